Context: an optimization exercise on an open-source flow, tuned for small area, a short achievable clock period and few clock cycles. The choices shown serve that exercise and are no tape-out recipe. The RTL was checked by simulation tests, not by an equivalence proof against the original design. Order is by start time. A run may have started before the one above it ended, and the first run may already hold edits. The series may have gaps, and a smaller design here may also do less where the tests do not look. No activity file was given, so power comes from the tool's default toggle rates.

==> design.v <==
package acf_pkg;
    typedef logic signed [16-1:0] sample_t;
    typedef logic signed [43-1:0]    acf_sum_t;
    typedef struct packed {
        logic        sign;
        logic [7:0]  exponent;
        logic [22:0] fraction;
    } fp32_t;
    typedef struct packed {
        acf_sum_t [4:0] sums;
    } acf_block_t;
    typedef struct packed {
        logic [4-1:0] lag;
        acf_sum_t                  raw_sum;
        fp32_t                     norm;
    } acf_coef_t;
    typedef enum logic [2:0] {
        NORM_IDLE,
        NORM_CONV_DEN,
        NORM_CONV_NUM,
        NORM_DIVIDE,
        NORM_EMIT
    } norm_state_e;
endpackage
module acf_accumulator (
    input  logic                iClock,
    input  logic                rst_n,
    input  logic                sample_valid,
    input  acf_pkg::sample_t    sample,
    output logic                snapshot_valid,
    output acf_pkg::acf_block_t snapshot
);
    localparam int CNT_W  = $clog2(64);
    localparam int PROD_W = 2 * 16;
    localparam logic [CNT_W-1:0] LAST_IDX = CNT_W'(64 - 1);
    acf_pkg::sample_t         hist [0:4];
    logic signed [PROD_W-1:0] prod [0:4];
    acf_pkg::acf_sum_t        sums [0:4];
    logic [CNT_W-1:0]         count;
    logic                     hist_new;
    logic                     hist_last;
    logic                     prod_new;
    logic                     prod_last;
    always_ff @(posedge iClock or negedge rst_n) begin
        if (!rst_n) begin
            for (int i = 0; i <= 4; i++) begin
                hist[i] <= '0;
            end
            count     <= '0;
            hist_new  <= 1'b0;
            hist_last <= 1'b0;
        end else begin
            hist_new  <= sample_valid;
            hist_last <= sample_valid && (count == LAST_IDX);
            if (sample_valid) begin
                count <= (count == LAST_IDX) ? '0 : count + 1'b1;
            end
            if (hist_last) begin
                for (int i = 1; i <= 4; i++) begin
                    hist[i] <= '0;
                end
                hist[0] <= sample_valid ? sample : '0;
            end else if (sample_valid) begin
                hist[0] <= sample;
                for (int i = 1; i <= 4; i++) begin
                    hist[i] <= hist[i-1];
                end
            end
        end
    end
    always_ff @(posedge iClock or negedge rst_n) begin
        if (!rst_n) begin
            for (int i = 0; i <= 4; i++) begin
                prod[i] <= '0;
            end
            prod_new  <= 1'b0;
            prod_last <= 1'b0;
        end else begin
            prod_new  <= hist_new;
            prod_last <= hist_last;
            if (hist_new) begin
                for (int i = 0; i <= 4; i++) begin
                    prod[i] <= hist[0] * hist[i];
                end
            end
        end
    end
    always_ff @(posedge iClock or negedge rst_n) begin
        if (!rst_n) begin
            for (int i = 0; i <= 4; i++) begin
                sums[i] <= '0;
            end
            snapshot_valid <= 1'b0;
        end else begin
            snapshot_valid <= prod_new && prod_last;
            if (prod_new) begin
                for (int i = 0; i <= 4; i++) begin
                    if (prod_last) begin
                        sums[i] <= '0;
                    end else begin
                        sums[i] <= sums[i] + prod[i];
                    end
                end
            end
        end
    end
    always_ff @(posedge iClock) begin
        if (prod_new && prod_last) begin
            for (int i = 0; i <= 4; i++) begin
                snapshot.sums[i] <= sums[i] + prod[i];
            end
        end
    end
endmodule
module int_to_float (
    input  logic              iClock,
    input  logic              rst_n,
    input  logic              in_valid,
    input  acf_pkg::acf_sum_t value,
    output logic              out_valid,
    output acf_pkg::fp32_t    result
);
    localparam int SUM_W = 43;
    localparam int POS_W = $clog2(SUM_W);
    logic [SUM_W-1:0] mag_in;
    logic             stage1_valid;
    logic             stage1_sign;
    logic [SUM_W-1:0] stage1_mag;
    logic [POS_W-1:0] stage1_pos;
    logic [SUM_W-1:0] norm_mag;
    function automatic logic [POS_W-1:0] lead_one(input logic [SUM_W-1:0] v);
        logic [POS_W-1:0] p;
        p = '0;
        for (int i = 0; i < SUM_W; i++) begin
            if (v[i]) begin
                p = POS_W'(i);
            end
        end
        lead_one = p;
    endfunction
    assign mag_in   = value[SUM_W-1] ? ~value + 1'b1 : value;
    assign norm_mag = stage1_mag << (POS_W'(SUM_W - 1) - stage1_pos);
    always_ff @(posedge iClock or negedge rst_n) begin
        if (!rst_n) begin
            stage1_valid <= 1'b0;
            out_valid    <= 1'b0;
        end else begin
            stage1_valid <= in_valid;
            out_valid    <= stage1_valid;
        end
    end
    always_ff @(posedge iClock) begin
        stage1_sign <= value[SUM_W-1];
        stage1_mag  <= mag_in;
        stage1_pos  <= lead_one(mag_in);
        if (stage1_mag == '0) begin
            result <= '0;
        end else begin
            result.sign     <= stage1_sign;
            result.exponent <= 8'd127 + 8'(stage1_pos);
            result.fraction <= norm_mag[SUM_W-2 -: 23];
        end
    end
endmodule
module fp_divider (
    input  logic           iClock,
    input  logic           rst_n,
    input  logic           div_start,
    input  acf_pkg::fp32_t numerator,
    input  acf_pkg::fp32_t denominator,
    output logic           div_done,
    output acf_pkg::fp32_t quotient
);
    localparam int SIG_W = 24;
    localparam int Q_W   = SIG_W + 1;
    logic              busy;
    logic [4:0]        step;
    logic [Q_W-1:0]    rem;
    logic [SIG_W-1:0]  divisor;
    logic [Q_W-1:0]    q_bits;
    logic signed [9:0] exp_base;
    logic              q_sign;
    logic              operand_zero;
    logic              rem_ge;
    logic [Q_W-1:0]    rem_sub;
    logic [Q_W-1:0]    q_next;
    assign operand_zero = (numerator.exponent == 8'd0) || (denominator.exponent == 8'd0);
    assign rem_ge  = rem >= {1'b0, divisor};
    assign rem_sub = rem_ge ? rem - {1'b0, divisor} : rem;
    assign q_next  = {q_bits[Q_W-2:0], rem_ge};
    always_ff @(posedge iClock or negedge rst_n) begin
        if (!rst_n) begin
            busy     <= 1'b0;
            step     <= '0;
            div_done <= 1'b0;
        end else begin
            div_done <= 1'b0;
            if (div_start) begin
                busy     <= !operand_zero;
                step     <= '0;
                div_done <= operand_zero;
            end else if (busy) begin
                step <= step + 1'b1;
                if (step == 5'(Q_W - 1)) begin
                    busy     <= 1'b0;
                    div_done <= 1'b1;
                end
            end
        end
    end
    always_ff @(posedge iClock) begin
        if (div_start) begin
            rem      <= {2'b01, numerator.fraction};
            divisor  <= {1'b1, denominator.fraction};
            q_bits   <= '0;
            exp_base <= $signed({2'b00, numerator.exponent})
                        - $signed({2'b00, denominator.exponent}) + 10'sd126;
            q_sign   <= numerator.sign ^ denominator.sign;
            if (operand_zero) begin
                quotient <= '0;
            end
        end else if (busy) begin
            q_bits <= q_next;
            rem    <= {rem_sub[Q_W-2:0], 1'b0};
            if (step == 5'(Q_W - 1)) begin
                quotient.sign <= q_sign;
                if (q_next[Q_W-1]) begin
                    quotient.exponent <= 8'(exp_base + 10'sd1);
                    quotient.fraction <= q_next[Q_W-2:1];
                end else begin
                    quotient.exponent <= 8'(exp_base);
                    quotient.fraction <= q_next[Q_W-3:0];
                end
            end
        end
    end
endmodule
module acf_normalizer (
    input  logic                iClock,
    input  logic                rst_n,
    input  logic                snapshot_valid,
    input  acf_pkg::acf_block_t snapshot,
    output logic                conv_valid,
    output acf_pkg::acf_sum_t   conv_value,
    input  logic                conv_done,
    input  acf_pkg::fp32_t      conv_result,
    output logic                div_start,
    output acf_pkg::fp32_t      div_num,
    output acf_pkg::fp32_t      div_den,
    input  logic                div_done,
    input  acf_pkg::fp32_t      div_quotient,
    output logic                coef_valid,
    output acf_pkg::acf_coef_t  coef,
    output logic                block_done,
    output logic                overrun
);
    localparam int LAG_W = 4;
    localparam logic [LAG_W-1:0] LAST_LAG = LAG_W'(4);
    acf_pkg::norm_state_e state;
    acf_pkg::acf_block_t  blk;
    logic [LAG_W-1:0]     lag;
    logic                 last_lag;
    assign last_lag = (lag == LAST_LAG);
    assign conv_value = blk.sums[lag];
    always_ff @(posedge iClock or negedge rst_n) begin
        if (!rst_n) begin
            state      <= acf_pkg::NORM_IDLE;
            lag        <= '0;
            conv_valid <= 1'b0;
            div_start  <= 1'b0;
            coef_valid <= 1'b0;
            block_done <= 1'b0;
            overrun    <= 1'b0;
        end else begin
            conv_valid <= 1'b0;
            div_start  <= 1'b0;
            coef_valid <= 1'b0;
            block_done <= 1'b0;
            overrun    <= snapshot_valid && (state != acf_pkg::NORM_IDLE);
            case (state)
                acf_pkg::NORM_IDLE: begin
                    if (snapshot_valid) begin
                        lag        <= '0;
                        conv_valid <= 1'b1;
                        state      <= acf_pkg::NORM_CONV_DEN;
                    end
                end
                acf_pkg::NORM_CONV_DEN: begin
                    if (conv_done) begin
                        conv_valid <= 1'b1;
                        state      <= acf_pkg::NORM_CONV_NUM;
                    end
                end
                acf_pkg::NORM_CONV_NUM: begin
                    if (conv_done) begin
                        div_start <= 1'b1;
                        state     <= acf_pkg::NORM_DIVIDE;
                    end
                end
                acf_pkg::NORM_DIVIDE: begin
                    if (div_done) begin
                        coef_valid <= 1'b1;
                        block_done <= last_lag;
                        state      <= acf_pkg::NORM_EMIT;
                    end
                end
                acf_pkg::NORM_EMIT: begin
                    if (last_lag) begin
                        state <= acf_pkg::NORM_IDLE;
                    end else begin
                        lag        <= lag + 1'b1;
                        conv_valid <= 1'b1;
                        state      <= acf_pkg::NORM_CONV_NUM;
                    end
                end
                default: state <= acf_pkg::NORM_IDLE;
            endcase
        end
    end
    always_ff @(posedge iClock) begin
        if (state == acf_pkg::NORM_IDLE && snapshot_valid) begin
            blk <= snapshot;
        end
        if (state == acf_pkg::NORM_CONV_DEN && conv_done) begin
            div_den <= conv_result;
        end
        if (state == acf_pkg::NORM_CONV_NUM && conv_done) begin
            div_num <= conv_result;
        end
        if (state == acf_pkg::NORM_DIVIDE && div_done) begin
            coef.lag     <= lag;
            coef.raw_sum <= blk.sums[lag];
            coef.norm    <= div_quotient;
        end
    end
endmodule
module autocorrelation_top (
    input  logic               iClock,
    input  logic               rst_n,
    input  logic               sample_valid,
    input  acf_pkg::sample_t   sample,
    output logic               coef_valid,
    output acf_pkg::acf_coef_t coef,
    output logic               block_done,
    output logic               overrun
);
    logic                snapshot_valid;
    acf_pkg::acf_block_t snapshot;
    logic                conv_valid;
    acf_pkg::acf_sum_t   conv_value;
    logic                conv_done;
    acf_pkg::fp32_t      conv_result;
    logic                div_start;
    acf_pkg::fp32_t      div_num;
    acf_pkg::fp32_t      div_den;
    logic                div_done;
    acf_pkg::fp32_t      div_quotient;
    acf_accumulator acc0 (
        .iClock         (iClock),
        .rst_n          (rst_n),
        .sample_valid   (sample_valid),
        .sample         (sample),
        .snapshot_valid (snapshot_valid),
        .snapshot       (snapshot)
    );
    acf_normalizer norm0 (
        .iClock         (iClock),
        .rst_n          (rst_n),
        .snapshot_valid (snapshot_valid),
        .snapshot       (snapshot),
        .conv_valid     (conv_valid),
        .conv_value     (conv_value),
        .conv_done      (conv_done),
        .conv_result    (conv_result),
        .div_start      (div_start),
        .div_num        (div_num),
        .div_den        (div_den),
        .div_done       (div_done),
        .div_quotient   (div_quotient),
        .coef_valid     (coef_valid),
        .coef           (coef),
        .block_done     (block_done),
        .overrun        (overrun)
    );
    int_to_float conv0 (
        .iClock    (iClock),
        .rst_n     (rst_n),
        .in_valid  (conv_valid),
        .value     (conv_value),
        .out_valid (conv_done),
        .result    (conv_result)
    );
    fp_divider div0 (
        .iClock      (iClock),
        .rst_n       (rst_n),
        .div_start   (div_start),
        .numerator   (div_num),
        .denominator (div_den),
        .div_done    (div_done),
        .quotient    (div_quotient)
    );
endmodule
==> run.sh <==
#!/bin/bash
# synth_recipe.tcl (not shown) runs the flow's synth.tcl, then flattens the netlist and writes it again
# the make line also repeats each setting of config.mk as NAME=value (left out here)
make -C /OpenROAD-flow-scripts/flow DESIGN_CONFIG=/design/flow/config.mk WORK_HOME=/design/flow/orfs CLKGATE_MAP_FILE= SYNTH_SCRIPT=/design/flow/synth_recipe.tcl finish
==> config.mk <==
export PLATFORM = sky130hd
export DESIGN_NAME = autocorrelation_top
export DESIGN_NICKNAME = autocorrelation_top
export VERILOG_FILES = /design/flow/design.v
export SDC_FILE = /design/flow/constraint.sdc
export NUM_CORES = 4
export LEC_CHECK = 0
export CAP_MARGIN = 20
export CORE_MARGIN = 2
export CORE_UTILIZATION = 40
export SLEW_MARGIN = 20
==> constraint.sdc <==
create_clock -name core_clock -period 7.5 [get_ports {iClock}]
set_input_delay 1.5000 -clock core_clock [delete_from_list [all_inputs] [get_ports {iClock}]]
set_output_delay 1.5000 -clock core_clock [all_outputs]
set_load 0.01 [all_outputs]
==> metrics.csv, run 1 <==
metric,value,unit
crit_path_end_kind,flip-flop,
drt_iter0_drc,5202,
synth_adder_area_share,0.321,
numCtsBuffers,143,
drc_errors,0,
grt_max_degree,168,
die_area,271000,um^2
hpwlAfterDp,230000,um
synth_area_leaders,"fa_1, edfxtp_1, dfrtp_1, ha_1, inv_1",
drv_slew,0,
synth_comb_area_leader,adder cells,
post-place-cells,13400,
synth-xor-area-share,0.0352,
post-route-period-util,0.959,
worst_pin_slew,1.20,ns
setup_viol,0,
cpLargestDelayFamily,adder cells,
ios,101,
worstRegToRegCells,23,
rsz0062_at_grt,no,
synth_top_area_frac,0.243,
instances_no_fill,13700,
n_fill_cell,24600,
yosysMostFrequentCell,inv_1,
synth_area_leader_cell,fa_1,
place.port_buffers,100,
status,timing/DRC/antenna clean,
antenna_found_initial,16,
drt_pass1_iterations,6,
fin_ws,0.306,ns
r2r-end,acc0.prod[0][31],
worstSetupStartpoint,acc0.hist[0][8],
initial_core_util,0.402,
grt-ovfl-total,0,
grt_pass1_vias,75300,
antenna_left,0,
cp.depth,23,
wl_per_cell,21.6,um
worstSkewPairLatency,0.81,ns
clock_sinks,1254,
yosys.area_share.simple,0.105,
row_count,189,
cp.required,8.14,ns
syn_area,107000,um^2
ys_warn_count,7,
critPathMaxStageDelay,0.54,ns
final_cell_area,118000,um^2
cts_root_buf,clkbuf_16,
area_growth,10.4,%
final_nets,12000,
slowest_stage,dfrtp_2,
rrSetupSlack,0.31,ns
cp_max_fo,15,
crit_top_cell,fa_1,
core_area,265000,um^2
cap_violations,0,
globalplace.congestion,0.906,
cts_buffer_depth,3,
r2r_start,acc0.hist[0][8],
yosysSeqAreaShare,0.320,
period_needed,7.19,ns
ys_ff_latch,1254,
cts_tree,built,
clock_skew,0.0591,ns
die_h,520,um
drive_above_1_share,0.0779,
syn_inst,9963,
min_path_type,flip-flop to flip-flop,
crit_path_end,acc0.prod[0][31],
synth_edf_count,660,
grt_first_pass_wirelength,457000,um
hold_viol_final,0,
synth_area_per_cell,10.7,um^2
ys_types,95,
synth_compound_area_frac,0.0988,
path_class,flip-flop to flip-flop,
vias_per_cell,5.32,
arrival,7.83,ns
synthFlopType,edfxtp_1,
fmax,139,MHz
htree_num_levels,4,
post_dp_cell_area,112000,um^2
wl,296000,um
path_cells,"buf_4, inv_1, nor2_1, fa_1, inv_1, fa_1, inv_1, fa_1, fa_1, inv_1, fa_1, inv_1, fa_1, ha_1, or3_1, a211o_1, or3_1, o2111ai_1, a31oi_1, or4_1, a31oi_1, xnor2_1, mux2_2",
slew_headroom,0.203,
synth.mux.area_fraction,0.0471,
chipWidth,520,um
path_clk_slew,0.06,ns
async_flop_share,0.388,
grt_usage,0.219,
yosys-top-cells-count,"inv_1, fa_1, nand2_1, ha_1, edfxtp_1",
startpoint_type,flip-flop,
cp.buffers_inverters,6,
vias,72600,
dp_slack,-0.128,ns
## state kept, by name, indices dropped and copies added (netlist names), 43 cells and up
signal and count:
conv0.stage1_mag 43, acc0.hist 80, acc0.sums 215, acc0.snapshot 215, norm0.coef 79, norm0.blk 215, acc0.prod 159
## timing repair
item | 4_1_cts | 5_1_grt
setup endpoints to repair | 5 | 8
endpoints found under the hold margin | 0 | 0
hold buffers | 0 | 0
gates cloned | 0 | 1
setup buffers | 0 | 5
resized for setup | 1 | 10
pin swaps | 0 | 0
## stage by stage
stage	utilization	TNS (ns)	hold WS, ns
floorplan	-	0	0.331
global placement	0.424	-0.155	0.334
detailed placement	0.424	-0.214	0.346
CTS	0.443	0	0.355
global route	0.444	0	0.370
finish	0.444	0	0.351
## cells by family after synthesis
| family | count (synthesis) |
|---|---|
| muxes | 397 |
| DFF | 1254 |
| and+or+nand+nor | 2339 |
| buffers and inverters | 2045 |
| adders and majority gates | 1961 |
| AOI/OAI and AO/OA | 1538 |
| xor gates and xnor gates | 429 |
## layout make-up
type,count,area [um^2],share of cell area
clock buffers,175,3890,0.0331
inverters,1615,6070,0.0515
clock inverters,90,1210,0.0103
diodes,4,10.0,0.0000850
multi-input cells,6664,64900,0.552
flip-flops and latches,1254,34200,0.291
well taps,3533,4420,0.0376
repair buffers,319,2960,0.0252
## cells in the final DEF, fill, tap and decap left out, drive strengths merged, types with 322 or more instances in the layout
master  Yosys  routed
inv      1609    1623
edfxtp    660     660
a21oi     377     377
nor2      468     468
xnor2     322     322
ha        667     667
fa       1294    1294
and2      461     461
nand2     875     875
dfrtp     486     486
## worst min path at each step
stage	from	end	slack (ns)	depth (start not counted)
detailed placement	norm0.conv_valid	conv0.stage1_valid	0.35	0
CTS	conv0.stage1_valid	conv0.out_valid	0.36	0
finish	conv0.stage1_valid	conv0.out_valid	0.35	0
global placement	conv0.stage1_valid	conv0.out_valid	0.33	0
global route	norm0.conv_valid	conv0.stage1_valid	0.37	0
floorplan	conv0.stage1_valid	conv0.out_valid	0.33	0
## metal layers
layer / global-route usage / wire [um]
met1: 0.300 / 129000
met2: 0.355 / 138000
met3: 0.0354 / 17200
met4: 0.0729 / 10800
met5: 0 / 27
Testbench counts, summed over its fixed seeds: cycles 50,419.
Power of run 1 is not shown: default switching activity piles up to over one toggle a cycle in this logic, so the estimate is an artifact.
==> inputs of run 2 (changes only) <==
==> design.v (replaced) <==
package acf_pkg;
    typedef logic signed [16-1:0] sample_t;
    typedef logic signed [43-1:0]    acf_sum_t;
    localparam int ACC_W = 37;
    typedef logic [ACC_W-1:0] acc_t;
    typedef struct packed {
        logic        sign;
        logic [7:0]  exponent;
        logic [22:0] fraction;
    } fp32_t;
    typedef struct packed {
        logic [4-1:0] lag;
        acf_sum_t                  raw_sum;
        fp32_t                     norm;
    } acf_coef_t;
endpackage
module acf_accumulator (
    input  logic                              iClock,
    input  logic                              rst_n,
    input  logic                              sample_valid,
    input  acf_pkg::sample_t                  sample,
    output logic                              fin,
    output acf_pkg::acc_t [4:0]       sum_a,
    output acf_pkg::acc_t [4:0]       sum_b
);
    localparam int CNT_W = $clog2(64);
    localparam int NDIG  = 16 / 2;
    logic [CNT_W-1:0] cnt;      
    logic             first;    
    logic             last;     
    acf_pkg::sample_t x;        
    acf_pkg::sample_t hist [1:4];
    logic [NDIG-1:0]  neg, one, two;    
    logic [NDIG-1:0]  neg_d, one_d, two_d;
    always_ff @(posedge iClock or negedge rst_n) begin
        if (!rst_n) begin
            cnt <= '0;
            fin <= 1'b0;
        end else begin
            fin <= last;
            if (sample_valid) begin
                cnt <= cnt + 1'b1;
            end
        end
    end
    always_comb begin
        for (int i = 0; i < NDIG; i++) begin
            logic b2, b1, b0;
            b2 = sample[2*i+1];
            b1 = sample[2*i];
            b0 = (i == 0) ? 1'b0 : sample[2*i-1];
            neg_d[i] = sample_valid & b2;
            one_d[i] = sample_valid & (b1 ^ b0);
            two_d[i] = sample_valid & ((b2 & ~b1 & ~b0) | (~b2 & b1 & b0));
        end
    end
    always_ff @(posedge iClock) begin
        first <= sample_valid && (cnt == '0);
        last  <= sample_valid && (cnt == '1);
        neg   <= neg_d;
        one   <= one_d;
        two   <= two_d;
        if (sample_valid) begin
            x <= sample;
            for (int i = 1; i <= 4; i++) begin
                hist[i] <= (cnt == '0) ? '0 : ((i == 1) ? x : hist[i-1]);
            end
        end
    end
    for (genvar k = 0; k <= 4; k++) begin : g_mac
        acf_pkg::sample_t h;
        acf_pkg::acc_t    na, nb;
        if (k == 0) begin : g_h0
            assign h = x;
        end else begin : g_hk
            assign h = hist[k];
        end
        acf_mac mac (
            .neg (neg),
            .one (one),
            .two (two),
            .h   (h),
            .nf  (!first),
            .sa  (sum_a[k]),
            .sb  (sum_b[k]),
            .na  (na),
            .nb  (nb)
        );
        always_ff @(posedge iClock) begin
            sum_a[k] <= na;
            sum_b[k] <= nb;
        end
    end
endmodule
module acf_mac (
    input  logic [7:0]  neg,
    input  logic [7:0]  one,
    input  logic [7:0]  two,
    input  logic [15:0] h,
    input  logic        nf,
    input  logic [36:0] sa,
    input  logic [36:0] sb,
    output logic [36:0] na,
    output logic [36:0] nb
);
    logic pp0_0;
    logic pp0_1;
    logic pp0_2;
    logic pp0_3;
    logic pp0_4;
    logic pp0_5;
    logic pp0_6;
    logic pp0_7;
    logic pp0_8;
    logic pp0_9;
    logic pp0_10;
    logic pp0_11;
    logic pp0_12;
    logic pp0_13;
    logic pp0_14;
    logic pp0_15;
    logic pp0_16;
    logic pp1_0;
    logic pp1_1;
    logic pp1_2;
    logic pp1_3;
    logic pp1_4;
    logic pp1_5;
    logic pp1_6;
    logic pp1_7;
    logic pp1_8;
    logic pp1_9;
    logic pp1_10;
    logic pp1_11;
    logic pp1_12;
    logic pp1_13;
    logic pp1_14;
    logic pp1_15;
    logic pp1_16;
    logic pp2_0;
    logic pp2_1;
    logic pp2_2;
    logic pp2_3;
    logic pp2_4;
    logic pp2_5;
    logic pp2_6;
    logic pp2_7;
    logic pp2_8;
    logic pp2_9;
    logic pp2_10;
    logic pp2_11;
    logic pp2_12;
    logic pp2_13;
    logic pp2_14;
    logic pp2_15;
    logic pp2_16;
    logic pp3_0;
    logic pp3_1;
    logic pp3_2;
    logic pp3_3;
    logic pp3_4;
    logic pp3_5;
    logic pp3_6;
    logic pp3_7;
    logic pp3_8;
    logic pp3_9;
    logic pp3_10;
    logic pp3_11;
    logic pp3_12;
    logic pp3_13;
    logic pp3_14;
    logic pp3_15;
    logic pp3_16;
    logic pp4_0;
    logic pp4_1;
    logic pp4_2;
    logic pp4_3;
    logic pp4_4;
    logic pp4_5;
    logic pp4_6;
    logic pp4_7;
    logic pp4_8;
    logic pp4_9;
    logic pp4_10;
    logic pp4_11;
    logic pp4_12;
    logic pp4_13;
    logic pp4_14;
    logic pp4_15;
    logic pp4_16;
    logic pp5_0;
    logic pp5_1;
    logic pp5_2;
    logic pp5_3;
    logic pp5_4;
    logic pp5_5;
    logic pp5_6;
    logic pp5_7;
    logic pp5_8;
    logic pp5_9;
    logic pp5_10;
    logic pp5_11;
    logic pp5_12;
    logic pp5_13;
    logic pp5_14;
    logic pp5_15;
    logic pp5_16;
    logic pp6_0;
    logic pp6_1;
    logic pp6_2;
    logic pp6_3;
    logic pp6_4;
    logic pp6_5;
    logic pp6_6;
    logic pp6_7;
    logic pp6_8;
    logic pp6_9;
    logic pp6_10;
    logic pp6_11;
    logic pp6_12;
    logic pp6_13;
    logic pp6_14;
    logic pp6_15;
    logic pp6_16;
    logic pp7_0;
    logic pp7_1;
    logic pp7_2;
    logic pp7_3;
    logic pp7_4;
    logic pp7_5;
    logic pp7_6;
    logic pp7_7;
    logic pp7_8;
    logic pp7_9;
    logic pp7_10;
    logic pp7_11;
    logic pp7_12;
    logic pp7_13;
    logic pp7_14;
    logic pp7_15;
    logic pp7_16;
    logic s0, c0;
    logic s1, c1;
    logic s2, c2;
    logic s3, c3;
    logic s4, c4;
    logic s5, c5;
    logic s6, c6;
    logic s7, c7;
    logic s8, c8;
    logic s9, c9;
    logic s10, c10;
    logic s11, c11;
    logic s12, c12;
    logic s13, c13;
    logic s14, c14;
    logic s15, c15;
    logic s16, c16;
    logic s17, c17;
    logic s18, c18;
    logic s19, c19;
    logic s20, c20;
    logic s21, c21;
    logic s22, c22;
    logic s23, c23;
    logic s24, c24;
    logic s25, c25;
    logic s26, c26;
    logic s27, c27;
    logic s28, c28;
    logic s29, c29;
    logic s30, c30;
    logic s31, c31;
    logic s32, c32;
    logic s33, c33;
    logic s34, c34;
    logic s35, c35;
    logic s36, c36;
    logic s37, c37;
    logic s38, c38;
    logic s39, c39;
    logic s40, c40;
    logic s41, c41;
    logic s42, c42;
    logic s43, c43;
    logic s44, c44;
    logic s45, c45;
    logic s46, c46;
    logic s47, c47;
    logic s48, c48;
    logic s49, c49;
    logic s50, c50;
    logic s51, c51;
    logic s52, c52;
    logic s53, c53;
    logic s54, c54;
    logic s55, c55;
    logic s56, c56;
    logic s57, c57;
    logic s58, c58;
    logic s59, c59;
    logic s60, c60;
    logic s61, c61;
    logic s62, c62;
    logic s63, c63;
    logic s64, c64;
    logic s65, c65;
    logic s66, c66;
    logic s67, c67;
    logic s68, c68;
    logic s69, c69;
    logic s70, c70;
    logic s71, c71;
    logic s72, c72;
    logic s73, c73;
    logic s74, c74;
    logic s75, c75;
    logic s76, c76;
    logic s77, c77;
    logic s78, c78;
    logic s79, c79;
    logic s80, c80;
    logic s81, c81;
    logic s82, c82;
    logic s83, c83;
    logic s84, c84;
    logic s85, c85;
    logic s86, c86;
    logic s87, c87;
    logic s88, c88;
    logic s89, c89;
    logic s90, c90;
    logic s91, c91;
    logic s92, c92;
    logic s93, c93;
    logic s94, c94;
    logic s95, c95;
    logic s96, c96;
    logic s97, c97;
    logic s98, c98;
    logic s99, c99;
    logic s100, c100;
    logic s101, c101;
    logic s102, c102;
    logic s103, c103;
    logic s104, c104;
    logic s105, c105;
    logic s106, c106;
    logic s107, c107;
    logic s108, c108;
    logic s109, c109;
    logic s110, c110;
    logic s111, c111;
    logic s112, c112;
    logic s113, c113;
    logic s114, c114;
    logic s115, c115;
    logic s116, c116;
    logic s117, c117;
    logic s118, c118;
    logic s119, c119;
    logic s120, c120;
    logic s121, c121;
    logic s122, c122;
    logic s123, c123;
    logic s124, c124;
    logic s125, c125;
    logic s126, c126;
    logic s127, c127;
    logic s128, c128;
    logic s129, c129;
    logic s130, c130;
    logic s131, c131;
    logic s132, c132;
    logic s133, c133;
    logic s134, c134;
    logic s135, c135;
    logic s136, c136;
    logic s137, c137;
    logic s138, c138;
    logic s139, c139;
    logic s140, c140;
    logic s141, c141;
    logic s142, c142;
    logic s143, c143;
    logic s144, c144;
    logic s145, c145;
    logic s146, c146;
    logic s147, c147;
    logic s148, c148;
    logic s149, c149;
    logic s150, c150;
    logic s151, c151;
    logic s152, c152;
    logic s153, c153;
    logic s154, c154;
    logic s155, c155;
    logic s156, c156;
    logic s157, c157;
    logic s158, c158;
    logic s159, c159;
    logic s160, c160;
    logic s161, c161;
    logic s162, c162;
    logic s163, c163;
    logic s164, c164;
    logic s165, c165;
    logic s166, c166;
    logic s167, c167;
    logic s168, c168;
    logic s169, c169;
    logic s170, c170;
    logic s171, c171;
    logic s172, c172;
    logic s173, c173;
    logic s174, c174;
    logic s175, c175;
    logic s176, c176;
    logic s177, c177;
    logic s178, c178;
    logic s179, c179;
    logic s180, c180;
    logic s181, c181;
    logic s182, c182;
    logic s183, c183;
    logic s184, c184;
    logic s185, c185;
    assign pp0_0 = ((one[0] & h[0]) ^ neg[0]);
    assign pp0_1 = (((one[0] & h[1]) | (two[0] & h[0])) ^ neg[0]);
    assign pp0_2 = (((one[0] & h[2]) | (two[0] & h[1])) ^ neg[0]);
    assign pp0_3 = (((one[0] & h[3]) | (two[0] & h[2])) ^ neg[0]);
    assign pp0_4 = (((one[0] & h[4]) | (two[0] & h[3])) ^ neg[0]);
    assign pp0_5 = (((one[0] & h[5]) | (two[0] & h[4])) ^ neg[0]);
    assign pp0_6 = (((one[0] & h[6]) | (two[0] & h[5])) ^ neg[0]);
    assign pp0_7 = (((one[0] & h[7]) | (two[0] & h[6])) ^ neg[0]);
    assign pp0_8 = (((one[0] & h[8]) | (two[0] & h[7])) ^ neg[0]);
    assign pp0_9 = (((one[0] & h[9]) | (two[0] & h[8])) ^ neg[0]);
    assign pp0_10 = (((one[0] & h[10]) | (two[0] & h[9])) ^ neg[0]);
    assign pp0_11 = (((one[0] & h[11]) | (two[0] & h[10])) ^ neg[0]);
    assign pp0_12 = (((one[0] & h[12]) | (two[0] & h[11])) ^ neg[0]);
    assign pp0_13 = (((one[0] & h[13]) | (two[0] & h[12])) ^ neg[0]);
    assign pp0_14 = (((one[0] & h[14]) | (two[0] & h[13])) ^ neg[0]);
    assign pp0_15 = (((one[0] & h[15]) | (two[0] & h[14])) ^ neg[0]);
    assign pp0_16 = ~(((one[0] & h[15]) | (two[0] & h[15])) ^ neg[0]);
    assign pp1_0 = ((one[1] & h[0]) ^ neg[1]);
    assign pp1_1 = (((one[1] & h[1]) | (two[1] & h[0])) ^ neg[1]);
    assign pp1_2 = (((one[1] & h[2]) | (two[1] & h[1])) ^ neg[1]);
    assign pp1_3 = (((one[1] & h[3]) | (two[1] & h[2])) ^ neg[1]);
    assign pp1_4 = (((one[1] & h[4]) | (two[1] & h[3])) ^ neg[1]);
    assign pp1_5 = (((one[1] & h[5]) | (two[1] & h[4])) ^ neg[1]);
    assign pp1_6 = (((one[1] & h[6]) | (two[1] & h[5])) ^ neg[1]);
    assign pp1_7 = (((one[1] & h[7]) | (two[1] & h[6])) ^ neg[1]);
    assign pp1_8 = (((one[1] & h[8]) | (two[1] & h[7])) ^ neg[1]);
    assign pp1_9 = (((one[1] & h[9]) | (two[1] & h[8])) ^ neg[1]);
    assign pp1_10 = (((one[1] & h[10]) | (two[1] & h[9])) ^ neg[1]);
    assign pp1_11 = (((one[1] & h[11]) | (two[1] & h[10])) ^ neg[1]);
    assign pp1_12 = (((one[1] & h[12]) | (two[1] & h[11])) ^ neg[1]);
    assign pp1_13 = (((one[1] & h[13]) | (two[1] & h[12])) ^ neg[1]);
    assign pp1_14 = (((one[1] & h[14]) | (two[1] & h[13])) ^ neg[1]);
    assign pp1_15 = (((one[1] & h[15]) | (two[1] & h[14])) ^ neg[1]);
    assign pp1_16 = ~(((one[1] & h[15]) | (two[1] & h[15])) ^ neg[1]);
    assign pp2_0 = ((one[2] & h[0]) ^ neg[2]);
    assign pp2_1 = (((one[2] & h[1]) | (two[2] & h[0])) ^ neg[2]);
    assign pp2_2 = (((one[2] & h[2]) | (two[2] & h[1])) ^ neg[2]);
    assign pp2_3 = (((one[2] & h[3]) | (two[2] & h[2])) ^ neg[2]);
    assign pp2_4 = (((one[2] & h[4]) | (two[2] & h[3])) ^ neg[2]);
    assign pp2_5 = (((one[2] & h[5]) | (two[2] & h[4])) ^ neg[2]);
    assign pp2_6 = (((one[2] & h[6]) | (two[2] & h[5])) ^ neg[2]);
    assign pp2_7 = (((one[2] & h[7]) | (two[2] & h[6])) ^ neg[2]);
    assign pp2_8 = (((one[2] & h[8]) | (two[2] & h[7])) ^ neg[2]);
    assign pp2_9 = (((one[2] & h[9]) | (two[2] & h[8])) ^ neg[2]);
    assign pp2_10 = (((one[2] & h[10]) | (two[2] & h[9])) ^ neg[2]);
    assign pp2_11 = (((one[2] & h[11]) | (two[2] & h[10])) ^ neg[2]);
    assign pp2_12 = (((one[2] & h[12]) | (two[2] & h[11])) ^ neg[2]);
    assign pp2_13 = (((one[2] & h[13]) | (two[2] & h[12])) ^ neg[2]);
    assign pp2_14 = (((one[2] & h[14]) | (two[2] & h[13])) ^ neg[2]);
    assign pp2_15 = (((one[2] & h[15]) | (two[2] & h[14])) ^ neg[2]);
    assign pp2_16 = ~(((one[2] & h[15]) | (two[2] & h[15])) ^ neg[2]);
    assign pp3_0 = ((one[3] & h[0]) ^ neg[3]);
    assign pp3_1 = (((one[3] & h[1]) | (two[3] & h[0])) ^ neg[3]);
    assign pp3_2 = (((one[3] & h[2]) | (two[3] & h[1])) ^ neg[3]);
    assign pp3_3 = (((one[3] & h[3]) | (two[3] & h[2])) ^ neg[3]);
    assign pp3_4 = (((one[3] & h[4]) | (two[3] & h[3])) ^ neg[3]);
    assign pp3_5 = (((one[3] & h[5]) | (two[3] & h[4])) ^ neg[3]);
    assign pp3_6 = (((one[3] & h[6]) | (two[3] & h[5])) ^ neg[3]);
    assign pp3_7 = (((one[3] & h[7]) | (two[3] & h[6])) ^ neg[3]);
    assign pp3_8 = (((one[3] & h[8]) | (two[3] & h[7])) ^ neg[3]);
    assign pp3_9 = (((one[3] & h[9]) | (two[3] & h[8])) ^ neg[3]);
    assign pp3_10 = (((one[3] & h[10]) | (two[3] & h[9])) ^ neg[3]);
    assign pp3_11 = (((one[3] & h[11]) | (two[3] & h[10])) ^ neg[3]);
    assign pp3_12 = (((one[3] & h[12]) | (two[3] & h[11])) ^ neg[3]);
    assign pp3_13 = (((one[3] & h[13]) | (two[3] & h[12])) ^ neg[3]);
    assign pp3_14 = (((one[3] & h[14]) | (two[3] & h[13])) ^ neg[3]);
    assign pp3_15 = (((one[3] & h[15]) | (two[3] & h[14])) ^ neg[3]);
    assign pp3_16 = ~(((one[3] & h[15]) | (two[3] & h[15])) ^ neg[3]);
    assign pp4_0 = ((one[4] & h[0]) ^ neg[4]);
    assign pp4_1 = (((one[4] & h[1]) | (two[4] & h[0])) ^ neg[4]);
    assign pp4_2 = (((one[4] & h[2]) | (two[4] & h[1])) ^ neg[4]);
    assign pp4_3 = (((one[4] & h[3]) | (two[4] & h[2])) ^ neg[4]);
    assign pp4_4 = (((one[4] & h[4]) | (two[4] & h[3])) ^ neg[4]);
    assign pp4_5 = (((one[4] & h[5]) | (two[4] & h[4])) ^ neg[4]);
    assign pp4_6 = (((one[4] & h[6]) | (two[4] & h[5])) ^ neg[4]);
    assign pp4_7 = (((one[4] & h[7]) | (two[4] & h[6])) ^ neg[4]);
    assign pp4_8 = (((one[4] & h[8]) | (two[4] & h[7])) ^ neg[4]);
    assign pp4_9 = (((one[4] & h[9]) | (two[4] & h[8])) ^ neg[4]);
    assign pp4_10 = (((one[4] & h[10]) | (two[4] & h[9])) ^ neg[4]);
    assign pp4_11 = (((one[4] & h[11]) | (two[4] & h[10])) ^ neg[4]);
    assign pp4_12 = (((one[4] & h[12]) | (two[4] & h[11])) ^ neg[4]);
    assign pp4_13 = (((one[4] & h[13]) | (two[4] & h[12])) ^ neg[4]);
    assign pp4_14 = (((one[4] & h[14]) | (two[4] & h[13])) ^ neg[4]);
    assign pp4_15 = (((one[4] & h[15]) | (two[4] & h[14])) ^ neg[4]);
    assign pp4_16 = ~(((one[4] & h[15]) | (two[4] & h[15])) ^ neg[4]);
    assign pp5_0 = ((one[5] & h[0]) ^ neg[5]);
    assign pp5_1 = (((one[5] & h[1]) | (two[5] & h[0])) ^ neg[5]);
    assign pp5_2 = (((one[5] & h[2]) | (two[5] & h[1])) ^ neg[5]);
    assign pp5_3 = (((one[5] & h[3]) | (two[5] & h[2])) ^ neg[5]);
    assign pp5_4 = (((one[5] & h[4]) | (two[5] & h[3])) ^ neg[5]);
    assign pp5_5 = (((one[5] & h[5]) | (two[5] & h[4])) ^ neg[5]);
    assign pp5_6 = (((one[5] & h[6]) | (two[5] & h[5])) ^ neg[5]);
    assign pp5_7 = (((one[5] & h[7]) | (two[5] & h[6])) ^ neg[5]);
    assign pp5_8 = (((one[5] & h[8]) | (two[5] & h[7])) ^ neg[5]);
    assign pp5_9 = (((one[5] & h[9]) | (two[5] & h[8])) ^ neg[5]);
    assign pp5_10 = (((one[5] & h[10]) | (two[5] & h[9])) ^ neg[5]);
    assign pp5_11 = (((one[5] & h[11]) | (two[5] & h[10])) ^ neg[5]);
    assign pp5_12 = (((one[5] & h[12]) | (two[5] & h[11])) ^ neg[5]);
    assign pp5_13 = (((one[5] & h[13]) | (two[5] & h[12])) ^ neg[5]);
    assign pp5_14 = (((one[5] & h[14]) | (two[5] & h[13])) ^ neg[5]);
    assign pp5_15 = (((one[5] & h[15]) | (two[5] & h[14])) ^ neg[5]);
    assign pp5_16 = ~(((one[5] & h[15]) | (two[5] & h[15])) ^ neg[5]);
    assign pp6_0 = ((one[6] & h[0]) ^ neg[6]);
    assign pp6_1 = (((one[6] & h[1]) | (two[6] & h[0])) ^ neg[6]);
    assign pp6_2 = (((one[6] & h[2]) | (two[6] & h[1])) ^ neg[6]);
    assign pp6_3 = (((one[6] & h[3]) | (two[6] & h[2])) ^ neg[6]);
    assign pp6_4 = (((one[6] & h[4]) | (two[6] & h[3])) ^ neg[6]);
    assign pp6_5 = (((one[6] & h[5]) | (two[6] & h[4])) ^ neg[6]);
    assign pp6_6 = (((one[6] & h[6]) | (two[6] & h[5])) ^ neg[6]);
    assign pp6_7 = (((one[6] & h[7]) | (two[6] & h[6])) ^ neg[6]);
    assign pp6_8 = (((one[6] & h[8]) | (two[6] & h[7])) ^ neg[6]);
    assign pp6_9 = (((one[6] & h[9]) | (two[6] & h[8])) ^ neg[6]);
    assign pp6_10 = (((one[6] & h[10]) | (two[6] & h[9])) ^ neg[6]);
    assign pp6_11 = (((one[6] & h[11]) | (two[6] & h[10])) ^ neg[6]);
    assign pp6_12 = (((one[6] & h[12]) | (two[6] & h[11])) ^ neg[6]);
    assign pp6_13 = (((one[6] & h[13]) | (two[6] & h[12])) ^ neg[6]);
    assign pp6_14 = (((one[6] & h[14]) | (two[6] & h[13])) ^ neg[6]);
    assign pp6_15 = (((one[6] & h[15]) | (two[6] & h[14])) ^ neg[6]);
    assign pp6_16 = ~(((one[6] & h[15]) | (two[6] & h[15])) ^ neg[6]);
    assign pp7_0 = ((one[7] & h[0]) ^ neg[7]);
    assign pp7_1 = (((one[7] & h[1]) | (two[7] & h[0])) ^ neg[7]);
    assign pp7_2 = (((one[7] & h[2]) | (two[7] & h[1])) ^ neg[7]);
    assign pp7_3 = (((one[7] & h[3]) | (two[7] & h[2])) ^ neg[7]);
    assign pp7_4 = (((one[7] & h[4]) | (two[7] & h[3])) ^ neg[7]);
    assign pp7_5 = (((one[7] & h[5]) | (two[7] & h[4])) ^ neg[7]);
    assign pp7_6 = (((one[7] & h[6]) | (two[7] & h[5])) ^ neg[7]);
    assign pp7_7 = (((one[7] & h[7]) | (two[7] & h[6])) ^ neg[7]);
    assign pp7_8 = (((one[7] & h[8]) | (two[7] & h[7])) ^ neg[7]);
    assign pp7_9 = (((one[7] & h[9]) | (two[7] & h[8])) ^ neg[7]);
    assign pp7_10 = (((one[7] & h[10]) | (two[7] & h[9])) ^ neg[7]);
    assign pp7_11 = (((one[7] & h[11]) | (two[7] & h[10])) ^ neg[7]);
    assign pp7_12 = (((one[7] & h[12]) | (two[7] & h[11])) ^ neg[7]);
    assign pp7_13 = (((one[7] & h[13]) | (two[7] & h[12])) ^ neg[7]);
    assign pp7_14 = (((one[7] & h[14]) | (two[7] & h[13])) ^ neg[7]);
    assign pp7_15 = (((one[7] & h[15]) | (two[7] & h[14])) ^ neg[7]);
    assign pp7_16 = ~(((one[7] & h[15]) | (two[7] & h[15])) ^ neg[7]);
    assign s0 = pp0_12 ^ pp1_10;
    assign c0 = pp0_12 & pp1_10;
    assign s1 = pp0_13 ^ pp1_11;
    assign c1 = pp0_13 & pp1_11;
    assign s2 = pp0_14 ^ pp1_12 ^ pp2_10;
    assign c2 = (pp0_14 & pp1_12) | (pp0_14 & pp2_10) | (pp1_12 & pp2_10);
    assign s3 = pp3_8 ^ pp4_6;
    assign c3 = pp3_8 & pp4_6;
    assign s4 = pp0_15 ^ pp1_13 ^ pp2_11;
    assign c4 = (pp0_15 & pp1_13) | (pp0_15 & pp2_11) | (pp1_13 & pp2_11);
    assign s5 = pp3_9 ^ pp4_7;
    assign c5 = pp3_9 & pp4_7;
    assign s6 = pp0_16 ^ pp1_14 ^ pp2_12;
    assign c6 = (pp0_16 & pp1_14) | (pp0_16 & pp2_12) | (pp1_14 & pp2_12);
    assign s7 = pp3_10 ^ pp4_8 ^ pp5_6;
    assign c7 = (pp3_10 & pp4_8) | (pp3_10 & pp5_6) | (pp4_8 & pp5_6);
    assign s8 = pp1_15 ^ pp2_13 ^ pp3_11;
    assign c8 = (pp1_15 & pp2_13) | (pp1_15 & pp3_11) | (pp2_13 & pp3_11);
    assign s9 = pp4_9 ^ pp5_7;
    assign c9 = pp4_9 & pp5_7;
    assign s10 = pp1_16 ^ pp2_14 ^ pp3_12;
    assign c10 = (pp1_16 & pp2_14) | (pp1_16 & pp3_12) | (pp2_14 & pp3_12);
    assign s11 = pp2_15 ^ pp3_13;
    assign c11 = pp2_15 & pp3_13;
    assign s12 = pp0_6 ^ pp1_4;
    assign c12 = pp0_6 & pp1_4;
    assign s13 = pp0_7 ^ pp1_5;
    assign c13 = pp0_7 & pp1_5;
    assign s14 = pp0_8 ^ pp1_6 ^ pp2_4;
    assign c14 = (pp0_8 & pp1_6) | (pp0_8 & pp2_4) | (pp1_6 & pp2_4);
    assign s15 = pp3_2 ^ pp4_0;
    assign c15 = pp3_2 & pp4_0;
    assign s16 = pp0_9 ^ pp1_7 ^ pp2_5;
    assign c16 = (pp0_9 & pp1_7) | (pp0_9 & pp2_5) | (pp1_7 & pp2_5);
    assign s17 = pp3_3 ^ pp4_1;
    assign c17 = pp3_3 & pp4_1;
    assign s18 = pp0_10 ^ pp1_8 ^ pp2_6;
    assign c18 = (pp0_10 & pp1_8) | (pp0_10 & pp2_6) | (pp1_8 & pp2_6);
    assign s19 = pp3_4 ^ pp4_2 ^ pp5_0;
    assign c19 = (pp3_4 & pp4_2) | (pp3_4 & pp5_0) | (pp4_2 & pp5_0);
    assign s20 = neg[5] ^ (sa[10] & nf);
    assign c20 = neg[5] & (sa[10] & nf);
    assign s21 = pp0_11 ^ pp1_9 ^ pp2_7;
    assign c21 = (pp0_11 & pp1_9) | (pp0_11 & pp2_7) | (pp1_9 & pp2_7);
    assign s22 = pp3_5 ^ pp4_3 ^ pp5_1;
    assign c22 = (pp3_5 & pp4_3) | (pp3_5 & pp5_1) | (pp4_3 & pp5_1);
    assign s23 = (sa[11] & nf) ^ (sb[11] & nf);
    assign c23 = (sa[11] & nf) & (sb[11] & nf);
    assign s24 = pp2_8 ^ pp3_6 ^ pp4_4;
    assign c24 = (pp2_8 & pp3_6) | (pp2_8 & pp4_4) | (pp3_6 & pp4_4);
    assign s25 = pp5_2 ^ pp6_0 ^ neg[6];
    assign c25 = (pp5_2 & pp6_0) | (pp5_2 & neg[6]) | (pp6_0 & neg[6]);
    assign s26 = (sa[12] & nf) ^ (sb[12] & nf) ^ s0;
    assign c26 = ((sa[12] & nf) & (sb[12] & nf)) | ((sa[12] & nf) & s0) | ((sb[12] & nf) & s0);
    assign s27 = pp2_9 ^ pp3_7 ^ pp4_5;
    assign c27 = (pp2_9 & pp3_7) | (pp2_9 & pp4_5) | (pp3_7 & pp4_5);
    assign s28 = pp5_3 ^ pp6_1 ^ (sa[13] & nf);
    assign c28 = (pp5_3 & pp6_1) | (pp5_3 & (sa[13] & nf)) | (pp6_1 & (sa[13] & nf));
    assign s29 = (sb[13] & nf) ^ c0 ^ s1;
    assign c29 = ((sb[13] & nf) & c0) | ((sb[13] & nf) & s1) | (c0 & s1);
    assign s30 = pp5_4 ^ pp6_2 ^ pp7_0;
    assign c30 = (pp5_4 & pp6_2) | (pp5_4 & pp7_0) | (pp6_2 & pp7_0);
    assign s31 = neg[7] ^ (sa[14] & nf) ^ (sb[14] & nf);
    assign c31 = (neg[7] & (sa[14] & nf)) | (neg[7] & (sb[14] & nf)) | ((sa[14] & nf) & (sb[14] & nf));
    assign s32 = c1 ^ s2 ^ s3;
    assign c32 = (c1 & s2) | (c1 & s3) | (s2 & s3);
    assign s33 = pp5_5 ^ pp6_3 ^ pp7_1;
    assign c33 = (pp5_5 & pp6_3) | (pp5_5 & pp7_1) | (pp6_3 & pp7_1);
    assign s34 = (sa[15] & nf) ^ (sb[15] & nf) ^ c2;
    assign c34 = ((sa[15] & nf) & (sb[15] & nf)) | ((sa[15] & nf) & c2) | ((sb[15] & nf) & c2);
    assign s35 = c3 ^ s4 ^ s5;
    assign c35 = (c3 & s4) | (c3 & s5) | (s4 & s5);
    assign s36 = pp6_4 ^ pp7_2 ^ (sa[16] & nf);
    assign c36 = (pp6_4 & pp7_2) | (pp6_4 & (sa[16] & nf)) | (pp7_2 & (sa[16] & nf));
    assign s37 = (sb[16] & nf) ^ 1'b1 ^ c4;
    assign c37 = ((sb[16] & nf) & 1'b1) | ((sb[16] & nf) & c4) | (1'b1 & c4);
    assign s38 = c5 ^ s6 ^ s7;
    assign c38 = (c5 & s6) | (c5 & s7) | (s6 & s7);
    assign s39 = pp6_5 ^ pp7_3 ^ (sa[17] & nf);
    assign c39 = (pp6_5 & pp7_3) | (pp6_5 & (sa[17] & nf)) | (pp7_3 & (sa[17] & nf));
    assign s40 = (sb[17] & nf) ^ 1'b1 ^ c6;
    assign c40 = ((sb[17] & nf) & 1'b1) | ((sb[17] & nf) & c6) | (1'b1 & c6);
    assign s41 = c7 ^ s8 ^ s9;
    assign c41 = (c7 & s8) | (c7 & s9) | (s8 & s9);
    assign s42 = pp4_10 ^ pp5_8 ^ pp6_6;
    assign c42 = (pp4_10 & pp5_8) | (pp4_10 & pp6_6) | (pp5_8 & pp6_6);
    assign s43 = pp7_4 ^ (sa[18] & nf) ^ (sb[18] & nf);
    assign c43 = (pp7_4 & (sa[18] & nf)) | (pp7_4 & (sb[18] & nf)) | ((sa[18] & nf) & (sb[18] & nf));
    assign s44 = c8 ^ c9 ^ s10;
    assign c44 = (c8 & c9) | (c8 & s10) | (c9 & s10);
    assign s45 = pp4_11 ^ pp5_9 ^ pp6_7;
    assign c45 = (pp4_11 & pp5_9) | (pp4_11 & pp6_7) | (pp5_9 & pp6_7);
    assign s46 = pp7_5 ^ (sa[19] & nf) ^ (sb[19] & nf);
    assign c46 = (pp7_5 & (sa[19] & nf)) | (pp7_5 & (sb[19] & nf)) | ((sa[19] & nf) & (sb[19] & nf));
    assign s47 = 1'b1 ^ c10 ^ s11;
    assign c47 = (1'b1 & c10) | (1'b1 & s11) | (c10 & s11);
    assign s48 = pp2_16 ^ pp3_14 ^ pp4_12;
    assign c48 = (pp2_16 & pp3_14) | (pp2_16 & pp4_12) | (pp3_14 & pp4_12);
    assign s49 = pp5_10 ^ pp6_8 ^ pp7_6;
    assign c49 = (pp5_10 & pp6_8) | (pp5_10 & pp7_6) | (pp6_8 & pp7_6);
    assign s50 = (sa[20] & nf) ^ (sb[20] & nf) ^ c11;
    assign c50 = ((sa[20] & nf) & (sb[20] & nf)) | ((sa[20] & nf) & c11) | ((sb[20] & nf) & c11);
    assign s51 = pp3_15 ^ pp4_13 ^ pp5_11;
    assign c51 = (pp3_15 & pp4_13) | (pp3_15 & pp5_11) | (pp4_13 & pp5_11);
    assign s52 = pp6_9 ^ pp7_7 ^ (sa[21] & nf);
    assign c52 = (pp6_9 & pp7_7) | (pp6_9 & (sa[21] & nf)) | (pp7_7 & (sa[21] & nf));
    assign s53 = (sb[21] & nf) ^ 1'b1;
    assign c53 = (sb[21] & nf) & 1'b1;
    assign s54 = pp3_16 ^ pp4_14 ^ pp5_12;
    assign c54 = (pp3_16 & pp4_14) | (pp3_16 & pp5_12) | (pp4_14 & pp5_12);
    assign s55 = pp6_10 ^ pp7_8 ^ (sa[22] & nf);
    assign c55 = (pp6_10 & pp7_8) | (pp6_10 & (sa[22] & nf)) | (pp7_8 & (sa[22] & nf));
    assign s56 = pp4_15 ^ pp5_13 ^ pp6_11;
    assign c56 = (pp4_15 & pp5_13) | (pp4_15 & pp6_11) | (pp5_13 & pp6_11);
    assign s57 = pp7_9 ^ (sa[23] & nf);
    assign c57 = pp7_9 & (sa[23] & nf);
    assign s58 = pp4_16 ^ pp5_14 ^ pp6_12;
    assign c58 = (pp4_16 & pp5_14) | (pp4_16 & pp6_12) | (pp5_14 & pp6_12);
    assign s59 = pp5_15 ^ pp6_13;
    assign c59 = pp5_15 & pp6_13;
    assign s60 = pp0_2 ^ pp1_0;
    assign c60 = pp0_2 & pp1_0;
    assign s61 = pp0_3 ^ pp1_1;
    assign c61 = pp0_3 & pp1_1;
    assign s62 = pp0_4 ^ pp1_2 ^ pp2_0;
    assign c62 = (pp0_4 & pp1_2) | (pp0_4 & pp2_0) | (pp1_2 & pp2_0);
    assign s63 = neg[2] ^ (sa[4] & nf);
    assign c63 = neg[2] & (sa[4] & nf);
    assign s64 = pp0_5 ^ pp1_3 ^ pp2_1;
    assign c64 = (pp0_5 & pp1_3) | (pp0_5 & pp2_1) | (pp1_3 & pp2_1);
    assign s65 = (sa[5] & nf) ^ (sb[5] & nf);
    assign c65 = (sa[5] & nf) & (sb[5] & nf);
    assign s66 = pp2_2 ^ pp3_0 ^ neg[3];
    assign c66 = (pp2_2 & pp3_0) | (pp2_2 & neg[3]) | (pp3_0 & neg[3]);
    assign s67 = (sa[6] & nf) ^ (sb[6] & nf) ^ s12;
    assign c67 = ((sa[6] & nf) & (sb[6] & nf)) | ((sa[6] & nf) & s12) | ((sb[6] & nf) & s12);
    assign s68 = pp2_3 ^ pp3_1 ^ (sa[7] & nf);
    assign c68 = (pp2_3 & pp3_1) | (pp2_3 & (sa[7] & nf)) | (pp3_1 & (sa[7] & nf));
    assign s69 = (sb[7] & nf) ^ c12 ^ s13;
    assign c69 = ((sb[7] & nf) & c12) | ((sb[7] & nf) & s13) | (c12 & s13);
    assign s70 = neg[4] ^ (sa[8] & nf) ^ (sb[8] & nf);
    assign c70 = (neg[4] & (sa[8] & nf)) | (neg[4] & (sb[8] & nf)) | ((sa[8] & nf) & (sb[8] & nf));
    assign s71 = c13 ^ s14 ^ s15;
    assign c71 = (c13 & s14) | (c13 & s15) | (s14 & s15);
    assign s72 = (sa[9] & nf) ^ (sb[9] & nf) ^ c14;
    assign c72 = ((sa[9] & nf) & (sb[9] & nf)) | ((sa[9] & nf) & c14) | ((sb[9] & nf) & c14);
    assign s73 = c15 ^ s16 ^ s17;
    assign c73 = (c15 & s16) | (c15 & s17) | (s16 & s17);
    assign s74 = (sb[10] & nf) ^ c16 ^ c17;
    assign c74 = ((sb[10] & nf) & c16) | ((sb[10] & nf) & c17) | (c16 & c17);
    assign s75 = s18 ^ s19 ^ s20;
    assign c75 = (s18 & s19) | (s18 & s20) | (s19 & s20);
    assign s76 = c18 ^ c19 ^ c20;
    assign c76 = (c18 & c19) | (c18 & c20) | (c19 & c20);
    assign s77 = s21 ^ s22 ^ s23;
    assign c77 = (s21 & s22) | (s21 & s23) | (s22 & s23);
    assign s78 = c21 ^ c22 ^ c23;
    assign c78 = (c21 & c22) | (c21 & c23) | (c22 & c23);
    assign s79 = s24 ^ s25 ^ s26;
    assign c79 = (s24 & s25) | (s24 & s26) | (s25 & s26);
    assign s80 = c24 ^ c25 ^ c26;
    assign c80 = (c24 & c25) | (c24 & c26) | (c25 & c26);
    assign s81 = s27 ^ s28 ^ s29;
    assign c81 = (s27 & s28) | (s27 & s29) | (s28 & s29);
    assign s82 = c27 ^ c28 ^ c29;
    assign c82 = (c27 & c28) | (c27 & c29) | (c28 & c29);
    assign s83 = s30 ^ s31 ^ s32;
    assign c83 = (s30 & s31) | (s30 & s32) | (s31 & s32);
    assign s84 = c30 ^ c31 ^ c32;
    assign c84 = (c30 & c31) | (c30 & c32) | (c31 & c32);
    assign s85 = s33 ^ s34 ^ s35;
    assign c85 = (s33 & s34) | (s33 & s35) | (s34 & s35);
    assign s86 = c33 ^ c34 ^ c35;
    assign c86 = (c33 & c34) | (c33 & c35) | (c34 & c35);
    assign s87 = s36 ^ s37 ^ s38;
    assign c87 = (s36 & s37) | (s36 & s38) | (s37 & s38);
    assign s88 = c36 ^ c37 ^ c38;
    assign c88 = (c36 & c37) | (c36 & c38) | (c37 & c38);
    assign s89 = s39 ^ s40 ^ s41;
    assign c89 = (s39 & s40) | (s39 & s41) | (s40 & s41);
    assign s90 = c39 ^ c40 ^ c41;
    assign c90 = (c39 & c40) | (c39 & c41) | (c40 & c41);
    assign s91 = s42 ^ s43 ^ s44;
    assign c91 = (s42 & s43) | (s42 & s44) | (s43 & s44);
    assign s92 = c42 ^ c43 ^ c44;
    assign c92 = (c42 & c43) | (c42 & c44) | (c43 & c44);
    assign s93 = s45 ^ s46 ^ s47;
    assign c93 = (s45 & s46) | (s45 & s47) | (s46 & s47);
    assign s94 = c45 ^ c46 ^ c47;
    assign c94 = (c45 & c46) | (c45 & c47) | (c46 & c47);
    assign s95 = s48 ^ s49 ^ s50;
    assign c95 = (s48 & s49) | (s48 & s50) | (s49 & s50);
    assign s96 = c48 ^ c49 ^ c50;
    assign c96 = (c48 & c49) | (c48 & c50) | (c49 & c50);
    assign s97 = s51 ^ s52 ^ s53;
    assign c97 = (s51 & s52) | (s51 & s53) | (s52 & s53);
    assign s98 = (sb[22] & nf) ^ c51 ^ c52;
    assign c98 = ((sb[22] & nf) & c51) | ((sb[22] & nf) & c52) | (c51 & c52);
    assign s99 = c53 ^ s54 ^ s55;
    assign c99 = (c53 & s54) | (c53 & s55) | (s54 & s55);
    assign s100 = (sb[23] & nf) ^ 1'b1 ^ c54;
    assign c100 = ((sb[23] & nf) & 1'b1) | ((sb[23] & nf) & c54) | (1'b1 & c54);
    assign s101 = c55 ^ s56 ^ s57;
    assign c101 = (c55 & s56) | (c55 & s57) | (s56 & s57);
    assign s102 = pp7_10 ^ (sa[24] & nf) ^ (sb[24] & nf);
    assign c102 = (pp7_10 & (sa[24] & nf)) | (pp7_10 & (sb[24] & nf)) | ((sa[24] & nf) & (sb[24] & nf));
    assign s103 = c56 ^ c57 ^ s58;
    assign c103 = (c56 & c57) | (c56 & s58) | (c57 & s58);
    assign s104 = pp7_11 ^ (sa[25] & nf) ^ (sb[25] & nf);
    assign c104 = (pp7_11 & (sa[25] & nf)) | (pp7_11 & (sb[25] & nf)) | ((sa[25] & nf) & (sb[25] & nf));
    assign s105 = 1'b1 ^ c58 ^ s59;
    assign c105 = (1'b1 & c58) | (1'b1 & s59) | (c58 & s59);
    assign s106 = pp5_16 ^ pp6_14 ^ pp7_12;
    assign c106 = (pp5_16 & pp6_14) | (pp5_16 & pp7_12) | (pp6_14 & pp7_12);
    assign s107 = (sa[26] & nf) ^ (sb[26] & nf) ^ c59;
    assign c107 = ((sa[26] & nf) & (sb[26] & nf)) | ((sa[26] & nf) & c59) | ((sb[26] & nf) & c59);
    assign s108 = pp6_15 ^ pp7_13 ^ (sa[27] & nf);
    assign c108 = (pp6_15 & pp7_13) | (pp6_15 & (sa[27] & nf)) | (pp7_13 & (sa[27] & nf));
    assign s109 = (sb[27] & nf) ^ 1'b1;
    assign c109 = (sb[27] & nf) & 1'b1;
    assign s110 = pp6_16 ^ pp7_14 ^ (sa[28] & nf);
    assign c110 = (pp6_16 & pp7_14) | (pp6_16 & (sa[28] & nf)) | (pp7_14 & (sa[28] & nf));
    assign s111 = pp7_15 ^ (sa[29] & nf);
    assign c111 = pp7_15 & (sa[29] & nf);
    assign s112 = pp0_0 ^ neg[0];
    assign c112 = pp0_0 & neg[0];
    assign s113 = pp0_1 ^ (sa[1] & nf);
    assign c113 = pp0_1 & (sa[1] & nf);
    assign s114 = neg[1] ^ (sa[2] & nf) ^ (sb[2] & nf);
    assign c114 = (neg[1] & (sa[2] & nf)) | (neg[1] & (sb[2] & nf)) | ((sa[2] & nf) & (sb[2] & nf));
    assign s115 = (sa[3] & nf) ^ (sb[3] & nf) ^ c60;
    assign c115 = ((sa[3] & nf) & (sb[3] & nf)) | ((sa[3] & nf) & c60) | ((sb[3] & nf) & c60);
    assign s116 = (sb[4] & nf) ^ c61 ^ s62;
    assign c116 = ((sb[4] & nf) & c61) | ((sb[4] & nf) & s62) | (c61 & s62);
    assign s117 = c62 ^ c63 ^ s64;
    assign c117 = (c62 & c63) | (c62 & s64) | (c63 & s64);
    assign s118 = c64 ^ c65 ^ s66;
    assign c118 = (c64 & c65) | (c64 & s66) | (c65 & s66);
    assign s119 = c66 ^ c67 ^ s68;
    assign c119 = (c66 & c67) | (c66 & s68) | (c67 & s68);
    assign s120 = c68 ^ c69 ^ s70;
    assign c120 = (c68 & c69) | (c68 & s70) | (c69 & s70);
    assign s121 = c70 ^ c71 ^ s72;
    assign c121 = (c70 & c71) | (c70 & s72) | (c71 & s72);
    assign s122 = c72 ^ c73 ^ s74;
    assign c122 = (c72 & c73) | (c72 & s74) | (c73 & s74);
    assign s123 = c74 ^ c75 ^ s76;
    assign c123 = (c74 & c75) | (c74 & s76) | (c75 & s76);
    assign s124 = c76 ^ c77 ^ s78;
    assign c124 = (c76 & c77) | (c76 & s78) | (c77 & s78);
    assign s125 = c78 ^ c79 ^ s80;
    assign c125 = (c78 & c79) | (c78 & s80) | (c79 & s80);
    assign s126 = c80 ^ c81 ^ s82;
    assign c126 = (c80 & c81) | (c80 & s82) | (c81 & s82);
    assign s127 = c82 ^ c83 ^ s84;
    assign c127 = (c82 & c83) | (c82 & s84) | (c83 & s84);
    assign s128 = c84 ^ c85 ^ s86;
    assign c128 = (c84 & c85) | (c84 & s86) | (c85 & s86);
    assign s129 = c86 ^ c87 ^ s88;
    assign c129 = (c86 & c87) | (c86 & s88) | (c87 & s88);
    assign s130 = c88 ^ c89 ^ s90;
    assign c130 = (c88 & c89) | (c88 & s90) | (c89 & s90);
    assign s131 = c90 ^ c91 ^ s92;
    assign c131 = (c90 & c91) | (c90 & s92) | (c91 & s92);
    assign s132 = c92 ^ c93 ^ s94;
    assign c132 = (c92 & c93) | (c92 & s94) | (c93 & s94);
    assign s133 = c94 ^ c95 ^ s96;
    assign c133 = (c94 & c95) | (c94 & s96) | (c95 & s96);
    assign s134 = c96 ^ c97 ^ s98;
    assign c134 = (c96 & c97) | (c96 & s98) | (c97 & s98);
    assign s135 = c98 ^ c99 ^ s100;
    assign c135 = (c98 & c99) | (c98 & s100) | (c99 & s100);
    assign s136 = c100 ^ c101 ^ s102;
    assign c136 = (c100 & c101) | (c100 & s102) | (c101 & s102);
    assign s137 = c102 ^ c103 ^ s104;
    assign c137 = (c102 & c103) | (c102 & s104) | (c103 & s104);
    assign s138 = c104 ^ c105 ^ s106;
    assign c138 = (c104 & c105) | (c104 & s106) | (c105 & s106);
    assign s139 = c106 ^ c107 ^ s108;
    assign c139 = (c106 & c107) | (c106 & s108) | (c107 & s108);
    assign s140 = (sb[28] & nf) ^ c108 ^ c109;
    assign c140 = ((sb[28] & nf) & c108) | ((sb[28] & nf) & c109) | (c108 & c109);
    assign s141 = (sb[29] & nf) ^ 1'b1 ^ c110;
    assign c141 = ((sb[29] & nf) & 1'b1) | ((sb[29] & nf) & c110) | (1'b1 & c110);
    assign s142 = pp7_16 ^ (sa[30] & nf) ^ (sb[30] & nf);
    assign c142 = (pp7_16 & (sa[30] & nf)) | (pp7_16 & (sb[30] & nf)) | ((sa[30] & nf) & (sb[30] & nf));
    assign s143 = (sa[31] & nf) ^ (sb[31] & nf);
    assign c143 = (sa[31] & nf) & (sb[31] & nf);
    assign s144 = (sa[32] & nf) ^ (sb[32] & nf);
    assign c144 = (sa[32] & nf) & (sb[32] & nf);
    assign s145 = (sa[33] & nf) ^ (sb[33] & nf);
    assign c145 = (sa[33] & nf) & (sb[33] & nf);
    assign s146 = (sa[34] & nf) ^ (sb[34] & nf);
    assign c146 = (sa[34] & nf) & (sb[34] & nf);
    assign s147 = (sa[35] & nf) ^ (sb[35] & nf);
    assign c147 = (sa[35] & nf) & (sb[35] & nf);
    assign s148 = (sa[36] & nf) ^ (sb[36] & nf);
    assign c148 = (sa[36] & nf) & (sb[36] & nf);
    assign s149 = (sa[0] & nf) ^ (sb[0] & nf);
    assign c149 = (sa[0] & nf) & (sb[0] & nf);
    assign s150 = (sb[1] & nf) ^ c112 ^ s113;
    assign c150 = ((sb[1] & nf) & c112) | ((sb[1] & nf) & s113) | (c112 & s113);
    assign s151 = s60 ^ c113 ^ s114;
    assign c151 = (s60 & c113) | (s60 & s114) | (c113 & s114);
    assign s152 = s61 ^ c114 ^ s115;
    assign c152 = (s61 & c114) | (s61 & s115) | (c114 & s115);
    assign s153 = s63 ^ c115 ^ s116;
    assign c153 = (s63 & c115) | (s63 & s116) | (c115 & s116);
    assign s154 = s65 ^ c116 ^ s117;
    assign c154 = (s65 & c116) | (s65 & s117) | (c116 & s117);
    assign s155 = s67 ^ c117 ^ s118;
    assign c155 = (s67 & c117) | (s67 & s118) | (c117 & s118);
    assign s156 = s69 ^ c118 ^ s119;
    assign c156 = (s69 & c118) | (s69 & s119) | (c118 & s119);
    assign s157 = s71 ^ c119 ^ s120;
    assign c157 = (s71 & c119) | (s71 & s120) | (c119 & s120);
    assign s158 = s73 ^ c120 ^ s121;
    assign c158 = (s73 & c120) | (s73 & s121) | (c120 & s121);
    assign s159 = s75 ^ c121 ^ s122;
    assign c159 = (s75 & c121) | (s75 & s122) | (c121 & s122);
    assign s160 = s77 ^ c122 ^ s123;
    assign c160 = (s77 & c122) | (s77 & s123) | (c122 & s123);
    assign s161 = s79 ^ c123 ^ s124;
    assign c161 = (s79 & c123) | (s79 & s124) | (c123 & s124);
    assign s162 = s81 ^ c124 ^ s125;
    assign c162 = (s81 & c124) | (s81 & s125) | (c124 & s125);
    assign s163 = s83 ^ c125 ^ s126;
    assign c163 = (s83 & c125) | (s83 & s126) | (c125 & s126);
    assign s164 = s85 ^ c126 ^ s127;
    assign c164 = (s85 & c126) | (s85 & s127) | (c126 & s127);
    assign s165 = s87 ^ c127 ^ s128;
    assign c165 = (s87 & c127) | (s87 & s128) | (c127 & s128);
    assign s166 = s89 ^ c128 ^ s129;
    assign c166 = (s89 & c128) | (s89 & s129) | (c128 & s129);
    assign s167 = s91 ^ c129 ^ s130;
    assign c167 = (s91 & c129) | (s91 & s130) | (c129 & s130);
    assign s168 = s93 ^ c130 ^ s131;
    assign c168 = (s93 & c130) | (s93 & s131) | (c130 & s131);
    assign s169 = s95 ^ c131 ^ s132;
    assign c169 = (s95 & c131) | (s95 & s132) | (c131 & s132);
    assign s170 = s97 ^ c132 ^ s133;
    assign c170 = (s97 & c132) | (s97 & s133) | (c132 & s133);
    assign s171 = s99 ^ c133 ^ s134;
    assign c171 = (s99 & c133) | (s99 & s134) | (c133 & s134);
    assign s172 = s101 ^ c134 ^ s135;
    assign c172 = (s101 & c134) | (s101 & s135) | (c134 & s135);
    assign s173 = s103 ^ c135 ^ s136;
    assign c173 = (s103 & c135) | (s103 & s136) | (c135 & s136);
    assign s174 = s105 ^ c136 ^ s137;
    assign c174 = (s105 & c136) | (s105 & s137) | (c136 & s137);
    assign s175 = s107 ^ c137 ^ s138;
    assign c175 = (s107 & c137) | (s107 & s138) | (c137 & s138);
    assign s176 = s109 ^ c138 ^ s139;
    assign c176 = (s109 & c138) | (s109 & s139) | (c138 & s139);
    assign s177 = s110 ^ c139 ^ s140;
    assign c177 = (s110 & c139) | (s110 & s140) | (c139 & s140);
    assign s178 = s111 ^ c140 ^ s141;
    assign c178 = (s111 & c140) | (s111 & s141) | (c140 & s141);
    assign s179 = c111 ^ c141 ^ s142;
    assign c179 = (c111 & c141) | (c111 & s142) | (c141 & s142);
    assign s180 = 1'b1 ^ c142 ^ s143;
    assign c180 = (1'b1 & c142) | (1'b1 & s143) | (c142 & s143);
    assign s181 = 1'b1 ^ c143 ^ s144;
    assign c181 = (1'b1 & c143) | (1'b1 & s144) | (c143 & s144);
    assign s182 = 1'b1 ^ c144 ^ s145;
    assign c182 = (1'b1 & c144) | (1'b1 & s145) | (c144 & s145);
    assign s183 = 1'b1 ^ c145 ^ s146;
    assign c183 = (1'b1 & c145) | (1'b1 & s146) | (c145 & s146);
    assign s184 = 1'b1 ^ c146 ^ s147;
    assign c184 = (1'b1 & c146) | (1'b1 & s147) | (c146 & s147);
    assign s185 = 1'b1 ^ c147 ^ s148;
    assign c185 = (1'b1 & c147) | (1'b1 & s148) | (c147 & s148);
    assign na[0] = s112;
    assign nb[0] = s149;
    assign na[1] = c149;
    assign nb[1] = s150;
    assign na[2] = c150;
    assign nb[2] = s151;
    assign na[3] = c151;
    assign nb[3] = s152;
    assign na[4] = c152;
    assign nb[4] = s153;
    assign na[5] = c153;
    assign nb[5] = s154;
    assign na[6] = c154;
    assign nb[6] = s155;
    assign na[7] = c155;
    assign nb[7] = s156;
    assign na[8] = c156;
    assign nb[8] = s157;
    assign na[9] = c157;
    assign nb[9] = s158;
    assign na[10] = c158;
    assign nb[10] = s159;
    assign na[11] = c159;
    assign nb[11] = s160;
    assign na[12] = c160;
    assign nb[12] = s161;
    assign na[13] = c161;
    assign nb[13] = s162;
    assign na[14] = c162;
    assign nb[14] = s163;
    assign na[15] = c163;
    assign nb[15] = s164;
    assign na[16] = c164;
    assign nb[16] = s165;
    assign na[17] = c165;
    assign nb[17] = s166;
    assign na[18] = c166;
    assign nb[18] = s167;
    assign na[19] = c167;
    assign nb[19] = s168;
    assign na[20] = c168;
    assign nb[20] = s169;
    assign na[21] = c169;
    assign nb[21] = s170;
    assign na[22] = c170;
    assign nb[22] = s171;
    assign na[23] = c171;
    assign nb[23] = s172;
    assign na[24] = c172;
    assign nb[24] = s173;
    assign na[25] = c173;
    assign nb[25] = s174;
    assign na[26] = c174;
    assign nb[26] = s175;
    assign na[27] = c175;
    assign nb[27] = s176;
    assign na[28] = c176;
    assign nb[28] = s177;
    assign na[29] = c177;
    assign nb[29] = s178;
    assign na[30] = c178;
    assign nb[30] = s179;
    assign na[31] = c179;
    assign nb[31] = s180;
    assign na[32] = c180;
    assign nb[32] = s181;
    assign na[33] = c181;
    assign nb[33] = s182;
    assign na[34] = c182;
    assign nb[34] = s183;
    assign na[35] = c183;
    assign nb[35] = s184;
    assign na[36] = c184;
    assign nb[36] = s185;
endmodule
module int_to_float (
    input  logic          iClock,
    input  acf_pkg::acc_t value,
    input  logic          signed_in,    
    output logic          sign,
    output logic          zero,
    output logic [5:0]    pos,
    output logic [23:0]   sig
);
    localparam int MAG_W = acf_pkg::ACC_W;
    logic             a_sign;
    logic [MAG_W-1:0] a_mag;
    logic [5:0]       lz;
    logic [MAG_W-1:0] norm_mag;
    function automatic logic [5:0] lead_zeros(input logic [MAG_W-1:0] v);
        logic [5:0] n;
        n = 6'(MAG_W);
        for (int i = 0; i < MAG_W; i++) begin
            if (v[i]) begin
                n = 6'(MAG_W - 1 - i);
            end
        end
        lead_zeros = n;
    endfunction
    always_ff @(posedge iClock) begin
        a_sign <= signed_in & value[MAG_W-1];
        a_mag  <= (signed_in & value[MAG_W-1]) ? -value : value;
    end
    assign lz       = lead_zeros(a_mag);
    assign norm_mag = a_mag << lz;
    always_ff @(posedge iClock) begin
        sign <= a_sign;
        zero <= (a_mag == '0);
        pos  <= 6'(MAG_W - 1) - lz;
        sig  <= norm_mag[MAG_W-1 -: 24];
    end
endmodule
module fp_divider (
    input  logic        iClock,
    input  logic        load,
    input  logic [23:0] sa,
    input  logic [23:0] sb,
    input  logic [25:0] sb3,
    output logic [25:0] q
);
    logic [24:0] rem;
    logic [25:0] r;
    logic [26:0] c1, c2, c3;
    logic [1:0]  d;
    logic [23:0] rn;
    assign r  = {rem, 1'b0};
    assign c1 = {1'b0, r} - {3'b000, sb};
    assign c2 = {1'b0, r} - {2'b00, sb, 1'b0};
    assign c3 = {1'b0, r} - {1'b0, sb3};
    always_comb begin
        if (!c3[26]) begin
            d  = 2'd3;
            rn = c3[23:0];
        end else if (!c2[26]) begin
            d  = 2'd2;
            rn = c2[23:0];
        end else if (!c1[26]) begin
            d  = 2'd1;
            rn = c1[23:0];
        end else begin
            d  = 2'd0;
            rn = r[23:0];
        end
    end
    always_ff @(posedge iClock) begin
        rem <= load ? {1'b0, sa} : {rn, 1'b0};
        q   <= {q[23:0], d};
    end
endmodule
module acf_normalizer (
    input  logic                          iClock,
    input  logic                          rst_n,
    input  logic                          fin,
    input  acf_pkg::acc_t [4:0]   sum_a,
    input  acf_pkg::acc_t [4:0]   sum_b,
    output logic                          coef_valid,
    output acf_pkg::acf_coef_t            coef,
    output logic                          block_done,
    output logic                          overrun
);
    localparam int LAGS = 4;
    localparam int W    = acf_pkg::ACC_W;
    localparam logic [4:0] T_REC = 5'd16;
    logic          busy;
    logic [4:0]    t;
    logic          rot;
    acf_pkg::acc_t snap [0:LAGS];
    logic          cv_sign, cv_zero;
    logic [5:0]    cv_pos;
    logic [23:0]   cv_sig;
    logic [23:0]   sb;
    logic [25:0]   sb3;
    logic [5:0]    p0;
    logic          z0;
    logic [25:0]   q     [1:LAGS];
    logic [7:0]    ebase [1:LAGS];
    logic          lsign [1:LAGS];
    logic          lzero [1:LAGS];
    logic [3:0]    lag_r;
    acf_pkg::fp32_t norm_r;
    assign overrun = 1'b0;
    always_ff @(posedge iClock or negedge rst_n) begin
        if (!rst_n) begin
            busy       <= 1'b0;
            t          <= '0;
            coef_valid <= 1'b0;
            block_done <= 1'b0;
        end else begin
            coef_valid <= busy && (t >= T_REC) && (t <= T_REC + 5'(LAGS));
            block_done <= busy && (t == T_REC + 5'(LAGS));
            if (busy) begin
                t <= t + 1'b1;
                if (t == T_REC + 5'(LAGS)) begin
                    busy <= 1'b0;
                end
            end else if (fin) begin
                busy <= 1'b1;
                t    <= '0;
            end
        end
    end
    assign rot = busy && ((t <= 5'(LAGS)) || ((t > T_REC) && (t <= T_REC + 5'(LAGS))));
    always_ff @(posedge iClock) begin
        if (!busy && fin) begin
            for (int k = 0; k <= LAGS; k++) begin
                snap[k] <= sum_a[k] + sum_b[k];
            end
        end else if (rot) begin
            for (int k = 0; k < LAGS; k++) begin
                snap[k] <= snap[k+1];
            end
            snap[LAGS] <= snap[0];
        end
    end
    int_to_float conv0 (
        .iClock    (iClock),
        .value     (snap[0]),
        .signed_in (t != 5'd0),
        .sign      (cv_sign),
        .zero      (cv_zero),
        .pos       (cv_pos),
        .sig       (cv_sig)
    );
    always_ff @(posedge iClock) begin
        if (t == 5'd2) begin
            sb  <= cv_sig;
            sb3 <= 26'(cv_sig) + {1'b0, cv_sig, 1'b0};
            p0  <= cv_pos;
            z0  <= cv_zero;
        end
    end
    for (genvar k = 1; k <= LAGS; k++) begin : g_lane
        logic ld;
        assign ld = (t == 5'(k + 2));
        fp_divider div (
            .iClock (iClock),
            .load   (ld),
            .sa     (cv_sig),
            .sb     (sb),
            .sb3    (sb3),
            .q      (q[k])
        );
        always_ff @(posedge iClock) begin
            if (ld) begin
                ebase[k] <= 8'd126 + 8'(cv_pos) - 8'(p0);
                lsign[k] <= cv_sign;
                lzero[k] <= cv_zero | z0;
            end
        end
    end
    logic [2:0]     ri;
    acf_pkg::fp32_t rnorm;
    assign ri = 3'(t - T_REC);
    always_comb begin
        rnorm = z0 ? 32'h0 : 32'h3F80_0000;
        for (int k = 1; k <= LAGS; k++) begin
            if (ri == 3'(k)) begin
                if (lzero[k]) begin
                    rnorm = '0;
                end else if (q[k][25]) begin
                    rnorm = {lsign[k], ebase[k] + 8'd1, q[k][24:2]};
                end else begin
                    rnorm = {lsign[k], ebase[k], q[k][23:1]};
                end
            end
        end
    end
    always_ff @(posedge iClock) begin
        lag_r  <= {1'b0, ri};
        norm_r <= rnorm;
    end
    assign coef.lag     = lag_r;
    assign coef.norm    = norm_r;
    assign coef.raw_sum = {{(43 - W){snap[0][W-1] & (lag_r != 4'd0)}}, snap[0]};
endmodule
module autocorrelation_top (
    input  logic               iClock,
    input  logic               rst_n,
    input  logic               sample_valid,
    input  acf_pkg::sample_t   sample,
    output logic               coef_valid,
    output acf_pkg::acf_coef_t coef,
    output logic               block_done,
    output logic               overrun
);
    logic                        fin;
    acf_pkg::acc_t [4:0] sum_a;
    acf_pkg::acc_t [4:0] sum_b;
    acf_accumulator acc0 (
        .iClock       (iClock),
        .rst_n        (rst_n),
        .sample_valid (sample_valid),
        .sample       (sample),
        .fin          (fin),
        .sum_a        (sum_a),
        .sum_b        (sum_b)
    );
    acf_normalizer norm0 (
        .iClock     (iClock),
        .rst_n      (rst_n),
        .fin        (fin),
        .sum_a      (sum_a),
        .sum_b      (sum_b),
        .coef_valid (coef_valid),
        .coef       (coef),
        .block_done (block_done),
        .overrun    (overrun)
    );
endmodule
--- a/config.mk
+++ b/config.mk
@@ -5,7 +5,9 @@
 export SDC_FILE = /design/flow/constraint.sdc
 export NUM_CORES = 4
 export LEC_CHECK = 0
+export ABC_CLOCK_PERIOD_IN_PS = 3000
 export CAP_MARGIN = 20
 export CORE_MARGIN = 2
 export CORE_UTILIZATION = 40
+export SETUP_SLACK_MARGIN = 4.5
 export SLEW_MARGIN = 20
==> run 2 against run 1 <==
Against the previous run: via count grew 15%; core utilization grew 8.3 points; area after synthesis shrank 11%; fmax grew 95%; hold slack lost 0.019 ns; non-clock buffer count grew 886; first-iteration DRC count grew 53%; critical path type unchanged; global-route usage grew 8.2 points; clock-buffer cell count grew 14; die area shrank 11%; sequential share of layout area shrank 8.4 points.
==> metrics.csv, run 2 <==
metric,value,unit
wl,379000,um
min_path_type,flip-flop to flip-flop,
place.port_buffers,98,
path_clk_slew,0.06,ns
grt-ovfl-total,0,
cap_violations,0,
final_common_cell,inv_1,
synth_edf_count,361,
critPathMaxStageDelay,0.56,ns
r2r_start,acc0.two[1],
syn_area,94500,um^2
regArea,25500,um^2
crit_path_end_kind,flip-flop,
hold_viol_final,0,
synth_area_leader_cell,fa_1,
clock_skew,0.0418,ns
cts_root_buf,clkbuf_16,
ys_warn_count,14,
status,timing/DRC/antenna clean,
layout_common_cells,"inv_1, ha_1, dfxtp_1, xnor2_1, buf_4",
rsz0062_at_grt,yes,
drive_above_1_share,0.301,
core_area,235000,um^2
chipWidth,490,um
multiInputGateArea,71400,um^2
synthFlopType,dfxtp_1,
drv_slew,0,
wl_per_cell,26.9,um
holdPathStages,0,
cts_tree,built,
drt_iter0_drc,7970,
cts_buffer_depth,3,
post-route-period-util,0.491,
numCtsBuffers,133,
grt_pass1_vias,84600,
ios,101,
grt_first_pass_wirelength,546000,um
row_count,178,
drt_pass1_iterations,9,
cp.required,8.26,ns
htree_num_levels,4,
antenna_found_initial,26,
startpoint_type,flip-flop,
antenna_left,0,
vias_per_cell,5.92,
synth_area_leaders,"fa_1, dfxtp_1, edfxtp_1, ha_1, xnor2_1",
rrSetupSlack,3.82,ns
clock_sinks,1081,
grt_usage,0.301,
globalplace.congestion,0.946,
drc_errors,0,
period_needed,3.68,ns
holdPathEnd,acc0.fin,
arrival,4.45,ns
vias,83500,
die_area,240000,um^2
r2r-end,acc0.sum_b[52],
yosysMostFrequentCell,inv_1,
crit_top_cell,fa_2,
worstRegToRegCells,12,
grt_max_degree,209,
ys_ff_latch,1081,
slew_headroom,0.156,
async_flop_share,0.0139,
area_growth,31.1,%
tns,0,ns
final_nets,12300,
yosys-top-cells-count,"inv_1, fa_1, ha_1, dfxtp_1, xnor2_1",
worst_pin_slew,1.26,ns
path_cells,"buf_8, buf_12, a22oi_2, xor2_2, fa_2, inv_2, fa_2, inv_2, fa_1, fa_2, inv_2, fa_2",
setup_viol,0,
yosysSeqAreaShare,0.268,
fmax,272,MHz
slowest_stage,fa_2,
min-delay-start,acc0.last,
n_fill_cell,20200,
worstSkewPairLatency,0.82,ns
hpwlAfterDp,223000,um
initial_core_util,0.402,
synth_top_area_frac,0.154,
synth_area_per_cell,9.35,um^2
ys_types,99,
die_h,490,um
cp_max_fo,6,
hold_buffers,0,
syn_inst,10100,
path_class,flip-flop to flip-flop,
## run 2: stage by stage
stage / utilization / hold WS (ns) / cell area, um^2 / setup WS (ns) / instances
after global placement: 0.421 / 0.325 / 98900 / 2.52 / 12900
after CTS: 0.503 / 0.333 / 118000 / 3.83 / 13900
after floorplan: - / 0.310 / 96200 / 3.07 / 10100
final: 0.527 / 0.333 / 124000 / 3.82 / 14100
after detailed placement: 0.421 / 0.325 / 98900 / 2.44 / 12900
after global routing: 0.527 / 0.337 / 124000 / 3.78 / 14100
## run 2: timing repair
action,4_1_cts,5_1_grt
setup endpoints to repair,776,519
pin swaps,755,606
setup buffers,679,219
gates resized for setup,2028,910
cloned,77,14
## run 2: layer usage
layer | global-route usage | vias to the layer above | part of all wire
met3 | 0.0809 | 1604 | 0.10
met5 | 0 | - | 0.00038
met1 | 0.357 | 41200 | 0.37
li1 | - | 36200 | -
met2 | 0.473 | 4500 | 0.44
met4 | 0.214 | 18 | 0.088
## run 2: worst max-delay path by stage
stage	start	end	cells past startpoint
after floorplan	norm0.t[0]	norm0.snap[0][0]	6
after global placement	norm0.sb[1]	norm0.g_lane[2].div.rem[24]	14
after global routing	acc0.two[1]	acc0.sum_b[52]	12
after detailed placement	norm0.sb[1]	norm0.g_lane[2].div.rem[24]	14
final	acc0.two[1]	acc0.sum_b[52]	12
after CTS	acc0.sum_b[9]	norm0.snap[0][33]	12
## run 2: logic make-up after synthesis
group | count (synthesis) | share of synthesized area
mux | 231 | 0.0250
compound gates | 2519 | 0.179
flops | 1081 | 0.268
buf+inv | 1681 | 0.0677
fa+ha+maj | 1435 | 0.248
simple gates | 2003 | 0.105
other cells | 1 | 0.0000397
xor+xnor | 1154 | 0.107
## run 2: area by class of cell
type,instances,area share
clock buffer,189,0.0308
timing repair inverter,1,0.0000404
multi-input combinational,7351,0.576
tap,3150,0.0318
timing repair buffer,1205,0.116
clock inverter,57,0.00495
sequential,1081,0.206
inverter,1076,0.0334
antenna,11,0.000222
## run 2: worst max-delay path, delay by kind of cell, from the launching register on
kind	cells	cell delay [ns]
fa+ha+maj	5	2.37
buf+inv	5	0.46
flops	1	0.38
compound gates	1	0.27
xor+xnor	1	0.13
Testbench counts for the RTL of run 2, summed over its fixed seeds: cycles 22,272.
Power of run 2 is not shown: the default activity estimate is doubtful for this run.
==> inputs of run 3 (changes only) <==
--- a/design.v
+++ b/design.v
@@ -26,7 +26,7 @@
     localparam int CNT_W = $clog2(64);
     localparam int NDIG  = 16 / 2;
     logic [CNT_W-1:0] cnt;      
-    logic             first;    
+    logic [4:0] first;  
     logic             last;     
     acf_pkg::sample_t x;        
     acf_pkg::sample_t hist [1:4];
@@ -55,7 +55,9 @@
         end
     end
     always_ff @(posedge iClock) begin
-        first <= sample_valid && (cnt == '0);
+        for (int k = 0; k <= 4; k++) begin
+            first[k] <= sample_valid && (cnt == CNT_W'(k));
+        end
         last  <= sample_valid && (cnt == '1);
         neg   <= neg_d;
         one   <= one_d;
@@ -80,7 +82,7 @@
             .one (one),
             .two (two),
             .h   (h),
-            .nf  (!first),
+            .nf  (!first[k]),
             .sa  (sum_a[k]),
             .sb  (sum_b[k]),
             .na  (na),
@@ -1098,7 +1100,9 @@
     localparam logic [4:0] T_REC = 5'd16;
     logic          busy;
     logic [4:0]    t;
-    logic          rot;
+    logic [LAGS:0] ld;       
+    logic          shift;
+    acf_pkg::acc_t cs_a, cs_b;
     acf_pkg::acc_t snap [0:LAGS];
     logic          cv_sign, cv_zero;
     logic [5:0]    cv_pos;
@@ -1113,6 +1117,8 @@
     logic          lzero [1:LAGS];
     logic [3:0]    lag_r;
     acf_pkg::fp32_t norm_r;
+    acf_pkg::acc_t raw_r;
+    logic          ext_r;
     assign overrun = 1'b0;
     always_ff @(posedge iClock or negedge rst_n) begin
         if (!rst_n) begin
@@ -1134,22 +1140,34 @@
             end
         end
     end
-    assign rot = busy && ((t <= 5'(LAGS)) || ((t > T_REC) && (t <= T_REC + 5'(LAGS))));
+    always_ff @(posedge iClock or negedge rst_n) begin
+        if (!rst_n) begin
+            ld[LAGS:1] <= '0;
+        end else begin
+            ld[LAGS:1] <= ld[LAGS-1:0];
+        end
+    end
+    assign ld[0] = fin && !busy;
+    always_comb begin
+        cs_a = '0;
+        cs_b = '0;
+        for (int k = 0; k <= LAGS; k++) begin
+            cs_a = cs_a | (ld[k] ? sum_a[k] : '0);
+            cs_b = cs_b | (ld[k] ? sum_b[k] : '0);
+        end
+    end
+    assign shift = (|ld) || (busy && (t >= T_REC) && (t < T_REC + 5'(LAGS)));
     always_ff @(posedge iClock) begin
-        if (!busy && fin) begin
-            for (int k = 0; k <= LAGS; k++) begin
-                snap[k] <= sum_a[k] + sum_b[k];
-            end
-        end else if (rot) begin
+        if (shift) begin
             for (int k = 0; k < LAGS; k++) begin
                 snap[k] <= snap[k+1];
             end
-            snap[LAGS] <= snap[0];
+            snap[LAGS] <= cs_a + cs_b;
         end
     end
     int_to_float conv0 (
         .iClock    (iClock),
-        .value     (snap[0]),
+        .value     (snap[LAGS]),
         .signed_in (t != 5'd0),
         .sign      (cv_sign),
         .zero      (cv_zero),
@@ -1203,10 +1221,12 @@
     always_ff @(posedge iClock) begin
         lag_r  <= {1'b0, ri};
         norm_r <= rnorm;
+        raw_r  <= snap[0];
+        ext_r  <= snap[0][W-1] & (ri != 3'd0);
     end
     assign coef.lag     = lag_r;
     assign coef.norm    = norm_r;
-    assign coef.raw_sum = {{(43 - W){snap[0][W-1] & (lag_r != 4'd0)}}, snap[0]};
+    assign coef.raw_sum = {{(43 - W){ext_r}}, raw_r};
 endmodule
 module autocorrelation_top (
     input  logic               iClock,
--- a/config.mk
+++ b/config.mk
@@ -5,9 +5,9 @@
 export SDC_FILE = /design/flow/constraint.sdc
 export NUM_CORES = 4
 export LEC_CHECK = 0
-export ABC_CLOCK_PERIOD_IN_PS = 3000
 export CAP_MARGIN = 20
 export CORE_MARGIN = 2
 export CORE_UTILIZATION = 40
 export SETUP_SLACK_MARGIN = 4.5
 export SLEW_MARGIN = 20
+export TNS_END_PERCENT = 0
==> run 3 against run 2 <==
Against the previous run: clock skew grew 0.038 ns; critical endpoint is now norm0.snap[4][35]; sequential share of layout area increased by 5.2 points; hold slack got worse by 0.0055 ns; routed wire length down 22%; via count down 16%; cell count down 13%; worst setup slack got worse by 0.15 ns; still clean; clock-buffer cell count shrank 4.
==> metrics.csv, run 3 <==
metric,value,unit
place.port_buffers,98,
cap_violations,0,
crit_path_end,norm0.snap[4][35],
path_clk_slew,0.06,ns
wl,296000,um
status,timing/DRC/antenna clean,
hold_buffers,0,
period_needed,3.83,ns
area_growth,14.2,%
yosysSeqAreaShare,0.294,
syn_area,89400,um^2
cp_max_fo,6,
crit_top_cell,buf_12,
worst_pin_slew,1.13,ns
hpwlAfterDp,203000,um
core_area,222000,um^2
globalplace.congestion,0.944,
ys_types,105,
antenna_found_initial,23,
drt_iter0_drc,6886,
vias,70600,
cts_buffer_depth,3,
crit_path_end_kind,flip-flop,
synth_area_leaders,"dfxtp_1, fa_1, edfxtp_1, ha_1, a22oi_1",
hold_viol_final,0,
grt_pass1_vias,72000,
worstSkewPairLatency,0.84,ns
layout_common_cells,"inv_1, a22oi_1, fa_1, dfxtp_1, xnor2_1",
setup_viol,0,
drc_errors,0,
fmax,261,MHz
grt_usage,0.256,
cp.depth,15,
initial_core_util,0.402,
final_nets,10600,
use_met3,0.0568,
die_area,227000,um^2
drt_pass1_iterations,7,
synth_area_per_cell,9.69,um^2
grt_first_pass_wirelength,448000,um
row_count,173,
yosysMostFrequentCell,inv_1,
final_common_cell,inv_1,
drive_above_1_share,0.0946,
synth_edf_count,361,
cts_root_buf,clkbuf_16,
path_cells,"nor2b_4, buf_12, buf_12, a21o_1, ha_4, a211oi_4, o21a_1, o31a_1, a211oi_2, a211o_1, o21a_4, a2111oi_4, o31ai_1, a21oi_1, xnor2_1",
wl_per_cell,23.9,um
ys_warn_count,16,
numCtsBuffers,136,
critPathMaxStageDelay,0.43,ns
min_path_type,flip-flop to flip-flop,
slew_headroom,0.245,
r2r_start,norm0.busy,
chipWidth,477,um
p_total,43.2,mW
die_h,477,um
r2r-end,norm0.snap[4][35],
worstSetupStartpoint,norm0.busy,
ys_ff_latch,1127,
ios,101,
slowest_stage,dfrtp_2,
cts_tree,built,
grt_max_degree,91,
path_class,flip-flop to flip-flop,
post-route-period-util,0.511,
power.leakage,42.9,nW
power_density,423,nW/um^2
grtUsageMet1,0.331,
htree_num_levels,4,
cp.buffers_inverters,2,
vias_per_cell,5.71,
synth_top_area_frac,0.167,
antenna_left,0,
synth_area_leader_cell,dfxtp_1,
grt-ovfl-total,0,
worstRegToRegCells,15,
tns,0,ns
yosys-top-cells-count,"inv_1, a22oi_1, dfxtp_1, fa_1, xnor2_1",
async_flop_share,0.0169,
gr-usage-met2,0.407,
syn_inst,9229,
rrSetupSlack,3.67,ns
vdd_drop_max,0.000195,V
cpLargestDelayFamily,compound AO/OA/AOI/OAI gates,
clock_skew,0.0801,ns
busiest_layer,met2,
clock_sinks,1127,
cp.required,8.08,ns
synthFlopType,dfxtp_1,
drv_slew,0,
arrival,4.41,ns
rsz0062_at_grt,yes,
startpoint_type,flip-flop,
## run 3: cell types whose count changed after synthesis, moves of 59 or more
| cell | previous run | this run |
|---|---|---|
| xnor2_1 | 636 | 568 |
| o21ai_0 | 518 | 296 |
| a21oi_1 | 428 | 310 |
| a21o_1 | 151 | 90 |
| xor2_1 | 518 | 450 |
| ha_1 | 706 | 564 |
| nor2b_1 | 336 | 274 |
| nand2_1 | 576 | 389 |
| a22oi_1 | 614 | 769 |
| nand3_1 | 99 | 158 |
| and2_1 | 50 | 110 |
## run 3: worst min-delay path by stage
stage                        from          endpoint  slack, ns  cells past startpoint
2_1_floorplan  norm0.conv0.a_sign  norm0.conv0.sign       0.31                      0
3_3_place_gp   norm0.conv0.a_sign  norm0.conv0.sign       0.31                      0
3_5_place_dp   norm0.conv0.a_sign  norm0.conv0.sign       0.31                      0
4_1_cts        norm0.conv0.a_sign  norm0.conv0.sign       0.33                      0
5_1_grt        norm0.conv0.a_sign  norm0.conv0.sign       0.34                      0
6_report       norm0.conv0.a_sign  norm0.conv0.sign       0.33                      0
## run 3: cell type report
type	instances	area, um^2
Multi-Input combinational cell	6456	57900
Timing Repair Buffer	487	5230
Antenna cell	5	12.5
Inverter	1051	3990
Clock inverter	68	987
Tap cell	2975	3720
Clock buffer	185	3870
Fill cell	20700	120000
Sequential cell	1127	26400
## run 3: stage by stage
| stage | util | instances | setup slack (ns) | instance area [um^2] | hold slack (ns) |
|---|---|---|---|---|---|
| floorplan | - | 9230 | 3.35 | 89400 | 0.310 |
| global placement | 0.419 | 11800 | 2.65 | 93000 | 0.311 |
| detailed placement | 0.419 | 11800 | 2.52 | 93000 | 0.313 |
| CTS | 0.456 | 12300 | 3.79 | 101000 | 0.328 |
| global route | 0.459 | 12400 | 3.58 | 102000 | 0.335 |
| finish | 0.459 | 12400 | 3.67 | 102000 | 0.327 |
## run 3: cells by family (layout without fill, tap and decap cells)
| family | Yosys count | after routing | synth area share |
|---|---|---|---|
| other | 1 | 7 | 0.0000420 |
| xor gates and xnor gates | 1018 | 1018 | 0.0997 |
| AOI/OAI and AO/OA | 2121 | 2123 | 0.164 |
| DFF | 1127 | 1127 | 0.294 |
| adders and majority gates | 1289 | 1289 | 0.241 |
| buffers and inverters | 1649 | 1791 | 0.0699 |
| muxes | 263 | 263 | 0.0306 |
| and+or+nand+nor | 1761 | 1761 | 0.101 |
## run 3: what timing repair did
action,in CTS,in global routing
setup buffers,213,33
pin swaps,56,34
resized for setup,206,69
endpoints found under the setup margin,722,753
cloned,12,3
## run 3: layer usage
layer	routed length, um	part of all wire	up-vias
met1	122000	0.41	35000
met4	14900	0.050	8
li1	-	-	31700
met3	26200	0.088	794
met5	57	0.00019	-
met2	133000	0.45	3107
## run 3: power by group
group	switching [mW]	internal (mW)	total [mW]
combinational	14.1	10.9	25.1
sequential	2.29	8.80	11.1
clock	3.02	4.03	7.05
Testbench counts for the RTL of run 3, summed over its fixed seeds: cycles 22,272.
==> inputs of run 4 (changes only) <==
--- a/design.v
+++ b/design.v
@@ -28,6 +28,7 @@
     logic [CNT_W-1:0] cnt;      
     logic [4:0] first;  
     logic             last;     
+    logic             v;        
     acf_pkg::sample_t x;        
     acf_pkg::sample_t hist [1:4];
     logic [NDIG-1:0]  neg, one, two;    
@@ -59,6 +60,7 @@
             first[k] <= sample_valid && (cnt == CNT_W'(k));
         end
         last  <= sample_valid && (cnt == '1);
+        v     <= sample_valid;
         neg   <= neg_d;
         one   <= one_d;
         two   <= two_d;
@@ -69,14 +71,24 @@
             end
         end
     end
-    for (genvar k = 0; k <= 4; k++) begin : g_mac
+    acf_pkg::acc_t na0, nb0;
+    acf_sq sq (
+        .x  (x),
+        .v  (v),
+        .nf (!first[0]),
+        .sa (sum_a[0]),
+        .sb (sum_b[0]),
+        .na (na0),
+        .nb (nb0)
+    );
+    always_ff @(posedge iClock) begin
+        sum_a[0] <= na0;
+        sum_b[0] <= nb0;
+    end
+    for (genvar k = 1; k <= 4; k++) begin : g_mac
         acf_pkg::sample_t h;
         acf_pkg::acc_t    na, nb;
-        if (k == 0) begin : g_h0
-            assign h = x;
-        end else begin : g_hk
-            assign h = hist[k];
-        end
+        assign h = hist[k];
         acf_mac mac (
             .neg (neg),
             .one (one),
@@ -1010,6 +1022,851 @@
     assign na[36] = c184;
     assign nb[36] = s185;
 endmodule
+module acf_sq (
+    input  logic [15:0] x,
+    input  logic        v,
+    input  logic        nf,
+    input  logic [36:0] sa,
+    input  logic [36:0] sb,
+    output logic [36:0] na,
+    output logic [36:0] nb
+);
+    logic q0_0;
+    logic q0_1;
+    logic q0_2;
+    logic q0_3;
+    logic q0_4;
+    logic q0_5;
+    logic q0_6;
+    logic q0_7;
+    logic q0_8;
+    logic q0_9;
+    logic q0_10;
+    logic q0_11;
+    logic q0_12;
+    logic q0_13;
+    logic q0_14;
+    logic q0_15;
+    logic q1_1;
+    logic q1_2;
+    logic q1_3;
+    logic q1_4;
+    logic q1_5;
+    logic q1_6;
+    logic q1_7;
+    logic q1_8;
+    logic q1_9;
+    logic q1_10;
+    logic q1_11;
+    logic q1_12;
+    logic q1_13;
+    logic q1_14;
+    logic q1_15;
+    logic q2_2;
+    logic q2_3;
+    logic q2_4;
+    logic q2_5;
+    logic q2_6;
+    logic q2_7;
+    logic q2_8;
+    logic q2_9;
+    logic q2_10;
+    logic q2_11;
+    logic q2_12;
+    logic q2_13;
+    logic q2_14;
+    logic q2_15;
+    logic q3_3;
+    logic q3_4;
+    logic q3_5;
+    logic q3_6;
+    logic q3_7;
+    logic q3_8;
+    logic q3_9;
+    logic q3_10;
+    logic q3_11;
+    logic q3_12;
+    logic q3_13;
+    logic q3_14;
+    logic q3_15;
+    logic q4_4;
+    logic q4_5;
+    logic q4_6;
+    logic q4_7;
+    logic q4_8;
+    logic q4_9;
+    logic q4_10;
+    logic q4_11;
+    logic q4_12;
+    logic q4_13;
+    logic q4_14;
+    logic q4_15;
+    logic q5_5;
+    logic q5_6;
+    logic q5_7;
+    logic q5_8;
+    logic q5_9;
+    logic q5_10;
+    logic q5_11;
+    logic q5_12;
+    logic q5_13;
+    logic q5_14;
+    logic q5_15;
+    logic q6_6;
+    logic q6_7;
+    logic q6_8;
+    logic q6_9;
+    logic q6_10;
+    logic q6_11;
+    logic q6_12;
+    logic q6_13;
+    logic q6_14;
+    logic q6_15;
+    logic q7_7;
+    logic q7_8;
+    logic q7_9;
+    logic q7_10;
+    logic q7_11;
+    logic q7_12;
+    logic q7_13;
+    logic q7_14;
+    logic q7_15;
+    logic q8_8;
+    logic q8_9;
+    logic q8_10;
+    logic q8_11;
+    logic q8_12;
+    logic q8_13;
+    logic q8_14;
+    logic q8_15;
+    logic q9_9;
+    logic q9_10;
+    logic q9_11;
+    logic q9_12;
+    logic q9_13;
+    logic q9_14;
+    logic q9_15;
+    logic q10_10;
+    logic q10_11;
+    logic q10_12;
+    logic q10_13;
+    logic q10_14;
+    logic q10_15;
+    logic q11_11;
+    logic q11_12;
+    logic q11_13;
+    logic q11_14;
+    logic q11_15;
+    logic q12_12;
+    logic q12_13;
+    logic q12_14;
+    logic q12_15;
+    logic q13_13;
+    logic q13_14;
+    logic q13_15;
+    logic q14_14;
+    logic q14_15;
+    logic q15_15;
+    logic s0, c0;
+    logic s1, c1;
+    logic s2, c2;
+    logic s3, c3;
+    logic s4, c4;
+    logic s5, c5;
+    logic s6, c6;
+    logic s7, c7;
+    logic s8, c8;
+    logic s9, c9;
+    logic s10, c10;
+    logic s11, c11;
+    logic s12, c12;
+    logic s13, c13;
+    logic s14, c14;
+    logic s15, c15;
+    logic s16, c16;
+    logic s17, c17;
+    logic s18, c18;
+    logic s19, c19;
+    logic s20, c20;
+    logic s21, c21;
+    logic s22, c22;
+    logic s23, c23;
+    logic s24, c24;
+    logic s25, c25;
+    logic s26, c26;
+    logic s27, c27;
+    logic s28, c28;
+    logic s29, c29;
+    logic s30, c30;
+    logic s31, c31;
+    logic s32, c32;
+    logic s33, c33;
+    logic s34, c34;
+    logic s35, c35;
+    logic s36, c36;
+    logic s37, c37;
+    logic s38, c38;
+    logic s39, c39;
+    logic s40, c40;
+    logic s41, c41;
+    logic s42, c42;
+    logic s43, c43;
+    logic s44, c44;
+    logic s45, c45;
+    logic s46, c46;
+    logic s47, c47;
+    logic s48, c48;
+    logic s49, c49;
+    logic s50, c50;
+    logic s51, c51;
+    logic s52, c52;
+    logic s53, c53;
+    logic s54, c54;
+    logic s55, c55;
+    logic s56, c56;
+    logic s57, c57;
+    logic s58, c58;
+    logic s59, c59;
+    logic s60, c60;
+    logic s61, c61;
+    logic s62, c62;
+    logic s63, c63;
+    logic s64, c64;
+    logic s65, c65;
+    logic s66, c66;
+    logic s67, c67;
+    logic s68, c68;
+    logic s69, c69;
+    logic s70, c70;
+    logic s71, c71;
+    logic s72, c72;
+    logic s73, c73;
+    logic s74, c74;
+    logic s75, c75;
+    logic s76, c76;
+    logic s77, c77;
+    logic s78, c78;
+    logic s79, c79;
+    logic s80, c80;
+    logic s81, c81;
+    logic s82, c82;
+    logic s83, c83;
+    logic s84, c84;
+    logic s85, c85;
+    logic s86, c86;
+    logic s87, c87;
+    logic s88, c88;
+    logic s89, c89;
+    logic s90, c90;
+    logic s91, c91;
+    logic s92, c92;
+    logic s93, c93;
+    logic s94, c94;
+    logic s95, c95;
+    logic s96, c96;
+    logic s97, c97;
+    logic s98, c98;
+    logic s99, c99;
+    logic s100, c100;
+    logic s101, c101;
+    logic s102, c102;
+    logic s103, c103;
+    logic s104, c104;
+    logic s105, c105;
+    logic s106, c106;
+    logic s107, c107;
+    logic s108, c108;
+    logic s109, c109;
+    logic s110, c110;
+    logic s111, c111;
+    logic s112, c112;
+    logic s113, c113;
+    logic s114, c114;
+    logic s115, c115;
+    logic s116, c116;
+    logic s117, c117;
+    logic s118, c118;
+    logic s119, c119;
+    logic s120, c120;
+    logic s121, c121;
+    logic s122, c122;
+    logic s123, c123;
+    logic s124, c124;
+    logic s125, c125;
+    logic s126, c126;
+    logic s127, c127;
+    logic s128, c128;
+    logic s129, c129;
+    logic s130, c130;
+    logic s131, c131;
+    logic s132, c132;
+    logic s133, c133;
+    logic s134, c134;
+    logic s135, c135;
+    logic s136, c136;
+    logic s137, c137;
+    logic s138, c138;
+    logic s139, c139;
+    logic s140, c140;
+    logic s141, c141;
+    logic s142, c142;
+    logic s143, c143;
+    logic s144, c144;
+    logic s145, c145;
+    logic s146, c146;
+    logic s147, c147;
+    logic s148, c148;
+    logic s149, c149;
+    logic s150, c150;
+    logic s151, c151;
+    logic s152, c152;
+    logic s153, c153;
+    logic s154, c154;
+    logic s155, c155;
+    logic s156, c156;
+    logic s157, c157;
+    logic s158, c158;
+    logic s159, c159;
+    logic s160, c160;
+    logic s161, c161;
+    logic s162, c162;
+    assign q0_0 = (x[0] & v);
+    assign q0_1 = (x[0] & x[1] & v);
+    assign q0_2 = (x[0] & x[2] & v);
+    assign q0_3 = (x[0] & x[3] & v);
+    assign q0_4 = (x[0] & x[4] & v);
+    assign q0_5 = (x[0] & x[5] & v);
+    assign q0_6 = (x[0] & x[6] & v);
+    assign q0_7 = (x[0] & x[7] & v);
+    assign q0_8 = (x[0] & x[8] & v);
+    assign q0_9 = (x[0] & x[9] & v);
+    assign q0_10 = (x[0] & x[10] & v);
+    assign q0_11 = (x[0] & x[11] & v);
+    assign q0_12 = (x[0] & x[12] & v);
+    assign q0_13 = (x[0] & x[13] & v);
+    assign q0_14 = (x[0] & x[14] & v);
+    assign q0_15 = ~(x[0] & x[15] & v);
+    assign q1_1 = (x[1] & v);
+    assign q1_2 = (x[1] & x[2] & v);
+    assign q1_3 = (x[1] & x[3] & v);
+    assign q1_4 = (x[1] & x[4] & v);
+    assign q1_5 = (x[1] & x[5] & v);
+    assign q1_6 = (x[1] & x[6] & v);
+    assign q1_7 = (x[1] & x[7] & v);
+    assign q1_8 = (x[1] & x[8] & v);
+    assign q1_9 = (x[1] & x[9] & v);
+    assign q1_10 = (x[1] & x[10] & v);
+    assign q1_11 = (x[1] & x[11] & v);
+    assign q1_12 = (x[1] & x[12] & v);
+    assign q1_13 = (x[1] & x[13] & v);
+    assign q1_14 = (x[1] & x[14] & v);
+    assign q1_15 = ~(x[1] & x[15] & v);
+    assign q2_2 = (x[2] & v);
+    assign q2_3 = (x[2] & x[3] & v);
+    assign q2_4 = (x[2] & x[4] & v);
+    assign q2_5 = (x[2] & x[5] & v);
+    assign q2_6 = (x[2] & x[6] & v);
+    assign q2_7 = (x[2] & x[7] & v);
+    assign q2_8 = (x[2] & x[8] & v);
+    assign q2_9 = (x[2] & x[9] & v);
+    assign q2_10 = (x[2] & x[10] & v);
+    assign q2_11 = (x[2] & x[11] & v);
+    assign q2_12 = (x[2] & x[12] & v);
+    assign q2_13 = (x[2] & x[13] & v);
+    assign q2_14 = (x[2] & x[14] & v);
+    assign q2_15 = ~(x[2] & x[15] & v);
+    assign q3_3 = (x[3] & v);
+    assign q3_4 = (x[3] & x[4] & v);
+    assign q3_5 = (x[3] & x[5] & v);
+    assign q3_6 = (x[3] & x[6] & v);
+    assign q3_7 = (x[3] & x[7] & v);
+    assign q3_8 = (x[3] & x[8] & v);
+    assign q3_9 = (x[3] & x[9] & v);
+    assign q3_10 = (x[3] & x[10] & v);
+    assign q3_11 = (x[3] & x[11] & v);
+    assign q3_12 = (x[3] & x[12] & v);
+    assign q3_13 = (x[3] & x[13] & v);
+    assign q3_14 = (x[3] & x[14] & v);
+    assign q3_15 = ~(x[3] & x[15] & v);
+    assign q4_4 = (x[4] & v);
+    assign q4_5 = (x[4] & x[5] & v);
+    assign q4_6 = (x[4] & x[6] & v);
+    assign q4_7 = (x[4] & x[7] & v);
+    assign q4_8 = (x[4] & x[8] & v);
+    assign q4_9 = (x[4] & x[9] & v);
+    assign q4_10 = (x[4] & x[10] & v);
+    assign q4_11 = (x[4] & x[11] & v);
+    assign q4_12 = (x[4] & x[12] & v);
+    assign q4_13 = (x[4] & x[13] & v);
+    assign q4_14 = (x[4] & x[14] & v);
+    assign q4_15 = ~(x[4] & x[15] & v);
+    assign q5_5 = (x[5] & v);
+    assign q5_6 = (x[5] & x[6] & v);
+    assign q5_7 = (x[5] & x[7] & v);
+    assign q5_8 = (x[5] & x[8] & v);
+    assign q5_9 = (x[5] & x[9] & v);
+    assign q5_10 = (x[5] & x[10] & v);
+    assign q5_11 = (x[5] & x[11] & v);
+    assign q5_12 = (x[5] & x[12] & v);
+    assign q5_13 = (x[5] & x[13] & v);
+    assign q5_14 = (x[5] & x[14] & v);
+    assign q5_15 = ~(x[5] & x[15] & v);
+    assign q6_6 = (x[6] & v);
+    assign q6_7 = (x[6] & x[7] & v);
+    assign q6_8 = (x[6] & x[8] & v);
+    assign q6_9 = (x[6] & x[9] & v);
+    assign q6_10 = (x[6] & x[10] & v);
+    assign q6_11 = (x[6] & x[11] & v);
+    assign q6_12 = (x[6] & x[12] & v);
+    assign q6_13 = (x[6] & x[13] & v);
+    assign q6_14 = (x[6] & x[14] & v);
+    assign q6_15 = ~(x[6] & x[15] & v);
+    assign q7_7 = (x[7] & v);
+    assign q7_8 = (x[7] & x[8] & v);
+    assign q7_9 = (x[7] & x[9] & v);
+    assign q7_10 = (x[7] & x[10] & v);
+    assign q7_11 = (x[7] & x[11] & v);
+    assign q7_12 = (x[7] & x[12] & v);
+    assign q7_13 = (x[7] & x[13] & v);
+    assign q7_14 = (x[7] & x[14] & v);
+    assign q7_15 = ~(x[7] & x[15] & v);
+    assign q8_8 = (x[8] & v);
+    assign q8_9 = (x[8] & x[9] & v);
+    assign q8_10 = (x[8] & x[10] & v);
+    assign q8_11 = (x[8] & x[11] & v);
+    assign q8_12 = (x[8] & x[12] & v);
+    assign q8_13 = (x[8] & x[13] & v);
+    assign q8_14 = (x[8] & x[14] & v);
+    assign q8_15 = ~(x[8] & x[15] & v);
+    assign q9_9 = (x[9] & v);
+    assign q9_10 = (x[9] & x[10] & v);
+    assign q9_11 = (x[9] & x[11] & v);
+    assign q9_12 = (x[9] & x[12] & v);
+    assign q9_13 = (x[9] & x[13] & v);
+    assign q9_14 = (x[9] & x[14] & v);
+    assign q9_15 = ~(x[9] & x[15] & v);
+    assign q10_10 = (x[10] & v);
+    assign q10_11 = (x[10] & x[11] & v);
+    assign q10_12 = (x[10] & x[12] & v);
+    assign q10_13 = (x[10] & x[13] & v);
+    assign q10_14 = (x[10] & x[14] & v);
+    assign q10_15 = ~(x[10] & x[15] & v);
+    assign q11_11 = (x[11] & v);
+    assign q11_12 = (x[11] & x[12] & v);
+    assign q11_13 = (x[11] & x[13] & v);
+    assign q11_14 = (x[11] & x[14] & v);
+    assign q11_15 = ~(x[11] & x[15] & v);
+    assign q12_12 = (x[12] & v);
+    assign q12_13 = (x[12] & x[13] & v);
+    assign q12_14 = (x[12] & x[14] & v);
+    assign q12_15 = ~(x[12] & x[15] & v);
+    assign q13_13 = (x[13] & v);
+    assign q13_14 = (x[13] & x[14] & v);
+    assign q13_15 = ~(x[13] & x[15] & v);
+    assign q14_14 = (x[14] & v);
+    assign q14_15 = ~(x[14] & x[15] & v);
+    assign q15_15 = (x[15] & v);
+    assign s0 = q0_13 ^ q1_12;
+    assign c0 = q0_13 & q1_12;
+    assign s1 = q0_14 ^ q1_13;
+    assign c1 = q0_14 & q1_13;
+    assign s2 = q0_15 ^ q1_14 ^ q2_13;
+    assign c2 = (q0_15 & q1_14) | (q0_15 & q2_13) | (q1_14 & q2_13);
+    assign s3 = q3_12 ^ q4_11 ^ q5_10;
+    assign c3 = (q3_12 & q4_11) | (q3_12 & q5_10) | (q4_11 & q5_10);
+    assign s4 = q1_15 ^ q2_14 ^ q3_13;
+    assign c4 = (q1_15 & q2_14) | (q1_15 & q3_13) | (q2_14 & q3_13);
+    assign s5 = q2_15 ^ q3_14 ^ q4_13;
+    assign c5 = (q2_15 & q3_14) | (q2_15 & q4_13) | (q3_14 & q4_13);
+    assign s6 = q0_7 ^ q1_6;
+    assign c6 = q0_7 & q1_6;
+    assign s7 = q0_8 ^ q1_7;
+    assign c7 = q0_8 & q1_7;
+    assign s8 = q0_9 ^ q1_8 ^ q2_7;
+    assign c8 = (q0_9 & q1_8) | (q0_9 & q2_7) | (q1_8 & q2_7);
+    assign s9 = q3_6 ^ q4_5;
+    assign c9 = q3_6 & q4_5;
+    assign s10 = q0_10 ^ q1_9 ^ q2_8;
+    assign c10 = (q0_10 & q1_9) | (q0_10 & q2_8) | (q1_9 & q2_8);
+    assign s11 = q3_7 ^ q4_6;
+    assign c11 = q3_7 & q4_6;
+    assign s12 = q0_11 ^ q1_10 ^ q2_9;
+    assign c12 = (q0_11 & q1_10) | (q0_11 & q2_9) | (q1_10 & q2_9);
+    assign s13 = q3_8 ^ q4_7 ^ q5_6;
+    assign c13 = (q3_8 & q4_7) | (q3_8 & q5_6) | (q4_7 & q5_6);
+    assign s14 = q6_6 ^ (sa[12] & nf);
+    assign c14 = q6_6 & (sa[12] & nf);
+    assign s15 = q0_12 ^ q1_11 ^ q2_10;
+    assign c15 = (q0_12 & q1_11) | (q0_12 & q2_10) | (q1_11 & q2_10);
+    assign s16 = q3_9 ^ q4_8 ^ q5_7;
+    assign c16 = (q3_9 & q4_8) | (q3_9 & q5_7) | (q4_8 & q5_7);
+    assign s17 = (sa[13] & nf) ^ (sb[13] & nf);
+    assign c17 = (sa[13] & nf) & (sb[13] & nf);
+    assign s18 = q2_11 ^ q3_10 ^ q4_9;
+    assign c18 = (q2_11 & q3_10) | (q2_11 & q4_9) | (q3_10 & q4_9);
+    assign s19 = q5_8 ^ q6_7 ^ q7_7;
+    assign c19 = (q5_8 & q6_7) | (q5_8 & q7_7) | (q6_7 & q7_7);
+    assign s20 = (sa[14] & nf) ^ (sb[14] & nf) ^ s0;
+    assign c20 = ((sa[14] & nf) & (sb[14] & nf)) | ((sa[14] & nf) & s0) | ((sb[14] & nf) & s0);
+    assign s21 = q2_12 ^ q3_11 ^ q4_10;
+    assign c21 = (q2_12 & q3_11) | (q2_12 & q4_10) | (q3_11 & q4_10);
+    assign s22 = q5_9 ^ q6_8 ^ (sa[15] & nf);
+    assign c22 = (q5_9 & q6_8) | (q5_9 & (sa[15] & nf)) | (q6_8 & (sa[15] & nf));
+    assign s23 = (sb[15] & nf) ^ c0 ^ s1;
+    assign c23 = ((sb[15] & nf) & c0) | ((sb[15] & nf) & s1) | (c0 & s1);
+    assign s24 = q6_9 ^ q7_8 ^ q8_8;
+    assign c24 = (q6_9 & q7_8) | (q6_9 & q8_8) | (q7_8 & q8_8);
+    assign s25 = (sa[16] & nf) ^ (sb[16] & nf) ^ 1'b1;
+    assign c25 = ((sa[16] & nf) & (sb[16] & nf)) | ((sa[16] & nf) & 1'b1) | ((sb[16] & nf) & 1'b1);
+    assign s26 = c1 ^ s2 ^ s3;
+    assign c26 = (c1 & s2) | (c1 & s3) | (s2 & s3);
+    assign s27 = q4_12 ^ q5_11 ^ q6_10;
+    assign c27 = (q4_12 & q5_11) | (q4_12 & q6_10) | (q5_11 & q6_10);
+    assign s28 = q7_9 ^ (sa[17] & nf) ^ (sb[17] & nf);
+    assign c28 = (q7_9 & (sa[17] & nf)) | (q7_9 & (sb[17] & nf)) | ((sa[17] & nf) & (sb[17] & nf));
+    assign s29 = c2 ^ c3 ^ s4;
+    assign c29 = (c2 & c3) | (c2 & s4) | (c3 & s4);
+    assign s30 = q5_12 ^ q6_11 ^ q7_10;
+    assign c30 = (q5_12 & q6_11) | (q5_12 & q7_10) | (q6_11 & q7_10);
+    assign s31 = q8_9 ^ q9_9 ^ (sa[18] & nf);
+    assign c31 = (q8_9 & q9_9) | (q8_9 & (sa[18] & nf)) | (q9_9 & (sa[18] & nf));
+    assign s32 = (sb[18] & nf) ^ c4 ^ s5;
+    assign c32 = ((sb[18] & nf) & c4) | ((sb[18] & nf) & s5) | (c4 & s5);
+    assign s33 = q3_15 ^ q4_14 ^ q5_13;
+    assign c33 = (q3_15 & q4_14) | (q3_15 & q5_13) | (q4_14 & q5_13);
+    assign s34 = q6_12 ^ q7_11 ^ q8_10;
+    assign c34 = (q6_12 & q7_11) | (q6_12 & q8_10) | (q7_11 & q8_10);
+    assign s35 = (sa[19] & nf) ^ (sb[19] & nf) ^ c5;
+    assign c35 = ((sa[19] & nf) & (sb[19] & nf)) | ((sa[19] & nf) & c5) | ((sb[19] & nf) & c5);
+    assign s36 = q4_15 ^ q5_14 ^ q6_13;
+    assign c36 = (q4_15 & q5_14) | (q4_15 & q6_13) | (q5_14 & q6_13);
+    assign s37 = q7_12 ^ q8_11 ^ q9_10;
+    assign c37 = (q7_12 & q8_11) | (q7_12 & q9_10) | (q8_11 & q9_10);
+    assign s38 = q10_10 ^ (sa[20] & nf) ^ (sb[20] & nf);
+    assign c38 = (q10_10 & (sa[20] & nf)) | (q10_10 & (sb[20] & nf)) | ((sa[20] & nf) & (sb[20] & nf));
+    assign s39 = q5_15 ^ q6_14 ^ q7_13;
+    assign c39 = (q5_15 & q6_14) | (q5_15 & q7_13) | (q6_14 & q7_13);
+    assign s40 = q8_12 ^ q9_11 ^ (sa[21] & nf);
+    assign c40 = (q8_12 & q9_11) | (q8_12 & (sa[21] & nf)) | (q9_11 & (sa[21] & nf));
+    assign s41 = q6_15 ^ q7_14 ^ q8_13;
+    assign c41 = (q6_15 & q7_14) | (q6_15 & q8_13) | (q7_14 & q8_13);
+    assign s42 = q9_12 ^ q10_11 ^ q11_11;
+    assign c42 = (q9_12 & q10_11) | (q9_12 & q11_11) | (q10_11 & q11_11);
+    assign s43 = q7_15 ^ q8_14 ^ q9_13;
+    assign c43 = (q7_15 & q8_14) | (q7_15 & q9_13) | (q8_14 & q9_13);
+    assign s44 = q8_15 ^ q9_14 ^ q10_13;
+    assign c44 = (q8_15 & q9_14) | (q8_15 & q10_13) | (q9_14 & q10_13);
+    assign s45 = q0_3 ^ q1_2;
+    assign c45 = q0_3 & q1_2;
+    assign s46 = q0_4 ^ q1_3;
+    assign c46 = q0_4 & q1_3;
+    assign s47 = q0_5 ^ q1_4 ^ q2_3;
+    assign c47 = (q0_5 & q1_4) | (q0_5 & q2_3) | (q1_4 & q2_3);
+    assign s48 = q3_3 ^ (sa[6] & nf);
+    assign c48 = q3_3 & (sa[6] & nf);
+    assign s49 = q0_6 ^ q1_5 ^ q2_4;
+    assign c49 = (q0_6 & q1_5) | (q0_6 & q2_4) | (q1_5 & q2_4);
+    assign s50 = (sa[7] & nf) ^ (sb[7] & nf);
+    assign c50 = (sa[7] & nf) & (sb[7] & nf);
+    assign s51 = q2_5 ^ q3_4 ^ q4_4;
+    assign c51 = (q2_5 & q3_4) | (q2_5 & q4_4) | (q3_4 & q4_4);
+    assign s52 = (sa[8] & nf) ^ (sb[8] & nf) ^ s6;
+    assign c52 = ((sa[8] & nf) & (sb[8] & nf)) | ((sa[8] & nf) & s6) | ((sb[8] & nf) & s6);
+    assign s53 = q2_6 ^ q3_5 ^ (sa[9] & nf);
+    assign c53 = (q2_6 & q3_5) | (q2_6 & (sa[9] & nf)) | (q3_5 & (sa[9] & nf));
+    assign s54 = (sb[9] & nf) ^ c6 ^ s7;
+    assign c54 = ((sb[9] & nf) & c6) | ((sb[9] & nf) & s7) | (c6 & s7);
+    assign s55 = q5_5 ^ (sa[10] & nf) ^ (sb[10] & nf);
+    assign c55 = (q5_5 & (sa[10] & nf)) | (q5_5 & (sb[10] & nf)) | ((sa[10] & nf) & (sb[10] & nf));
+    assign s56 = c7 ^ s8 ^ s9;
+    assign c56 = (c7 & s8) | (c7 & s9) | (s8 & s9);
+    assign s57 = (sa[11] & nf) ^ (sb[11] & nf) ^ c8;
+    assign c57 = ((sa[11] & nf) & (sb[11] & nf)) | ((sa[11] & nf) & c8) | ((sb[11] & nf) & c8);
+    assign s58 = c9 ^ s10 ^ s11;
+    assign c58 = (c9 & s10) | (c9 & s11) | (s10 & s11);
+    assign s59 = (sb[12] & nf) ^ c10 ^ c11;
+    assign c59 = ((sb[12] & nf) & c10) | ((sb[12] & nf) & c11) | (c10 & c11);
+    assign s60 = s12 ^ s13 ^ s14;
+    assign c60 = (s12 & s13) | (s12 & s14) | (s13 & s14);
+    assign s61 = c12 ^ c13 ^ c14;
+    assign c61 = (c12 & c13) | (c12 & c14) | (c13 & c14);
+    assign s62 = s15 ^ s16 ^ s17;
+    assign c62 = (s15 & s16) | (s15 & s17) | (s16 & s17);
+    assign s63 = c15 ^ c16 ^ c17;
+    assign c63 = (c15 & c16) | (c15 & c17) | (c16 & c17);
+    assign s64 = s18 ^ s19 ^ s20;
+    assign c64 = (s18 & s19) | (s18 & s20) | (s19 & s20);
+    assign s65 = c18 ^ c19 ^ c20;
+    assign c65 = (c18 & c19) | (c18 & c20) | (c19 & c20);
+    assign s66 = s21 ^ s22 ^ s23;
+    assign c66 = (s21 & s22) | (s21 & s23) | (s22 & s23);
+    assign s67 = c21 ^ c22 ^ c23;
+    assign c67 = (c21 & c22) | (c21 & c23) | (c22 & c23);
+    assign s68 = s24 ^ s25 ^ s26;
+    assign c68 = (s24 & s25) | (s24 & s26) | (s25 & s26);
+    assign s69 = c24 ^ c25 ^ c26;
+    assign c69 = (c24 & c25) | (c24 & c26) | (c25 & c26);
+    assign s70 = s27 ^ s28 ^ s29;
+    assign c70 = (s27 & s28) | (s27 & s29) | (s28 & s29);
+    assign s71 = c27 ^ c28 ^ c29;
+    assign c71 = (c27 & c28) | (c27 & c29) | (c28 & c29);
+    assign s72 = s30 ^ s31 ^ s32;
+    assign c72 = (s30 & s31) | (s30 & s32) | (s31 & s32);
+    assign s73 = c30 ^ c31 ^ c32;
+    assign c73 = (c30 & c31) | (c30 & c32) | (c31 & c32);
+    assign s74 = s33 ^ s34 ^ s35;
+    assign c74 = (s33 & s34) | (s33 & s35) | (s34 & s35);
+    assign s75 = c33 ^ c34 ^ c35;
+    assign c75 = (c33 & c34) | (c33 & c35) | (c34 & c35);
+    assign s76 = s36 ^ s37 ^ s38;
+    assign c76 = (s36 & s37) | (s36 & s38) | (s37 & s38);
+    assign s77 = (sb[21] & nf) ^ c36 ^ c37;
+    assign c77 = ((sb[21] & nf) & c36) | ((sb[21] & nf) & c37) | (c36 & c37);
+    assign s78 = c38 ^ s39 ^ s40;
+    assign c78 = (c38 & s39) | (c38 & s40) | (s39 & s40);
+    assign s79 = (sa[22] & nf) ^ (sb[22] & nf) ^ c39;
+    assign c79 = ((sa[22] & nf) & (sb[22] & nf)) | ((sa[22] & nf) & c39) | ((sb[22] & nf) & c39);
+    assign s80 = c40 ^ s41 ^ s42;
+    assign c80 = (c40 & s41) | (c40 & s42) | (s41 & s42);
+    assign s81 = q10_12 ^ (sa[23] & nf) ^ (sb[23] & nf);
+    assign c81 = (q10_12 & (sa[23] & nf)) | (q10_12 & (sb[23] & nf)) | ((sa[23] & nf) & (sb[23] & nf));
+    assign s82 = c41 ^ c42 ^ s43;
+    assign c82 = (c41 & c42) | (c41 & s43) | (c42 & s43);
+    assign s83 = q11_12 ^ q12_12 ^ (sa[24] & nf);
+    assign c83 = (q11_12 & q12_12) | (q11_12 & (sa[24] & nf)) | (q12_12 & (sa[24] & nf));
+    assign s84 = (sb[24] & nf) ^ c43 ^ s44;
+    assign c84 = ((sb[24] & nf) & c43) | ((sb[24] & nf) & s44) | (c43 & s44);
+    assign s85 = q9_15 ^ q10_14 ^ q11_13;
+    assign c85 = (q9_15 & q10_14) | (q9_15 & q11_13) | (q10_14 & q11_13);
+    assign s86 = (sa[25] & nf) ^ (sb[25] & nf) ^ c44;
+    assign c86 = ((sa[25] & nf) & (sb[25] & nf)) | ((sa[25] & nf) & c44) | ((sb[25] & nf) & c44);
+    assign s87 = q10_15 ^ q11_14 ^ q12_13;
+    assign c87 = (q10_15 & q11_14) | (q10_15 & q12_13) | (q11_14 & q12_13);
+    assign s88 = q13_13 ^ (sa[26] & nf) ^ (sb[26] & nf);
+    assign c88 = (q13_13 & (sa[26] & nf)) | (q13_13 & (sb[26] & nf)) | ((sa[26] & nf) & (sb[26] & nf));
+    assign s89 = q11_15 ^ q12_14 ^ (sa[27] & nf);
+    assign c89 = (q11_15 & q12_14) | (q11_15 & (sa[27] & nf)) | (q12_14 & (sa[27] & nf));
+    assign s90 = q12_15 ^ q13_14 ^ q14_14;
+    assign c90 = (q12_15 & q13_14) | (q12_15 & q14_14) | (q13_14 & q14_14);
+    assign s91 = q0_1 ^ q1_1;
+    assign c91 = q0_1 & q1_1;
+    assign s92 = q0_2 ^ (sa[3] & nf);
+    assign c92 = q0_2 & (sa[3] & nf);
+    assign s93 = q2_2 ^ (sa[4] & nf) ^ (sb[4] & nf);
+    assign c93 = (q2_2 & (sa[4] & nf)) | (q2_2 & (sb[4] & nf)) | ((sa[4] & nf) & (sb[4] & nf));
+    assign s94 = (sa[5] & nf) ^ (sb[5] & nf) ^ c45;
+    assign c94 = ((sa[5] & nf) & (sb[5] & nf)) | ((sa[5] & nf) & c45) | ((sb[5] & nf) & c45);
+    assign s95 = (sb[6] & nf) ^ c46 ^ s47;
+    assign c95 = ((sb[6] & nf) & c46) | ((sb[6] & nf) & s47) | (c46 & s47);
+    assign s96 = c47 ^ c48 ^ s49;
+    assign c96 = (c47 & c48) | (c47 & s49) | (c48 & s49);
+    assign s97 = c49 ^ c50 ^ s51;
+    assign c97 = (c49 & c50) | (c49 & s51) | (c50 & s51);
+    assign s98 = c51 ^ c52 ^ s53;
+    assign c98 = (c51 & c52) | (c51 & s53) | (c52 & s53);
+    assign s99 = c53 ^ c54 ^ s55;
+    assign c99 = (c53 & c54) | (c53 & s55) | (c54 & s55);
+    assign s100 = c55 ^ c56 ^ s57;
+    assign c100 = (c55 & c56) | (c55 & s57) | (c56 & s57);
+    assign s101 = c57 ^ c58 ^ s59;
+    assign c101 = (c57 & c58) | (c57 & s59) | (c58 & s59);
+    assign s102 = c59 ^ c60 ^ s61;
+    assign c102 = (c59 & c60) | (c59 & s61) | (c60 & s61);
+    assign s103 = c61 ^ c62 ^ s63;
+    assign c103 = (c61 & c62) | (c61 & s63) | (c62 & s63);
+    assign s104 = c63 ^ c64 ^ s65;
+    assign c104 = (c63 & c64) | (c63 & s65) | (c64 & s65);
+    assign s105 = c65 ^ c66 ^ s67;
+    assign c105 = (c65 & c66) | (c65 & s67) | (c66 & s67);
+    assign s106 = c67 ^ c68 ^ s69;
+    assign c106 = (c67 & c68) | (c67 & s69) | (c68 & s69);
+    assign s107 = c69 ^ c70 ^ s71;
+    assign c107 = (c69 & c70) | (c69 & s71) | (c70 & s71);
+    assign s108 = c71 ^ c72 ^ s73;
+    assign c108 = (c71 & c72) | (c71 & s73) | (c72 & s73);
+    assign s109 = c73 ^ c74 ^ s75;
+    assign c109 = (c73 & c74) | (c73 & s75) | (c74 & s75);
+    assign s110 = c75 ^ c76 ^ s77;
+    assign c110 = (c75 & c76) | (c75 & s77) | (c76 & s77);
+    assign s111 = c77 ^ c78 ^ s79;
+    assign c111 = (c77 & c78) | (c77 & s79) | (c78 & s79);
+    assign s112 = c79 ^ c80 ^ s81;
+    assign c112 = (c79 & c80) | (c79 & s81) | (c80 & s81);
+    assign s113 = c81 ^ c82 ^ s83;
+    assign c113 = (c81 & c82) | (c81 & s83) | (c82 & s83);
+    assign s114 = c83 ^ c84 ^ s85;
+    assign c114 = (c83 & c84) | (c83 & s85) | (c84 & s85);
+    assign s115 = c85 ^ c86 ^ s87;
+    assign c115 = (c85 & c86) | (c85 & s87) | (c86 & s87);
+    assign s116 = (sb[27] & nf) ^ c87 ^ c88;
+    assign c116 = ((sb[27] & nf) & c87) | ((sb[27] & nf) & c88) | (c87 & c88);
+    assign s117 = (sa[28] & nf) ^ (sb[28] & nf) ^ c89;
+    assign c117 = ((sa[28] & nf) & (sb[28] & nf)) | ((sa[28] & nf) & c89) | ((sb[28] & nf) & c89);
+    assign s118 = q13_15 ^ (sa[29] & nf) ^ (sb[29] & nf);
+    assign c118 = (q13_15 & (sa[29] & nf)) | (q13_15 & (sb[29] & nf)) | ((sa[29] & nf) & (sb[29] & nf));
+    assign s119 = q14_15 ^ q15_15 ^ (sa[30] & nf);
+    assign c119 = (q14_15 & q15_15) | (q14_15 & (sa[30] & nf)) | (q15_15 & (sa[30] & nf));
+    assign s120 = (sa[31] & nf) ^ (sb[31] & nf);
+    assign c120 = (sa[31] & nf) & (sb[31] & nf);
+    assign s121 = (sa[32] & nf) ^ (sb[32] & nf);
+    assign c121 = (sa[32] & nf) & (sb[32] & nf);
+    assign s122 = (sa[33] & nf) ^ (sb[33] & nf);
+    assign c122 = (sa[33] & nf) & (sb[33] & nf);
+    assign s123 = (sa[34] & nf) ^ (sb[34] & nf);
+    assign c123 = (sa[34] & nf) & (sb[34] & nf);
+    assign s124 = (sa[35] & nf) ^ (sb[35] & nf);
+    assign c124 = (sa[35] & nf) & (sb[35] & nf);
+    assign s125 = (sa[36] & nf) ^ (sb[36] & nf);
+    assign c125 = (sa[36] & nf) & (sb[36] & nf);
+    assign s126 = q0_0 ^ (sa[0] & nf);
+    assign c126 = q0_0 & (sa[0] & nf);
+    assign s127 = (sa[1] & nf) ^ (sb[1] & nf);
+    assign c127 = (sa[1] & nf) & (sb[1] & nf);
+    assign s128 = (sa[2] & nf) ^ (sb[2] & nf) ^ s91;
+    assign c128 = ((sa[2] & nf) & (sb[2] & nf)) | ((sa[2] & nf) & s91) | ((sb[2] & nf) & s91);
+    assign s129 = (sb[3] & nf) ^ c91 ^ s92;
+    assign c129 = ((sb[3] & nf) & c91) | ((sb[3] & nf) & s92) | (c91 & s92);
+    assign s130 = s45 ^ c92 ^ s93;
+    assign c130 = (s45 & c92) | (s45 & s93) | (c92 & s93);
+    assign s131 = s46 ^ c93 ^ s94;
+    assign c131 = (s46 & c93) | (s46 & s94) | (c93 & s94);
+    assign s132 = s48 ^ c94 ^ s95;
+    assign c132 = (s48 & c94) | (s48 & s95) | (c94 & s95);
+    assign s133 = s50 ^ c95 ^ s96;
+    assign c133 = (s50 & c95) | (s50 & s96) | (c95 & s96);
+    assign s134 = s52 ^ c96 ^ s97;
+    assign c134 = (s52 & c96) | (s52 & s97) | (c96 & s97);
+    assign s135 = s54 ^ c97 ^ s98;
+    assign c135 = (s54 & c97) | (s54 & s98) | (c97 & s98);
+    assign s136 = s56 ^ c98 ^ s99;
+    assign c136 = (s56 & c98) | (s56 & s99) | (c98 & s99);
+    assign s137 = s58 ^ c99 ^ s100;
+    assign c137 = (s58 & c99) | (s58 & s100) | (c99 & s100);
+    assign s138 = s60 ^ c100 ^ s101;
+    assign c138 = (s60 & c100) | (s60 & s101) | (c100 & s101);
+    assign s139 = s62 ^ c101 ^ s102;
+    assign c139 = (s62 & c101) | (s62 & s102) | (c101 & s102);
+    assign s140 = s64 ^ c102 ^ s103;
+    assign c140 = (s64 & c102) | (s64 & s103) | (c102 & s103);
+    assign s141 = s66 ^ c103 ^ s104;
+    assign c141 = (s66 & c103) | (s66 & s104) | (c103 & s104);
+    assign s142 = s68 ^ c104 ^ s105;
+    assign c142 = (s68 & c104) | (s68 & s105) | (c104 & s105);
+    assign s143 = s70 ^ c105 ^ s106;
+    assign c143 = (s70 & c105) | (s70 & s106) | (c105 & s106);
+    assign s144 = s72 ^ c106 ^ s107;
+    assign c144 = (s72 & c106) | (s72 & s107) | (c106 & s107);
+    assign s145 = s74 ^ c107 ^ s108;
+    assign c145 = (s74 & c107) | (s74 & s108) | (c107 & s108);
+    assign s146 = s76 ^ c108 ^ s109;
+    assign c146 = (s76 & c108) | (s76 & s109) | (c108 & s109);
+    assign s147 = s78 ^ c109 ^ s110;
+    assign c147 = (s78 & c109) | (s78 & s110) | (c109 & s110);
+    assign s148 = s80 ^ c110 ^ s111;
+    assign c148 = (s80 & c110) | (s80 & s111) | (c110 & s111);
+    assign s149 = s82 ^ c111 ^ s112;
+    assign c149 = (s82 & c111) | (s82 & s112) | (c111 & s112);
+    assign s150 = s84 ^ c112 ^ s113;
+    assign c150 = (s84 & c112) | (s84 & s113) | (c112 & s113);
+    assign s151 = s86 ^ c113 ^ s114;
+    assign c151 = (s86 & c113) | (s86 & s114) | (c113 & s114);
+    assign s152 = s88 ^ c114 ^ s115;
+    assign c152 = (s88 & c114) | (s88 & s115) | (c114 & s115);
+    assign s153 = s89 ^ c115 ^ s116;
+    assign c153 = (s89 & c115) | (s89 & s116) | (c115 & s116);
+    assign s154 = s90 ^ c116 ^ s117;
+    assign c154 = (s90 & c116) | (s90 & s117) | (c116 & s117);
+    assign s155 = c90 ^ c117 ^ s118;
+    assign c155 = (c90 & c117) | (c90 & s118) | (c117 & s118);
+    assign s156 = (sb[30] & nf) ^ c118 ^ s119;
+    assign c156 = ((sb[30] & nf) & c118) | ((sb[30] & nf) & s119) | (c118 & s119);
+    assign s157 = 1'b1 ^ c119 ^ s120;
+    assign c157 = (1'b1 & c119) | (1'b1 & s120) | (c119 & s120);
+    assign s158 = 1'b1 ^ c120 ^ s121;
+    assign c158 = (1'b1 & c120) | (1'b1 & s121) | (c120 & s121);
+    assign s159 = 1'b1 ^ c121 ^ s122;
+    assign c159 = (1'b1 & c121) | (1'b1 & s122) | (c121 & s122);
+    assign s160 = 1'b1 ^ c122 ^ s123;
+    assign c160 = (1'b1 & c122) | (1'b1 & s123) | (c122 & s123);
+    assign s161 = 1'b1 ^ c123 ^ s124;
+    assign c161 = (1'b1 & c123) | (1'b1 & s124) | (c123 & s124);
+    assign s162 = 1'b1 ^ c124 ^ s125;
+    assign c162 = (1'b1 & c124) | (1'b1 & s125) | (c124 & s125);
+    assign na[0] = (sb[0] & nf);
+    assign nb[0] = s126;
+    assign na[1] = c126;
+    assign nb[1] = s127;
+    assign na[2] = c127;
+    assign nb[2] = s128;
+    assign na[3] = c128;
+    assign nb[3] = s129;
+    assign na[4] = c129;
+    assign nb[4] = s130;
+    assign na[5] = c130;
+    assign nb[5] = s131;
+    assign na[6] = c131;
+    assign nb[6] = s132;
+    assign na[7] = c132;
+    assign nb[7] = s133;
+    assign na[8] = c133;
+    assign nb[8] = s134;
+    assign na[9] = c134;
+    assign nb[9] = s135;
+    assign na[10] = c135;
+    assign nb[10] = s136;
+    assign na[11] = c136;
+    assign nb[11] = s137;
+    assign na[12] = c137;
+    assign nb[12] = s138;
+    assign na[13] = c138;
+    assign nb[13] = s139;
+    assign na[14] = c139;
+    assign nb[14] = s140;
+    assign na[15] = c140;
+    assign nb[15] = s141;
+    assign na[16] = c141;
+    assign nb[16] = s142;
+    assign na[17] = c142;
+    assign nb[17] = s143;
+    assign na[18] = c143;
+    assign nb[18] = s144;
+    assign na[19] = c144;
+    assign nb[19] = s145;
+    assign na[20] = c145;
+    assign nb[20] = s146;
+    assign na[21] = c146;
+    assign nb[21] = s147;
+    assign na[22] = c147;
+    assign nb[22] = s148;
+    assign na[23] = c148;
+    assign nb[23] = s149;
+    assign na[24] = c149;
+    assign nb[24] = s150;
+    assign na[25] = c150;
+    assign nb[25] = s151;
+    assign na[26] = c151;
+    assign nb[26] = s152;
+    assign na[27] = c152;
+    assign nb[27] = s153;
+    assign na[28] = c153;
+    assign nb[28] = s154;
+    assign na[29] = c154;
+    assign nb[29] = s155;
+    assign na[30] = c155;
+    assign nb[30] = s156;
+    assign na[31] = c156;
+    assign nb[31] = s157;
+    assign na[32] = c157;
+    assign nb[32] = s158;
+    assign na[33] = c158;
+    assign nb[33] = s159;
+    assign na[34] = c159;
+    assign nb[34] = s160;
+    assign na[35] = c160;
+    assign nb[35] = s161;
+    assign na[36] = c161;
+    assign nb[36] = s162;
+endmodule
 module int_to_float (
     input  logic          iClock,
     input  acf_pkg::acc_t value,
@@ -1097,12 +1954,14 @@
 );
     localparam int LAGS = 4;
     localparam int W    = acf_pkg::ACC_W;
-    localparam logic [4:0] T_REC = 5'd16;
+    localparam logic [4:0] T_REC = 5'd17;
     logic          busy;
     logic [4:0]    t;
     logic [LAGS:0] ld;       
+    logic [LAGS:0] ld2;      
     logic          shift;
     acf_pkg::acc_t cs_a, cs_b;
+    acf_pkg::acc_t cr_a, cr_b;
     acf_pkg::acc_t snap [0:LAGS];
     logic          cv_sign, cv_zero;
     logic [5:0]    cv_pos;
@@ -1143,8 +2002,10 @@
     always_ff @(posedge iClock or negedge rst_n) begin
         if (!rst_n) begin
             ld[LAGS:1] <= '0;
+            ld2        <= '0;
         end else begin
             ld[LAGS:1] <= ld[LAGS-1:0];
+            ld2        <= ld;
         end
     end
     assign ld[0] = fin && !busy;
@@ -1156,26 +2017,30 @@
             cs_b = cs_b | (ld[k] ? sum_b[k] : '0);
         end
     end
-    assign shift = (|ld) || (busy && (t >= T_REC) && (t < T_REC + 5'(LAGS)));
+    always_ff @(posedge iClock) begin
+        cr_a <= cs_a;
+        cr_b <= cs_b;
+    end
+    assign shift = (|ld2) || (busy && (t >= T_REC) && (t < T_REC + 5'(LAGS)));
     always_ff @(posedge iClock) begin
         if (shift) begin
             for (int k = 0; k < LAGS; k++) begin
                 snap[k] <= snap[k+1];
             end
-            snap[LAGS] <= cs_a + cs_b;
+            snap[LAGS] <= cr_a + cr_b;
         end
     end
     int_to_float conv0 (
         .iClock    (iClock),
         .value     (snap[LAGS]),
-        .signed_in (t != 5'd0),
+        .signed_in (t != 5'd1),
         .sign      (cv_sign),
         .zero      (cv_zero),
         .pos       (cv_pos),
         .sig       (cv_sig)
     );
     always_ff @(posedge iClock) begin
-        if (t == 5'd2) begin
+        if (t == 5'd3) begin
             sb  <= cv_sig;
             sb3 <= 26'(cv_sig) + {1'b0, cv_sig, 1'b0};
             p0  <= cv_pos;
@@ -1184,7 +2049,7 @@
     end
     for (genvar k = 1; k <= LAGS; k++) begin : g_lane
         logic ld;
-        assign ld = (t == 5'(k + 2));
+        assign ld = (t == 5'(k + 3));
         fp_divider div (
             .iClock (iClock),
             .load   (ld),
--- a/config.mk
+++ b/config.mk
@@ -7,7 +7,7 @@
 export LEC_CHECK = 0
 export CAP_MARGIN = 20
 export CORE_MARGIN = 2
-export CORE_UTILIZATION = 40
+export CORE_UTILIZATION = 55
 export SETUP_SLACK_MARGIN = 4.5
 export SLEW_MARGIN = 20
 export TNS_END_PERCENT = 0
==> run 4 against run 3 <==
Against the previous run: die area shrank 27%; fmax is 3.5% higher; via count shrank 1.2%; area after synthesis fell by 0.50%; sequential share of layout area is 2.0 points higher; register-to-register slack improved by 0.13 ns; cell area fell by 1.9%; sequential power is essentially flat; cell count decreased by 7.4%; critical path type unchanged; largest cell class unchanged.
==> metrics.csv, run 4 <==
metric,value,unit
status,timing/DRC/antenna clean,
core_area,161000,um^2
rsz0062_at_grt,yes,
hpwlAfterDp,202000,um
vias,69700,
grt-ovfl-total,0,
min-delay-start,norm0.conv0.a_sign,
whs,0.327,ns
hold_viol_final,0,
p_sw,18.7,mW
syn_inst,9119,
slew_headroom,0.166,
grtUsageMet1,0.437,
clock_sinks,1203,
antenna_left,0,
layout_common_cells,"inv_1, dfxtp_1, fa_1, a22oi_1, ha_1",
use_met3,0.0657,
vias_per_cell,6.09,
yosys-top-cells-count,"inv_1, dfxtp_1, fa_1, a22oi_1, ha_1",
final_common_cell,inv_1,
ys_types,99,
wl_per_cell,25.4,um
r2r_start,norm0.sb[1],
yosysMostFrequentCell,inv_1,
drc_errors,0,
ys_warn_count,16,
p_total,42.4,mW
p_sw_frac,0.442,
cp.required,8.17,ns
drive_above_1_share,0.0915,
cts_buffer_depth,3,
clock_skew,0.0508,ns
grt_max_degree,178,
post-place-cells,11000,
post-route-period-util,0.494,
crit_path_end_kind,flip-flop,
vdd_drop_max,0.000327,V
grt_first_pass_wirelength,431000,um
globalplace.congestion,0.950,
p_comb_frac,0.579,
synthFlopType,dfxtp_1,
worst_pin_slew,1.22,ns
synth_area_leaders,"dfxtp_1, fa_1, edfxtp_1, ha_1, a22oi_1",
multiInputGateArea,56500,um^2
async_flop_share,0.0166,
synth_area_leader_cell,dfxtp_1,
die_h,406,um
chipWidth,406,um
wl,290000,um
syn_area,88900,um^2
period_needed,3.70,ns
cp_max_fo,6,
arrival,4.37,ns
drt_pass1_iterations,8,
tns,0,ns
numCtsBuffers,140,
synth_edf_count,361,
grt_pass1_vias,70000,
n_fill_cell,13600,
instances_no_fill,11400,
pwr-share-clk,0.164,
p_int,23.6,mW
synth_top_area_frac,0.185,
regArea,27900,um^2
fmax,270,MHz
worstSkewPairLatency,0.81,ns
grt_usage,0.347,
die_area,165000,um^2
drv_slew,0,
final_nets,10500,
antenna_found_initial,6,
worstRegToRegCells,15,
ys_ff_latch,1203,
min_path_type,flip-flop to flip-flop,
gr-usage-met2,0.566,
row_count,147,
setup_viol,0,
holdPathStages,0,
drt_iter0_drc,6582,
worstSetupStartpoint,norm0.sb[1],
initial_core_util,0.554,
fin_ws,3.80,ns
power.leakage,42.5,nW
yosysSeqAreaShare,0.313,
cts_root_buf,clkbuf_16,
path_clk_slew,0.06,ns
cap_violations,0,
place.port_buffers,98,
synth_area_per_cell,9.75,um^2
htree_num_levels,4,
area_growth,12.6,%
power_density,423,nW/um^2
startpoint_type,flip-flop,
dp_slack,2.39,ns
seqPwrFrac,0.256,
cts_tree,built,
hold_buffers,0,
ios,101,
path_class,flip-flop to flip-flop,
busiest_layer,met2,
## run 4: changes by cell type after synthesis, moves of 51 or more
cell | before | now
mux2i_1 | 230 | 179
and3_1 | 30 | 113
xnor2_1 | 568 | 504
a22oi_1 | 769 | 650
dfxtp_1 | 747 | 822
nand2_1 | 389 | 446
xor2_1 | 450 | 397
## run 4: metrics by stage
| stage | util | cell area, um^2 |
|---|---|---|
| 2_1_floorplan | - | 89000 |
| 6_report | 0.624 | 100000 |
| 4_1_cts | 0.615 | 98800 |
| 3_5_place_dp | 0.571 | 91700 |
| 3_3_place_gp | 0.571 | 91700 |
| 5_1_grt | 0.624 | 100000 |
## run 4: metal layers
| metal | routed length [um] | vias up | share of wire |
|---|---|---|---|
| li1 | - | 31300 | - |
| met1 | 115000 | 34600 | 0.39 |
| met2 | 136000 | 2970 | 0.47 |
| met3 | 23100 | 834 | 0.080 |
| met4 | 16900 | 6 | 0.058 |
| met5 | 61 | - | 0.00021 |
## run 4: power by group through the flow
stage	clock [mW]	combinational, mW	sequential [mW]
4_1_cts	7.05	23.9	10.8
3_3_place_gp	0	22.0	11.0
2_1_floorplan	0	17.6	9.99
5_1_grt	7.30	28.0	11.0
3_5_place_dp	0	22.8	11.0
6_report	6.96	24.5	10.9
## run 4: cells by family (layout without fill, tap and decap cells)
family          count (synthesis)  in the layout  synth area share
compound gates               2009           2016             0.156
mux                           205            205            0.0244
fa+ha+maj                    1271           1271             0.239
buf+inv                      1570           1717            0.0673
simple gates                 1959           1963             0.112
xor+xnor                      901            901            0.0887
flops                        1203           1203             0.313
other cells                     1              3         0.0000422
## run 4: final cells by class
cell class,count,area share
Timing Repair Buffer,450,0.0449
Clock buffer,206,0.0401
Tap cell,2160,0.0270
Clock inverter,51,0.00652
Sequential cell,1203,0.279
Inverter,1010,0.0385
Antenna cell,1,0.0000250
Multi-Input combinational cell,6358,0.564
## run 4: what timing repair did
item	in CTS	in global routing
setup buffers	154	53
cloned	10	6
pin swaps	39	64
endpoints found under the setup margin	576	679
gates resized for setup	192	137
## run 4: final timing paths
check                                              endpoint  slack [ns]
worst max register to register  norm0.g_lane[2].div.rem[24]        3.80
worst max-delay path            norm0.g_lane[2].div.rem[24]        3.80
max in group asynchronous                       norm0.ld[1]        5.97
worst min-delay path                       norm0.conv0.sign        0.33
min in group asynchronous                       norm0.ld[2]        0.82
worst min register to register             norm0.conv0.sign        0.33
## run 4: critical path: stages (launching register included)
cell and delay [ns]:
edfxtp_1 0.38, buf_6 0.14, clkinvlp_4 0.10, buf_12 0.16, ha_1 0.26, nor2b_1 0.14, o31a_1 0.34, o311ai_2 0.28
nand2_1 0.17, a211oi_4 0.33, o31ai_4 0.11, a2111oi_4 0.46, nor3_2 0.08, o41a_1 0.39, a211oi_2 0.16, a211oi_1 0.07
Testbench counts for the RTL of run 4, summed over its fixed seeds: cycles 22,528.
==> inputs of run 5 (changes only) <==
--- a/design.v
+++ b/design.v
@@ -64,7 +64,14 @@
         neg   <= neg_d;
         one   <= one_d;
         two   <= two_d;
-        if (sample_valid) begin
+    end
+    always_ff @(posedge iClock or negedge rst_n) begin
+        if (!rst_n) begin
+            x <= '0;
+            for (int i = 1; i <= 4; i++) begin
+                hist[i] <= '0;
+            end
+        end else if (sample_valid) begin
             x <= sample;
             for (int i = 1; i <= 4; i++) begin
                 hist[i] <= (cnt == '0) ? '0 : ((i == 1) ? x : hist[i-1]);
@@ -1882,13 +1889,40 @@
     logic [5:0]       lz;
     logic [MAG_W-1:0] norm_mag;
     function automatic logic [5:0] lead_zeros(input logic [MAG_W-1:0] v);
-        logic [5:0] n;
-        n = 6'(MAG_W);
-        for (int i = 0; i < MAG_W; i++) begin
-            if (v[i]) begin
-                n = 6'(MAG_W - 1 - i);
-            end
+        logic [63:0] w;
+        logic [31:0] z1;    
+        logic [31:0] c1;    
+        logic [15:0] z2;
+        logic [31:0] c2;    
+        logic [7:0]  z3;
+        logic [23:0] c3;    
+        logic [3:0]  z4;
+        logic [15:0] c4;    
+        logic [1:0]  z5;
+        logic [9:0]  c5;    
+        logic [5:0]  n;
+        w = {v, {(64 - MAG_W){1'b1}}};
+        for (int g = 0; g < 32; g++) begin
+            z1[g] = !(w[2*g+1] | w[2*g]);
+            c1[g] = !w[2*g+1];
+        end
+        for (int g = 0; g < 16; g++) begin
+            z2[g]         = z1[2*g+1] & z1[2*g];
+            c2[2*g +: 2]  = z1[2*g+1] ? {1'b1, c1[2*g]} : {1'b0, c1[2*g+1]};
         end
+        for (int g = 0; g < 8; g++) begin
+            z3[g]         = z2[2*g+1] & z2[2*g];
+            c3[3*g +: 3]  = z2[2*g+1] ? {1'b1, c2[4*g +: 2]} : {1'b0, c2[4*g+2 +: 2]};
+        end
+        for (int g = 0; g < 4; g++) begin
+            z4[g]         = z3[2*g+1] & z3[2*g];
+            c4[4*g +: 4]  = z3[2*g+1] ? {1'b1, c3[6*g +: 3]} : {1'b0, c3[6*g+3 +: 3]};
+        end
+        for (int g = 0; g < 2; g++) begin
+            z5[g]         = z4[2*g+1] & z4[2*g];
+            c5[5*g +: 5]  = z4[2*g+1] ? {1'b1, c4[8*g +: 4]} : {1'b0, c4[8*g+4 +: 4]};
+        end
+        n = z5[1] ? {1'b1, c5[4:0]} : {1'b0, c5[9:5]};
         lead_zeros = n;
     endfunction
     always_ff @(posedge iClock) begin
@@ -1961,7 +1995,9 @@
     logic [LAGS:0] ld2;      
     logic          shift;
     acf_pkg::acc_t cs_a, cs_b;
-    acf_pkg::acc_t cr_a, cr_b;
+    localparam int LO_W = 16;
+    logic [LO_W:0]   cr_lo;
+    logic [W-LO_W-1:0] cr_a, cr_b;
     acf_pkg::acc_t snap [0:LAGS];
     logic          cv_sign, cv_zero;
     logic [5:0]    cv_pos;
@@ -1976,8 +2012,6 @@
     logic          lzero [1:LAGS];
     logic [3:0]    lag_r;
     acf_pkg::fp32_t norm_r;
-    acf_pkg::acc_t raw_r;
-    logic          ext_r;
     assign overrun = 1'b0;
     always_ff @(posedge iClock or negedge rst_n) begin
         if (!rst_n) begin
@@ -2018,16 +2052,17 @@
         end
     end
     always_ff @(posedge iClock) begin
-        cr_a <= cs_a;
-        cr_b <= cs_b;
+        cr_lo <= {1'b0, cs_a[LO_W-1:0]} + {1'b0, cs_b[LO_W-1:0]};
+        cr_a  <= cs_a[W-1:LO_W];
+        cr_b  <= cs_b[W-1:LO_W];
     end
-    assign shift = (|ld2) || (busy && (t >= T_REC) && (t < T_REC + 5'(LAGS)));
+    assign shift = (|ld2) || (busy && (t > T_REC) && (t <= T_REC + 5'(LAGS)));
     always_ff @(posedge iClock) begin
         if (shift) begin
             for (int k = 0; k < LAGS; k++) begin
                 snap[k] <= snap[k+1];
             end
-            snap[LAGS] <= cr_a + cr_b;
+            snap[LAGS] <= {cr_a + cr_b + (W-LO_W)'(cr_lo[LO_W]), cr_lo[LO_W-1:0]};
         end
     end
     int_to_float conv0 (
@@ -2039,8 +2074,13 @@
         .pos       (cv_pos),
         .sig       (cv_sig)
     );
-    always_ff @(posedge iClock) begin
-        if (t == 5'd3) begin
+    always_ff @(posedge iClock or negedge rst_n) begin
+        if (!rst_n) begin
+            sb  <= '0;
+            sb3 <= '0;
+            p0  <= '0;
+            z0  <= 1'b0;
+        end else if (t == 5'd3) begin
             sb  <= cv_sig;
             sb3 <= 26'(cv_sig) + {1'b0, cv_sig, 1'b0};
             p0  <= cv_pos;
@@ -2086,12 +2126,10 @@
     always_ff @(posedge iClock) begin
         lag_r  <= {1'b0, ri};
         norm_r <= rnorm;
-        raw_r  <= snap[0];
-        ext_r  <= snap[0][W-1] & (ri != 3'd0);
     end
     assign coef.lag     = lag_r;
     assign coef.norm    = norm_r;
-    assign coef.raw_sum = {{(43 - W){ext_r}}, raw_r};
+    assign coef.raw_sum = {{(43 - W){snap[0][W-1] & (lag_r != 4'd0)}}, snap[0]};
 endmodule
 module autocorrelation_top (
     input  logic               iClock,
--- a/config.mk
+++ b/config.mk
@@ -7,7 +7,7 @@
 export LEC_CHECK = 0
 export CAP_MARGIN = 20
 export CORE_MARGIN = 2
-export CORE_UTILIZATION = 55
+export CORE_UTILIZATION = 40
 export SETUP_SLACK_MARGIN = 4.5
 export SLEW_MARGIN = 20
 export TNS_END_PERCENT = 0
==> run 5 against run 4 <==
Against the previous run: still clean; non-clock buffer count rose by 6; worst setup slack improved by 0.17 ns; clock skew fell by 0.0086 ns; cell area rose by 0.55%; area after synthesis fell by 1.4%; fmax rose by 4.8%; critical path type unchanged; critical endpoint is now acc0.sum_b[55].
==> metrics.csv, run 5 <==
metric,value,unit
syn_inst,9178,
min_path_type,flip-flop to flip-flop,
initial_core_util,0.403,
place.port_buffers,98,
status,timing/DRC/antenna clean,
post-route-period-util,0.471,
seqPwrFrac,0.238,
ys_types,100,
p_sw_frac,0.459,
final_nets,10500,
power_density,462,nW/um^2
whs,0.329,ns
cap_violations,0,
rsz0062_at_grt,yes,
slew_headroom,0.258,
worstSkewPairLatency,0.82,ns
cts_tree,built,
cp.required,8.17,ns
area_growth,14.8,%
drive_above_1_share,0.108,
arrival,4.21,ns
fin_util,0.463,
p_sw,21.4,mW
slowest_stage,fa_1,
critPathMaxStageDelay,0.51,ns
cts_root_buf,clkbuf_16,
grt_max_degree,156,
wl_per_cell,23.1,um
crit_path_end_kind,flip-flop,
yosysSeqAreaShare,0.297,
globalplace.congestion,0.937,
fmax,283,MHz
ios,101,
grt_pass1_vias,71300,
vias_per_cell,5.66,
yosys-top-cells-count,"inv_1, dfxtp_1, fa_1, a22oi_1, ha_1",
path_cells,"buf_12, buf_12, a22oi_1, xnor2_1, ha_1, inv_1, fa_1, fa_1, fa_1, inv_1, fa_1",
synth_edf_count,225,
path_clk_slew,0.06,ns
async_flop_share,0.136,
die_h,472,um
hpwlAfterDp,194000,um
n_fill_cell,20100,
layout_common_cells,"inv_1, dfxtp_1, fa_1, a22oi_1",
hold_viol_final,0,
synthFlopType,dfxtp_1,
hold_buffers,0,
path_class,flip-flop to flip-flop,
row_count,171,
cts_buffer_depth,3,
core_area,218000,um^2
numCtsBuffers,142,
vias,68900,
synth_area_per_cell,9.56,um^2
antenna_left,0,
drt_pass1_iterations,6,
cp.buffers_inverters,4,
drt_iter0_drc,5669,
chipWidth,472,um
tns,0,ns
cp_max_fo,26,
clock_skew,0.0423,ns
vdd_drop_max,0.000341,V
pwr-share-clk,0.152,
synth_area_leader_cell,dfxtp_1,
power.leakage,42.8,nW
ys_warn_count,16,
crit_top_cell,fa_1,
grt-ovfl-total,0,
synth_area_leaders,"dfxtp_1, fa_1, ha_1, edfxtp_1, a22oi_1",
setup_viol,0,
worst_pin_slew,1.11,ns
wl,281000,um
drc_errors,0,
p_int,25.1,mW
htree_num_levels,4,
startpoint_type,flip-flop,
drv_slew,0,
final_common_cell,inv_1,
die_area,223000,um^2
p_comb_frac,0.610,
cpLargestDelayFamily,adder cells,
yosysMostFrequentCell,inv_1,
grt_first_pass_wirelength,429000,um
syn_area,87700,um^2
synth_top_area_frac,0.175,
clock_sinks,1150,
grt_usage,0.248,
antenna_found_initial,6,
period_needed,3.53,ns
ys_ff_latch,1150,
## run 5: cell types whose count changed in the layout (fill, tap and decap cells not counted), moves of 32 or more
cell,delta
a21o_1,+32
a22oi_1,-43
a22oi_2,+37
and2_1,-54
buf_4,-55
dfrtp_1,+103
dfxtp_1,-56
edfxtp_1,-136
mux2_2,+34
mux2i_1,+85
nand2_1,+103
nor3_1,-32
o21ai_0,+33
xor2_1,-34
## run 5: repair_timing
action,4_1_cts,5_1_grt
pin swaps,76,59
gates cloned,21,4
setup buffers,190,37
setup endpoints to repair,675,655
gates resized for setup,445,106
hold endpoints to repair,0,0
## run 5: power groups by stage
stage               clock network (mW)  registers [mW]  logic [mW]
floorplan                            0            9.72        20.6
global placement                     0            11.3        25.1
detailed placement                   0            11.3        26.2
CTS                               7.21            11.0        28.0
global route                      7.46            11.2        32.6
finish                            7.08            11.1        28.4
## run 5: path summary, 6_finish.rpt
kind	slack, ns	to	cells after the start	start
worst max-delay path	3.97	acc0.sum_b[55]	11	acc0.one[5]
worst min-delay path	0.33	norm0.g_lane[4].div.q[2]	0	norm0.g_lane[4].div.q[0]
min in group asynchronous	0.65	acc0.x[15]	1	rst_n
worst max register to register	3.97	acc0.sum_b[55]	11	acc0.one[5]
max in group asynchronous	5.55	norm0.sb3[0]	2	rst_n
worst min register to register	0.33	norm0.g_lane[4].div.q[2]	0	norm0.g_lane[4].div.q[0]
## run 5: logic make-up after synthesis
logic type	Yosys count	synth area share
AO/OA/AOI/OAI	2012	0.155
AND/OR/NAND/NOR	1925	0.109
buffers and inverters	1608	0.0702
adder cells (fa/ha/maj)	1271	0.243
flip-flops	1150	0.297
XOR/XNOR	892	0.0891
multiplexers	319	0.0371
other	1	0.0000427
## run 5: routing by layer
layer / routed length [um] / track usage / share of wire / vias up
li1: - / - / - / 31200
met1: 115000 / 0.319 / 0.41 / 34000
met2: 128000 / 0.399 / 0.45 / 2872
met3: 23300 / 0.0517 / 0.083 / 725
met4: 14700 / 0.117 / 0.052 / 2
met5: 12 / 0 / 0.000043 / -
## run 5: metrics by stage
step / instance area (um^2) / instances / power, mW / setup WS [ns]
after floorplan: 87800 / 9179 / 30.3 / 3.89
after global placement: 91000 / 11700 / 36.4 / 2.68
after detailed placement: 91000 / 11700 / 37.5 / 2.58
after CTS: 99900 / 12100 / 46.2 / 4.04
after global routing: 101000 / 12200 / 51.3 / 3.86
final: 101000 / 12200 / 46.5 / 3.97
## run 5: layout make-up
cell class                 instances  area [um^2]  area share
multi-input combinational       6426        56800       0.565
sequential                      1150        26300       0.261
timing repair buffer             456         5290      0.0526
clock buffer                     204         4090      0.0406
inverter                        1015         3870      0.0385
tap                             2854         3570      0.0355
clock inverter                    57          734     0.00729
timing repair inverter             1         7.51   0.0000746
antenna                            1         2.50   0.0000249
Testbench counts for the RTL of run 5, summed over its fixed seeds: cycles 22,528.
==> inputs of run 6 (changes only) <==
--- a/config.mk
+++ b/config.mk
@@ -7,7 +7,7 @@
 export LEC_CHECK = 0
 export CAP_MARGIN = 20
 export CORE_MARGIN = 2
-export CORE_UTILIZATION = 40
+export CORE_UTILIZATION = 55
 export SETUP_SLACK_MARGIN = 4.5
 export SLEW_MARGIN = 20
 export TNS_END_PERCENT = 0
==> run 6 against run 5 <==
Against the previous run: cell count is 6.5% lower; sequential share of layout area is 0.39 points higher; fmax is 1.8% lower; power is 1.3% lower; critical path type unchanged; still clean on timing, DRC and antenna; worst setup slack worse by 0.064 ns.
==> metrics.csv, run 6 <==
metric,value,unit
status,timing/DRC/antenna clean,
hpwlAfterDp,192000,um
rrSetupSlack,3.90,ns
drt_pass1_iterations,7,
slew_headroom,0.299,
dp_slack,2.63,ns
cp.required,8.18,ns
async_flop_share,0.136,
power.leakage,42.6,nW
cap_violations,0,
cts_tree,built,
fmax,278,MHz
numCtsBuffers,139,
yosysSeqAreaShare,0.297,
synth_area_leaders,"dfxtp_1, fa_1, ha_1, edfxtp_1, a22oi_1",
yosys-top-cells-count,"inv_1, dfxtp_1, fa_1, a22oi_1, ha_1",
ios,101,
vdd_drop_max,0.000289,V
ys_warn_count,16,
chipWidth,403,um
yosys.area_share.simple,0.109,
worstRegToRegCells,16,
layout_common_cells,"inv_1, dfxtp_1, fa_1, a22oi_1, ha_1",
whs,0.327,ns
slowest_stage,o41a_1,
synth_top_area_frac,0.175,
grt_first_pass_wirelength,425000,um
holdPathStages,0,
final_nets,10500,
post_dp_cell_area,90100,um^2
cts_root_buf,clkbuf_16,
drive_above_1_share,0.105,
globalplace.congestion,0.930,
holdPathEnd,norm0.g_lane[3].div.q[2],
synth_area_per_cell,9.56,um^2
drt_iter0_drc,5742,
worstSkewPairLatency,0.82,ns
cp.buffers_inverters,4,
synth_edf_count,225,
path_clk_slew,0.06,ns
path_cells,"clkinvlp_4, buf_4, ha_1, o21a_1, o31a_1, o31ai_2, o21a_1, o41a_1, o21ai_4, o22ai_4, o21ai_2, buf_6, buf_6, nor2_1, a31oi_1, a21oi_1",
yosysMostFrequentCell,inv_1,
rsz0062_at_grt,yes,
crit_path_end_kind,flip-flop,
initial_core_util,0.554,
setup_viol,0,
synth_comb_area_leader,adder cells,
hold_buffers,0,
syn_area,87700,um^2
worst_pin_slew,1.04,ns
ys_types,100,
vias_per_cell,6.02,
wl,282000,um
critPathMaxStageDelay,0.46,ns
antenna_found_initial,11,
final_cell_area,99200,um^2
synth_compound_area_frac,0.155,
fin_util,0.626,
period_needed,3.60,ns
synthFlopType,dfxtp_1,
tns,0,ns
htree_num_levels,4,
instances_no_fill,11400,
final_common_cell,inv_1,
clock_skew,0.0477,ns
ys_ff_latch,1150,
post-place-cells,10900,
die_h,403,um
vias,68500,
path_class,flip-flop to flip-flop,
drc_errors,0,
p_total,45.9,mW
die_area,163000,um^2
grt_pass1_vias,70600,
r2r_start,norm0.sb[2],
r2r-end,norm0.g_lane[4].div.rem[8],
drv_slew,0,
synth.mux.area_fraction,0.0371,
startpoint_type,flip-flop,
syn_inst,9178,
synth_area_leader_cell,dfxtp_1,
row_count,146,
arrival,4.28,ns
grt_max_degree,112,
grt-ovfl-total,0,
clock_sinks,1150,
power_density,463,nW/um^2
min-delay-start,norm0.g_lane[3].div.q[0],
area_growth,13.1,%
cp_max_fo,8,
place.port_buffers,98,
cpLargestDelayFamily,compound AO/OA/AOI/OAI gates,
synth-xor-area-share,0.0891,
synth_adder_area_share,0.243,
hold_viol_final,0,
wl_per_cell,24.8,um
core_area,158000,um^2
fin_ws,3.90,ns
antenna_left,0,
post-route-period-util,0.479,
grt_usage,0.344,
min_path_type,flip-flop to flip-flop,
cts_buffer_depth,3,
-- run 6: kinds of logic after synthesis --
kind of cell    after synthesis
other cells                   1
flops                      1150
fa+ha+maj                  1271
simple gates               1925
mux                         319
buf+inv                    1608
xor+xnor                    892
compound gates             2012
-- run 6: power breakdown --
group          leakage [nW]  total [mW]  switching, mW  internal, mW
logic                  29.8        28.0           16.0          12.0
registers              10.5        11.0           2.15          8.81
clock network          2.30        6.97           2.95          4.02
-- run 6: worst max path at each step --
stage / startpoint / endpoint / depth (start not counted)
3_5_place_dp: norm0.sb[1] / norm0.g_lane[2].div.rem[8] / 16
3_3_place_gp: norm0.sb[1] / norm0.g_lane[2].div.rem[3] / 15
2_1_floorplan: acc0.hist[3][13] / acc0.sum_b[126] / 10
6_report: norm0.sb[2] / norm0.g_lane[4].div.rem[8] / 16
4_1_cts: acc0.one[1] / acc0.sum_b[90] / 10
5_1_grt: norm0.sb3[1] / norm0.g_lane[1].div.rem[21] / 13
-- run 6: area by class of cell --
cell class / instances / area, um^2
fill: 13300 / 59200
multi-input combinational: 6426 / 56700
sequential: 1150 / 26300
timing repair buffer: 448 / 4970
clock buffer: 191 / 3870
inverter: 1015 / 3870
tap: 2072 / 2590
clock inverter: 68 / 876
antenna: 7 / 17.5
-- run 6: per-layer routing --
metal	share of wire	global-route usage
met5	0.00011	0
met4	0.060	0.188
met1	0.40	0.429
met3	0.070	0.0578
met2	0.47	0.570
-- run 6: timing repair --
action / CTS / global route
endpoints found under the setup margin: 760 / 710
gates resized for setup: 419 / 57
pin swaps: 99 / 31
setup buffers: 185 / 26
gates cloned: 17 / 0
==> inputs of run 7 (changes only) <==
--- a/design.v
+++ b/design.v
@@ -1881,13 +1881,18 @@
     output logic          sign,
     output logic          zero,
     output logic [5:0]    pos,
+    output logic [5:0]    lz,           
+    output logic          ext,
     output logic [23:0]   sig
 );
     localparam int MAG_W = acf_pkg::ACC_W;
+    logic             neg_in;
+    logic [MAG_W-1:0] ones;
     logic             a_sign;
     logic [MAG_W-1:0] a_mag;
-    logic [5:0]       lz;
-    logic [MAG_W-1:0] norm_mag;
+    logic [5:0]       a_lz;
+    logic [MAG_W-1:0] shifted;
+    logic             extra;
     function automatic logic [5:0] lead_zeros(input logic [MAG_W-1:0] v);
         logic [63:0] w;
         logic [31:0] z1;    
@@ -1925,18 +1930,21 @@
         n = z5[1] ? {1'b1, c5[4:0]} : {1'b0, c5[9:5]};
         lead_zeros = n;
     endfunction
+    assign neg_in = signed_in & value[MAG_W-1];
+    assign ones   = neg_in ? ~value : value;
     always_ff @(posedge iClock) begin
-        a_sign <= signed_in & value[MAG_W-1];
-        a_mag  <= (signed_in & value[MAG_W-1]) ? -value : value;
-    end
-    assign lz       = lead_zeros(a_mag);
-    assign norm_mag = a_mag << lz;
-    always_ff @(posedge iClock) begin
-        sign <= a_sign;
-        zero <= (a_mag == '0);
-        pos  <= 6'(MAG_W - 1) - lz;
-        sig  <= norm_mag[MAG_W-1 -: 24];
-    end
+        a_sign <= neg_in;
+        a_mag  <= neg_in ? -value : value;
+        a_lz   <= lead_zeros(ones);
+    end
+    assign zero    = (a_lz == 6'(MAG_W)) && !a_sign;
+    assign shifted = a_mag << a_lz;
+    assign extra   = !shifted[MAG_W-1] && !zero;
+    assign sign    = a_sign;
+    assign pos     = 6'(MAG_W - 1) - a_lz + 6'(extra);
+    assign lz      = a_lz;
+    assign ext     = extra;
+    assign sig     = extra ? 24'h80_0000 : shifted[MAG_W-1 -: 24];
 endmodule
 module fp_divider (
     input  logic        iClock,
@@ -1988,7 +1996,7 @@
 );
     localparam int LAGS = 4;
     localparam int W    = acf_pkg::ACC_W;
-    localparam logic [4:0] T_REC = 5'd17;
+    localparam logic [4:0] T_REC = 5'd16;
     logic          busy;
     logic [4:0]    t;
     logic [LAGS:0] ld;       
@@ -2001,13 +2009,17 @@
     acf_pkg::acc_t snap [0:LAGS];
     logic          cv_sign, cv_zero;
     logic [5:0]    cv_pos;
+    logic [5:0]    cv_lz;
+    logic          cv_ext;
     logic [23:0]   cv_sig;
     logic [23:0]   sb;
     logic [25:0]   sb3;
-    logic [5:0]    p0;
     logic          z0;
     logic [25:0]   q     [1:LAGS];
+    logic [7:0]    ebias;    
+    logic          ext0;
     logic [7:0]    ebase [1:LAGS];
+    logic          lext  [1:LAGS];
     logic          lsign [1:LAGS];
     logic          lzero [1:LAGS];
     logic [3:0]    lag_r;
@@ -2072,24 +2084,32 @@
         .sign      (cv_sign),
         .zero      (cv_zero),
         .pos       (cv_pos),
+        .lz        (cv_lz),
+        .ext       (cv_ext),
         .sig       (cv_sig)
     );
     always_ff @(posedge iClock or negedge rst_n) begin
         if (!rst_n) begin
             sb  <= '0;
             sb3 <= '0;
-            p0  <= '0;
+            ebias <= '0;
+            ext0  <= 1'b0;
             z0  <= 1'b0;
-        end else if (t == 5'd3) begin
-            sb  <= cv_sig;
-            sb3 <= 26'(cv_sig) + {1'b0, cv_sig, 1'b0};
-            p0  <= cv_pos;
-            z0  <= cv_zero;
+        end else begin
+            if (t == 5'd2) begin
+                sb    <= cv_sig;
+                z0    <= cv_zero;
+                ebias <= 8'd126 + 8'(cv_lz);
+                ext0  <= cv_ext;
+            end
+            if (t == 5'd3) begin
+                sb3   <= 26'(sb) + {1'b0, sb, 1'b0};
+            end
         end
     end
     for (genvar k = 1; k <= LAGS; k++) begin : g_lane
         logic ld;
-        assign ld = (t == 5'(k + 3));
+        assign ld = (t == 5'(k + 2));
         fp_divider div (
             .iClock (iClock),
             .load   (ld),
@@ -2100,7 +2120,8 @@
         );
         always_ff @(posedge iClock) begin
             if (ld) begin
-                ebase[k] <= 8'd126 + 8'(cv_pos) - 8'(p0);
+                ebase[k] <= ebias - 8'(cv_lz);
+                lext[k]  <= cv_ext;
                 lsign[k] <= cv_sign;
                 lzero[k] <= cv_zero | z0;
             end
@@ -2116,9 +2137,9 @@
                 if (lzero[k]) begin
                     rnorm = '0;
                 end else if (q[k][25]) begin
-                    rnorm = {lsign[k], ebase[k] + 8'd1, q[k][24:2]};
+                    rnorm = {lsign[k], ebase[k] + 8'(lext[k]) - 8'(ext0) + 8'd1, q[k][24:2]};
                 end else begin
-                    rnorm = {lsign[k], ebase[k], q[k][23:1]};
+                    rnorm = {lsign[k], ebase[k] + 8'(lext[k]) - 8'(ext0), q[k][23:1]};
                 end
             end
         end
--- a/config.mk
+++ b/config.mk
@@ -7,7 +7,7 @@
 export LEC_CHECK = 0
 export CAP_MARGIN = 20
 export CORE_MARGIN = 2
-export CORE_UTILIZATION = 55
+export CORE_UTILIZATION = 40
 export SETUP_SLACK_MARGIN = 4.5
 export SLEW_MARGIN = 20
 export TNS_END_PERCENT = 0
==> run 7 against run 6 <==
Against the previous run: global-route usage decreased by 8.5 points; largest power group unchanged; power is 3.1% higher; cell area up 4.6%; synthesized cell count up 2.5%; cell count rose by 11%; fmax down 0.44%; still clean on timing, DRC and antenna; combinational power is 5% higher; non-clock buffer count rose by 97; area after synthesis is 2.1% higher; largest cell class unchanged; critical path type unchanged.
==> metrics.csv, run 7 <==
metric,value,unit
yosys-top-cells-count,"inv_1, dfxtp_1, fa_1, a22oi_1, ha_1",
synth_edf_count,229,
path_class,flip-flop to flip-flop,
slew_headroom,0.281,
synthFlopType,dfxtp_1,
grt-ovfl-total,0,
vdd_drop_max,0.000258,V
arrival,4.37,ns
fmax,277,MHz
synth_area_leaders,"dfxtp_1, fa_1, ha_1, edfxtp_1, xnor2_1",
min_path_type,flip-flop to flip-flop,
syn_inst,9411,
core_area,223000,um^2
vias_per_cell,5.78,
cp_max_fo,5,
power_density,457,nW/um^2
worstSkewPairLatency,0.84,ns
worst_pin_slew,1.08,ns
htree_num_levels,4,
status,timing/DRC/antenna clean,
wl_per_cell,24.0,um
syn_area,89600,um^2
setup_viol,0,
grt_first_pass_wirelength,456000,um
chipWidth,477,um
cts_tree,built,
die_area,228000,um^2
cap_violations,0,
layout_common_cells,"inv_1, dfxtp_1, fa_1, a22oi_1, xnor2_1",
period_needed,3.61,ns
synth_top_area_frac,0.166,
worstSetupStartpoint,norm0.sb[0],
synth_area_leader_cell,dfxtp_1,
grt_pass1_vias,74600,
yosysSeqAreaShare,0.287,
globalplace.congestion,0.934,
grt_usage,0.259,
drv_slew,0,
power.leakage,43.9,nW
vias,72700,
cts_root_buf,clkbuf_16,
min-delay-start,norm0.g_lane[4].div.q[0],
ys_ff_latch,1132,
numCtsBuffers,138,
final_common_cell,inv_1,
area_growth,15.8,%
hold_viol_final,0,
ys_warn_count,18,
hpwlAfterDp,204000,um
rrSetupSlack,3.89,ns
rsz0062_at_grt,yes,
grt_max_degree,81,
ys_types,101,
async_flop_share,0.141,
clock_sinks,1132,
crit_path_end_kind,flip-flop,
cp.required,8.26,ns
drive_above_1_share,0.122,
holdPathStages,0,
wl,302000,um
ios,101,
final_nets,10800,
r2r-end,norm0.g_lane[3].div.rem[22],
synth_area_per_cell,9.52,um^2
p_total,47.4,mW
worstRegToRegCells,13,
whs,0.331,ns
place.port_buffers,98,
antenna_left,0,
row_count,173,
r2r_start,norm0.sb[0],
startpoint_type,flip-flop,
initial_core_util,0.403,
yosysMostFrequentCell,inv_1,
post-route-period-util,0.481,
antenna_found_initial,11,
clock_skew,0.0987,ns
drt_iter0_drc,7015,
drt_pass1_iterations,7,
path_clk_slew,0.06,ns
die_h,477,um
holdPathEnd,norm0.g_lane[4].div.q[2],
hold_buffers,0,
cts_buffer_depth,3,
tns,0,ns
drc_errors,0,
==> run 7: changes by cell type in the layout (fill, tap and decap cells not counted), moves of 23 or more <==
cell      previous run  this run
dfxtp_1            734       708
nand2b_1           236       212
or3_1               16        39
xnor2_1            524       566
mux4_2               0        30
o21ai_0            314       374
buf_4              227       298
o221ai_1            42        13
xor2_1             366       341
==> run 7: stage by stage <==
step | instances | instance area [um^2] | setup WS, ns | util
after global placement | 12000 | 93000 | 2.78 | 0.418
after detailed placement | 12000 | 93000 | 2.86 | 0.418
after floorplan | 9412 | 89600 | 3.69 | -
final | 12600 | 104000 | 3.89 | 0.466
after global routing | 12600 | 104000 | 3.83 | 0.466
after CTS | 12500 | 103000 | 4.03 | 0.462
==> run 7: final cells by class <==
cell class	count	area, um^2
Clock buffer	181	3780
Timing Repair Buffer	545	6070
Multi-Input combinational cell	6623	59100
Clock inverter	72	1020
Timing Repair inverter	1	5.00
Tap cell	2975	3720
Fill cell	20700	119000
Inverter	1050	4060
Antenna cell	7	17.5
Sequential cell	1132	26000
==> run 7: metal layers <==
layer  track usage  vias to the layer above  wire [um]
met1         0.341                    36200     125000
met4        0.0911                       10      11000
met3        0.0746                      735      32000
li1              -                    32300          -
met5             0                        -         99
met2         0.406                     3543     134000
==> run 7: kinds of logic after synthesis <==
family | synth area share
buffers and inverters | 0.0709
other | 0.0000419
adders and majority gates | 0.242
DFF | 0.287
and+or+nand+nor | 0.108
AOI/OAI and AO/OA | 0.162
xor gates and xnor gates | 0.0892
muxes | 0.0396
==> run 7: repair_timing <==
item	in CTS	in global routing
cloned	23	3
pin swaps	101	68
endpoints found under the setup margin	677	621
setup buffers	247	52
resized for setup	501	93
==> run 7: power breakdown <==
| part | internal [mW] | switching, mW |
|---|---|---|
| registers | 8.70 | 2.25 |
| logic | 12.7 | 16.7 |
| clock network | 4.02 | 3.03 |
| total | 25.4 | 22.0 |
==> run 7: how the worst max path moves through the flow <==
stage	to	slack (ns)	cells past startpoint
6_report	norm0.g_lane[3].div.rem[22]	3.89	13
5_1_grt	norm0.g_lane[2].div.rem[10]	3.83	16
4_1_cts	norm0.g_lane[1].div.rem[21]	4.03	13
3_5_place_dp	norm0.g_lane[2].div.rem[22]	2.86	13
3_3_place_gp	norm0.g_lane[2].div.rem[22]	2.78	13
2_1_floorplan	acc0.sum_b[166]	3.69	12
==> run 7: critical path: stages (launching register included) <==
cell and delay, ns:
dfrtp_4 0.51, buf_4 0.20, ha_1 0.23, fa_1 0.49
nor2b_1 0.19, o31a_1 0.23, o21bai_1 0.12, a311oi_2 0.29
buf_4 0.18, a31oi_4 0.14, a41o_1 0.25, a2111oi_1 0.48
a21oi_1 0.08, o21ai_0 0.16
Testbench counts for the RTL of run 7, summed over its fixed seeds: cycles 22,272.

-- port drivers added, routing unchanged --
In the flow no input, the clock included, has a driving cell. The finished layouts below were timed again as built, in two steps.
Step 1: set_driving_cell puts a clkbuf_16 on iClock and a buf_2 on each other input, an assumption about the parent block.
Step 2 times the ports against the registers' clock, not the clock port: input delays grow and output delays shrink by t, the midpoint of the rising clock arrivals with the driver on.
Three values: ideal, step 1, step 2; two values: the first two.
run	shift t [ns]	slack for setup (ns)	hold slack, ns	worst setup path after step 2	cell pins on the clock port's net
run 1	0.876	0.306 / 0.306 / 0.306	0.351 / 0.351 / 0.351	register to register	1
run 2	0.886	3.818 / 3.818 / 3.818	0.333 / 0.333 / 0.333	register to register	1
run 3	0.900	3.669 / 3.669 / 3.669	0.327 / 0.327 / 0.327	register to register	1
run 4	0.875	3.798 / 3.798 / 3.798	0.327 / 0.327 / 0.327	register to register	1
run 5	0.884	3.968 / 3.968 / 3.725	0.329 / 0.329 / 0.329	input to register	1
run 6	0.887	3.905 / 3.905 / 3.513	0.327 / 0.327 / 0.327	input to register	1
run 7	0.869	3.889 / 3.889 / 3.770	0.331 / 0.331 / 0.331	input to register	1
After both steps setup and hold are still met in every run listed. For run 6, which loses most, drivers alone change the setup slack by 0.000 ns; drivers and shift together by -0.392 ns.
